What follows belongs to an exercise in optimizing a design on an open flow for small area and a short achievable clock period; a production flow would make more cautious choices.
RTL that was checked went through simulation tests only; none was proved equivalent to the original.
Runs are listed by start time; runs that overlapped did not see each other's results, and the first one shown may already differ from the original design.
The series may have gaps, and a smaller design here may also do less where the tests do not look.
No functional check of the RTL was part of runs 2 to 16.

--- design/flow/config.mk ---
export PLATFORM = sky130hd
export DESIGN_NAME = bt656_rx_top
export DESIGN_NICKNAME = bt656_rx_top
export VERILOG_FILES = /design/flow/design.v
export SDC_FILE = /design/flow/constraint.sdc
export NUM_CORES = 4
export LEC_CHECK = 0
export CAP_MARGIN = 20
export CORE_MARGIN = 2
export CORE_UTILIZATION = 40
export SLEW_MARGIN = 20
--- design/flow/constraint.sdc ---
create_clock -name core_clock -period 5.5 [get_ports {clk}]
set_input_delay 1.1000 -clock core_clock [delete_from_list [all_inputs] [get_ports {clk}]]
set_output_delay 1.1000 -clock core_clock [all_outputs]
set_load 0.01 [all_outputs]
--- design/flow/design.v ---
`timescale 1ns/1ns
package bt656_pkg;
   typedef logic [7:0] byte_t;
   typedef logic [11:0] dim_t;
   typedef logic [15:0] frame_cnt_t;
   localparam int HDR_BIT_F = 6;
   localparam int HDR_BIT_V = 5;
   localparam int HDR_BIT_H = 4;
   localparam byte_t SYNC_PREAMBLE_FF = 8'hFF;
   localparam byte_t SYNC_PREAMBLE_00 = 8'h00;
   typedef enum logic [1:0]
   {
      WAIT_FRAME = 2'b00,
      WAIT_SAV   = 2'b01,
      ACTIVE     = 2'b10,
      BLANK      = 2'b11
   } line_state_e;
endpackage
`timescale 1ns/1ns
module bt656_header_decoder
(
   input  logic              clk,
   input  logic              rstn,
   input  logic              enable_i,
   input  bt656_pkg::byte_t  data_i,
   output logic              hdr_valid_o,
   output logic              is_eav_o,
   output logic              vblank_o,
   output logic              field_o,
   output bt656_pkg::byte_t  tap_byte_o
);
   localparam int DLY_LEN = 5;
   bt656_pkg::byte_t dly_q [0:DLY_LEN-1];
   bt656_pkg::byte_t xy_byte;
   logic  preamble_hit;
   always_ff @(posedge clk)
   begin
      if (!rstn)
      begin
         for (int i = 0; i < DLY_LEN; i++)
         begin
            dly_q[i] <= bt656_pkg::SYNC_PREAMBLE_00;
         end
      end
      else
      begin
         dly_q[0] <= data_i;
         for (int i = 1; i < DLY_LEN; i++)
         begin
            dly_q[i] <= dly_q[i-1];
         end
      end
   end
   assign preamble_hit = (dly_q[3] == bt656_pkg::SYNC_PREAMBLE_FF) &&
                         (dly_q[2] == bt656_pkg::SYNC_PREAMBLE_00) &&
                         (dly_q[1] == bt656_pkg::SYNC_PREAMBLE_00);
   assign xy_byte = dly_q[0];
   assign hdr_valid_o = enable_i && preamble_hit;
   assign is_eav_o   = xy_byte[bt656_pkg::HDR_BIT_H];
   assign vblank_o = xy_byte[bt656_pkg::HDR_BIT_V];
   assign field_o    = xy_byte[bt656_pkg::HDR_BIT_F];
   assign tap_byte_o = dly_q[DLY_LEN-1];
endmodule
`timescale 1ns/1ns
module bt656_line_tracker
(
   input  logic                  clk,
   input  logic                  rstn,
   input  logic                  enable_i,
   input  logic                  err_clr_i,
   input  logic                  hdr_valid_i,
   input  logic                  is_eav_i,
   input  logic                  vblank_i,
   input  logic                  field_i,
   input  bt656_pkg::byte_t      tap_byte_i,
   input  logic                  fifo_full_i,
   output logic                  wr_en_o,
   output bt656_pkg::byte_t      wr_byte_o,
   output logic                  wr_sof_o,
   output logic                  wr_eol_o,
   output bt656_pkg::dim_t       width_o,
   output bt656_pkg::dim_t       height_o,
   output logic                  size_err_o,
   output bt656_pkg::frame_cnt_t frame_cnt_o,
   output logic                  overflow_o
);
   localparam logic [2:0] HDR_SKIP = 3'd4;
   localparam int LEN_W = $bits(width_o) + 1;
   bt656_pkg::line_state_e      state_q, state_d;
   logic [2:0]       skip_q;
   logic             field_q;
   logic             sof_pend_q;
   logic             new_frame, sav_active, eav_det, wr_req, line_end;
   logic [LEN_W-1:0] byte_cnt_q, line_len_q, line_bytes;
   logic             width_valid_q, frame_seen_q, height_valid_q;
   bt656_pkg::dim_t             line_cnt_q, height_q;
   logic             width_err, height_err;
   assign new_frame  = hdr_valid_i && field_q && !field_i;
   assign sav_active = hdr_valid_i && !is_eav_i && !vblank_i;
   assign eav_det    = hdr_valid_i && is_eav_i;
   assign wr_req   = (state_q == bt656_pkg::ACTIVE) && (skip_q == '0);
   assign line_end = wr_req && eav_det;
   assign line_bytes = byte_cnt_q + 1'b1;
   assign width_err  = width_valid_q && (line_bytes != line_len_q);
   assign height_err = height_valid_q && (line_cnt_q != height_q);
   always_comb
   begin
      state_d = state_q;
      case (state_q)
         bt656_pkg::WAIT_FRAME:
         begin
            if (new_frame)
               state_d = bt656_pkg::WAIT_SAV;
         end
         bt656_pkg::WAIT_SAV, bt656_pkg::BLANK:
         begin
            if (sav_active)
               state_d = bt656_pkg::ACTIVE;
         end
         bt656_pkg::ACTIVE:
         begin
            if (line_end)
               state_d = bt656_pkg::BLANK;
         end
         default:
            state_d = bt656_pkg::WAIT_FRAME;
      endcase
   end
   assign wr_en_o   = wr_req && !fifo_full_i;
   assign wr_byte_o = tap_byte_i;
   assign wr_sof_o  = sof_pend_q;
   assign wr_eol_o  = eav_det;
   assign width_o  = line_len_q[LEN_W-1:1];
   assign height_o = height_q;
   always_ff @(posedge clk)
   begin
      if (!rstn || !enable_i)
      begin
         state_q        <= bt656_pkg::WAIT_FRAME;
         skip_q         <= '0;
         field_q        <= 1'b0;
         sof_pend_q     <= 1'b0;
         byte_cnt_q     <= '0;
         line_len_q     <= '0;
         width_valid_q  <= 1'b0;
         line_cnt_q     <= '0;
         height_q       <= '0;
         frame_seen_q   <= 1'b0;
         height_valid_q <= 1'b0;
         size_err_o     <= 1'b0;
         overflow_o     <= 1'b0;
         frame_cnt_o    <= '0;
      end
      else
      begin
         state_q <= state_d;
         if (hdr_valid_i)
            field_q <= field_i;
         if (state_d == bt656_pkg::ACTIVE && state_q != bt656_pkg::ACTIVE)
            skip_q <= HDR_SKIP;
         else if (skip_q != '0)
            skip_q <= skip_q - 1'b1;
         if (line_end)
         begin
            byte_cnt_q    <= '0;
            line_len_q    <= line_bytes;
            width_valid_q <= 1'b1;
            line_cnt_q    <= line_cnt_q + 1'b1;
         end
         else if (wr_req)
            byte_cnt_q <= byte_cnt_q + 1'b1;
         if (wr_en_o)
            sof_pend_q <= 1'b0;
         if (new_frame)
         begin
            sof_pend_q   <= 1'b1;
            frame_cnt_o  <= frame_cnt_o + 1'b1;
            frame_seen_q <= 1'b1;
            line_cnt_q   <= '0;
            if (frame_seen_q)
            begin
               height_q       <= line_cnt_q;
               height_valid_q <= 1'b1;
            end
         end
         if (err_clr_i)
         begin
            size_err_o <= 1'b0;
            overflow_o <= 1'b0;
         end
         if ((line_end && width_err) || (new_frame && height_err))
            size_err_o <= 1'b1;
         if (wr_req && fifo_full_i)
            overflow_o <= 1'b1;
      end
   end
endmodule
`timescale 1ns/1ns
module line_fifo
#(
   parameter int FIFO_DEPTH = 64
)
(
   input  logic             clk,
   input  logic             rstn,
   input  logic             flush_i,
   input  logic             wr_en_i,
   input  bt656_pkg::byte_t wr_byte_i,
   input  logic             wr_sof_i,
   input  logic             wr_eol_i,
   output logic             full_o,
   input  logic             rd_en_i,
   output logic             empty_o,
   output bt656_pkg::byte_t rd_byte_o,
   output logic             rd_sof_o,
   output logic             rd_eol_o
);
   localparam int AW      = $clog2(FIFO_DEPTH);
   localparam int ENTRY_W = $bits(wr_byte_i) + 2;
   logic [ENTRY_W-1:0] mem [0:FIFO_DEPTH-1];
   logic [AW-1:0]      wr_ptr_q, rd_ptr_q;
   logic [AW:0]        count_q;
   logic               wr_ok, rd_ok;
   assign full_o  = (count_q == FIFO_DEPTH[AW:0]);
   assign empty_o = (count_q == '0);
   assign wr_ok   = wr_en_i && !full_o;
   assign rd_ok   = rd_en_i && !empty_o;
   always_ff @(posedge clk)
   begin
      if (wr_ok)
         mem[wr_ptr_q] <= {wr_eol_i, wr_sof_i, wr_byte_i};
   end
   always_ff @(posedge clk)
   begin
      if (!rstn || flush_i)
      begin
         wr_ptr_q <= '0;
         rd_ptr_q <= '0;
         count_q  <= '0;
      end
      else
      begin
         if (wr_ok)
            wr_ptr_q <= wr_ptr_q + 1'b1;
         if (rd_ok)
            rd_ptr_q <= rd_ptr_q + 1'b1;
         if (wr_ok && !rd_ok)
            count_q <= count_q + 1'b1;
         else if (rd_ok && !wr_ok)
            count_q <= count_q - 1'b1;
      end
   end
   assign {rd_eol_o, rd_sof_o, rd_byte_o} = mem[rd_ptr_q];
endmodule
`timescale 1ns/1ns
module bt656_rx_top
#(
   parameter int FIFO_DEPTH = 64
)
(
   input  logic        clk,
   input  logic        rstn,
   input  logic        rx_enable_i,
   input  logic        size_err_clr_i,
   input  logic [7:0]  bt656_data_i,
   output logic        m_axis_tvalid_o,
   input  logic        m_axis_tready_i,
   output logic [7:0]  m_axis_tdata_o,
   output logic        m_axis_tuser_o,
   output logic        m_axis_tlast_o,
   output logic [11:0] width_o,
   output logic [11:0] height_o,
   output logic        size_err_o,
   output logic        overflow_o,
   output logic [15:0] frame_cnt_o
);
   logic  wr_en, wr_sof, wr_eol, fifo_full;
   bt656_pkg::byte_t wr_byte;
   logic  fifo_empty, rd_en, head_sof, head_eol;
   bt656_pkg::byte_t head_byte;
   logic  hdr_valid, is_eav, vblank, field;
   bt656_pkg::byte_t tap_byte;
   bt656_header_decoder u_decoder
   (
      .clk      (clk),
      .rstn     (rstn),
      .enable_i (rx_enable_i),
      .data_i   (bt656_data_i),
      .hdr_valid_o (hdr_valid),
      .is_eav_o    (is_eav),
      .vblank_o    (vblank),
      .field_o     (field),
      .tap_byte_o  (tap_byte)
   );
   bt656_line_tracker u_tracker
   (
      .clk         (clk),
      .rstn        (rstn),
      .enable_i    (rx_enable_i),
      .err_clr_i   (size_err_clr_i),
      .hdr_valid_i (hdr_valid),
      .is_eav_i    (is_eav),
      .vblank_i    (vblank),
      .field_i     (field),
      .tap_byte_i  (tap_byte),
      .fifo_full_i (fifo_full),
      .wr_en_o     (wr_en),
      .wr_byte_o   (wr_byte),
      .wr_sof_o    (wr_sof),
      .wr_eol_o    (wr_eol),
      .width_o     (width_o),
      .height_o    (height_o),
      .size_err_o  (size_err_o),
      .frame_cnt_o (frame_cnt_o),
      .overflow_o  (overflow_o)
   );
   line_fifo #(.FIFO_DEPTH(FIFO_DEPTH)) u_fifo
   (
      .clk       (clk),
      .rstn      (rstn),
      .flush_i   (!rx_enable_i),
      .wr_en_i   (wr_en),
      .wr_byte_i (wr_byte),
      .wr_sof_i  (wr_sof),
      .wr_eol_i  (wr_eol),
      .full_o    (fifo_full),
      .rd_en_i   (rd_en),
      .empty_o   (fifo_empty),
      .rd_byte_o (head_byte),
      .rd_sof_o  (head_sof),
      .rd_eol_o  (head_eol)
   );
   assign m_axis_tvalid_o = !fifo_empty && rx_enable_i;
   assign m_axis_tdata_o  = head_byte;
   assign m_axis_tuser_o  = m_axis_tvalid_o && head_sof;
   assign m_axis_tlast_o  = m_axis_tvalid_o && head_eol;
   assign rd_en           = m_axis_tvalid_o && m_axis_tready_i;
endmodule
--- design/flow/run.sh ---
#!/bin/bash
# synth_recipe.tcl (not shown) runs the flow's synth.tcl, then flattens the netlist and writes it again
# the make line also repeats each setting of config.mk as NAME=value (left out here)
make -C /OpenROAD-flow-scripts/flow DESIGN_CONFIG=/design/flow/config.mk WORK_HOME=/design/flow/orfs CLKGATE_MAP_FILE= SYNTH_SCRIPT=/design/flow/synth_recipe.tcl finish
==> run_results.csv, run 1 <==
group,metric,value,unit
layout,layout-drive-gt1-share,0.213,
grt,grt_max_degree,76,
floorplanning,dieArea,0.0794,mm^2
layout,area_growth,15.3,%
cts,post_cts_buffers,0,
setup_path,worstPathArrival,3.71,ns
synth,synth_top_area_share,0.623,
timing,finalCritPeriodShare,0.874,
place,gp_congestion,0.798,
synth,avgSynthCellArea,17.8,um^2
flow_run,drv_cap,0,
cts,cts.sinks,783,
setup_path,timing_worst_setup_path_type,"flip-flop to output port",
synth,yosysTopAreaCell,"edfxtp_1",
timing,setup_violations,0,
timing,maxSlewViolCount,0,
grt,grt_usage,0.176,
cts,cts_hold_buf,0,
routing,drc,0,
cts,h-tree-depth,3,
synth,synth_edf_count,640,
synth,yosysSeqAreaShare,0.716,
layout,diodes,0,
cts,cts.reportedPaths.clkPinSlew,0.06,ns
place,io_buffers,65,
setup_path,start_kind,"flip-flop",
timing,fin_crit,4.81,ns
grt,grt_pass1_vias,15924,
synth,netlist_area,0.0309,mm^2
setup_path,cp-end-kind,"output port",
routing,routedWlPerCell,23.4,um
floorplanning,initial_utilization,0.405,
synth,async_reset_ff_frac,0,
place,dp_hpwl,41900,um
grt,antenna_found_initial,2,
cts,worstSkewPairLatency,0.64,ns
floorplanning,num_rows,101,
cts,cts_tree,"done",
synth,synthTopCellsByArea,"edfxtp_1 (62%), mux4_2 (14%), dfxtp_1 (9.3%), nor2_1 (2.1%), xor2_1 (1.2%)",
setup_path,critical_path_required,4.40,ns
synth,syn_inst,1730,
routing,vias_per_cell,5.35,
run_status,outcome,"no timing/DRC/antenna violations",
timing,max_freq,0.208,GHz
floorplanning,io-pin-count,66,
cts,root_buffer,"clkbuf_16",
layout,final_nets,1858,
routing,ant_nets,0,
synth,synth.ff_latch_count,783,
routing,drtPass1Iterations,5,
cts,cts_buffers,83,
cts,post_cts_resized,0,
setup_path,cp_max_fo,23,
floorplanning,core_area,0.0762,mm^2
grt,grt_pass1_wl,103000,um
timing,rsz0062_at_grt,"no",
floorplanning,die_w,282,um
routing,num_vias,15653,
timing,skew,0.0321,ns
routing,dr.first_iter.drc_count,1518,
timing,finalHoldViolations,0,
timing,relSlewSlack,0.265,
synth,syn_nets,1758,
grt,grt-ovfl-total,0,
cts,ctsLongestPathBuffers,3,
timing,setup_tns,0,ns
synth,synth-main-ff-cell,"edfxtp_1",
routing,routed_wl,68600,um
timing,tightest_slew,1.10,ns
worst_hold_path,hold_class,"flip-flop to flip-flop",
floorplanning,dieHeight,282,um
synth,synth_cell_types,57,
synth,yosysWarnings,4,
## sequential cells by signal, indices dropped and copies added (netlist names), 7 cells and up, named ones only
name / flops
u_fifo.mem: 640
u_decoder.dly_q: 40
u_tracker.frame_cnt_o: 16
u_tracker.byte_cnt_q: 13
u_tracker.line_len_q: 13
u_tracker.height_q: 12
u_tracker.line_cnt_q: 12
u_fifo.count_q: 7
## cell usage in the layout, fill, tap and decap left out, drive strengths merged, types with 14 or more instances in the layout
cell type	synthesis	final
a21oi	35	35
a22oi	16	16
and2	45	45
buf	47	55
clkbuf	58	107
clkdlybuf4s50	0	65
clkinv	0	27
dfxtp	143	143
edfxtp	640	640
ha	14	14
inv	14	18
mux2i	22	22
mux4	198	198
nand2	72	72
nand3	30	30
nand4	14	14
nor2	172	172
nor4	14	14
o21ai	14	14
xnor2	40	40
xor2	42	42
## worst paths after layout
| kind | cells past startpoint | start | end | slack, ns |
|---|---|---|---|---|
| setup / recovery | 6 | flip-flop | m_axis_tlast_o | 0.69 |
| hold / removal | 1 | u_decoder.dly_q[0][7] | u_decoder.dly_q[1][7] | 0.44 |
| setup reg to reg | 8 | u_tracker.skip_q[0] | u_fifo.mem[3][3] | 1.23 |
| hold reg to reg | 1 | u_decoder.dly_q[0][7] | u_decoder.dly_q[1][7] | 0.44 |
## cell usage after synthesis, types with 3 or more instances
cell type / instances
nand2b_1: 3
a22oi_1: 16
nor2_1: 171
xnor2_1: 40
nand3_1: 30
buf_4: 17
nand2_1: 72
nor3_1: 7
edfxtp_1: 640
or3_1: 10
and2_1: 45
clkbuf_1: 58
o21ai_0: 14
nand3b_1: 4
a211o_1: 4
nand4b_1: 3
nor2b_1: 11
inv_1: 14
xor2_1: 42
dfxtp_1: 143
mux2i_1: 22
and3_1: 8
nand4_1: 13
nor3_2: 6
nor4_1: 13
a211oi_1: 3
nor3b_1: 3
buf_1: 10
mux4_2: 198
o22ai_1: 5
a21oi_1: 35
buf_2: 20
or4_1: 4
or2_2: 3
ha_1: 14
## worst max-delay path, cell delays in order (launching register included)
cell	delay, ns
dfxtp_4	0.56
buf_12	0.27
mux4_2	0.55
mux4_2	0.46
o21ai_0	0.42
o22ai_1	0.26
clkdlybuf4s50_1	0.54
## area by class of cell
class	count	area [um^2]
Clock buffer	107	2180
Clock inverter	44	536
Fill cell	6410	40600
Inverter	14	52.6
Multi-Input combinational cell	828	8270
Sequential cell	783	22100
Tap cell	1030	1290
Timing Repair Buffer	120	1150
## through the flow
stage / cell area (um^2) / util / setup slack, ns / std cells / hold WS [ns]
finish: 35600 / 0.467 / 0.691 / 2926 / 0.437
global placement: 32800 / 0.431 / 0.980 / 2772 / 0.422
global route: 35600 / 0.467 / 0.506 / 2926 / 0.452
CTS: 35500 / 0.466 / 0.550 / 2924 / 0.436
detailed placement: 32800 / 0.431 / 0.986 / 2773 / 0.418
floorplan: 30900 / - / 2.14 / 1730 / 0.412
## layer usage
metal  GRT usage  wire length, um  vias to the layer above
met4      0.0424             1190                        2
met3      0.0378             3920                       77
met5           0               11                        -
li1            -                -                     6963
met2       0.278            32700                      413
met1       0.250            30800                     8198
## logic make-up after synthesis
kind of cell	Yosys count	synth area share
AOI/OAI and AO/OA	94	0.0194
xor gates and xnor gates	82	0.0233
adders and majority gates	15	0.00633
buffers and inverters	119	0.0174
DFF	783	0.716
muxes	220	0.152
and+or+nand+nor	417	0.0663
Power of run 1 is not shown: the default activity estimate is doubtful for this run.
==> run 2: changes to the inputs <==
--- a/design/flow/design.v
+++ b/design/flow/design.v
@@ -32,33 +32,31 @@
    localparam int DLY_LEN = 5;
    bt656_pkg::byte_t dly_q [0:DLY_LEN-1];
    bt656_pkg::byte_t xy_byte;
-   logic  preamble_hit;
+   logic  hit_q;
    always_ff @(posedge clk)
    begin
+      dly_q[0] <= data_i;
+      for (int i = 1; i < DLY_LEN; i++)
+         dly_q[i] <= dly_q[i-1];
       if (!rstn)
       begin
-         for (int i = 0; i < DLY_LEN; i++)
-         begin
-            dly_q[i] <= bt656_pkg::SYNC_PREAMBLE_00;
-         end
-      end
-      else
-      begin
-         dly_q[0] <= data_i;
-         for (int i = 1; i < DLY_LEN; i++)
-         begin
-            dly_q[i] <= dly_q[i-1];
-         end
+         dly_q[0][0] <= 1'b0;
+         dly_q[1][0] <= 1'b0;
+         dly_q[2][0] <= 1'b0;
       end
    end
-   assign preamble_hit = (dly_q[3] == bt656_pkg::SYNC_PREAMBLE_FF) &&
-                         (dly_q[2] == bt656_pkg::SYNC_PREAMBLE_00) &&
-                         (dly_q[1] == bt656_pkg::SYNC_PREAMBLE_00);
+   always_ff @(posedge clk)
+   begin
+      hit_q <= rstn &&
+               (dly_q[2] == bt656_pkg::SYNC_PREAMBLE_FF) &&
+               (dly_q[1] == bt656_pkg::SYNC_PREAMBLE_00) &&
+               (dly_q[0] == bt656_pkg::SYNC_PREAMBLE_00);
+   end
    assign xy_byte = dly_q[0];
-   assign hdr_valid_o = enable_i && preamble_hit;
-   assign is_eav_o   = xy_byte[bt656_pkg::HDR_BIT_H];
+   assign hdr_valid_o = enable_i && hit_q;
+   assign is_eav_o = xy_byte[bt656_pkg::HDR_BIT_H];
    assign vblank_o = xy_byte[bt656_pkg::HDR_BIT_V];
-   assign field_o    = xy_byte[bt656_pkg::HDR_BIT_F];
+   assign field_o  = xy_byte[bt656_pkg::HDR_BIT_F];
    assign tap_byte_o = dly_q[DLY_LEN-1];
 endmodule
 `timescale 1ns/1ns
@@ -84,49 +82,24 @@
    output bt656_pkg::frame_cnt_t frame_cnt_o,
    output logic                  overflow_o
 );
-   localparam logic [2:0] HDR_SKIP = 3'd4;
-   localparam int LEN_W = $bits(width_o) + 1;
-   bt656_pkg::line_state_e      state_q, state_d;
-   logic [2:0]       skip_q;
+   localparam int LEN_W = 13;
+   logic             frame_seen_q, active_q, wr_req_q;
+   logic [1:0]       skip_q;
    logic             field_q;
    logic             sof_pend_q;
-   logic             new_frame, sav_active, eav_det, wr_req, line_end;
-   logic [LEN_W-1:0] byte_cnt_q, line_len_q, line_bytes;
-   logic             width_valid_q, frame_seen_q, height_valid_q;
-   bt656_pkg::dim_t             line_cnt_q, height_q;
+   logic             new_frame, sav_active, eav_det, line_end, sav_start;
+   logic [LEN_W-1:0] line_bytes_q, line_len_q;
+   logic             width_valid_q, height_valid_q;
+   bt656_pkg::dim_t  line_cnt_q, height_q;
    logic             width_err, height_err;
    assign new_frame  = hdr_valid_i && field_q && !field_i;
    assign sav_active = hdr_valid_i && !is_eav_i && !vblank_i;
    assign eav_det    = hdr_valid_i && is_eav_i;
-   assign wr_req   = (state_q == bt656_pkg::ACTIVE) && (skip_q == '0);
-   assign line_end = wr_req && eav_det;
-   assign line_bytes = byte_cnt_q + 1'b1;
-   assign width_err  = width_valid_q && (line_bytes != line_len_q);
+   assign line_end  = wr_req_q && eav_det;
+   assign sav_start = frame_seen_q && !active_q && sav_active;
+   assign width_err  = width_valid_q && (line_bytes_q != line_len_q);
    assign height_err = height_valid_q && (line_cnt_q != height_q);
-   always_comb
-   begin
-      state_d = state_q;
-      case (state_q)
-         bt656_pkg::WAIT_FRAME:
-         begin
-            if (new_frame)
-               state_d = bt656_pkg::WAIT_SAV;
-         end
-         bt656_pkg::WAIT_SAV, bt656_pkg::BLANK:
-         begin
-            if (sav_active)
-               state_d = bt656_pkg::ACTIVE;
-         end
-         bt656_pkg::ACTIVE:
-         begin
-            if (line_end)
-               state_d = bt656_pkg::BLANK;
-         end
-         default:
-            state_d = bt656_pkg::WAIT_FRAME;
-      endcase
-   end
-   assign wr_en_o   = wr_req && !fifo_full_i;
+   assign wr_en_o   = wr_req_q && !fifo_full_i;
    assign wr_byte_o = tap_byte_i;
    assign wr_sof_o  = sof_pend_q;
    assign wr_eol_o  = eav_det;
@@ -136,16 +109,17 @@
    begin
       if (!rstn || !enable_i)
       begin
-         state_q        <= bt656_pkg::WAIT_FRAME;
+         frame_seen_q   <= 1'b0;
+         active_q       <= 1'b0;
+         wr_req_q       <= 1'b0;
          skip_q         <= '0;
          field_q        <= 1'b0;
          sof_pend_q     <= 1'b0;
-         byte_cnt_q     <= '0;
+         line_bytes_q   <= LEN_W'(1);
          line_len_q     <= '0;
          width_valid_q  <= 1'b0;
          line_cnt_q     <= '0;
          height_q       <= '0;
-         frame_seen_q   <= 1'b0;
          height_valid_q <= 1'b0;
          size_err_o     <= 1'b0;
          overflow_o     <= 1'b0;
@@ -153,22 +127,33 @@
       end
       else
       begin
-         state_q <= state_d;
          if (hdr_valid_i)
             field_q <= field_i;
-         if (state_d == bt656_pkg::ACTIVE && state_q != bt656_pkg::ACTIVE)
-            skip_q <= HDR_SKIP;
-         else if (skip_q != '0)
+         if (sav_start)
+         begin
+            active_q <= 1'b1;
+            skip_q   <= 2'd3;
+         end
+         else if (active_q && !wr_req_q)
+         begin
             skip_q <= skip_q - 1'b1;
+            if (skip_q == 2'd0)
+               wr_req_q <= 1'b1;
+         end
          if (line_end)
          begin
-            byte_cnt_q    <= '0;
-            line_len_q    <= line_bytes;
+            active_q <= 1'b0;
+            wr_req_q <= 1'b0;
+         end
+         if (line_end)
+         begin
+            line_bytes_q  <= LEN_W'(1);
+            line_len_q    <= line_bytes_q;
             width_valid_q <= 1'b1;
             line_cnt_q    <= line_cnt_q + 1'b1;
          end
-         else if (wr_req)
-            byte_cnt_q <= byte_cnt_q + 1'b1;
+         else if (wr_req_q)
+            line_bytes_q <= line_bytes_q + 1'b1;
          if (wr_en_o)
             sof_pend_q <= 1'b0;
          if (new_frame)
@@ -190,7 +175,7 @@
          end
          if ((line_end && width_err) || (new_frame && height_err))
             size_err_o <= 1'b1;
-         if (wr_req && fifo_full_i)
+         if (wr_req_q && fifo_full_i)
             overflow_o <= 1'b1;
       end
    end
@@ -209,48 +194,85 @@
    input  logic             wr_sof_i,
    input  logic             wr_eol_i,
    output logic             full_o,
-   input  logic             rd_en_i,
-   output logic             empty_o,
+   input  logic             rd_req_i,
+   output logic             not_empty_o,
    output bt656_pkg::byte_t rd_byte_o,
    output logic             rd_sof_o,
    output logic             rd_eol_o
 );
    localparam int AW      = $clog2(FIFO_DEPTH);
-   localparam int ENTRY_W = $bits(wr_byte_i) + 2;
-   logic [ENTRY_W-1:0] mem [0:FIFO_DEPTH-1];
-   logic [AW-1:0]      wr_ptr_q, rd_ptr_q;
-   logic [AW:0]        count_q;
-   logic               wr_ok, rd_ok;
-   assign full_o  = (count_q == FIFO_DEPTH[AW:0]);
-   assign empty_o = (count_q == '0);
-   assign wr_ok   = wr_en_i && !full_o;
-   assign rd_ok   = rd_en_i && !empty_o;
+   localparam int ENTRY_W = 10;
+   logic [ENTRY_W-1:0] sr [0:FIFO_DEPTH-2];
+   logic [ENTRY_W-1:0] wr_entry, next_entry;
+   logic [AW:0]        idx_q;
+   logic               ne_q, full_q;
+   logic               wr_ok, rd_ok, cnt_one, cnt_63, load_wr;
+   bt656_pkg::byte_t   head_byte_q;
+   logic               head_sof_q, head_eol_q;
+   assign wr_entry = {wr_eol_i, wr_sof_i, wr_byte_i};
+   assign wr_ok    = wr_en_i && !full_q;
+   assign rd_ok    = rd_req_i && ne_q;
+   assign cnt_one  = (idx_q == '1);
+   assign cnt_63   = (idx_q == (AW+1)'(FIFO_DEPTH - 3));
    always_ff @(posedge clk)
    begin
       if (wr_ok)
-         mem[wr_ptr_q] <= {wr_eol_i, wr_sof_i, wr_byte_i};
+      begin
+         sr[0] <= wr_entry;
+         for (int i = 1; i < FIFO_DEPTH-1; i++)
+            sr[i] <= sr[i-1];
+      end
+   end
+   assign next_entry = sr[idx_q[AW-1:0]];
+   assign load_wr = rd_ok ? cnt_one : !ne_q;
+   always_ff @(posedge clk)
+   begin
+      if (load_wr)
+         head_byte_q <= wr_byte_i;
+      else if (rd_ok)
+         head_byte_q <= next_entry[ENTRY_W-3:0];
    end
    always_ff @(posedge clk)
    begin
       if (!rstn || flush_i)
       begin
-         wr_ptr_q <= '0;
-         rd_ptr_q <= '0;
-         count_q  <= '0;
+         idx_q      <= '1 - 1'b1;
+         ne_q       <= 1'b0;
+         full_q     <= 1'b0;
+         head_sof_q <= 1'b0;
+         head_eol_q <= 1'b0;
       end
       else
       begin
-         if (wr_ok)
-            wr_ptr_q <= wr_ptr_q + 1'b1;
-         if (rd_ok)
-            rd_ptr_q <= rd_ptr_q + 1'b1;
          if (wr_ok && !rd_ok)
-            count_q <= count_q + 1'b1;
+            idx_q <= idx_q + 1'b1;
          else if (rd_ok && !wr_ok)
-            count_q <= count_q - 1'b1;
+            idx_q <= idx_q - 1'b1;
+         if (wr_ok)
+            ne_q <= 1'b1;
+         else if (rd_ok && cnt_one)
+            ne_q <= 1'b0;
+         if (wr_ok && !rd_ok && cnt_63)
+            full_q <= 1'b1;
+         else if (rd_ok)
+            full_q <= 1'b0;
+         if (load_wr)
+         begin
+            head_sof_q <= wr_ok && wr_sof_i;
+            head_eol_q <= wr_ok && wr_eol_i;
+         end
+         else if (rd_ok)
+         begin
+            head_sof_q <= next_entry[ENTRY_W-2];
+            head_eol_q <= next_entry[ENTRY_W-1];
+         end
       end
    end
-   assign {rd_eol_o, rd_sof_o, rd_byte_o} = mem[rd_ptr_q];
+   assign full_o      = full_q;
+   assign not_empty_o = ne_q;
+   assign rd_byte_o   = head_byte_q;
+   assign rd_sof_o    = head_sof_q;
+   assign rd_eol_o    = head_eol_q;
 endmodule
 `timescale 1ns/1ns
 module bt656_rx_top
@@ -276,7 +298,7 @@
 );
    logic  wr_en, wr_sof, wr_eol, fifo_full;
    bt656_pkg::byte_t wr_byte;
-   logic  fifo_empty, rd_en, head_sof, head_eol;
+   logic  fifo_ne, rd_req, head_sof, head_eol;
    bt656_pkg::byte_t head_byte;
    logic  hdr_valid, is_eav, vblank, field;
    bt656_pkg::byte_t tap_byte;
@@ -324,15 +346,15 @@
       .wr_sof_i  (wr_sof),
       .wr_eol_i  (wr_eol),
       .full_o    (fifo_full),
-      .rd_en_i   (rd_en),
-      .empty_o   (fifo_empty),
+      .rd_req_i  (rd_req),
+      .not_empty_o (fifo_ne),
       .rd_byte_o (head_byte),
       .rd_sof_o  (head_sof),
       .rd_eol_o  (head_eol)
    );
-   assign m_axis_tvalid_o = !fifo_empty && rx_enable_i;
+   assign m_axis_tvalid_o = fifo_ne && rx_enable_i;
    assign m_axis_tdata_o  = head_byte;
-   assign m_axis_tuser_o  = m_axis_tvalid_o && head_sof;
-   assign m_axis_tlast_o  = m_axis_tvalid_o && head_eol;
-   assign rd_en           = m_axis_tvalid_o && m_axis_tready_i;
+   assign m_axis_tuser_o  = rx_enable_i && head_sof;
+   assign m_axis_tlast_o  = rx_enable_i && head_eol;
+   assign rd_req          = rx_enable_i && m_axis_tready_i;
 endmodule
==> run_results.csv, run 2 <==
group,metric,value,unit
run_status,outcome,"no timing/DRC/antenna violations",
routing,drc,0,
timing,tightest_slew,1.31,ns
timing,setup_violations,0,
synth,yosysWarnings,5,
timing,fin_crit,4.26,ns
routing,ant_nets,0,
floorplanning,num_rows,97,
routing,drtPass1Iterations,6,
place,io_buffers,65,
synth,yosysSeqAreaShare,0.765,
synth,yosys-top-cells-count,"edfxtp_1 (638), a22oi_1 (206), dfxtp_1 (129), nor2_1 (107), nand2_1 (106)",
floorplanning,die_w,270,um
layout,area_growth,17.0,%
floorplanning,core_area,0.0701,mm^2
setup_path,reg2reg_from,"u_fifo.idx_q[1]",
cts,cts.sinks,767,
timing,rsz0062_at_grt,"no",
synth,synthTopCellsByArea,"edfxtp_1 (67%), dfxtp_1 (9.1%), a22oi_1 (5.4%), nor2_1 (1.4%), nand2_1 (1.4%)",
synth,avgSynthCellArea,15.7,um^2
cts,root_buffer,"clkbuf_16",
timing,max_freq,0.235,GHz
cts,post_cts_resized,0,
layout,final_common_cell,"edfxtp_1",
synth,synth-main-ff-cell,"edfxtp_1",
cts,cts_buffers,81,
layout,largest_reg_flops,630,
grt,grt_pass1_wl,130000,um
setup_path,cp_max_fo,20,
setup_path,critical_path_required,5.94,ns
layout,reg_top3,"u_fifo.sr (630), u_decoder.dly_q (40), u_tracker.frame_cnt_o (16)",
layout,top_register,"u_fifo.sr",
routing,num_vias,18470,
routing,routed_wl,93100,um
grt,grt-ovfl-total,0,
setup_path,crit_chain,"nand2b_1, nor2_2, a2111oi_0, nand3_1, or4_1, o31ai_1, a31oi_1",
timing,setup_tns,0,ns
synth,async_reset_ff_frac,0,
setup_path,crit_start,"u_fifo.idx_q[1]",
timing,maxSlewViolCount,0,
grt,antenna_found_initial,2,
routing,dr.first_iter.drc_count,3067,
floorplanning,dieArea,0.0731,mm^2
setup_path,rr_endpoint,"u_fifo.head_sof_q",
place,post-place-ws,1.44,ns
place,dp_hpwl,60100,um
setup_path,worstPathArrival,4.70,ns
timing,fin_ws,1.24,ns
layout,layout-drive-gt1-share,0.122,
setup_path,cp-end-kind,"flip-flop",
setup_path,start_kind,"flip-flop",
floorplanning,io-pin-count,66,
worst_hold_path,holdPathEnd,"u_decoder.dly_q[4][6]",
synth,synth_edf_count,638,
synth,synth.ff_latch_count,767,
layout,mostFrequentLayoutCells,"edfxtp_1 (638), a22oi_1 (206), dfxtp_1 (129), nand2_1 (105), clkbuf_16 (86)",
synth,synth_top_area_share,0.675,
grt,grt_max_degree,170,
synth,synth_cell_types,71,
setup_path,timing_worst_setup_path_type,"flip-flop to flip-flop",
routing,routedWlPerCell,31.6,um
setup_path,slowest_stage,"dfxtp_1",
grt,grt_usage,0.249,
floorplanning,dieHeight,270,um
place,gp_congestion,0.964,
synth,yosysTopAreaCell,"edfxtp_1",
cts,worstSkewPairLatency,0.63,ns
setup_path,cp_num_buf_inv,0,
cts,h-tree-depth,3,
timing,finalCritPeriodShare,0.774,
synth,netlist_area,0.0284,mm^2
layout,final_nets,1962,
setup_path,reg2reg_depth,7,
worst_hold_path,worstHoldPathCells,0,
cts,cts_tree,"done",
cts,post_cts_buffers,0,
flow_run,drv_cap,0,
worst_hold_path,hold_class,"flip-flop to flip-flop",
timing,finalHoldViolations,0,
routing,vias_per_cell,6.26,
cts,cts.reportedPaths.clkPinSlew,0.06,ns
cts,cts_hold_buf,0,
cts,ctsLongestPathBuffers,3,
setup_path,r2r_slack,1.24,ns
synth,synthMostInstantiatedCell,"edfxtp_1",
setup_path,slowest_delay,0.94,ns
floorplanning,initial_utilization,0.405,
layout,num-fill-cells,6073,
grt,grt_pass1_vias,17690,
synth,syn_inst,1804,
setup_path,cp_top_family,"simple AND/OR/NAND/NOR gates",
timing,skew,0.0341,ns
synth,syn_nets,1828,
worst_hold_path,min-delay-start,"u_decoder.dly_q[3][6]",
timing,relSlewSlack,0.128,
[run 2: cell count changes after synthesis, sizes merged, moves of 34 or more]
cell and change:
a22oi +190, nor2 -54, and2 -35, mux4 -197
a221oi +34, nand2 +35
[run 2: cell type report]
| type | instances | area, um^2 | share of cell area |
|---|---|---|---|
| diodes | 3 | 7.51 | 0.000226 |
| clock buffers | 98 | 2210 | 0.0664 |
| clock inverters | 53 | 563 | 0.0170 |
| inverters | 13 | 52.6 | 0.00158 |
| multi-input cells | 954 | 6360 | 0.191 |
| flip-flops and latches | 767 | 21700 | 0.655 |
| well taps | 940 | 1180 | 0.0354 |
| repair buffers | 121 | 1110 | 0.0335 |
[run 2: worst max path at each step]
| stage | endpoint | slack, ns | cells past startpoint |
|---|---|---|---|
| 6_report | u_fifo.head_sof_q | 1.24 | 7 |
| 5_1_grt | u_fifo.head_sof_q | 1.09 | 7 |
| 4_1_cts | u_fifo.head_sof_q | 1.41 | 7 |
| 3_5_place_dp | u_fifo.head_sof_q | 1.44 | 7 |
| 3_3_place_gp | u_fifo.head_byte_q[0] | 1.29 | 7 |
| 2_1_floorplan | u_fifo.idx_q[6] | -6.29 | 13 |
[run 2: routing by layer]
| layer | track usage | wire length, um | vias to the layer above |
|---|---|---|---|
| met5 | 0 | 0 | - |
| met4 | 0.118 | 4740 | 0 |
| met3 | 0.0743 | 11900 | 282 |
| met2 | 0.361 | 40000 | 1450 |
| met1 | 0.344 | 36400 | 9274 |
| li1 | - | - | 7464 |
[run 2: cells by family after synthesis]
group,share of synthesized area
simple gates,0.0852
xor+xnor,0.0179
flops,0.765
buf+inv,0.0152
mux,0.0101
fa+ha+maj,0.00511
compound gates,0.101
[run 2: through the flow]
step / util / hold slack, ns / instance area (um^2) / std cells
floorplan: - / 0.310 / 28400 / 1804
global placement: 0.434 / 0.313 / 30400 / 2795
detailed placement: 0.434 / 0.313 / 30400 / 2795
CTS: 0.473 / 0.327 / 33200 / 2946
global route: 0.473 / 0.325 / 33200 / 2946
finish: 0.474 / 0.327 / 33200 / 2949
Power of run 2 is not shown: the default activity estimate is doubtful for this run.
==> run 3: changes to the inputs <==
--- a/design/flow/config.mk
+++ b/design/flow/config.mk
@@ -8,4 +8,5 @@
 export CAP_MARGIN = 20
 export CORE_MARGIN = 2
 export CORE_UTILIZATION = 40
+export SETUP_SLACK_MARGIN = 2.8
 export SLEW_MARGIN = 20
==> run_results.csv, run 3 <==
group,metric,value,unit
cts,cts_buffers,81,
setup_path,crit_chain,"buf_6, nor2b_1, buf_4, and3_1, a2111oi_1, nand3_1, nor4_2, a31oi_2, o221a_1",
layout,final_common_cell,"edfxtp_1",
layout,top_register,"u_fifo.sr",
setup_path,worstPathArrival,3.26,ns
timing,fin_ws,2.76,ns
layout,layout.cells.non_filler,3022,
routing,vias_per_cell,6.26,
synth,yosysTopAreaCell,"edfxtp_1",
synth,yosysWarnings,5,
synth,synth_edf_count,638,
setup_path,slowest_delay,0.52,ns
synth,netlist_area,0.0284,mm^2
layout,final_nets,2034,
synth,synthAdderAreaFrac,0.00511,
synth,synth_cell_types,71,
grt,grt-ovfl-total,0,
timing,max_freq,0.365,GHz
floorplanning,dieArea,0.0731,mm^2
layout,reg_top3,"u_fifo.sr (630), u_decoder.dly_q (40), u_tracker.frame_cnt_o (16)",
run_status,outcome,"no timing/DRC/antenna violations",
routing,num_vias,18919,
grt,grt_usage,0.252,
place,post-place-ws,1.44,ns
timing,fin_crit,2.74,ns
cts,worstSkewPairLatency,0.63,ns
synth,synthSimpleGateAreaFrac,0.0852,
timing,finalCritPeriodShare,0.499,
layout,largest_reg_flops,630,
synth,synthTopCellsByArea,"edfxtp_1 (67%), dfxtp_1 (9.1%), a22oi_1 (5.4%), nor2_1 (1.4%), nand2_1 (1.4%)",
floorplanning,die_w,270,um
layout,layout-drive-gt1-share,0.176,
synth,synth_top_area_share,0.675,
synth,synth-compound-area-share,0.101,
timing,maxSlewViolCount,0,
layout,num-fill-cells,5961,
synth,avgSynthCellArea,15.7,um^2
synth,synth-main-ff-cell,"edfxtp_1",
synth,async_reset_ff_frac,0,
timing,tightest_slew,1.13,ns
cts,cts.reportedPaths.clkPinSlew,0.06,ns
routing,drtPass1Iterations,7,
timing,setup_violations,0,
floorplanning,io-pin-count,66,
setup_path,timing_worst_setup_path_type,"flip-flop to flip-flop",
synth,synthMostInstantiatedCell,"edfxtp_1",
place,dpl.cell_count,2795,
timing,finalHoldViolations,0,
routing,dr.first_iter.drc_count,3261,
synth,syn_inst,1804,
synth,synth.ff_latch_count,767,
timing,skew,0.0333,ns
grt,grt_pass1_wl,132000,um
grt,grt_max_degree,170,
setup_path,cp-end-kind,"flip-flop",
cts,cts.sinks,767,
cts,cts_tree,"done",
timing,rsz0062_at_grt,"yes",
timing,relSlewSlack,0.243,
routing,routedWlPerCell,31.3,um
worst_hold_path,hold_class,"flip-flop to flip-flop",
flow_run,drv_cap,0,
routing,routed_wl,94600,um
place,dp_hpwl,60100,um
synth,synth_xor_area_frac,0.0179,
routing,drc,0,
setup_path,slowest_stage,"a2111oi_1",
floorplanning,initial_utilization,0.405,
setup_path,cp_max_fo,13,
grt,grt_pass1_vias,17902,
place,gp_congestion,0.964,
cts,root_buffer,"clkbuf_16",
grt,antenna_found_initial,1,
synth,yosysSeqAreaShare,0.765,
setup_path,start_kind,"flip-flop",
cts,ctsLongestPathBuffers,3,
setup_path,critical_path_required,6.02,ns
floorplanning,dieHeight,270,um
synth,synth_comb_area_leader,"compound AO/OA/AOI/OAI gates",
floorplanning,core_area,0.0701,mm^2
synth,syn_nets,1828,
cts,h-tree-depth,3,
synth,yosys-top-cells-count,"edfxtp_1 (638), a22oi_1 (206), dfxtp_1 (129), nor2_1 (107), nand2_1 (106)",
floorplanning,num_rows,97,
layout,area_growth,21.3,%
synth,synthMuxAreaShare,0.0101,
place,io_buffers,65,
layout,mostFrequentLayoutCells,"edfxtp_1 (638), a22oi_1 (206), dfxtp_1 (122), buf_4 (105), nand2_1 (104)",
routing,ant_nets,0,
## run 3: cell type report
cell class	count	area (um^2)	area share
diodes	4	10.0	0.000291
clock buffers	98	2210	0.0641
clock inverters	53	563	0.0163
inverters	13	55.1	0.00160
multi-input cells	955	6820	0.198
flip-flops and latches	767	21800	0.632
well taps	940	1180	0.0341
repair buffers	192	1850	0.0538
## run 3: repair_timing
item	in CTS	in global routing
pin swaps	8	17
setup buffers	30	40
setup endpoints to repair	224	520
gates resized for setup	117	61
cloned	1	1
hold buffers	0	0
## run 3: final timing paths
kind	start	to	slack, ns	cells after the start
max	u_fifo.idx_q[0]	u_fifo.head_eol_q	2.76	9
min	u_decoder.dly_q[3][6]	u_decoder.dly_q[4][6]	0.33	0
max reg2reg	u_fifo.idx_q[0]	u_fifo.head_eol_q	2.76	9
min reg2reg	u_decoder.dly_q[3][6]	u_decoder.dly_q[4][6]	0.33	0
## run 3: cells by family (layout without fill, tap and decap cells)
family	count (synthesis)	count (layout)
AOI/OAI and AO/OA	395	395
buffers and inverters	83	356
muxes	26	26
adders and majority gates	11	11
xor gates and xnor gates	58	58
and+or+nand+nor	464	465
DFF	767	767
other	0	4
## run 3: critical path: cells and delay by family, from the launching register on
family,cells,cell delay (ns)
simple gates,4,0.80
compound gates,3,0.97
buf+inv,2,0.41
flops,1,0.44
## run 3: through the flow
| step | util | instance area, um^2 | hold slack, ns | TNS [ns] |
|---|---|---|---|---|
| 2_1_floorplan | - | 28400 | 0.310 | -3168.78 |
| 3_3_place_gp | 0.434 | 30400 | 0.313 | 0 |
| 3_5_place_dp | 0.434 | 30400 | 0.313 | 0 |
| 4_1_cts | 0.481 | 33700 | 0.327 | 0 |
| 5_1_grt | 0.491 | 34400 | 0.325 | 0 |
| 6_report | 0.491 | 34400 | 0.327 | 0 |
## run 3: routing by layer
metal / wire length [um] / global-route usage / vias up
met4: 4720 / 0.108 / 0
met5: 0 / 0 / -
met2: 41200 / 0.372 / 1490
li1: - / - / 7642
met3: 12800 / 0.0775 / 292
met1: 35900 / 0.344 / 9495
Power of run 3 is not shown: the default activity estimate is doubtful for this run.
==> run 4: changes to the inputs <==
--- a/design/flow/config.mk
+++ b/design/flow/config.mk
@@ -7,6 +7,6 @@
 export LEC_CHECK = 0
 export CAP_MARGIN = 20
 export CORE_MARGIN = 2
-export CORE_UTILIZATION = 40
+export CORE_UTILIZATION = 65
 export SETUP_SLACK_MARGIN = 2.8
 export SLEW_MARGIN = 20
==> run_results.csv, run 4 <==
group,metric,value,unit
layout,largest_reg_flops,630,
grt,gr-usage-met1,0.535,
layout,final_nets,2008,
timing,setup_violations,0,
setup_path,slowest_stage,"or4b_4",
timing,max_freq,0.352,GHz
synth,netlist_area,0.0284,mm^2
synth,synth_edf_count,638,
synth,synthMostInstantiatedCell,"edfxtp_1",
routing,vias_per_cell,7.32,
synth,synth_cell_types,71,
grt,grt_max_degree,182,
setup_path,critical_path_required,6.07,ns
grt,grt_usage,0.396,
floorplanning,initial_utilization,0.659,
layout,final_common_cell,"edfxtp_1",
layout,area_growth,18.7,%
floorplanning,io-pin-count,66,
setup_path,crit_top_cell,"buf_4",
timing,fin_crit,2.84,ns
setup_path,crit_chain,"buf_4, or4b_4, nor2_2, buf_4, a22oi_1, nand3_1, nor4_1, a31oi_2, o221a_1",
timing,tightest_slew,0.978,ns
synth,synth.ff_latch_count,767,
layout,final_core_util,0.783,
floorplanning,die_w,213,um
timing,finalCritPeriodShare,0.517,
setup_path,r2r_slack,2.66,ns
synth,synth-main-ff-cell,"edfxtp_1",
routing,routed_wl,90700,um
synth,yosysTopAreaCell,"edfxtp_1",
timing,finalHoldViolations,0,
routing,num_vias,19261,
run_status,outcome,"no timing/DRC/antenna violations",
setup_path,cp_max_fo,13,
cts,cts.sinks,767,
cts,cts_hold_buf,0,
layout,top_register,"u_fifo.sr",
synth,avgSynthCellArea,15.7,um^2
routing,ant_nets,0,
synth,yosysSeqAreaShare,0.765,
floorplanning,dieHeight,213,um
layout,layout-drive-gt1-share,0.173,
flow_run,drv_cap,0,
cts,h-tree-depth,3,
grt,grt_busiest_layer,"met2",
synth,yosys-top-cells-count,"edfxtp_1 (638), a22oi_1 (206), dfxtp_1 (129), nor2_1 (107), nand2_1 (106)",
synth,async_reset_ff_frac,0,
place,post-place-ws,1.64,ns
routing,drtPass1Iterations,8,
grt,use_met2,0.558,
synth,synth_top_area_share,0.675,
setup_path,reg2reg_depth,9,
timing,fin_ws,2.66,ns
layout,num-fill-cells,2467,
floorplanning,core_area,0.0431,mm^2
cts,worstSkewPairLatency,0.64,ns
synth,syn_inst,1804,
setup_path,slowest_delay,0.55,ns
worst_hold_path,worstHoldPathCells,0,
setup_path,rr_endpoint,"u_fifo.head_eol_q",
timing,maxSlewViolCount,0,
setup_path,reg2reg_from,"u_fifo.idx_q[5]",
floorplanning,num_rows,76,
cts,cts.reportedPaths.clkPinSlew,0.06,ns
cts,cts_tree,"done",
grt,grt_pass1_vias,17468,
cts,ctsLongestPathBuffers,3,
grt,antenna_found_initial,2,
timing,rsz0062_at_grt,"yes",
grt,grt-ovfl-total,0,
routing,dr.first_iter.drc_count,3912,
cts,cts_buffers,76,
worst_hold_path,hold_class,"flip-flop to flip-flop",
grt,grt_use_met3,0.149,
routing,drc,0,
floorplanning,dieArea,0.0454,mm^2
worst_hold_path,holdPathEnd,"u_decoder.dly_q[4][2]",
cts,root_buffer,"clkbuf_16",
layout,reg_top3,"u_fifo.sr (630), u_decoder.dly_q (40), u_tracker.frame_cnt_o (16)",
timing,skew,0.0333,ns
place,gp_congestion,0.962,
setup_path,start_kind,"flip-flop",
synth,synthTopCellsByArea,"edfxtp_1 (67%), dfxtp_1 (9.1%), a22oi_1 (5.4%), nor2_1 (1.4%), nand2_1 (1.4%)",
layout,mostFrequentLayoutCells,"edfxtp_1 (638), a22oi_1 (205), dfxtp_1 (121), nand2_1 (104), clkbuf_16 (82)",
setup_path,cp-end-kind,"flip-flop",
synth,yosysWarnings,5,
setup_path,timing_worst_setup_path_type,"flip-flop to flip-flop",
grt,grt_pass1_wl,123000,um
synth,syn_nets,1828,
setup_path,worstPathArrival,3.41,ns
place,io_buffers,65,
worst_hold_path,min-delay-start,"u_decoder.dly_q[3][2]",
routing,routedWlPerCell,34.5,um
timing,relSlewSlack,0.339,
place,dp_hpwl,55000,um
-- run 4: repair_timing --
| action | 4_1_cts | 5_1_grt |
|---|---|---|
| gates cloned | 2 | 4 |
| resized for setup | 110 | 62 |
| pin swaps | 11 | 9 |
| setup buffers | 30 | 19 |
| setup endpoints to repair | 335 | 381 |
-- run 4: how the worst max path moves through the flow --
| stage | startpoint | end | slack, ns | cells past startpoint |
|---|---|---|---|---|
| 2_1_floorplan | u_tracker.wr_req_q | u_fifo.idx_q[6] | -6.29 | 13 |
| 3_3_place_gp | rx_enable_i | u_tracker.line_cnt_q[11] | 1.72 | 7 |
| 3_5_place_dp | rx_enable_i | u_tracker.line_cnt_q[11] | 1.64 | 7 |
| 4_1_cts | u_fifo.idx_q[2] | u_fifo.head_eol_q | 2.64 | 8 |
| 5_1_grt | u_fifo.idx_q[0] | u_fifo.head_sof_q | 2.64 | 9 |
| 6_report | u_fifo.idx_q[5] | u_fifo.head_eol_q | 2.66 | 9 |
-- run 4: area by class of cell --
type	count	area, um^2	area share
Clock buffer	89	2010	0.0597
Clock inverter	51	485	0.0144
Inverter	13	55.1	0.00163
Tap cell	585	732	0.0217
Timing Repair Buffer	171	1810	0.0537
Multi-Input combinational cell	955	6860	0.203
Antenna cell	2	5.00	0.000148
Sequential cell	767	21800	0.645
-- run 4: metal layers --
| layer | vias up | share of wire | wire (um) |
|---|---|---|---|
| li1 | 7581 | - | - |
| met1 | 9382 | 0.34 | 31300 |
| met2 | 1868 | 0.42 | 37700 |
| met3 | 426 | 0.17 | 15100 |
| met4 | 4 | 0.073 | 6660 |
| met5 | - | 0.00026 | 24 |
-- run 4: per-stage QoR --
| stage | setup TNS, ns | instances | area, um^2 | hold WS (ns) |
|---|---|---|---|---|
| 2_1_floorplan | -3168.78 | 1804 | 28400 | 0.310 |
| 3_3_place_gp | 0 | 2436 | 30000 | 0.310 |
| 3_5_place_dp | 0 | 2436 | 30000 | 0.312 |
| 4_1_cts | 0 | 2608 | 33100 | 0.325 |
| 5_1_grt | 0 | 2631 | 33700 | 0.327 |
| 6_report | 0 | 2633 | 33700 | 0.311 |
-- run 4: cell families (layout without fill, tap and decap cells) --
group	after synthesis	count (layout)	synth area share
xor+xnor	58	58	0.0179
mux	26	26	0.0101
fa+ha+maj	11	11	0.00511
flops	767	767	0.765
simple gates	464	465	0.0852
buf+inv	83	324	0.0152
compound gates	395	395	0.101
other cells	0	2	0
-- run 4: worst max-delay path: cells and delay by family, from the launching register on --
kind / cells / cell delay [ns]
and+or+nand+nor: 4 / 1.12
AOI/OAI and AO/OA: 3 / 0.66
DFF: 1 / 0.50
buffers and inverters: 2 / 0.49
Power of run 4 is not shown: the default activity estimate is doubtful for this run.
==> run 5: changes to the inputs <==
--- a/design/flow/design.v
+++ b/design/flow/design.v
@@ -200,20 +200,28 @@
    output logic             rd_sof_o,
    output logic             rd_eol_o
 );
-   localparam int AW      = $clog2(FIFO_DEPTH);
    localparam int ENTRY_W = 10;
+   localparam int GRP     = 8;
    logic [ENTRY_W-1:0] sr [0:FIFO_DEPTH-2];
    logic [ENTRY_W-1:0] wr_entry, next_entry;
-   logic [AW:0]        idx_q;
-   logic               ne_q, full_q;
-   logic               wr_ok, rd_ok, cnt_one, cnt_63, load_wr;
+   logic [GRP-1:0]     lo_q, hi_q;
+   logic [GRP-1:0]     grp [0:ENTRY_W-1];
+   logic               ne_q, one_q, full_q;
+   logic               wr_ok, rd_ok, inc, dec, two_up, at_zero, up, down;
+   logic               cnt_2, cnt_63, load_wr;
    bt656_pkg::byte_t   head_byte_q;
    logic               head_sof_q, head_eol_q;
    assign wr_entry = {wr_eol_i, wr_sof_i, wr_byte_i};
    assign wr_ok    = wr_en_i && !full_q;
    assign rd_ok    = rd_req_i && ne_q;
-   assign cnt_one  = (idx_q == '1);
-   assign cnt_63   = (idx_q == (AW+1)'(FIFO_DEPTH - 3));
+   assign inc      = wr_ok && !rd_ok;
+   assign dec      = rd_ok && !wr_ok;
+   assign two_up   = ne_q && !one_q;
+   assign at_zero  = lo_q[0] && hi_q[0];
+   assign cnt_2    = two_up && at_zero;
+   assign cnt_63   = lo_q[5] && hi_q[7];
+   assign up       = inc && two_up;
+   assign down     = dec && two_up && !at_zero;
    always_ff @(posedge clk)
    begin
       if (wr_ok)
@@ -223,8 +231,21 @@
             sr[i] <= sr[i-1];
       end
    end
-   assign next_entry = sr[idx_q[AW-1:0]];
-   assign load_wr = rd_ok ? cnt_one : !ne_q;
+   always_comb
+   begin
+      for (int b = 0; b < ENTRY_W; b++)
+      begin
+         for (int h = 0; h < GRP; h++)
+         begin
+            grp[b][h] = 1'b0;
+            for (int l = 0; l < GRP; l++)
+               if (GRP*h + l < FIFO_DEPTH-1)
+                  grp[b][h] = grp[b][h] | (lo_q[l] & sr[GRP*h + l][b]);
+         end
+         next_entry[b] = |(hi_q & grp[b]);
+      end
+   end
+   assign load_wr = rd_ok ? one_q : !ne_q;
    always_ff @(posedge clk)
    begin
       if (load_wr)
@@ -236,23 +257,37 @@
    begin
       if (!rstn || flush_i)
       begin
-         idx_q      <= '1 - 1'b1;
+         lo_q       <= GRP'(1);
+         hi_q       <= GRP'(1);
          ne_q       <= 1'b0;
+         one_q      <= 1'b0;
          full_q     <= 1'b0;
          head_sof_q <= 1'b0;
          head_eol_q <= 1'b0;
       end
       else
       begin
-         if (wr_ok && !rd_ok)
-            idx_q <= idx_q + 1'b1;
-         else if (rd_ok && !wr_ok)
-            idx_q <= idx_q - 1'b1;
+         if (up)
+         begin
+            lo_q <= {lo_q[GRP-2:0], lo_q[GRP-1]};
+            if (lo_q[GRP-1])
+               hi_q <= {hi_q[GRP-2:0], hi_q[GRP-1]};
+         end
+         else if (down)
+         begin
+            lo_q <= {lo_q[0], lo_q[GRP-1:1]};
+            if (lo_q[0])
+               hi_q <= {hi_q[0], hi_q[GRP-1:1]};
+         end
          if (wr_ok)
             ne_q <= 1'b1;
-         else if (rd_ok && cnt_one)
+         else if (rd_ok && one_q)
             ne_q <= 1'b0;
-         if (wr_ok && !rd_ok && cnt_63)
+         if (inc)
+            one_q <= !ne_q;
+         else if (dec)
+            one_q <= cnt_2;
+         if (inc && cnt_63)
             full_q <= 1'b1;
          else if (rd_ok)
             full_q <= 1'b0;
--- a/design/flow/config.mk
+++ b/design/flow/config.mk
@@ -7,6 +7,6 @@
 export LEC_CHECK = 0
 export CAP_MARGIN = 20
 export CORE_MARGIN = 2
-export CORE_UTILIZATION = 65
+export CORE_UTILIZATION = 40
 export SETUP_SLACK_MARGIN = 2.8
 export SLEW_MARGIN = 20
==> run_results.csv, run 5 <==
group,metric,value,unit
setup_path,slowest_stage,"and2_1",
routing,drc,0,
synth,netlist_area,0.0282,mm^2
setup_path,crit_chain,"buf_4, and2_1, buf_2",
synth,avgSynthCellArea,16.2,um^2
layout,num-fill-cells,6050,
setup_path,worstPathArrival,1.57,ns
synth,yosysTopAreaCell,"edfxtp_1",
floorplanning,die_w,270,um
place,dpl.cell_count,2655,
cts,ctsLongestPathBuffers,3,
cts,cts_tree,"done",
routing,ant_nets,0,
timing,finalHoldViolations,0,
place,dp_hpwl,32500,um
synth,yosysWarnings,6,
routing,wl_met1,28500,um
cts,cts_hold_buf,0,
grt,grt_pass1_vias,15957,
setup_path,critPathCapture,"m_axis_tlast_o",
floorplanning,num_rows,97,
routing,vias_per_cell,5.75,
synth,yosys-top-cells-count,"edfxtp_1 (638), a22oi_1 (341), dfxtp_1 (139), nand2_1 (88), nand4_1 (80)",
routing,dr.first_iter.drc_count,1870,
cts,h-tree-depth,3,
grt,grt_max_degree,169,
routing,drtPass1Iterations,7,
layout,reg_top3,"u_fifo.sr (630), u_decoder.dly_q (40), u_tracker.frame_cnt_o (16)",
setup_path,reg2reg_from,"u_fifo.lo_q[0]",
layout,final_core_util,0.466,
setup_path,rr_endpoint,"u_fifo.head_byte_q[6]",
timing,skew,0.0161,ns
synth,syn_nets,1765,
routing,routedWlPerCell,22.8,um
synth,async_reset_ff_frac,0,
synth,synth.ff_latch_count,777,
setup_path,slowest_delay,0.17,ns
layout,mostFrequentLayoutCells,"edfxtp_1 (638), a22oi_1 (341), dfxtp_1 (128), nand2_1 (87), clkbuf_16 (82)",
layout,layout-drive-gt1-share,0.0986,
synth,yosysSeqAreaShare,0.778,
timing,maxSlewViolCount,0,
routing,met2_length,29300,um
flow_run,drv_cap,0,
timing,fin_hold_ws,0.328,ns
routing,routed.top_layer,"met4",
layout,layout.cells.non_filler,2807,
setup_path,r2r_slack,2.99,ns
floorplanning,dieHeight,270,um
layout,largest_reg_flops,630,
timing,finalCritPeriodShare,0.486,
cts,cts.sinks,777,
layout,diodes,0,
timing,setup_tns,0,ns
setup_path,critical_path_required,4.40,ns
grt,antenna_found_initial,0,
synth,syn_inst,1746,
timing,relSlewSlack,0.251,
floorplanning,initial_utilization,0.403,
layout,final_common_cell,"edfxtp_1",
setup_path,reg2reg_depth,6,
layout,area_growth,15.4,%
timing,fin_crit,2.67,ns
setup_path,crit_start,"rx_enable_i",
cts,cts.reportedPaths.clkPinSlew,0.05,ns
place,io_buffers,65,
layout,top_register,"u_fifo.sr",
grt,grt-ovfl-total,0,
timing,setup_violations,0,
worst_hold_path,hold_class,"flip-flop to flip-flop",
synth,synth_edf_count,638,
synth,synth-main-ff-cell,"edfxtp_1",
synth,synth_top_area_share,0.679,
setup_path,cp_max_fo,12,
floorplanning,core_area,0.0699,mm^2
grt,grt_usage,0.171,
floorplanning,io-pin-count,66,
timing,rsz0062_at_grt,"no",
cts,cts_buffers,78,
layout,final_nets,1823,
run_status,outcome,"no timing/DRC/antenna violations",
routing,route.met3.wl,4730,um
setup_path,start_kind,"input port",
place,gp_congestion,0.750,
synth,synthTopCellsByArea,"edfxtp_1 (68%), dfxtp_1 (9.9%), a22oi_1 (9.1%), nand4_1 (1.8%), nand2_1 (1.2%)",
timing,max_freq,0.374,GHz
setup_path,timing_worst_setup_path_type,"input port to output port",
routing,num_vias,16132,
cts,worstSkewPairLatency,0.61,ns
grt,grt_pass1_wl,97300,um
synth,synthMostInstantiatedCell,"edfxtp_1",
synth,synth_cell_types,52,
cts,root_buffer,"clkbuf_16",
routing,routed_wl,63900,um
timing,tightest_slew,1.12,ns
floorplanning,dieArea,0.0726,mm^2
setup_path,cp-end-kind,"output port",
==> run 5: cell types whose count changed after synthesis, moves of 18 or more <==
cell	previous run	this run
nor4_1	27	7
a22o_1	30	0
a221oi_1	34	1
buf_2	17	38
a21oi_1	63	40
o21ai_0	28	8
a22oi_1	206	341
nand3_1	48	28
nand4_1	47	80
nand2_1	106	88
nor2_1	107	61
==> run 5: repair_timing <==
action | in CTS | in global routing
resized for setup | 30 | 10
setup buffers | 5 | 2
setup endpoints to repair | 488 | 18
gates cloned | 2 | 0
pin swaps | 0 | 0
==> run 5: critical path, delay by kind of cell <==
| family | cells | cell delay (ns) |
|---|---|---|
| buffers and inverters | 2 | 0.29 |
| and+or+nand+nor | 1 | 0.17 |
==> run 5: cells by family after synthesis <==
| logic type | synth area share |
|---|---|
| simple gates | 0.0612 |
| flops | 0.778 |
| buf+inv | 0.0217 |
| xor+xnor | 0.0174 |
| compound gates | 0.114 |
| fa+ha+maj | 0.00266 |
| mux | 0.00541 |
==> run 5: how the worst min path moves through the flow <==
stage                                      from                    end  depth (start not counted)  slack (ns)
after floorplan           u_decoder.dly_q[3][0]  u_decoder.dly_q[4][0]                          0        0.31
after global placement    u_decoder.dly_q[3][1]  u_decoder.dly_q[4][1]                          0        0.31
after detailed placement  u_decoder.dly_q[3][1]  u_decoder.dly_q[4][1]                          0        0.32
after CTS                 u_decoder.dly_q[3][4]  u_decoder.dly_q[4][4]                          0        0.33
after global routing      u_decoder.dly_q[3][4]  u_decoder.dly_q[4][4]                          0        0.34
final                     u_decoder.dly_q[3][3]  u_decoder.dly_q[4][3]                          0        0.33
==> run 5: metrics by stage <==
step | area (um^2) | setup WS (ns)
6_report | 32600 | 2.83
5_1_grt | 32600 | 2.80
4_1_cts | 32500 | 2.72
3_5_place_dp | 29700 | 1.79
3_3_place_gp | 29700 | 1.77
2_1_floorplan | 28200 | -5.98
==> run 5: layer usage <==
layer  GRT usage  up-vias
li1            -     7116
met4      0.0548        0
met1       0.245     8283
met5           0        -
met3      0.0377      108
met2       0.261      625
==> run 5: layout make-up <==
type	instances	area [um^2]	area share
inverters	12	48.8	0.00150
flip-flops and latches	777	22000	0.675
well taps	940	1180	0.0361
multi-input cells	839	5670	0.174
clock buffers	107	2200	0.0676
repair buffers	96	1090	0.0334
clock inverters	36	397	0.0122
Power of run 5 is not shown: the default activity estimate is doubtful for this run.
==> run 6: changes to the inputs <==
--- a/design/flow/config.mk
+++ b/design/flow/config.mk
@@ -8,5 +8,6 @@
 export CAP_MARGIN = 20
 export CORE_MARGIN = 2
 export CORE_UTILIZATION = 40
+export CTS_BUF_LIST = sky130_fd_sc_hd__clkbuf_4 sky130_fd_sc_hd__clkbuf_8
 export SETUP_SLACK_MARGIN = 2.8
 export SLEW_MARGIN = 20
==> run_results.csv, run 6 <==
group,metric,value,unit
cts,cts.sinks,777,
setup_path,cp_num_cells,3,
timing,rsz0062_at_grt,"no",
worst_hold_path,hold_class,"flip-flop to flip-flop",
setup_path,worstPathArrival,1.58,ns
layout,mostFrequentLayoutCells,"edfxtp_1 (638), a22oi_1 (341), clkbuf_8 (133), dfxtp_1 (128), nand2_1 (87)",
place,dp_hpwl,32500,um
synth,yosys-top-cells-count,"edfxtp_1 (638), a22oi_1 (341), dfxtp_1 (139), nand2_1 (88), nand4_1 (80)",
layout,diodes,0,
setup_path,slowest_stage,"and2_1",
timing,tightest_slew,1.15,ns
setup_path,reg2reg_from,"u_fifo.lo_q[7]",
cts,ctsLongestPathBuffers,3,
floorplanning,core_area,0.0699,mm^2
timing,fin_hold_ws,0.326,ns
grt,grt_pass1_wl,98900,um
layout,final_common_cell,"edfxtp_1",
routing,dr.first_iter.drc_count,1807,
setup_path,r2r_slack,2.87,ns
setup_path,start_kind,"input port",
setup_path,critical_path_required,4.40,ns
run_status,outcome,"no timing/DRC/antenna violations",
setup_path,cp_num_buf_inv,2,
place,gp_congestion,0.750,
synth,netlist_area,0.0282,mm^2
floorplanning,num_rows,97,
layout,area_growth,14.8,%
layout,largest_reg_flops,630,
routing,routedWlPerCell,22.6,um
timing,relSlewSlack,0.230,
timing,maxSlewViolCount,0,
synth,synth_cell_types,52,
synth,yosysTopAreaCell,"edfxtp_1",
setup_path,reg2reg_depth,6,
cts,cts_hold_buf,0,
synth,syn_inst,1746,
layout,top_register,"u_fifo.sr",
cts,cts_buffers,120,
floorplanning,dieHeight,270,um
routing,routed_wl,65200,um
setup_path,critPathCapture,"m_axis_tlast_o",
cts,cts.reportedPaths.clkPinSlew,0.06,ns
synth,synth.ff_latch_count,777,
floorplanning,io-pin-count,66,
setup_path,cp-end-kind,"output port",
synth,synthMostInstantiatedCell,"edfxtp_1",
setup_path,crit_chain,"buf_4, and2_1, buf_2",
layout,layout-drive-gt1-share,0.139,
setup_path,cp_top_family,"buffers and inverters",
timing,setup_violations,0,
synth,syn_nets,1765,
setup_path,slowest_delay,0.18,ns
routing,drtPass1Iterations,8,
synth,async_reset_ff_frac,0,
layout,reg_top3,"u_fifo.sr (630), u_decoder.dly_q (40), u_tracker.frame_cnt_o (16)",
setup_path,timing_worst_setup_path_type,"input port to output port",
timing,skew,0.0236,ns
synth,yosysSeqAreaShare,0.778,
layout,final_nets,1865,
grt,grt_usage,0.174,
synth,synth_edf_count,638,
timing,fin_crit,2.68,ns
cts,root_buffer,"clkbuf_8",
setup_path,rr_endpoint,"u_fifo.head_byte_q[6]",
timing,max_freq,0.373,GHz
routing,drc,0,
setup_path,cp_max_fo,12,
floorplanning,initial_utilization,0.403,
grt,grt_use_met3,0.0384,
grt,grt_busiest_layer,"met2",
grt,grt_max_degree,169,
synth,synth-main-ff-cell,"edfxtp_1",
cts,h-tree-depth,3,
place,io_buffers,65,
timing,finalCritPeriodShare,0.487,
grt,grt_pass1_vias,16349,
synth,synthTopCellsByArea,"edfxtp_1 (68%), dfxtp_1 (9.9%), a22oi_1 (9.1%), nand4_1 (1.8%), nand2_1 (1.2%)",
grt,gr-usage-met1,0.244,
routing,ant_nets,0,
cts,cts_tree,"done",
synth,synth_top_area_share,0.679,
grt,grt-ovfl-total,0,
synth,yosysWarnings,6,
timing,finalHoldViolations,0,
floorplanning,die_w,270,um
routing,vias_per_cell,5.69,
grt,antenna_found_initial,0,
cts,worstSkewPairLatency,0.72,ns
routing,num_vias,16436,
floorplanning,dieArea,0.0726,mm^2
flow_run,drv_cap,0,
synth,avgSynthCellArea,16.2,um^2
setup_path,crit_start,"rx_enable_i",
grt,use_met2,0.267,
## run 6: logic make-up (layout without fill, tap and decap cells)
| logic type | after synthesis | after routing | share of synthesized area |
|---|---|---|---|
| flops | 777 | 777 | 0.778 |
| compound gates | 432 | 432 | 0.114 |
| simple gates | 330 | 330 | 0.0612 |
| buf+inv | 130 | 332 | 0.0217 |
| xor+xnor | 56 | 56 | 0.0174 |
| mux | 15 | 15 | 0.00541 |
| fa+ha+maj | 6 | 6 | 0.00266 |
## run 6: worst min path at each step
stage,cells past startpoint,startpoint,endpoint
after floorplan,0,u_decoder.dly_q[3][0],u_decoder.dly_q[4][0]
after global placement,0,u_decoder.dly_q[3][1],u_decoder.dly_q[4][1]
after detailed placement,0,u_decoder.dly_q[3][1],u_decoder.dly_q[4][1]
after CTS,0,u_decoder.dly_q[3][1],u_decoder.dly_q[4][1]
after global routing,0,u_decoder.dly_q[3][4],u_decoder.dly_q[4][4]
final,0,u_decoder.dly_q[3][1],u_decoder.dly_q[4][1]
## run 6: stage by stage
step           cells  setup TNS (ns)  instance area [um^2]  setup slack [ns]   util
2_1_floorplan   1746        -3216.11                 28200             -5.98      -
3_3_place_gp    2655               0                 29700              1.77  0.425
3_5_place_dp    2655               0                 29700              1.79  0.425
4_1_cts         2886               0                 32300              2.68  0.463
5_1_grt         2888               0                 32400              2.80  0.463
6_report        2888               0                 32400              2.82  0.463
## run 6: final cells by class
cell class,count,area (um^2)
fill,6159,37500
timing repair buffer,96,1010
inverter,12,48.8
clock buffer,174,2140
clock inverter,50,369
multi-input combinational,839,5670
sequential,777,22000
tap,940,1180
## run 6: repair_timing
item,4_1_cts,5_1_grt
gates resized for setup,74,3
endpoints found under the setup margin,513,4
pin swaps,0,0
setup buffers,5,2
cloned,2,0
## run 6: per-layer routing
metal	routed length [um]	share of wire
met1	29000	0.45
met2	29600	0.45
met3	4920	0.075
met4	1650	0.025
met5	0	0
## run 6: worst register-to-register path, delay by kind of cell, from the launching register on
family,cells,cell delay [ns]
buffers and inverters,1,0.59
AND/OR/NAND/NOR,2,0.53
AO/OA/AOI/OAI,3,0.58
flip-flops,1,0.69
Power of run 6 is not shown: the default activity estimate is doubtful for this run.
==> run 7: changes to the inputs <==
--- a/design/flow/config.mk
+++ b/design/flow/config.mk
@@ -8,6 +8,8 @@
 export CAP_MARGIN = 20
 export CORE_MARGIN = 2
 export CORE_UTILIZATION = 40
-export CTS_BUF_LIST = sky130_fd_sc_hd__clkbuf_4 sky130_fd_sc_hd__clkbuf_8
+export CTS_BUF_LIST = sky130_fd_sc_hd__clkbuf_8
+export CTS_CLUSTER_DIAMETER = 60
+export CTS_CLUSTER_SIZE = 20
 export SETUP_SLACK_MARGIN = 2.8
 export SLEW_MARGIN = 20
==> run_results.csv, run 7 <==
group,metric,value,unit
timing,skew,0.0310,ns
timing,relSlewSlack,0.225,
routing,routedWlPerCell,23.0,um
layout,num-fill-cells,6249,
routing,vias_per_cell,5.76,
floorplanning,dieHeight,270,um
place,io_buffers,65,
synth,synth.ff_latch_count,777,
synth,synth_cell_types,52,
cts,root_buffer,"clkbuf_8",
cts,worstSkewPairLatency,0.68,ns
place,dp_hpwl,32500,um
timing,maxSlewViolCount,0,
floorplanning,die_w,270,um
routing,drc,0,
timing,max_freq,0.374,GHz
setup_path,timing_worst_setup_path_type,"input port to output port",
timing,setup_tns,0,ns
setup_path,worstPathArrival,1.58,ns
grt,grt_usage,0.169,
timing,finalHoldViolations,0,
routing,drtPass1Iterations,5,
cts,h-tree-depth,2,
synth,yosysSeqAreaShare,0.778,
synth,yosysWarnings,6,
timing,fin_crit,2.68,ns
grt,grt-ovfl-total,0,
layout,final_common_cell,"edfxtp_1",
routing,routed_wl,63200,um
cts,cts.sinks,777,
synth,synthMostInstantiatedCell,"edfxtp_1",
grt,antenna_found_initial,0,
synth,syn_inst,1746,
layout,mostFrequentLayoutCells,"edfxtp_1 (638), a22oi_1 (341), dfxtp_1 (117), nand2_1 (87), nand4_1 (80)",
layout,reg_top3,"u_fifo.sr (630), u_decoder.dly_q (40), u_tracker.frame_cnt_o (16)",
synth,avgSynthCellArea,16.2,um^2
worst_hold_path,hold_class,"flip-flop to flip-flop",
grt,grt_pass1_vias,15549,
timing,rsz0062_at_grt,"no",
floorplanning,num_rows,97,
routing,num_vias,15794,
cts,cts_buffers,51,
layout,top_register,"u_fifo.sr",
timing,setup_violations,0,
synth,async_reset_ff_frac,0,
synth,synth_edf_count,638,
floorplanning,core_area,0.0699,mm^2
layout,layout-drive-gt1-share,0.0854,
floorplanning,io-pin-count,66,
routing,dr.first_iter.drc_count,1931,
setup_path,cp_max_fo,12,
synth,synth_top_area_share,0.679,
layout,area_growth,9.78,%
setup_path,critical_path_required,4.40,ns
synth,synthTopCellsByArea,"edfxtp_1 (68%), dfxtp_1 (9.9%), a22oi_1 (9.1%), nand4_1 (1.8%), nand2_1 (1.2%)",
synth,syn_nets,1765,
cts,cts.reportedPaths.clkPinSlew,0.11,ns
layout,final_nets,1796,
synth,synth-main-ff-cell,"edfxtp_1",
cts,ctsLongestPathBuffers,3,
grt,grt_max_degree,169,
setup_path,cp-end-kind,"output port",
cts,cts_tree,"done",
routing,ant_nets,0,
timing,tightest_slew,1.16,ns
setup_path,start_kind,"input port",
layout,diodes,0,
place,gp_congestion,0.750,
timing,finalCritPeriodShare,0.487,
floorplanning,dieArea,0.0726,mm^2
layout,largest_reg_flops,630,
flow_run,drv_cap,0,
run_status,outcome,"no timing/DRC/antenna violations",
floorplanning,initial_utilization,0.403,
synth,yosysTopAreaCell,"edfxtp_1",
synth,netlist_area,0.0282,mm^2
grt,grt_pass1_wl,96200,um
synth,yosys-top-cells-count,"edfxtp_1 (638), a22oi_1 (341), dfxtp_1 (139), nand2_1 (88), nand4_1 (80)",
run 7: cell counts after synthesis:
Identical to the previous run, type by type.
run 7: cell families after synthesis:
kind of cell / share of synthesized area
flip-flops: 0.778
AO/OA/AOI/OAI: 0.114
XOR/XNOR: 0.0174
multiplexers: 0.00541
AND/OR/NAND/NOR: 0.0612
buffers and inverters: 0.0217
adder cells (fa/ha/maj): 0.00266
run 7: repair_timing:
item	CTS	global route
setup buffers	6	1
gates cloned	2	0
endpoints found under the hold margin	0	0
gates resized for setup	86	5
endpoints found under the setup margin	518	4
hold buffers	0	0
run 7: final cells by class:
class	count	area [um^2]	area share
Sequential cell	777	22000	0.710
Multi-Input combinational cell	839	5670	0.183
Tap cell	940	1180	0.0380
Timing Repair Buffer	96	1020	0.0328
Clock buffer	51	702	0.0227
Clock inverter	29	357	0.0115
Inverter	12	48.8	0.00158
run 7: worst paths after layout:
kind                      endpoint             startpoint  cells after the start  slack (ns)
max                 m_axis_tlast_o            rx_enable_i                      3        2.82
min          u_decoder.dly_q[4][3]  u_decoder.dly_q[3][3]                      0        0.34
max reg2reg  u_fifo.head_byte_q[6]         u_fifo.lo_q[4]                      6        2.98
min reg2reg  u_decoder.dly_q[4][3]  u_decoder.dly_q[3][3]                      0        0.34
run 7: critical path: stages:
cell and delay, ns:
buf_4 0.16, and2_1 0.17, buf_2 0.13
run 7: metrics by stage:
stage | setup WS, ns | util | cells | hold slack (ns) | cell area [um^2]
3_3_place_gp | 1.77 | 0.425 | 2655 | 0.314 | 29700
2_1_floorplan | -5.98 | - | 1746 | 0.310 | 28200
6_report | 2.82 | 0.443 | 2744 | 0.342 | 31000
3_5_place_dp | 1.79 | 0.425 | 2655 | 0.316 | 29700
5_1_grt | 2.81 | 0.443 | 2744 | 0.340 | 31000
4_1_cts | 2.68 | 0.442 | 2743 | 0.344 | 30900
run 7: routing by layer:
| metal | global-route usage | wire, um | vias up |
|---|---|---|---|
| li1 | - | - | 7001 |
| met2 | 0.260 | 28700 | 608 |
| met5 | 0.00132 | 0 | - |
| met1 | 0.245 | 28400 | 8084 |
| met3 | 0.0299 | 4540 | 101 |
| met4 | 0.0515 | 1600 | 0 |
Power of run 7 is not shown: the default activity estimate is doubtful for this run.
==> run 8: changes to the inputs <==
--- a/design/flow/config.mk
+++ b/design/flow/config.mk
@@ -8,8 +8,7 @@
 export CAP_MARGIN = 20
 export CORE_MARGIN = 2
 export CORE_UTILIZATION = 40
-export CTS_BUF_LIST = sky130_fd_sc_hd__clkbuf_8
-export CTS_CLUSTER_DIAMETER = 60
-export CTS_CLUSTER_SIZE = 20
+export CTS_CLUSTER_DIAMETER = 80
+export CTS_CLUSTER_SIZE = 30
 export SETUP_SLACK_MARGIN = 2.8
 export SLEW_MARGIN = 20
==> run_results.csv, run 8 <==
group,metric,value,unit
layout,top_register,"u_fifo.sr",
cts,root_buffer,"clkbuf_16",
flow_run,drv_cap,0,
cts,cts_buffers,34,
setup_path,cp_num_cells,3,
floorplanning,dieHeight,270,um
setup_path,slowest_stage,"clkdlybuf4s15_1",
timing,finalCritPeriodShare,0.504,
synth,syn_nets,1765,
setup_path,cp-end-kind,"output port",
grt,grt-ovfl-total,0,
grt,grt_pass1_vias,15472,
worst_hold_path,hold_class,"flip-flop to flip-flop",
synth,synth_cell_types,52,
synth,synthMostInstantiatedCell,"edfxtp_1",
routing,num_vias,15836,
setup_path,rr_endpoint,"u_fifo.head_byte_q[6]",
timing,maxSlewViolCount,0,
layout,reg_top3,"u_fifo.sr (630), u_decoder.dly_q (40), u_tracker.frame_cnt_o (16)",
setup_path,cp_max_fo,12,
place,placed_area,0.0297,mm^2
layout,stdcell_area,0.0312,mm^2
floorplanning,die_w,270,um
cts,cts_tree,"done",
floorplanning,num_rows,97,
cts,cts.sinks,777,
cts,worstSkewPairLatency,0.59,ns
layout,largest_reg_flops,630,
setup_path,worstPathArrival,1.67,ns
floorplanning,initial_utilization,0.403,
cts,ctsLongestPathBuffers,3,
synth,async_reset_ff_frac,0,
cts,h-tree-depth,2,
timing,tightest_slew,1.13,ns
cts,cts.reportedPaths.clkPinSlew,0.11,ns
synth,yosysWarnings,6,
synth,synth_top_area_share,0.679,
timing,relSlewSlack,0.245,
setup_path,reg2reg_depth,6,
run_status,outcome,"no timing/DRC/antenna violations",
grt,grt_max_degree,169,
place,dp_hpwl,32500,um
setup_path,timing_worst_setup_path_type,"input port to output port",
setup_path,cp_num_buf_inv,2,
grt,grt_pass1_wl,95500,um
floorplanning,io-pin-count,66,
timing,fin_crit,2.77,ns
timing,rsz0062_at_grt,"yes",
layout,layout-drive-gt1-share,0.0685,
routing,ant_nets,0,
setup_path,crit_chain,"buf_4, and2_1, clkdlybuf4s15_1",
synth,synth.ff_latch_count,777,
routing,vias_per_cell,5.82,
grt,grt_usage,0.168,
layout,mostFrequentLayoutCells,"edfxtp_1 (638), a22oi_1 (341), dfxtp_1 (124), nand2_1 (87), nand4_1 (80)",
synth,synth_edf_count,638,
synth,synthTopCellsByArea,"edfxtp_1 (68%), dfxtp_1 (9.9%), a22oi_1 (9.1%), nand4_1 (1.8%), nand2_1 (1.2%)",
synth,synth-main-ff-cell,"edfxtp_1",
setup_path,crit_start,"rx_enable_i",
layout,final_nets,1779,
setup_path,start_kind,"input port",
routing,drtPass1Iterations,6,
timing,max_freq,0.361,GHz
routing,routed_wl,62900,um
synth,netlist_area,0.0282,mm^2
timing,finalHoldViolations,0,
grt,antenna_found_initial,0,
timing,skew,0.0266,ns
timing,setup_violations,0,
synth,yosysTopAreaCell,"edfxtp_1",
layout,final_core_util,0.446,
floorplanning,core_area,0.0699,mm^2
synth,yosys-top-cells-count,"edfxtp_1 (638), a22oi_1 (341), dfxtp_1 (139), nand2_1 (88), nand4_1 (80)",
synth,syn_inst,1746,
setup_path,r2r_slack,2.93,ns
routing,dr.first_iter.drc_count,1993,
routing,routedWlPerCell,23.1,um
layout,num-fill-cells,6192,
floorplanning,dieArea,0.0726,mm^2
setup_path,critical_path_required,4.40,ns
place,gp_congestion,0.750,
layout,final_common_cell,"edfxtp_1",
setup_path,reg2reg_from,"u_fifo.lo_q[4]",
setup_path,critPathCapture,"m_axis_tvalid_o",
setup_path,slowest_delay,0.23,ns
synth,yosysSeqAreaShare,0.778,
routing,drc,0,
synth,avgSynthCellArea,16.2,um^2
place,io_buffers,65,
cts,cts_hold_buf,0,
layout,diodes,0,
setup_path,cp_top_family,"buffers and inverters",
layout,area_growth,10.5,%
[run 8: layout make-up]
| class | count | area (um^2) | area share |
|---|---|---|---|
| Inverter | 12 | 48.8 | 0.00157 |
| Clock buffer | 44 | 952 | 0.0306 |
| Clock inverter | 12 | 251 | 0.00807 |
| Tap cell | 940 | 1180 | 0.0377 |
| Timing Repair Buffer | 96 | 1080 | 0.0348 |
| Multi-Input combinational cell | 839 | 5670 | 0.182 |
| Sequential cell | 777 | 22000 | 0.705 |
[run 8: cells by family (layout without fill, tap and decap cells)]
family          Yosys count  in the layout  synth area share
compound gates          432            432             0.114
xor+xnor                 56             56            0.0174
fa+ha+maj                 6              6           0.00266
buf+inv                 130            164            0.0217
flops                   777            777             0.778
mux                      15             15           0.00541
simple gates            330            330            0.0612
[run 8: how the worst min path moves through the flow]
stage,from,endpoint,slack [ns],depth (start not counted)
after global routing,u_decoder.dly_q[3][4],u_decoder.dly_q[4][4],0.35,0
after CTS,u_decoder.dly_q[3][1],u_decoder.dly_q[4][1],0.34,0
final,u_decoder.dly_q[3][3],u_decoder.dly_q[4][3],0.34,0
after floorplan,u_decoder.dly_q[3][0],u_decoder.dly_q[4][0],0.31,0
after global placement,u_decoder.dly_q[3][1],u_decoder.dly_q[4][1],0.31,0
after detailed placement,u_decoder.dly_q[3][1],u_decoder.dly_q[4][1],0.32,0
[run 8: routing by layer]
layer | global-route usage | up-vias | wire length [um]
met1 | 0.244 | 8134 | 28000
met5 | 0 | - | 0
met2 | 0.259 | 644 | 28600
met3 | 0.0316 | 83 | 4890
met4 | 0.0475 | 0 | 1390
li1 | - | 6975 | -
[run 8: timing repair]
item	4_1_cts	5_1_grt
gates resized for setup	26	6
cloned	2	0
setup buffers	6	1
endpoints found under the setup margin	498	12
pin swaps	0	0
[run 8: stage by stage]
step	cells	TNS (ns)	setup slack [ns]	hold WS [ns]
final	2720	0	2.73	0.341
after global routing	2720	0	2.69	0.353
after CTS	2719	0	2.68	0.342
after detailed placement	2655	0	1.79	0.316
after global placement	2655	0	1.77	0.314
after floorplan	1746	-3216.11	-5.98	0.310
Power of run 8 is not shown: the default activity estimate is doubtful for this run.
==> run 9: changes to the inputs <==
--- a/design/flow/config.mk
+++ b/design/flow/config.mk
@@ -8,7 +8,7 @@
 export CAP_MARGIN = 20
 export CORE_MARGIN = 2
 export CORE_UTILIZATION = 40
-export CTS_CLUSTER_DIAMETER = 80
-export CTS_CLUSTER_SIZE = 30
-export SETUP_SLACK_MARGIN = 2.8
+export CTS_CLUSTER_DIAMETER = 60
+export CTS_CLUSTER_SIZE = 25
+export SETUP_SLACK_MARGIN = 3.0
 export SLEW_MARGIN = 20
==> run_results.csv, run 9 <==
group,metric,value,unit
flow_run,drv_cap,0,
setup_path,cp_max_fo,4,
grt,antenna_found_initial,0,
layout,layout-drive-gt1-share,0.0924,
grt,grt_pass1_vias,15563,
grt,grt-ovfl-total,0,
setup_path,start_kind,"input port",
place,dp_hpwl,32500,um
synth,yosysWarnings,6,
synth,synth-main-ff-cell,"edfxtp_1",
timing,rsz0062_at_grt,"yes",
setup_path,slowest_delay,0.15,ns
cts,root_buffer,"clkbuf_16",
routing,routed_wl,64100,um
layout,layout.cells.non_filler,2759,
worst_hold_path,worstHoldPathCells,0,
timing,max_freq,0.388,GHz
cts,cts_buffers,46,
synth,async_reset_ff_frac,0,
worst_hold_path,hold_class,"flip-flop to flip-flop",
routing,ant_nets,0,
synth,synth.ff_latch_count,777,
setup_path,crit_chain,"buf_12, and2_4, buf_6",
floorplanning,io-pin-count,66,
floorplanning,dieArea,0.0726,mm^2
layout,final_nets,1802,
cts,cts.reportedPaths.clkPinSlew,0.09,ns
cts,cts_tree,"done",
floorplanning,initial_utilization,0.403,
grt,grt_usage,0.170,
synth,synth_cell_types,52,
grt,grt_pass1_wl,96300,um
timing,skew,0.0221,ns
cts,ctsLongestPathBuffers,3,
timing,maxSlewViolCount,0,
timing,fin_crit,2.58,ns
timing,setup_tns,0,ns
layout,final_common_cell,"edfxtp_1",
setup_path,slowest_stage,"and2_4",
cts,worstSkewPairLatency,0.61,ns
timing,relSlewSlack,0.234,
synth,syn_nets,1765,
setup_path,cp-end-kind,"output port",
timing,finalCritPeriodShare,0.468,
layout,reg_top3,"u_fifo.sr (630), u_decoder.dly_q (40), u_tracker.frame_cnt_o (16)",
routing,dr.first_iter.drc_count,1874,
setup_path,worstPathArrival,1.48,ns
setup_path,timing_worst_setup_path_type,"input port to output port",
timing,tightest_slew,1.15,ns
synth,synth_edf_count,638,
timing,finalHoldViolations,0,
cts,h-tree-depth,2,
place,gp_congestion,0.750,
layout,area_growth,12.4,%
timing,setup_violations,0,
synth,synth_top_area_share,0.679,
place,io_buffers,65,
run_status,outcome,"no timing/DRC/antenna violations",
layout,largest_reg_flops,630,
routing,routedWlPerCell,23.2,um
setup_path,critical_path_required,4.40,ns
synth,netlist_area,0.0282,mm^2
layout,mostFrequentLayoutCells,"edfxtp_1 (638), a22oi_1 (341), dfxtp_1 (125), nand2_1 (87), nand4_1 (80)",
routing,num_vias,15900,
grt,grt_max_degree,99,
synth,syn_inst,1746,
synth,yosys-top-cells-count,"edfxtp_1 (638), a22oi_1 (341), dfxtp_1 (139), nand2_1 (88), nand4_1 (80)",
synth,yosysTopAreaCell,"edfxtp_1",
layout,top_register,"u_fifo.sr",
floorplanning,dieHeight,270,um
floorplanning,die_w,270,um
routing,vias_per_cell,5.76,
synth,avgSynthCellArea,16.2,um^2
place,dpl.cell_count,2655,
floorplanning,core_area,0.0699,mm^2
synth,synthTopCellsByArea,"edfxtp_1 (68%), dfxtp_1 (9.9%), a22oi_1 (9.1%), nand4_1 (1.8%), nand2_1 (1.2%)",
cts,cts_hold_buf,0,
setup_path,r2r_slack,3.06,ns
cts,cts.sinks,777,
floorplanning,num_rows,97,
setup_path,reg2reg_depth,6,
routing,drtPass1Iterations,6,
routing,drc,0,
synth,synthMostInstantiatedCell,"edfxtp_1",
synth,yosysSeqAreaShare,0.778,
==> run 9: cell type report <==
type,instances,area [um^2]
Sequential cell,777,22000
Fill cell,6168,38200
Antenna cell,1,2.50
Inverter,12,48.8
Multi-Input combinational cell,840,5690
Clock inverter,33,349
Clock buffer,50,1210
Tap cell,940,1180
Timing Repair Buffer,106,1240
==> run 9: per-layer routing <==
metal / part of all wire / global-route usage / wire length (um) / up-vias
met1: 0.44 / 0.244 / 28400 / 8069
met2: 0.46 / 0.262 / 29400 / 692
met3: 0.078 / 0.0330 / 4980 / 83
met5: 0 / 0 / 0 / -
li1: - / - / - / 7056
met4: 0.021 / 0.0499 / 1340 / 0
==> run 9: final timing paths <==
kind / from / to
setup reg to reg: u_fifo.lo_q[2] / u_fifo.head_byte_q[2]
hold / removal: u_decoder.dly_q[3][4] / u_decoder.dly_q[4][4]
hold reg to reg: u_decoder.dly_q[3][4] / u_decoder.dly_q[4][4]
setup / recovery: rx_enable_i / m_axis_tvalid_o
==> run 9: logic make-up (layout without fill, tap and decap cells) <==
kind of cell | after synthesis | after routing | synth area share
other | 0 | 1 | 0
flip-flops | 777 | 777 | 0.778
AO/OA/AOI/OAI | 432 | 433 | 0.114
adder cells (fa/ha/maj) | 6 | 6 | 0.00266
buffers and inverters | 130 | 201 | 0.0217
AND/OR/NAND/NOR | 330 | 330 | 0.0612
multiplexers | 15 | 15 | 0.00541
XOR/XNOR | 56 | 56 | 0.0174
==> run 9: repair_timing <==
action                                  4_1_cts  5_1_grt
pin swaps                                     1        1
endpoints found under the setup margin      574      187
resized for setup                            90       10
setup buffers                                 8        8
gates cloned                                  3        1
==> run 9: stage by stage <==
stage	setup slack (ns)	instance area, um^2	hold WS [ns]	util
floorplan	-5.98	28200	0.310	-
global placement	1.77	29700	0.314	0.425
detailed placement	1.79	29700	0.316	0.425
CTS	2.89	31500	0.338	0.451
global route	2.92	31700	0.350	0.453
finish	2.92	31700	0.334	0.453
==> run 9: critical path, delay by kind of cell <==
kind,cells,cell delay [ns]
and+or+nand+nor,1,0.15
buffers and inverters,2,0.22
Power of run 9 is not shown: the default activity estimate is doubtful for this run.
==> run 10: changes to the inputs <==
--- a/design/flow/config.mk
+++ b/design/flow/config.mk
@@ -7,8 +7,8 @@
 export LEC_CHECK = 0
 export CAP_MARGIN = 20
 export CORE_MARGIN = 2
-export CORE_UTILIZATION = 40
-export CTS_CLUSTER_DIAMETER = 60
-export CTS_CLUSTER_SIZE = 25
-export SETUP_SLACK_MARGIN = 3.0
+export CORE_UTILIZATION = 55
+export CTS_CLUSTER_DIAMETER = 80
+export CTS_CLUSTER_SIZE = 30
+export SETUP_SLACK_MARGIN = 2.8
 export SLEW_MARGIN = 20
==> run_results.csv, run 10 <==
group,metric,value,unit
synth,synthMostInstantiatedCell,"edfxtp_1",
grt,antenna_found_initial,1,
routing,routedWlPerCell,25.3,um
synth,synth.ff_latch_count,777,
synth,yosysWarnings,6,
routing,wl_met1,28500,um
floorplanning,io-pin-count,66,
grt,grt_pass1_wl,92900,um
routing,route.met3.wl,4440,um
timing,setup_violations,0,
cts,h-tree-depth,2,
run_status,outcome,"no timing/DRC/antenna violations",
routing,met2_length,28000,um
synth,synth-main-ff-cell,"edfxtp_1",
grt,grt_usage,0.227,
layout,layout-drive-gt1-share,0.0752,
synth,syn_nets,1765,
layout,mostFrequentLayoutCells,"edfxtp_1 (638), a22oi_1 (341), dfxtp_1 (120), nand2_1 (87), nand4_1 (80)",
synth,syn_inst,1746,
timing,skew,0.0222,ns
synth,synth_cell_types,52,
cts,root_buffer,"clkbuf_16",
timing,fin_crit,2.65,ns
layout,diodes,0,
layout,final_nets,1774,
setup_path,worstPathArrival,1.55,ns
grt,grt-ovfl-total,0,
cts,cts_tree,"done",
setup_path,reg2reg_depth,6,
setup_path,cp-end-kind,"output port",
synth,yosysTopAreaCell,"edfxtp_1",
layout,area_growth,9.08,%
cts,cts.sinks,777,
place,post-place-ws,1.85,ns
synth,synth_top_area_share,0.679,
routing,drc,0,
setup_path,rr_endpoint,"u_fifo.head_byte_q[5]",
place,gp_congestion,0.790,
timing,tightest_slew,1.19,ns
timing,finalHoldViolations,0,
grt,grt_pass1_vias,15241,
synth,synthTopCellsByArea,"edfxtp_1 (68%), dfxtp_1 (9.9%), a22oi_1 (9.1%), nand4_1 (1.8%), nand2_1 (1.2%)",
place,dp_hpwl,32000,um
routing,dr.first_iter.drc_count,1918,
routing,ant_nets,0,
floorplanning,dieArea,0.0531,mm^2
setup_path,timing_worst_setup_path_type,"input port to output port",
layout,top_register,"u_fifo.sr",
layout,reg_top3,"u_fifo.sr (630), u_decoder.dly_q (40), u_tracker.frame_cnt_o (16)",
worst_hold_path,worstHoldPathCells,0,
timing,max_freq,0.377,GHz
routing,routed_wl,62100,um
setup_path,r2r_slack,2.89,ns
routing,num_vias,15747,
place,placed_area,0.0293,mm^2
timing,rsz0062_at_grt,"yes",
layout,multi_input_area,0.00567,mm^2
layout,seq_area,0.0220,mm^2
timing,relSlewSlack,0.204,
synth,synth_edf_count,638,
synth,async_reset_ff_frac,0,
cts,worstSkewPairLatency,0.59,ns
flow_run,drv_cap,0,
floorplanning,die_w,230,um
place,io_buffers,65,
synth,yosysSeqAreaShare,0.778,
layout,num-fill-cells,3714,
floorplanning,num_rows,82,
synth,netlist_area,0.0282,mm^2
cts,cts.reportedPaths.clkPinSlew,0.11,ns
routing,routed.top_layer,"met5",
timing,maxSlewViolCount,0,
timing,finalCritPeriodShare,0.482,
floorplanning,core_area,0.0504,mm^2
layout,stdcell_area,0.0308,mm^2
cts,ctsLongestPathBuffers,3,
routing,drtPass1Iterations,7,
cts,cts_buffers,37,
routing,vias_per_cell,6.42,
floorplanning,initial_utilization,0.560,
setup_path,reg2reg_from,"u_fifo.lo_q[1]",
setup_path,cp_max_fo,12,
floorplanning,dieHeight,230,um
worst_hold_path,holdPathEnd,"u_decoder.dly_q[4][2]",
grt,grt_max_degree,171,
worst_hold_path,hold_class,"flip-flop to flip-flop",
synth,avgSynthCellArea,16.2,um^2
synth,yosys-top-cells-count,"edfxtp_1 (638), a22oi_1 (341), dfxtp_1 (139), nand2_1 (88), nand4_1 (80)",
setup_path,critical_path_required,4.40,ns
setup_path,start_kind,"input port",
timing,fin_ws,2.85,ns
layout,largest_reg_flops,630,
worst_hold_path,min-delay-start,"u_decoder.dly_q[3][2]",
layout,final_common_cell,"edfxtp_1",
run 10: area by class of cell:
class,count,share of cell area
inverter,12,0.00159
timing repair buffer,88,0.0302
tap,672,0.0273
clock inverter,25,0.0107
multi-input combinational,839,0.184
clock buffer,40,0.0312
sequential,777,0.715
run 10: logic make-up after synthesis:
logic type               count (synthesis)  share of synthesized area
AO/OA/AOI/OAI                          432                      0.114
XOR/XNOR                                56                     0.0174
adder cells (fa/ha/maj)                  6                    0.00266
buffers and inverters                  130                     0.0217
flip-flops                             777                      0.778
multiplexers                            15                    0.00541
AND/OR/NAND/NOR                        330                     0.0612
run 10: repair_timing:
action / 4_1_cts / 5_1_grt
pin swaps: 0 / 0
endpoints found under the setup margin: 357 / 270
gates cloned: 0 / 1
hold buffers: 0 / 0
gates resized for setup: 37 / 19
setup buffers: 0 / 4
run 10: worst max-delay path by stage:
stage | endpoint | slack [ns] | startpoint
CTS | m_axis_tvalid_o | 2.69 | rx_enable_i
floorplan | u_fifo.hi_q[0] | -5.98 | u_tracker.wr_req_q
detailed placement | m_axis_tvalid_o | 1.85 | rx_enable_i
finish | m_axis_tlast_o | 2.85 | rx_enable_i
global route | u_fifo.sr[32][2] | 2.79 | u_tracker.wr_req_q
global placement | m_axis_tvalid_o | 1.86 | rx_enable_i
run 10: through the flow:
| stage | utilization | hold WS, ns | instances | setup TNS [ns] |
|---|---|---|---|---|
| finish | 0.611 | 0.327 | 2453 | 0 |
| detailed placement | 0.582 | 0.312 | 2383 | 0 |
| global placement | 0.582 | 0.314 | 2383 | 0 |
| floorplan | - | 0.310 | 1746 | -3216.11 |
| global route | 0.611 | 0.341 | 2453 | 0 |
| CTS | 0.608 | 0.328 | 2448 | 0 |
run 10: layer usage:
| metal | track usage | vias up |
|---|---|---|
| met5 | 0 | - |
| met4 | 0.0480 | 2 |
| met3 | 0.0436 | 75 |
| met2 | 0.340 | 560 |
| met1 | 0.349 | 8126 |
| li1 | - | 6984 |
run 10: critical path: stages:
cell and delay (ns):
buf_4 0.16, and2_1 0.16, buf_2 0.13
Power of run 10 is not shown: the default activity estimate is doubtful for this run.
==> run 11: changes to the inputs <==
==> design/flow/flow/run.sh (new file) <==
#!/bin/bash
# The standard layout with two changes: clock tree synthesis adds no
# dummy loads, and the port buffers start at buf_2 (repair resizes them).
set -euo pipefail
cd "$(dirname "$0")/.."
export CTS_ARGS="-sink_clustering_enable -repair_clock_nets -dont_use_dummy_load -sink_clustering_size 25 -sink_clustering_max_diameter 60"
export BUFFER_PORTS_ARGS="-buffer_cell sky130_fd_sc_hd__buf_2"
bash standard.sh > standard_flow.log 2>&1
==> design/flow/standard.sh (new file) <==
#!/bin/bash
# synth_recipe.tcl (not shown) runs the flow's synth.tcl, then flattens the netlist and writes it again
# the make line also repeats each setting of config.mk as NAME=value (left out here)
make -C /OpenROAD-flow-scripts/flow DESIGN_CONFIG=/design/flow/config.mk WORK_HOME=/design/flow/orfs CLKGATE_MAP_FILE= SYNTH_SCRIPT=/design/flow/synth_recipe.tcl "${@:-finish}"
--- a/design/flow/config.mk
+++ b/design/flow/config.mk
@@ -7,8 +7,8 @@
 export LEC_CHECK = 0
 export CAP_MARGIN = 20
 export CORE_MARGIN = 2
-export CORE_UTILIZATION = 55
-export CTS_CLUSTER_DIAMETER = 80
-export CTS_CLUSTER_SIZE = 30
-export SETUP_SLACK_MARGIN = 2.8
+export CORE_UTILIZATION = 40
+export CTS_CLUSTER_DIAMETER = 60
+export CTS_CLUSTER_SIZE = 25
+export SETUP_SLACK_MARGIN = 3.0
 export SLEW_MARGIN = 20
removed: design/flow/run.sh
==> run_results.csv, run 11 <==
group,metric,value,unit
layout,top_register,"u_fifo.sr",
place,dp_hpwl,32800,um
cts,root_buffer,"clkbuf_16",
cts,ctsLongestPathBuffers,3,
floorplanning,dieArea,0.0726,mm^2
setup_path,cp_max_fo,4,
layout,diodes,0,
timing,fin_crit,2.58,ns
synth,syn_inst,1746,
layout,seq_area,0.0220,mm^2
setup_path,slowest_stage,"and2_4",
synth,synth.ff_latch_count,777,
synth,avgSynthCellArea,16.2,um^2
floorplanning,initial_utilization,0.403,
layout,final_nets,1796,
cts,worstSkewPairLatency,0.61,ns
setup_path,start_kind,"input port",
synth,synth_top_area_share,0.679,
floorplanning,die_w,270,um
layout,area_growth,9.40,%
synth,yosysWarnings,6,
worst_hold_path,holdPathEnd,"u_decoder.dly_q[4][5]",
layout,layout-drive-gt1-share,0.102,
layout,stdcell_area,0.0308,mm^2
place,placed_area,0.0294,mm^2
routing,drtPass1Iterations,6,
setup_path,worstPathArrival,1.48,ns
floorplanning,dieHeight,270,um
routing,ant_nets,0,
timing,finalHoldViolations,0,
timing,skew,0.0548,ns
cts,cts.sinks,777,
synth,yosys-top-cells-count,"edfxtp_1 (638), a22oi_1 (341), dfxtp_1 (139), nand2_1 (88), nand4_1 (80)",
layout,final_core_util,0.441,
grt,grt_max_degree,185,
place,post-place-ws,2.54,ns
setup_path,r2r_slack,3.13,ns
grt,grt_pass1_vias,15470,
timing,max_freq,0.387,GHz
timing,finalCritPeriodShare,0.470,
synth,synth_cell_types,52,
flow_run,drv_cap,0,
synth,synthMostInstantiatedCell,"edfxtp_1",
place,gp_congestion,0.768,
setup_path,critical_path_required,4.40,ns
layout,largest_reg_flops,630,
timing,rsz0062_at_grt,"yes",
synth,yosysSeqAreaShare,0.778,
setup_path,reg2reg_depth,4,
setup_path,reg2reg_from,"u_tracker.wr_req_q",
place,io_buffers,65,
grt,grt_usage,0.167,
setup_path,cp-end-kind,"output port",
routing,vias_per_cell,5.85,
grt,grt-ovfl-total,0,
timing,fin_ws,2.92,ns
run_status,outcome,"no timing/DRC/antenna violations",
grt,grt_pass1_wl,94900,um
setup_path,crit_chain,"buf_12, and2_4, buf_6",
grt,antenna_found_initial,2,
layout,mostFrequentLayoutCells,"edfxtp_1 (638), a22oi_1 (341), dfxtp_1 (131), nand2_1 (87), nand4_1 (80)",
routing,dr.first_iter.drc_count,1806,
floorplanning,io-pin-count,66,
routing,routed_wl,63800,um
timing,maxSlewViolCount,0,
synth,yosysTopAreaCell,"edfxtp_1",
timing,setup_tns,0,ns
synth,async_reset_ff_frac,0,
routing,num_vias,15872,
cts,cts.reportedPaths.clkPinSlew,0.08,ns
setup_path,slowest_delay,0.16,ns
layout,multi_input_area,0.00567,mm^2
setup_path,rr_endpoint,"u_fifo.sr[56][6]",
cts,h-tree-depth,2,
layout,reg_top3,"u_fifo.sr (630), u_decoder.dly_q (40), u_tracker.frame_cnt_o (16)",
timing,relSlewSlack,0.189,
worst_hold_path,hold_class,"flip-flop to flip-flop",
timing,setup_violations,0,
layout,num-fill-cells,6137,
floorplanning,num_rows,97,
cts,cts_tree,"done",
layout,final_common_cell,"edfxtp_1",
cts,cts_buffers,47,
synth,synth_edf_count,638,
routing,routedWlPerCell,23.5,um
timing,tightest_slew,1.21,ns
cts,cts_hold_buf,0,
routing,drc,0,
worst_hold_path,worstHoldPathCells,0,
synth,syn_nets,1765,
floorplanning,core_area,0.0699,mm^2
synth,netlist_area,0.0282,mm^2
synth,synth-main-ff-cell,"edfxtp_1",
worst_hold_path,min-delay-start,"u_decoder.dly_q[3][5]",
synth,synthTopCellsByArea,"edfxtp_1 (68%), dfxtp_1 (9.9%), a22oi_1 (9.1%), nand4_1 (1.8%), nand2_1 (1.2%)",
setup_path,timing_worst_setup_path_type,"input port to output port",
[run 11: cell count changes in the layout (fill, tap and decap cells not counted), sizes merged]
cell,delta
clkinvlp,-4
dlymetal6s2s,-7
clkdlybuf4s50,-42
dlygate4sd2,-12
clkinv,-9
inv,-7
bufinv,-5
buf,+75
clkbuf,+5
[run 11: how the worst max path moves through the flow]
stage,cells after the start,start,to
3_3_place_gp,8,rx_enable_i,u_fifo.hi_q[0]
5_1_grt,3,rx_enable_i,m_axis_tvalid_o
2_1_floorplan,10,u_tracker.wr_req_q,u_fifo.hi_q[0]
4_1_cts,4,u_tracker.wr_req_q,u_fifo.sr[62][8]
6_report,3,rx_enable_i,m_axis_tvalid_o
3_5_place_dp,8,rx_enable_i,u_fifo.hi_q[5]
[run 11: through the flow]
step / hold WS, ns / cells
floorplan: 0.310 / 1746
global placement: 0.317 / 2657
detailed placement: 0.313 / 2657
CTS: 0.333 / 2711
global route: 0.340 / 2715
finish: 0.330 / 2715
[run 11: kinds of logic (layout without fill, tap and decap cells)]
kind of cell,Yosys count,count (layout),synth area share
compound gates,432,432,0.114
xor+xnor,56,56,0.0174
fa+ha+maj,6,6,0.00266
buf+inv,130,159,0.0217
flops,777,777,0.778
mux,15,15,0.00541
simple gates,330,330,0.0612
[run 11: routing by layer]
metal,up-vias,wire (um),share of wire,GRT usage
li1,6977,-,-,-
met1,8143,28000,0.44,0.236
met2,657,29700,0.47,0.263
met3,93,4550,0.071,0.0311
met4,2,1580,0.025,0.0566
met5,-,7,0.00011,0
[run 11: repair_timing]
action,4_1_cts,5_1_grt
endpoints found under the setup margin,267,276
resized for setup,11,6
cloned,0,1
pin swaps,2,1
setup buffers,7,3
[run 11: critical path: cells and delay by family]
kind	cells	cell delay, ns
and+or+nand+nor	1	0.16
buffers and inverters	2	0.22
[run 11: cell type report]
cell class / count / area share
Tap cell: 940 / 0.0381
Inverter: 12 / 0.00158
Timing Repair Buffer: 100 / 0.0262
Sequential cell: 777 / 0.712
Multi-Input combinational cell: 839 / 0.184
Clock buffer: 47 / 0.0381
Power of run 11 is not shown: the default activity estimate is doubtful for this run.
==> run 12: changes to the inputs <==
==> design/flow/run.sh (new file) <==
#!/bin/bash
# synth_recipe.tcl (not shown) runs the flow's synth.tcl, then flattens the netlist and writes it again
# the make line also repeats each setting of config.mk as NAME=value (left out here)
make -C /OpenROAD-flow-scripts/flow DESIGN_CONFIG=/design/flow/config.mk WORK_HOME=/design/flow/orfs CLKGATE_MAP_FILE= SYNTH_SCRIPT=/design/flow/synth_recipe.tcl finish
--- a/design/flow/config.mk
+++ b/design/flow/config.mk
@@ -10,5 +10,5 @@
 export CORE_UTILIZATION = 40
 export CTS_CLUSTER_DIAMETER = 60
 export CTS_CLUSTER_SIZE = 25
-export SETUP_SLACK_MARGIN = 3.0
+export SETUP_SLACK_MARGIN = 3.2
 export SLEW_MARGIN = 20
removed: design/flow/flow/run.sh
removed: design/flow/standard.sh
==> run_results.csv, run 12 <==
group,metric,value,unit
synth,yosysSeqAreaShare,0.778,
setup_path,timing_worst_setup_path_type,"input port to output port",
place,placed_area,0.0297,mm^2
setup_path,slowest_stage,"and2_4",
synth,yosysWarnings,6,
synth,async_reset_ff_frac,0,
timing,tightest_slew,0.739,ns
layout,top_register,"u_fifo.sr",
routing,drtPass1Iterations,6,
place,io_buffers,65,
cts,cts_tree,"done",
grt,grt_usage,0.179,
timing,max_freq,0.388,GHz
layout,reg_top3,"u_fifo.sr (630), u_decoder.dly_q (40), u_tracker.frame_cnt_o (16)",
layout,final_common_cell,"edfxtp_1",
layout,area_growth,14.4,%
setup_path,cp_max_fo,4,
floorplanning,core_area,0.0699,mm^2
synth,yosys-top-cells-count,"edfxtp_1 (638), a22oi_1 (341), dfxtp_1 (139), nand2_1 (88), nand4_1 (80)",
routing,ant_nets,0,
floorplanning,num_rows,97,
setup_path,worstPathArrival,1.47,ns
cts,cts.sinks,777,
place,gp_congestion,0.750,
floorplanning,dieArea,0.0726,mm^2
synth,synth.ff_latch_count,777,
worst_hold_path,hold_class,"flip-flop to flip-flop",
synth,syn_inst,1746,
timing,rsz0062_at_grt,"yes",
floorplanning,die_w,270,um
timing,fin_crit,2.57,ns
setup_path,start_kind,"input port",
routing,vias_per_cell,5.76,
grt,antenna_found_initial,0,
setup_path,cp-end-kind,"output port",
layout,stdcell_area,0.0322,mm^2
routing,routed_wl,66700,um
cts,cts.reportedPaths.clkPinSlew,0.09,ns
floorplanning,io-pin-count,66,
synth,synthMostInstantiatedCell,"edfxtp_1",
routing,routedWlPerCell,23.7,um
run_status,outcome,"no timing/DRC/antenna violations",
layout,diodes,0,
synth,avgSynthCellArea,16.2,um^2
floorplanning,initial_utilization,0.403,
cts,ctsLongestPathBuffers,3,
layout,final_nets,1860,
synth,synth-main-ff-cell,"edfxtp_1",
flow_run,drv_cap,0,
timing,setup_violations,0,
grt,grt-ovfl-total,0,
cts,root_buffer,"clkbuf_16",
grt,grt_max_degree,99,
layout,final_core_util,0.461,
routing,num_vias,16230,
synth,syn_nets,1765,
grt,grt_pass1_vias,16045,
timing,finalHoldViolations,0,
setup_path,cp_top_family,"buffers and inverters",
timing,finalCritPeriodShare,0.468,
synth,synthTopCellsByArea,"edfxtp_1 (68%), dfxtp_1 (9.9%), a22oi_1 (9.1%), nand4_1 (1.8%), nand2_1 (1.2%)",
cts,worstSkewPairLatency,0.61,ns
timing,skew,0.0232,ns
timing,maxSlewViolCount,0,
timing,relSlewSlack,0.507,
place,dp_hpwl,32500,um
floorplanning,dieHeight,270,um
setup_path,cp_num_buf_inv,2,
setup_path,crit_chain,"buf_12, and2_4, buf_6",
layout,layout-drive-gt1-share,0.169,
routing,drc,0,
grt,grt_pass1_wl,101000,um
synth,synth_top_area_share,0.679,
cts,h-tree-depth,2,
layout,mostFrequentLayoutCells,"edfxtp_1 (638), a22oi_1 (341), dfxtp_1 (88), nand2_1 (86), nand4_1 (80)",
synth,synth_edf_count,638,
synth,netlist_area,0.0282,mm^2
synth,synth_cell_types,52,
setup_path,critical_path_required,4.40,ns
synth,yosysTopAreaCell,"edfxtp_1",
layout,largest_reg_flops,630,
routing,dr.first_iter.drc_count,2070,
cts,cts_buffers,46,
setup_path,slowest_delay,0.15,ns
[run 12: cell counts after synthesis]
No cell type changed its count.
[run 12: area by class of cell]
class / instances / area, um^2
fillers: 6105 / 37700
flip-flops and latches: 777 / 22000
multi-input cells: 839 / 5700
repair buffers: 165 / 1720
clock buffers: 50 / 1210
well taps: 940 / 1180
clock inverters: 33 / 349
inverters: 12 / 48.8
[run 12: worst paths after layout]
check	start	to	slack (ns)	depth (start not counted)
worst max-delay path	rx_enable_i	m_axis_tvalid_o	2.93	3
worst min-delay path	u_decoder.dly_q[3][4]	u_decoder.dly_q[4][4]	0.34	0
worst max register to register	u_fifo.lo_q[5]	u_fifo.head_byte_q[3]	3.31	6
worst min register to register	u_decoder.dly_q[3][4]	u_decoder.dly_q[4][4]	0.34	0
[run 12: cells by family (layout without fill, tap and decap cells)]
kind of cell	after synthesis	after routing	synth area share
xor gates and xnor gates	56	56	0.0174
adders and majority gates	6	6	0.00266
buffers and inverters	130	260	0.0217
DFF	777	777	0.778
muxes	15	15	0.00541
and+or+nand+nor	330	330	0.0612
AOI/OAI and AO/OA	432	432	0.114
[run 12: per-stage QoR]
| stage | instances | hold slack [ns] | setup TNS, ns | worst slack (ns) |
|---|---|---|---|---|
| 2_1_floorplan | 1746 | 0.310 | -3216.11 | -5.98 |
| 3_3_place_gp | 2655 | 0.314 | 0 | 1.77 |
| 3_5_place_dp | 2655 | 0.316 | 0 | 1.79 |
| 4_1_cts | 2804 | 0.338 | 0 | 2.92 |
| 5_1_grt | 2816 | 0.350 | 0 | 2.92 |
| 6_report | 2816 | 0.336 | 0 | 2.93 |
[run 12: metal layers]
metal / part of all wire / track usage / up-vias
li1: - / - / 7163
met1: 0.44 / 0.254 / 8280
met2: 0.46 / 0.280 / 695
met3: 0.083 / 0.0362 / 92
met4: 0.020 / 0.0491 / 0
met5: 0 / 0 / -
[run 12: timing repair]
action                                 in CTS  in global routing
resized for setup                         284                 16
endpoints found under the hold margin       0                  0
setup buffers                              63                 10
pin swaps                                   3                  2
cloned                                      3                  2
hold buffers                                0                  0
setup endpoints to repair                 599                509
Power of run 12 is not shown: the default activity estimate is doubtful for this run.
==> run 13: changes to the inputs <==
==> design/flow/flow/run.sh (new file) <==
#!/bin/bash
# The standard layout with two changes: clock tree synthesis adds no
# dummy loads, and the port buffers start at buf_2 (repair resizes them).
set -euo pipefail
cd "$(dirname "$0")/.."
export CTS_ARGS="-sink_clustering_enable -repair_clock_nets -dont_use_dummy_load -sink_clustering_size 20 -sink_clustering_max_diameter 50 -buf_list sky130_fd_sc_hd__clkbuf_8"
export BUFFER_PORTS_ARGS="-buffer_cell sky130_fd_sc_hd__buf_1"
bash standard.sh > standard_flow.log 2>&1
==> design/flow/standard.sh (new file) <==
#!/bin/bash
# synth_recipe.tcl (not shown) runs the flow's synth.tcl, then flattens the netlist and writes it again
# the make line also repeats each setting of config.mk as NAME=value (left out here)
make -C /OpenROAD-flow-scripts/flow DESIGN_CONFIG=/design/flow/config.mk WORK_HOME=/design/flow/orfs CLKGATE_MAP_FILE= SYNTH_SCRIPT=/design/flow/synth_recipe.tcl "${@:-finish}"
--- a/design/flow/config.mk
+++ b/design/flow/config.mk
@@ -10,5 +10,5 @@
 export CORE_UTILIZATION = 40
 export CTS_CLUSTER_DIAMETER = 60
 export CTS_CLUSTER_SIZE = 25
-export SETUP_SLACK_MARGIN = 3.2
+export SETUP_SLACK_MARGIN = 3.0
 export SLEW_MARGIN = 20
removed: design/flow/run.sh
==> run_results.csv, run 13 <==
group,metric,value,unit
synth,synth_edf_count,638,
routing,drc,0,
routing,drtPass1Iterations,6,
setup_path,cp-end-kind,"output port",
timing,finalHoldViolations,0,
timing,fin_hold_ws,0.340,ns
timing,fin_crit,2.58,ns
grt,grt_pass1_wl,95900,um
timing,setup_violations,0,
synth,synth_top_area_share,0.679,
floorplanning,io-pin-count,66,
synth,yosysTopAreaCell,"edfxtp_1",
place,post-place-ws,2.23,ns
cts,cts_buffers,66,
place,gp_congestion,0.802,
setup_path,timing_worst_setup_path_type,"input port to output port",
routing,routedWlPerCell,23.4,um
cts,root_buffer,"clkbuf_8",
routing,vias_per_cell,5.86,
synth,synthMuxAreaShare,0.00541,
synth,synth_xor_area_frac,0.0174,
routing,ant_nets,0,
setup_path,slowest_delay,0.15,ns
worst_hold_path,hold_class,"flip-flop to flip-flop",
synth,synthMostInstantiatedCell,"edfxtp_1",
timing,fin_ws,2.92,ns
floorplanning,num_rows,97,
place,dp_hpwl,33300,um
layout,layout-drive-gt1-share,0.0857,
timing,finalCritPeriodShare,0.469,
floorplanning,die_w,270,um
setup_path,slowest_stage,"and2_4",
routing,dr.first_iter.drc_count,1679,
setup_path,start_kind,"input port",
synth,async_reset_ff_frac,0,
grt,antenna_found_initial,0,
flow_run,drv_cap,0,
floorplanning,initial_utilization,0.403,
cts,h-tree-depth,3,
setup_path,cp_max_fo,4,
synth,syn_inst,1746,
cts,cts.sinks,777,
floorplanning,core_area,0.0699,mm^2
synth,netlist_area,0.0282,mm^2
layout,area_growth,8.85,%
cts,ctsLongestPathBuffers,3,
routing,routed_wl,64300,um
synth,yosysSeqAreaShare,0.778,
synth,synth-main-ff-cell,"edfxtp_1",
routing,num_vias,16103,
grt,grt_max_degree,200,
synth,synth.ff_latch_count,777,
timing,maxSlewViolCount,0,
grt,grt_usage,0.169,
timing,skew,0.0747,ns
synth,synthAdderAreaFrac,0.00266,
setup_path,worstPathArrival,1.48,ns
layout,top_register,"u_fifo.sr",
grt,grt_pass1_vias,15566,
synth,synth-compound-area-share,0.114,
layout,final_nets,1829,
layout,reg_top3,"u_fifo.sr (630), u_decoder.dly_q (40), u_tracker.frame_cnt_o (16)",
run_status,outcome,"no timing/DRC/antenna violations",
setup_path,crit_chain,"buf_12, and2_4, buf_6",
synth,yosys-top-cells-count,"edfxtp_1 (638), a22oi_1 (341), dfxtp_1 (139), nand2_1 (88), nand4_1 (80)",
place,io_buffers,65,
timing,max_freq,0.388,GHz
synth,yosysWarnings,6,
synth,synthSimpleGateAreaFrac,0.0612,
layout,final_core_util,0.439,
synth,synthTopCellsByArea,"edfxtp_1 (68%), dfxtp_1 (9.9%), a22oi_1 (9.1%), nand4_1 (1.8%), nand2_1 (1.2%)",
synth,synth_comb_area_leader,"compound AO/OA/AOI/OAI gates",
floorplanning,dieHeight,270,um
layout,mostFrequentLayoutCells,"edfxtp_1 (638), a22oi_1 (341), dfxtp_1 (130), nand2_1 (87), nand4_1 (80)",
synth,synth_cell_types,52,
grt,grt-ovfl-total,0,
setup_path,critical_path_required,4.40,ns
cts,worstSkewPairLatency,0.67,ns
floorplanning,dieArea,0.0726,mm^2
layout,diodes,0,
cts,cts.reportedPaths.clkPinSlew,0.10,ns
synth,avgSynthCellArea,16.2,um^2
layout,largest_reg_flops,630,
timing,rsz0062_at_grt,"yes",
timing,tightest_slew,1.14,ns
synth,syn_nets,1765,
cts,cts_tree,"done",
layout,final_common_cell,"edfxtp_1",
timing,relSlewSlack,0.237,
[run 13: cell types whose count changed in the layout (fill, tap and decap cells not counted), moves of 10 or more]
cell / before / now
clkbuf_16: 50 / 0
buf_2: 39 / 0
clkdlybuf4s15_2: 11 / 0
clkdlybuf4s50_1: 10 / 0
clkbuf_8: 0 / 66
dfxtp_2: 38 / 1
buf_4: 64 / 30
buf_1: 0 / 61
dfxtp_1: 88 / 130
[run 13: worst paths after layout]
path                               from  cells past startpoint  slack (ns)                    end
setup / recovery            rx_enable_i                      3        2.92         m_axis_tuser_o
hold / removal    u_decoder.dly_q[3][4]                      0        0.34  u_decoder.dly_q[4][4]
setup reg to reg         u_fifo.lo_q[6]                      6        3.10  u_fifo.head_byte_q[3]
hold reg to reg   u_decoder.dly_q[3][4]                      0        0.34  u_decoder.dly_q[4][4]
[run 13: stage by stage]
step                cells  TNS [ns]  cell area (um^2)
global route         2748         0             30700
finish               2748         0             30700
global placement     2660         0             29300
detailed placement   2660         0             29300
floorplan            1746  -3216.11             28200
CTS                  2736         0             30500
[run 13: logic make-up (layout without fill, tap and decap cells)]
group	Yosys count	in the layout
buffers and inverters	130	192
AO/OA/AOI/OAI	432	432
adder cells (fa/ha/maj)	6	6
multiplexers	15	15
XOR/XNOR	56	56
AND/OR/NAND/NOR	330	330
flip-flops	777	777
[run 13: routing by layer]
metal	routed length, um	track usage	vias to the layer above
li1	-	-	7039
met5	0	0	-
met4	1590	0.0573	0
met3	5410	0.0311	100
met1	28000	0.242	8218
met2	29300	0.261	746
[run 13: final cells by class]
class | instances | area, um^2
Tap cell | 940 | 1180
Timing Repair inverter | 1 | 5.00
Fill cell | 6221 | 39200
Timing Repair Buffer | 113 | 907
Sequential cell | 777 | 22000
Inverter | 12 | 48.8
Multi-Input combinational cell | 839 | 5680
Clock buffer | 66 | 908
[run 13: worst max-delay path: cells and delay by family]
kind / cells / cell delay (ns)
AND/OR/NAND/NOR: 1 / 0.15
buffers and inverters: 2 / 0.22
[run 13: what timing repair did]
action | in CTS | in global routing
setup buffers | 8 | 12
endpoints found under the setup margin | 537 | 25
cloned | 2 | 0
resized for setup | 24 | 3
hold buffers | 0 | 0
pin swaps | 1 | 0
hold endpoints to repair | 0 | 0
Power of run 13 is not shown: the default activity estimate is doubtful for this run.
==> run 14: changes to the inputs <==
==> design/flow/flow/run.sh (replaced) <==
#!/bin/bash
# The standard layout with two changes: clock tree synthesis adds no
# dummy loads, and the port buffers start at buf_2 (repair resizes them).
set -euo pipefail
cd "$(dirname "$0")/.."
export CTS_ARGS="-sink_clustering_enable -repair_clock_nets -dont_use_dummy_load -sink_clustering_size 16 -sink_clustering_max_diameter 45 -buf_list sky130_fd_sc_hd__clkbuf_8"
export BUFFER_PORTS_ARGS="-buffer_cell sky130_fd_sc_hd__buf_1"
bash standard.sh > standard_flow.log 2>&1
--- a/design/flow/config.mk
+++ b/design/flow/config.mk
@@ -10,5 +10,5 @@
 export CORE_UTILIZATION = 40
 export CTS_CLUSTER_DIAMETER = 60
 export CTS_CLUSTER_SIZE = 25
-export SETUP_SLACK_MARGIN = 3.0
+export SETUP_SLACK_MARGIN = 2.9
 export SLEW_MARGIN = 20
==> run_results.csv, run 14 <==
group,metric,value,unit
run_status,outcome,"no timing/DRC/antenna violations",
worst_hold_path,min-delay-start,"u_decoder.dly_q[3][1]",
layout,top_register,"u_fifo.sr",
grt,grt_usage,0.169,
timing,relSlewSlack,0.304,
grt,antenna_found_initial,0,
synth,synthTopCellsByArea,"edfxtp_1 (68%), dfxtp_1 (9.9%), a22oi_1 (9.1%), nand4_1 (1.8%), nand2_1 (1.2%)",
layout,reg_top3,"u_fifo.sr (630), u_decoder.dly_q (40), u_tracker.frame_cnt_o (16)",
floorplanning,num_rows,97,
routing,vias_per_cell,5.83,
timing,fin_crit,2.58,ns
synth,async_reset_ff_frac,0,
timing,rsz0062_at_grt,"no",
setup_path,timing_worst_setup_path_type,"input port to output port",
synth,yosysSeqAreaShare,0.778,
timing,finalHoldViolations,0,
timing,tightest_slew,1.04,ns
layout,diodes,0,
worst_hold_path,holdPathEnd,"u_decoder.dly_q[4][1]",
setup_path,cp-end-kind,"output port",
floorplanning,die_w,270,um
cts,cts.sinks,777,
synth,yosysWarnings,6,
setup_path,critical_path_required,4.40,ns
timing,finalCritPeriodShare,0.470,
grt,grt_pass1_vias,15741,
floorplanning,initial_utilization,0.403,
synth,synth.ff_latch_count,777,
layout,mostFrequentLayoutCells,"edfxtp_1 (638), a22oi_1 (341), dfxtp_1 (131), nand2_1 (87), clkbuf_8 (83)",
cts,cts.reportedPaths.clkPinSlew,0.09,ns
timing,fin_hold_ws,0.335,ns
grt,grt_pass1_wl,96200,um
routing,drtPass1Iterations,5,
layout,final_nets,1845,
cts,cts_buffers,83,
routing,num_vias,16101,
floorplanning,io-pin-count,66,
synth,synth_edf_count,638,
setup_path,r2r_slack,3.03,ns
synth,syn_inst,1746,
synth,synth_top_area_share,0.679,
timing,max_freq,0.387,GHz
synth,yosys-top-cells-count,"edfxtp_1 (638), a22oi_1 (341), dfxtp_1 (139), nand2_1 (88), nand4_1 (80)",
cts,cts_tree,"done",
timing,setup_tns,0,ns
place,io_buffers,65,
timing,skew,0.0650,ns
synth,netlist_area,0.0282,mm^2
timing,setup_violations,0,
routing,ant_nets,0,
synth,yosysTopAreaCell,"edfxtp_1",
place,dp_hpwl,33300,um
setup_path,rr_endpoint,"u_fifo.head_byte_q[6]",
worst_hold_path,hold_class,"flip-flop to flip-flop",
synth,syn_nets,1765,
cts,h-tree-depth,3,
layout,layout-drive-gt1-share,0.0932,
synth,avgSynthCellArea,16.2,um^2
synth,synth_cell_types,52,
setup_path,start_kind,"input port",
routing,routed_wl,64300,um
floorplanning,dieArea,0.0726,mm^2
cts,root_buffer,"clkbuf_8",
setup_path,reg2reg_depth,6,
setup_path,worstPathArrival,1.48,ns
layout,final_common_cell,"edfxtp_1",
layout,largest_reg_flops,630,
setup_path,cp_max_fo,6,
cts,ctsLongestPathBuffers,3,
place,gp_congestion,0.802,
grt,grt-ovfl-total,0,
floorplanning,dieHeight,270,um
synth,synth-main-ff-cell,"edfxtp_1",
floorplanning,core_area,0.0699,mm^2
routing,drc,0,
grt,grt_max_degree,200,
timing,maxSlewViolCount,0,
flow_run,drv_cap,0,
routing,routedWlPerCell,23.3,um
routing,dr.first_iter.drc_count,1651,
cts,worstSkewPairLatency,0.68,ns
worst_hold_path,worstHoldPathCells,0,
cts,cts_hold_buf,0,
synth,synthMostInstantiatedCell,"edfxtp_1",
layout,area_growth,9.57,%
setup_path,reg2reg_from,"u_fifo.lo_q[0]",
-- run 14: cell counts after synthesis --
Identical to the previous run, type by type.
-- run 14: repair_timing --
| action | 4_1_cts | 5_1_grt |
|---|---|---|
| gates cloned | 2 | 1 |
| resized for setup | 23 | 3 |
| endpoints found under the setup margin | 434 | 202 |
| setup buffers | 4 | 14 |
-- run 14: critical path: stages --
cell and delay [ns]:
buf_12 0.11, and2_4 0.15, buf_6 0.11
-- run 14: cell families after synthesis --
family	Yosys count	share of synthesized area
flops	777	0.778
simple gates	330	0.0612
compound gates	432	0.114
mux	15	0.00541
xor+xnor	56	0.0174
buf+inv	130	0.0217
fa+ha+maj	6	0.00266
-- run 14: per-stage QoR --
stage	std cells	instance area [um^2]	utilization	setup slack, ns
floorplan	1746	28200	-	-5.98
global placement	2660	29300	0.420	2.26
detailed placement	2660	29300	0.420	2.23
CTS	2749	30700	0.439	2.90
global route	2764	30900	0.442	2.91
finish	2764	30900	0.442	2.92
-- run 14: cell type report --
type | count | area (um^2)
clock buffers | 83 | 1140
fillers | 6186 | 39000
inverters | 12 | 48.8
multi-input cells | 839 | 5680
flip-flops and latches | 777 | 22000
well taps | 940 | 1180
repair buffers | 112 | 877
repair inverters | 1 | 5.00
-- run 14: worst max-delay path by stage --
stage	to	depth (start not counted)	startpoint	slack, ns
floorplan	u_fifo.hi_q[0]	10	u_tracker.wr_req_q	-5.98
global placement	u_fifo.hi_q[0]	8	rx_enable_i	2.26
detailed placement	u_fifo.hi_q[5]	8	rx_enable_i	2.23
CTS	m_axis_tvalid_o	3	rx_enable_i	2.90
global route	m_axis_tvalid_o	3	rx_enable_i	2.91
finish	m_axis_tvalid_o	3	rx_enable_i	2.92
-- run 14: layer usage --
metal | up-vias | global-route usage | wire length [um]
met2 | 622 | 0.261 | 29900
li1 | 7079 | - | -
met3 | 89 | 0.0348 | 4470
met1 | 8311 | 0.241 | 28800
met4 | 0 | 0.0523 | 1130
met5 | - | 0.00132 | 0
Power of run 14 is not shown: the default activity estimate is doubtful for this run.
==> run 15: changes to the inputs <==
==> design/flow/flow/run.sh (replaced) <==
#!/bin/bash
# The standard layout with two changes: clock tree synthesis adds no
# dummy loads, and the port buffers start at buf_2 (repair resizes them).
set -euo pipefail
cd "$(dirname "$0")/.."
export CTS_ARGS="-sink_clustering_enable -repair_clock_nets -dont_use_dummy_load -sink_clustering_size 18 -sink_clustering_max_diameter 45 -buf_list sky130_fd_sc_hd__clkbuf_8"
export BUFFER_PORTS_ARGS="-buffer_cell sky130_fd_sc_hd__buf_1"
bash standard.sh > standard_flow.log 2>&1
--- a/design/flow/config.mk
+++ b/design/flow/config.mk
@@ -7,7 +7,7 @@
 export LEC_CHECK = 0
 export CAP_MARGIN = 20
 export CORE_MARGIN = 2
-export CORE_UTILIZATION = 40
+export CORE_UTILIZATION = 60
 export CTS_CLUSTER_DIAMETER = 60
 export CTS_CLUSTER_SIZE = 25
 export SETUP_SLACK_MARGIN = 2.9
==> run_results.csv, run 15 <==
group,metric,value,unit
floorplanning,io-pin-count,66,
synth,synth_cell_types,52,
floorplanning,num_rows,79,
routing,dr.first_iter.drc_count,1829,
layout,seq_area,0.0220,mm^2
synth,synthAdderAreaFrac,0.00266,
layout,top_register,"u_fifo.sr",
synth,yosysSeqAreaShare,0.778,
routing,drtPass1Iterations,6,
synth,synthMuxAreaShare,0.00541,
synth,yosysTopAreaCell,"edfxtp_1",
setup_path,cp_max_fo,12,
synth,synth-main-ff-cell,"edfxtp_1",
cts,worstSkewPairLatency,0.69,ns
timing,fin_crit,2.59,ns
routing,vias_per_cell,6.60,
cts,cts.sinks,777,
setup_path,timing_worst_setup_path_type,"input port to output port",
synth,synth.ff_latch_count,777,
place,gp_congestion,0.764,
timing,finalHoldViolations,0,
grt,grt-ovfl-total,0,
layout,reg_top3,"u_fifo.sr (630), u_decoder.dly_q (40), u_tracker.frame_cnt_o (16)",
routing,drc,0,
timing,setup_violations,0,
layout,final_nets,1815,
synth,syn_nets,1765,
synth,netlist_area,0.0282,mm^2
layout,diodes,0,
worst_hold_path,hold_class,"flip-flop to flip-flop",
timing,finalCritPeriodShare,0.470,
place,io_buffers,65,
layout,largest_reg_flops,630,
grt,antenna_found_initial,0,
layout,mostFrequentLayoutCells,"edfxtp_1 (638), a22oi_1 (341), dfxtp_1 (130), nand2_1 (87), nand4_1 (80)",
layout,final_common_cell,"edfxtp_1",
layout,multi_input_area,0.00568,mm^2
synth,yosys-top-cells-count,"edfxtp_1 (638), a22oi_1 (341), dfxtp_1 (139), nand2_1 (88), nand4_1 (80)",
synth,synth_comb_area_leader,"compound AO/OA/AOI/OAI gates",
cts,ctsLongestPathBuffers,3,
floorplanning,dieArea,0.0487,mm^2
timing,rsz0062_at_grt,"no",
synth,yosysWarnings,6,
place,dp_hpwl,31300,um
routing,routed_wl,62200,um
synth,syn_inst,1746,
timing,max_freq,0.386,GHz
setup_path,cp-end-kind,"output port",
grt,grt_usage,0.254,
timing,skew,0.0660,ns
layout,layout.cells.non_filler,2401,
timing,tightest_slew,1.12,ns
synth,synthMostInstantiatedCell,"edfxtp_1",
synth,avgSynthCellArea,16.2,um^2
cts,h-tree-depth,3,
cts,cts_buffers,76,
layout,layout-drive-gt1-share,0.0786,
grt,grt_pass1_vias,15341,
synth,async_reset_ff_frac,0,
synth,synth_edf_count,638,
grt,grt_max_degree,225,
grt,grt_pass1_wl,92500,um
floorplanning,dieHeight,221,um
layout,num-fill-cells,3303,
routing,routedWlPerCell,25.9,um
synth,synthSimpleGateAreaFrac,0.0612,
setup_path,start_kind,"input port",
floorplanning,core_area,0.0465,mm^2
synth,synth-compound-area-share,0.114,
cts,root_buffer,"clkbuf_8",
cts,cts.reportedPaths.clkPinSlew,0.10,ns
floorplanning,initial_utilization,0.607,
routing,num_vias,15858,
run_status,outcome,"no timing/DRC/antenna violations",
flow_run,drv_cap,0,
routing,ant_nets,0,
floorplanning,die_w,221,um
place,dpl.cell_count,2315,
setup_path,worstPathArrival,1.49,ns
layout,area_growth,6.89,%
synth,synth_top_area_share,0.679,
timing,relSlewSlack,0.251,
synth,synth_xor_area_frac,0.0174,
cts,cts_tree,"done",
timing,maxSlewViolCount,0,
synth,synthTopCellsByArea,"edfxtp_1 (68%), dfxtp_1 (9.9%), a22oi_1 (9.1%), nand4_1 (1.8%), nand2_1 (1.2%)",
setup_path,critical_path_required,4.40,ns
run 15: layout make-up:
class,instances,share of cell area
repair inverters,1,0.000166
clock buffers,76,0.0347
inverters,12,0.00162
flip-flops and latches,777,0.729
multi-input cells,839,0.188
repair buffers,89,0.0210
well taps,607,0.0252
run 15: through the flow:
step / worst slack [ns] / util / hold slack, ns / area, um^2 / setup TNS (ns)
floorplan: -5.98 / - / 0.310 / 28200 / -3216.11
global placement: 2.36 / 0.621 / 0.312 / 28800 / 0
detailed placement: 2.29 / 0.621 / 0.312 / 28800 / 0
CTS: 2.88 / 0.646 / 0.316 / 30000 / 0
global route: 2.90 / 0.649 / 0.319 / 30100 / 0
finish: 2.91 / 0.649 / 0.316 / 30100 / 0
run 15: cells by family after synthesis:
group           after synthesis
fa+ha+maj                     6
mux                          15
buf+inv                     130
simple gates                330
flops                       777
compound gates              432
xor+xnor                     56
run 15: worst max-delay path, stage by stage:
cell    delay, ns
buf_12       0.12
and2_4       0.15
buf_6        0.11
run 15: timing repair:
item / 4_1_cts / 5_1_grt
hold buffers: 0 / 0
setup buffers: 5 / 2
pin swaps: 0 / 1
gates resized for setup: 10 / 10
setup endpoints to repair: 17 / 167
gates cloned: 1 / 1
run 15: worst paths after layout:
kind | startpoint | endpoint | slack (ns) | depth (start not counted)
worst min-delay path | u_decoder.dly_q[2][0] | u_decoder.dly_q[3][0] | 0.32 | 0
worst min register to register | u_decoder.dly_q[2][0] | u_decoder.dly_q[3][0] | 0.32 | 0
worst max register to register | u_fifo.lo_q[5] | u_fifo.head_eol_q | 3.02 | 6
worst max-delay path | rx_enable_i | m_axis_tuser_o | 2.91 | 3
run 15: routing by layer:
layer	global-route usage	vias to the layer above	part of all wire
met1	0.371	8092	0.43
met2	0.382	672	0.45
li1	-	7009	-
met5	0	-	0
met4	0.0620	0	0.019
met3	0.0702	85	0.093
Power of run 15 is not shown: the default activity estimate is doubtful for this run.
==> run 16: changes to the inputs <==
--- a/design/flow/design.v
+++ b/design/flow/design.v
@@ -107,18 +107,38 @@
    assign height_o = height_q;
    always_ff @(posedge clk)
    begin
+      if (sav_start)
+      begin
+         skip_q       <= 2'd3;
+         line_bytes_q <= LEN_W'(1);
+      end
+      else
+      begin
+         if (active_q && !wr_req_q)
+            skip_q <= skip_q - 1'b1;
+         if (wr_req_q)
+            line_bytes_q <= line_bytes_q + 1'b1;
+      end
+      if (line_end)
+         line_cnt_q <= line_cnt_q + 1'b1;
+      if (wr_en_o)
+         sof_pend_q <= 1'b0;
+      if (new_frame)
+      begin
+         line_cnt_q <= '0;
+         sof_pend_q <= 1'b1;
+      end
+   end
+   always_ff @(posedge clk)
+   begin
       if (!rstn || !enable_i)
       begin
          frame_seen_q   <= 1'b0;
          active_q       <= 1'b0;
          wr_req_q       <= 1'b0;
-         skip_q         <= '0;
          field_q        <= 1'b0;
-         sof_pend_q     <= 1'b0;
-         line_bytes_q   <= LEN_W'(1);
          line_len_q     <= '0;
          width_valid_q  <= 1'b0;
-         line_cnt_q     <= '0;
          height_q       <= '0;
          height_valid_q <= 1'b0;
          size_err_o     <= 1'b0;
@@ -130,16 +150,9 @@
          if (hdr_valid_i)
             field_q <= field_i;
          if (sav_start)
-         begin
             active_q <= 1'b1;
-            skip_q   <= 2'd3;
-         end
-         else if (active_q && !wr_req_q)
-         begin
-            skip_q <= skip_q - 1'b1;
-            if (skip_q == 2'd0)
-               wr_req_q <= 1'b1;
-         end
+         else if (active_q && !wr_req_q && skip_q == 2'd0)
+            wr_req_q <= 1'b1;
          if (line_end)
          begin
             active_q <= 1'b0;
@@ -147,21 +160,13 @@
          end
          if (line_end)
          begin
-            line_bytes_q  <= LEN_W'(1);
             line_len_q    <= line_bytes_q;
             width_valid_q <= 1'b1;
-            line_cnt_q    <= line_cnt_q + 1'b1;
          end
-         else if (wr_req_q)
-            line_bytes_q <= line_bytes_q + 1'b1;
-         if (wr_en_o)
-            sof_pend_q <= 1'b0;
          if (new_frame)
          begin
-            sof_pend_q   <= 1'b1;
             frame_cnt_o  <= frame_cnt_o + 1'b1;
             frame_seen_q <= 1'b1;
-            line_cnt_q   <= '0;
             if (frame_seen_q)
             begin
                height_q       <= line_cnt_q;
==> run_results.csv, run 16 <==
group,metric,value,unit
routing,drtPass1Iterations,7,
routing,ant_nets,0,
synth,yosys-top-cells-count,"edfxtp_1 (638), a22oi_1 (341), dfxtp_1 (139), nand4_1 (88), nand2_1 (84)",
worst_hold_path,hold_class,"flip-flop to flip-flop",
cts,h-tree-depth,3,
cts,cts_buffers,75,
layout,final_common_cell,"edfxtp_1",
layout,multi_input_area,0.00565,mm^2
floorplanning,dieArea,0.0487,mm^2
cts,cts.reportedPaths.clkPinSlew,0.06,ns
setup_path,rr_endpoint,"u_fifo.head_byte_q[4]",
grt,antenna_found_initial,0,
synth,syn_nets,1764,
grt,grt_usage,0.256,
layout,area_growth,6.92,%
cts,cts_hold_buf,0,
grt,grt_pass1_vias,15372,
routing,routedWlPerCell,26.2,um
layout,stdcell_area,0.0301,mm^2
routing,num_vias,15951,
synth,yosysSeqAreaShare,0.778,
layout,largest_reg_flops,630,
setup_path,critical_path_required,4.40,ns
timing,relSlewSlack,0.187,
layout,mostFrequentLayoutCells,"edfxtp_1 (638), a22oi_1 (341), dfxtp_1 (129), nand4_1 (88), nand2_1 (83)",
setup_path,worstPathArrival,1.47,ns
floorplanning,num_rows,79,
timing,setup_tns,0,ns
setup_path,timing_worst_setup_path_type,"input port to output port",
timing,rsz0062_at_grt,"no",
setup_path,r2r_slack,3.00,ns
cts,root_buffer,"clkbuf_8",
timing,fin_hold_ws,0.329,ns
layout,num-fill-cells,3362,
grt,grt-ovfl-total,0,
routing,routed_wl,62700,um
timing,tightest_slew,1.22,ns
layout,layout-drive-gt1-share,0.0754,
grt,grt_pass1_wl,93000,um
synth,synth_top_area_share,0.680,
setup_path,cp-end-kind,"output port",
floorplanning,dieHeight,221,um
synth,synthMostInstantiatedCell,"edfxtp_1",
run_status,outcome,"no timing/DRC/antenna violations",
synth,avgSynthCellArea,16.2,um^2
synth,yosysWarnings,6,
cts,cts.sinks,777,
place,gp_congestion,0.761,
floorplanning,die_w,221,um
routing,dr.first_iter.drc_count,1827,
synth,synth-main-ff-cell,"edfxtp_1",
timing,finalCritPeriodShare,0.466,
setup_path,reg2reg_from,"u_fifo.lo_q[7]",
timing,finalHoldViolations,0,
place,placed_area,0.0288,mm^2
worst_hold_path,holdPathEnd,"u_decoder.dly_q[4][0]",
timing,fin_crit,2.57,ns
cts,worstSkewPairLatency,0.67,ns
setup_path,cp_max_fo,4,
cts,ctsLongestPathBuffers,3,
synth,yosysTopAreaCell,"edfxtp_1",
routing,drc,0,
layout,reg_top3,"u_fifo.sr (630), u_decoder.dly_q (40), u_tracker.frame_cnt_o (16)",
grt,grt_max_degree,164,
routing,vias_per_cell,6.65,
floorplanning,core_area,0.0465,mm^2
synth,netlist_area,0.0282,mm^2
synth,synth_edf_count,638,
timing,maxSlewViolCount,0,
place,dp_hpwl,31400,um
timing,setup_violations,0,
synth,synth_cell_types,49,
timing,max_freq,0.390,GHz
flow_run,drv_cap,0,
floorplanning,initial_utilization,0.607,
place,io_buffers,65,
floorplanning,io-pin-count,66,
cts,cts_tree,"done",
synth,synth.ff_latch_count,777,
worst_hold_path,worstHoldPathCells,0,
setup_path,reg2reg_depth,6,
timing,skew,0.0594,ns
setup_path,start_kind,"input port",
synth,synthTopCellsByArea,"edfxtp_1 (68%), dfxtp_1 (9.9%), a22oi_1 (9.1%), nand4_1 (2.0%), xor2_1 (1.3%)",
layout,top_register,"u_fifo.sr",
layout,seq_area,0.0220,mm^2
synth,syn_inst,1745,
layout,final_nets,1811,
worst_hold_path,min-delay-start,"u_decoder.dly_q[3][0]",
layout,diodes,0,
synth,async_reset_ff_frac,0,
run 16: metrics by stage:
stage | setup slack [ns] | utilization | cells
detailed placement | 2.20 | 0.621 | 2313
global placement | 2.28 | 0.621 | 2313
CTS | 2.91 | 0.647 | 2392
global route | 2.93 | 0.649 | 2397
finish | 2.93 | 0.649 | 2397
floorplan | -5.76 | - | 1745
run 16: cell families after synthesis:
logic type,after synthesis,share of synthesized area
compound gates,427,0.113
xor+xnor,59,0.0183
simple gates,329,0.0605
buf+inv,132,0.0221
mux,15,0.00541
flops,777,0.778
fa+ha+maj,6,0.00266
run 16: worst max-delay path, stage by stage:
cell    delay, ns
buf_12       0.10
and2_4       0.15
buf_6        0.11
run 16: how the worst max path moves through the flow:
| stage | start | end | slack, ns | cells after the start |
|---|---|---|---|---|
| 6_report | rx_enable_i | m_axis_tvalid_o | 2.93 | 3 |
| 5_1_grt | u_fifo.lo_q[7] | u_fifo.head_byte_q[4] | 2.93 | 6 |
| 4_1_cts | rx_enable_i | m_axis_tuser_o | 2.91 | 3 |
| 3_5_place_dp | rx_enable_i | u_fifo.hi_q[2] | 2.20 | 8 |
| 3_3_place_gp | rx_enable_i | u_tracker.line_cnt_q[10] | 2.28 | 5 |
| 2_1_floorplan | u_fifo.full_q | u_fifo.hi_q[7] | -5.76 | 9 |
run 16: per-layer routing:
metal,vias to the layer above,GRT usage,wire (um)
li1,6997,-,-
met1,8169,0.385,27900
met2,692,0.387,28800
met3,93,0.0480,4850
met4,0,0.0693,1250
met5,-,0,0
run 16: cell type report:
cell class,instances,area share
Clock buffer,75,0.0342
Inverter,10,0.00137
Multi-Input combinational cell,836,0.187
Sequential cell,777,0.729
Tap cell,607,0.0252
Timing Repair Buffer,92,0.0228
run 16: repair_timing:
action                                  in CTS  in global routing
cloned                                       2                  0
endpoints found under the setup margin     268                189
gates resized for setup                     17                  6
setup buffers                                2                  5
Power of run 16 is not shown: the default activity estimate is doubtful for this run.
==> run 17: changes to the inputs <==
--- a/design/flow/design.v
+++ b/design/flow/design.v
@@ -210,7 +210,8 @@
    logic [ENTRY_W-1:0] sr [0:FIFO_DEPTH-2];
    logic [ENTRY_W-1:0] wr_entry, next_entry;
    logic [GRP-1:0]     lo_q, hi_q;
-   logic [GRP-1:0]     grp [0:ENTRY_W-1];
+   logic [ENTRY_W-1:0] grp [0:GRP-1];
+   logic [ENTRY_W-1:0] next_acc [0:GRP];
    logic               ne_q, one_q, full_q;
    logic               wr_ok, rd_ok, inc, dec, two_up, at_zero, up, down;
    logic               cnt_2, cnt_63, load_wr;
@@ -236,20 +237,35 @@
             sr[i] <= sr[i-1];
       end
    end
-   always_comb
-   begin
-      for (int b = 0; b < ENTRY_W; b++)
-      begin
-         for (int h = 0; h < GRP; h++)
-         begin
-            grp[b][h] = 1'b0;
-            for (int l = 0; l < GRP; l++)
-               if (GRP*h + l < FIFO_DEPTH-1)
-                  grp[b][h] = grp[b][h] | (lo_q[l] & sr[GRP*h + l][b]);
+   for (genvar h = 0; h < GRP; h++)
+   begin : g_grp
+      logic [ENTRY_W-1:0] acc [0:GRP];
+      assign acc[0] = '0;
+      for (genvar l = 0; l < GRP; l++)
+      begin : g_term
+         if (GRP*h + l < FIFO_DEPTH-1)
+         begin : g_used
+            assign acc[l+1] = acc[l] | ({ENTRY_W{lo_q[l]}} & sr[GRP*h + l]);
+         end
+         else
+         begin : g_none
+            assign acc[l+1] = acc[l];
          end
-         next_entry[b] = |(hi_q & grp[b]);
+      end
+      assign grp[h] = acc[GRP];
+   end
+   for (genvar h = 0; h <= GRP; h++)
+   begin : g_next
+      if (h == 0)
+      begin : g_first
+         assign next_acc[0] = '0;
+      end
+      else
+      begin : g_rest
+         assign next_acc[h] = next_acc[h-1] | ({ENTRY_W{hi_q[h-1]}} & grp[h-1]);
       end
    end
+   assign next_entry = next_acc[GRP];
    assign load_wr = rd_ok ? one_q : !ne_q;
    always_ff @(posedge clk)
    begin
==> run_results.csv, run 17 <==
group,metric,value,unit
cts,h-tree-depth,3,
layout,final_nets,1835,
synth,synth_edf_count,638,
timing,relSlewSlack,0.204,
cts,cts.sinks,777,
floorplanning,initial_utilization,0.606,
synth,syn_inst,1751,
routing,drc,0,
synth,synthMostInstantiatedCell,"edfxtp_1",
layout,layout-drive-gt1-share,0.0821,
grt,antenna_found_initial,0,
synth,synth_cell_types,52,
synth,avgSynthCellArea,16.1,um^2
routing,num_vias,16057,
synth,synth.ff_latch_count,777,
synth,netlist_area,0.0281,mm^2
routing,routed_wl,62800,um
synth,synthTopCellsByArea,"edfxtp_1 (68%), dfxtp_1 (9.9%), a22oi_1 (9.0%), nand4_1 (1.8%), nand2_1 (1.3%)",
layout,area_growth,7.55,%
layout,final_common_cell,"edfxtp_1",
timing,skew,0.0731,ns
routing,routedWlPerCell,25.9,um
layout,mostFrequentLayoutCells,"edfxtp_1 (638), a22oi_1 (338), dfxtp_1 (130), nand2_1 (98), nand4_1 (82)",
floorplanning,num_rows,79,
place,placed_area,0.0289,mm^2
cts,cts.reportedPaths.clkPinSlew,0.06,ns
cts,root_buffer,"clkbuf_8",
synth,yosys-top-cells-count,"edfxtp_1 (638), a22oi_1 (338), dfxtp_1 (139), nand2_1 (99), nand4_1 (82)",
grt,gr-usage-met1,0.394,
timing,fin_hold_ws,0.327,ns
flow_run,drv_cap,0,
setup_path,cp_max_fo,8,
synth,synth_top_area_share,0.681,
timing,tightest_slew,1.19,ns
synth,syn_nets,1770,
synth,yosysTopAreaCell,"edfxtp_1",
setup_path,critical_path_required,4.40,ns
timing,rsz0062_at_grt,"no",
grt,grt-ovfl-total,0,
floorplanning,io-pin-count,66,
timing,maxSlewViolCount,0,
setup_path,worstPathArrival,1.48,ns
run_status,outcome,"no timing/DRC/antenna violations",
grt,grt_pass1_wl,94100,um
layout,top_register,"u_fifo.sr",
grt,grt_usage,0.260,
cts,worstSkewPairLatency,0.69,ns
synth,yosysWarnings,15,
timing,setup_violations,0,
routing,dr.first_iter.drc_count,1837,
place,dp_hpwl,31600,um
grt,use_met2,0.389,
timing,max_freq,0.388,GHz
synth,async_reset_ff_frac,0,
layout,reg_top3,"u_fifo.sr (630), u_decoder.dly_q (40), u_tracker.frame_cnt_o (16)",
place,gp_congestion,0.759,
layout,largest_reg_flops,630,
worst_hold_path,hold_class,"flip-flop to flip-flop",
setup_path,start_kind,"input port",
floorplanning,die_w,221,um
timing,fin_crit,2.58,ns
routing,drtPass1Iterations,7,
routing,vias_per_cell,6.63,
floorplanning,core_area,0.0465,mm^2
grt,grt_use_met3,0.0482,
place,io_buffers,65,
grt,grt_busiest_layer,"met1",
layout,multi_input_area,0.00564,mm^2
synth,yosysSeqAreaShare,0.780,
cts,cts_buffers,77,
floorplanning,dieArea,0.0486,mm^2
cts,ctsLongestPathBuffers,3,
setup_path,timing_worst_setup_path_type,"input port to output port",
floorplanning,dieHeight,221,um
layout,seq_area,0.0220,mm^2
routing,ant_nets,0,
layout,num-fill-cells,3288,
synth,synth-main-ff-cell,"edfxtp_1",
timing,finalHoldViolations,0,
grt,grt_pass1_vias,15521,
layout,stdcell_area,0.0303,mm^2
timing,finalCritPeriodShare,0.469,
grt,grt_max_degree,107,
setup_path,cp-end-kind,"output port",
cts,cts_tree,"done",
-- run 17: final timing paths --
kind         slack (ns)  cells past startpoint               endpoint                  start
max                2.92                      3         m_axis_tuser_o            rx_enable_i
min                0.33                      0  u_decoder.dly_q[4][7]  u_decoder.dly_q[3][7]
max reg2reg        2.99                      6  u_fifo.head_byte_q[3]         u_fifo.lo_q[7]
min reg2reg        0.33                      0  u_decoder.dly_q[4][7]  u_decoder.dly_q[3][7]
-- run 17: per-layer routing --
metal  vias to the layer above  wire [um]
li1                       7047          -
met1                      8257      27900
met2                       659      28400
met5                         -          0
met4                         0       1340
met3                        94       5180
-- run 17: cell type report --
cell class	count	area share
Clock buffer	77	0.0350
Inverter	11	0.00149
Antenna cell	1	0.0000827
Sequential cell	777	0.726
Timing Repair Buffer	105	0.0254
Tap cell	607	0.0251
Multi-Input combinational cell	843	0.187
Timing Repair inverter	1	0.000165
-- run 17: cells by family (layout without fill, tap and decap cells) --
group,Yosys count,in the layout,synth area share
AO/OA/AOI/OAI,430,430,0.113
flip-flops,777,777,0.780
other,0,1,0
multiplexers,12,12,0.00431
buffers and inverters,131,194,0.0208
AND/OR/NAND/NOR,338,338,0.0620
adder cells (fa/ha/maj),6,6,0.00267
XOR/XNOR,57,57,0.0177
-- run 17: through the flow --
| step | setup slack (ns) | setup TNS, ns | utilization | cells |
|---|---|---|---|---|
| after global placement | 1.93 | 0 | 0.621 | 2326 |
| after global routing | 2.91 | 0 | 0.651 | 2421 |
| after floorplan | -6.17 | -3229.35 | - | 1751 |
| after detailed placement | 1.82 | 0 | 0.621 | 2326 |
| after CTS | 2.90 | 0 | 0.650 | 2416 |
| final | 2.92 | 0 | 0.651 | 2422 |
-- run 17: timing repair --
| item | 4_1_cts | 5_1_grt |
|---|---|---|
| endpoints found under the setup margin | 352 | 164 |
| gates resized for setup | 13 | 5 |
| hold buffers | 0 | 0 |
| pin swaps | 1 | 0 |
| setup buffers | 10 | 5 |
| gates cloned | 3 | 0 |
-- run 17: critical path: stages --
cell    delay [ns]
buf_12        0.11
and2_1        0.14
buf_1         0.12
Power of run 17 is not shown: the default activity estimate is doubtful for this run.
==> run 18: changes to the inputs <==
==> design/flow/flow/run.sh (replaced) <==
#!/bin/bash
# The standard layout with two changes: clock tree synthesis adds no
# dummy loads, and the port buffers start at buf_1 (repair resizes them).
set -euo pipefail
cd "$(dirname "$0")/.."
export CTS_ARGS="-sink_clustering_enable -repair_clock_nets -dont_use_dummy_load -sink_clustering_size 12 -sink_clustering_max_diameter 40 -buf_list \"sky130_fd_sc_hd__clkbuf_4 sky130_fd_sc_hd__clkbuf_8\""
export BUFFER_PORTS_ARGS="-buffer_cell sky130_fd_sc_hd__buf_1"
bash standard.sh > standard_flow.log 2>&1
==> run_results.csv, run 18 <==
group,metric,value,unit
grt,grt_pass1_vias,15793,
synth,synthTopCellsByArea,"edfxtp_1 (68%), dfxtp_1 (9.9%), a22oi_1 (9.0%), nand4_1 (1.8%), nand2_1 (1.3%)",
synth,synth_edf_count,638,
synth,synthMuxAreaShare,0.00431,
cts,cts_buffers,104,
grt,grt_use_met3,0.0581,
grt,grt_usage,0.262,
synth,syn_nets,1770,
layout,final_nets,1863,
synth,synth_top_area_share,0.681,
layout,multi_input_area,0.00564,mm^2
layout,layout.cells.non_filler,2449,
routing,dr.first_iter.drc_count,1769,
layout,layout-drive-gt1-share,0.0972,
timing,fin_crit,2.58,ns
timing,fin_ws,2.92,ns
layout,num-fill-cells,3261,
synth,async_reset_ff_frac,0,
routing,routedWlPerCell,25.9,um
synth,yosysWarnings,15,
timing,max_freq,0.388,GHz
synth,syn_inst,1751,
layout,reg_top3,"u_fifo.sr (630), u_decoder.dly_q (40), u_tracker.frame_cnt_o (16)",
synth,yosys-top-cells-count,"edfxtp_1 (638), a22oi_1 (338), dfxtp_1 (139), nand2_1 (99), nand4_1 (82)",
synth,synthSimpleGateAreaFrac,0.0620,
synth,synth_cell_types,52,
flow_run,drv_cap,0,
layout,seq_area,0.0220,mm^2
grt,grt_busiest_layer,"met1",
cts,cts_hold_buf,0,
grt,use_met2,0.384,
floorplanning,core_area,0.0465,mm^2
cts,cts.reportedPaths.clkPinSlew,0.06,ns
cts,root_buffer,"clkbuf_8",
grt,grt_max_degree,107,
layout,final_common_cell,"edfxtp_1",
synth,synth-main-ff-cell,"edfxtp_1",
floorplanning,initial_utilization,0.606,
cts,cts.sinks,777,
synth,yosysTopAreaCell,"edfxtp_1",
floorplanning,die_w,221,um
routing,ant_nets,0,
timing,maxSlewViolCount,0,
synth,avgSynthCellArea,16.1,um^2
routing,num_vias,16201,
setup_path,slowest_stage,"and2_4",
cts,cts_tree,"done",
timing,setup_violations,0,
setup_path,cp-end-kind,"output port",
setup_path,r2r_slack,3.01,ns
layout,top_register,"u_fifo.sr",
synth,synth.ff_latch_count,777,
routing,routed_wl,63400,um
timing,rsz0062_at_grt,"no",
grt,grt-ovfl-total,0,
place,gp_congestion,0.759,
place,io_buffers,65,
floorplanning,dieHeight,221,um
routing,vias_per_cell,6.62,
floorplanning,num_rows,79,
setup_path,slowest_delay,0.15,ns
grt,grt_pass1_wl,95000,um
synth,synth_xor_area_frac,0.0177,
place,post-place-ws,1.82,ns
grt,gr-usage-met1,0.398,
cts,worstSkewPairLatency,0.71,ns
place,dp_hpwl,31600,um
timing,finalHoldViolations,0,
place,dpl.cell_count,2326,
setup_path,start_kind,"input port",
layout,largest_reg_flops,630,
synth,synth-compound-area-share,0.113,
grt,antenna_found_initial,0,
synth,synth_comb_area_leader,"compound AO/OA/AOI/OAI gates",
timing,setup_tns,0,ns
setup_path,crit_start,"rx_enable_i",
timing,finalCritPeriodShare,0.469,
synth,yosysSeqAreaShare,0.780,
setup_path,rr_endpoint,"u_fifo.head_byte_q[3]",
setup_path,cp_max_fo,8,
timing,skew,0.0601,ns
layout,diodes,0,
routing,drc,0,
routing,drtPass1Iterations,5,
layout,mostFrequentLayoutCells,"edfxtp_1 (638), a22oi_1 (338), dfxtp_1 (129), clkbuf_8 (104), nand2_1 (98)",
synth,synthMostInstantiatedCell,"edfxtp_1",
cts,ctsLongestPathBuffers,3,
worst_hold_path,hold_class,"flip-flop to flip-flop",
setup_path,critPathCapture,"m_axis_tlast_o",
setup_path,crit_chain,"buf_12, and2_4, buf_6",
layout,final_core_util,0.660,
timing,relSlewSlack,0.212,
setup_path,timing_worst_setup_path_type,"input port to output port",
setup_path,reg2reg_depth,6,
synth,netlist_area,0.0281,mm^2
setup_path,worstPathArrival,1.48,ns
floorplanning,io-pin-count,66,
setup_path,reg2reg_from,"u_fifo.lo_q[7]",
layout,area_growth,8.95,%
floorplanning,dieArea,0.0486,mm^2
run_status,outcome,"no timing/DRC/antenna violations",
timing,tightest_slew,1.18,ns
cts,h-tree-depth,3,
synth,synthAdderAreaFrac,0.00267,
setup_path,critical_path_required,4.40,ns
run 18: cell counts after synthesis:
No cell type changed its count.
run 18: worst min-delay path by stage:
stage,startpoint,endpoint,slack [ns],depth (start not counted)
final,u_decoder.dly_q[3][7],u_decoder.dly_q[4][7],0.31,0
after global routing,u_decoder.dly_q[3][7],u_decoder.dly_q[4][7],0.32,0
after CTS,u_decoder.dly_q[3][7],u_decoder.dly_q[4][7],0.31,0
after detailed placement,u_decoder.dly_q[3][1],u_decoder.dly_q[4][1],0.31,0
after global placement,u_decoder.dly_q[3][4],u_decoder.dly_q[4][4],0.31,0
after floorplan,u_decoder.dly_q[3][0],u_decoder.dly_q[4][0],0.31,0
run 18: metal layers:
| layer | vias up | part of all wire |
|---|---|---|
| li1 | 7106 | - |
| met1 | 8286 | 0.44 |
| met3 | 104 | 0.082 |
| met4 | 0 | 0.022 |
| met2 | 705 | 0.45 |
| met5 | - | 0 |
run 18: logic make-up (layout without fill, tap and decap cells):
family | after synthesis | after routing
AO/OA/AOI/OAI | 430 | 430
XOR/XNOR | 57 | 57
adder cells (fa/ha/maj) | 6 | 6
buffers and inverters | 131 | 222
flip-flops | 777 | 777
multiplexers | 12 | 12
AND/OR/NAND/NOR | 338 | 338
run 18: layout make-up:
type	count	share of cell area
clock buffers	104	0.0467
inverters	11	0.00147
multi-input cells	843	0.184
flip-flops and latches	777	0.717
well taps	607	0.0248
repair buffers	106	0.0258
repair inverters	1	0.000163
run 18: repair_timing:
item / CTS / global route
resized for setup: 16 / 4
setup endpoints to repair: 352 / 86
hold endpoints to repair: 0 / 0
gates cloned: 3 / 0
pin swaps: 1 / 0
setup buffers: 9 / 7
run 18: metrics by stage:
step	cell area, um^2	hold slack (ns)
floorplan	28200	0.310
detailed placement	28900	0.313
global route	30700	0.319
global placement	28900	0.313
CTS	30600	0.314
finish	30700	0.310
run 18: worst max-delay path: cells and delay by family:
kind	cells	cell delay (ns)
AND/OR/NAND/NOR	1	0.15
buffers and inverters	2	0.22
Power of run 18 is not shown: the default activity estimate is doubtful for this run.
==> run 19: changes to the inputs <==
==> design/flow/flow/run.sh (replaced) <==
#!/bin/bash
# The standard layout with two changes: clock tree synthesis adds no
# dummy loads, and the port buffers start at buf_1 (repair resizes them).
set -euo pipefail
cd "$(dirname "$0")/.."
export CTS_ARGS="-sink_clustering_enable -repair_clock_nets -dont_use_dummy_load -sink_clustering_size 18 -sink_clustering_max_diameter 45 -buf_list sky130_fd_sc_hd__clkbuf_8"
export BUFFER_PORTS_ARGS="-buffer_cell sky130_fd_sc_hd__buf_1"
bash standard.sh > standard_flow.log 2>&1
--- a/design/flow/config.mk
+++ b/design/flow/config.mk
@@ -7,7 +7,7 @@
 export LEC_CHECK = 0
 export CAP_MARGIN = 20
 export CORE_MARGIN = 2
-export CORE_UTILIZATION = 60
+export CORE_UTILIZATION = 70
 export CTS_CLUSTER_DIAMETER = 60
 export CTS_CLUSTER_SIZE = 25
 export SETUP_SLACK_MARGIN = 2.9
==> run_results.csv, run 19 <==
group,metric,value,unit
run_status,outcome,"no timing/DRC/antenna violations",
layout,seq_area,0.0220,mm^2
layout,diodes,0,
worst_hold_path,holdPathEnd,"u_decoder.dly_q[4][0]",
timing,fin_ws,2.92,ns
synth,netlist_area,0.0281,mm^2
setup_path,reg2reg_from,"u_fifo.lo_q[0]",
layout,reg_top3,"u_fifo.sr (630), u_decoder.dly_q (40), u_tracker.frame_cnt_o (16)",
worst_hold_path,min-delay-start,"u_decoder.dly_q[3][0]",
setup_path,timing_worst_setup_path_type,"input port to output port",
cts,cts.reportedPaths.clkPinSlew,0.09,ns
routing,drc,0,
layout,final_nets,1822,
floorplanning,initial_utilization,0.708,
setup_path,cp-end-kind,"output port",
setup_path,start_kind,"input port",
layout,mostFrequentLayoutCells,"edfxtp_1 (638), a22oi_1 (338), dfxtp_1 (130), nand2_1 (98), nand4_1 (82)",
routing,routed_wl,60000,um
place,io_buffers,65,
cts,cts.sinks,777,
grt,grt_pass1_wl,89700,um
cts,cts_tree,"done",
floorplanning,dieHeight,204,um
floorplanning,num_rows,73,
cts,cts_hold_buf,0,
synth,syn_inst,1751,
synth,synth-main-ff-cell,"edfxtp_1",
setup_path,rr_endpoint,"u_fifo.head_byte_q[7]",
routing,ant_nets,0,
synth,async_reset_ff_frac,0,
setup_path,reg2reg_depth,6,
timing,setup_tns,0,ns
layout,top_register,"u_fifo.sr",
routing,vias_per_cell,6.99,
layout,area_growth,6.50,%
routing,drtPass1Iterations,6,
floorplanning,dieArea,0.0418,mm^2
setup_path,cp_max_fo,5,
setup_path,worstPathArrival,1.48,ns
cts,worstSkewPairLatency,0.64,ns
floorplanning,core_area,0.0397,mm^2
synth,yosysSeqAreaShare,0.780,
flow_run,drv_cap,0,
synth,synth_cell_types,52,
place,gp_congestion,0.782,
place,post-place-ws,1.84,ns
grt,grt_usage,0.286,
timing,finalHoldViolations,0,
layout,num-fill-cells,2374,
timing,maxSlewViolCount,0,
timing,fin_crit,2.58,ns
cts,h-tree-depth,3,
synth,yosys-top-cells-count,"edfxtp_1 (638), a22oi_1 (338), dfxtp_1 (139), nand2_1 (99), nand4_1 (82)",
synth,syn_nets,1770,
timing,skew,0.0512,ns
layout,final_common_cell,"edfxtp_1",
routing,num_vias,16251,
synth,synth_edf_count,638,
place,dp_hpwl,30600,um
synth,synthTopCellsByArea,"edfxtp_1 (68%), dfxtp_1 (9.9%), a22oi_1 (9.0%), nand4_1 (1.8%), nand2_1 (1.3%)",
timing,rsz0062_at_grt,"no",
place,placed_area,0.0287,mm^2
timing,max_freq,0.388,GHz
cts,root_buffer,"clkbuf_8",
setup_path,critical_path_required,4.40,ns
synth,synth.ff_latch_count,777,
setup_path,r2r_slack,3.03,ns
cts,cts_buffers,68,
timing,tightest_slew,1.15,ns
grt,grt_pass1_vias,15255,
grt,grt-ovfl-total,0,
worst_hold_path,worstHoldPathCells,0,
synth,yosysWarnings,15,
layout,stdcell_area,0.0300,mm^2
synth,synthMostInstantiatedCell,"edfxtp_1",
floorplanning,io-pin-count,66,
layout,largest_reg_flops,630,
grt,antenna_found_initial,0,
grt,grt_max_degree,223,
routing,dr.first_iter.drc_count,2208,
timing,finalCritPeriodShare,0.468,
layout,layout-drive-gt1-share,0.0744,
synth,yosysTopAreaCell,"edfxtp_1",
cts,ctsLongestPathBuffers,3,
timing,relSlewSlack,0.232,
floorplanning,die_w,204,um
routing,routedWlPerCell,25.8,um
timing,setup_violations,0,
layout,multi_input_area,0.00564,mm^2
worst_hold_path,hold_class,"flip-flop to flip-flop",
synth,synth_top_area_share,0.681,
synth,avgSynthCellArea,16.1,um^2
==> run 19: cell type report <==
cell class	instances	share of cell area
timing repair buffer	101	0.0236
inverter	11	0.00150
tap	525	0.0219
sequential	777	0.733
multi-input combinational	843	0.188
clock buffer	68	0.0312
timing repair inverter	1	0.000167
==> run 19: cells by family after synthesis <==
family / share of synthesized area
buffers and inverters: 0.0208
xor gates and xnor gates: 0.0177
AOI/OAI and AO/OA: 0.113
DFF: 0.780
and+or+nand+nor: 0.0620
adders and majority gates: 0.00267
muxes: 0.00431
==> run 19: metal layers <==
| metal | GRT usage | share of wire | wire (um) | vias to the layer above |
|---|---|---|---|---|
| met3 | 0.0536 | 0.095 | 5710 | 93 |
| li1 | - | - | - | 7034 |
| met1 | 0.444 | 0.42 | 25300 | 8217 |
| met4 | 0.0870 | 0.023 | 1380 | 0 |
| met5 | 0 | 0 | 0 | - |
| met2 | 0.421 | 0.46 | 27600 | 907 |
==> run 19: per-stage QoR <==
step	hold slack (ns)	cells	util
after CTS	0.328	2322	0.752
after global placement	0.315	2241	0.723
after floorplan	0.310	1751	-
final	0.322	2326	0.754
after global routing	0.332	2326	0.754
after detailed placement	0.313	2241	0.723
==> run 19: worst max-delay path by stage <==
stage	end	slack (ns)	cells past startpoint	startpoint
6_report	m_axis_tuser_o	2.92	3	rx_enable_i
3_5_place_dp	u_fifo.hi_q[0]	1.84	7	rx_enable_i
2_1_floorplan	u_fifo.hi_q[4]	-6.17	10	u_tracker.wr_req_q
3_3_place_gp	u_fifo.hi_q[0]	1.95	7	rx_enable_i
5_1_grt	u_fifo.head_byte_q[7]	2.91	6	u_fifo.lo_q[0]
4_1_cts	m_axis_tuser_o	2.92	3	rx_enable_i
==> run 19: what timing repair did <==
action / CTS / global route
pin swaps: 1 / 0
setup buffers: 12 / 3
resized for setup: 12 / 2
gates cloned: 1 / 0
endpoints found under the setup margin: 170 / 7
==> run 19: critical path, cell delays in order <==
cell	delay (ns)
buf_12	0.10
and2_1	0.14
buf_2	0.13
Power of run 19 is not shown: the default activity estimate is doubtful for this run.
==> run 20: changes to the inputs <==
==> design/flow/flow/run.sh (replaced) <==
#!/bin/bash
# The standard layout with two changes: clock tree synthesis adds no
# dummy loads, and the port buffers start at buf_1 (repair resizes them).
set -euo pipefail
cd "$(dirname "$0")/.."
export CTS_ARGS="-sink_clustering_enable -repair_clock_nets -dont_use_dummy_load -sink_clustering_size 20 -sink_clustering_max_diameter 40 -buf_list sky130_fd_sc_hd__clkbuf_8"
export BUFFER_PORTS_ARGS="-buffer_cell sky130_fd_sc_hd__buf_1"
bash standard.sh > standard_flow.log 2>&1
==> run_results.csv, run 20 <==
group,metric,value,unit
place,io_buffers,65,
routing,vias_per_cell,6.95,
layout,stdcell_area,0.0302,mm^2
grt,grt_usage,0.285,
routing,drtPass1Iterations,6,
cts,h-tree-depth,3,
cts,root_buffer,"clkbuf_8",
floorplanning,initial_utilization,0.708,
timing,tightest_slew,1.24,ns
synth,yosysTopAreaCell,"edfxtp_1",
setup_path,critical_path_required,4.40,ns
layout,layout-drive-gt1-share,0.0795,
place,dpl.cell_count,2241,
floorplanning,io-pin-count,66,
layout,reg_top3,"u_fifo.sr (630), u_decoder.dly_q (40), u_tracker.frame_cnt_o (16)",
routing,drc,0,
cts,cts.sinks,777,
timing,setup_violations,0,
cts,cts_tree,"done",
routing,dr.first_iter.drc_count,2189,
synth,async_reset_ff_frac,0,
timing,finalHoldViolations,0,
floorplanning,dieHeight,204,um
synth,netlist_area,0.0281,mm^2
floorplanning,num_rows,73,
floorplanning,core_area,0.0397,mm^2
timing,max_freq,0.388,GHz
synth,synthMostInstantiatedCell,"edfxtp_1",
synth,synth_top_area_share,0.681,
run_status,outcome,"no timing/DRC/antenna violations",
place,dp_hpwl,30600,um
grt,grt-ovfl-total,0,
setup_path,crit_chain,"buf_12, and2_1, buf_2",
synth,synth_edf_count,638,
timing,relSlewSlack,0.175,
timing,maxSlewViolCount,0,
routing,routed_wl,60400,um
synth,yosysSeqAreaShare,0.780,
setup_path,worstPathArrival,1.48,ns
routing,routedWlPerCell,25.9,um
floorplanning,dieArea,0.0418,mm^2
synth,syn_nets,1770,
layout,final_common_cell,"edfxtp_1",
grt,grt_max_degree,223,
layout,num-fill-cells,2352,
synth,synth_cell_types,52,
setup_path,slowest_delay,0.14,ns
synth,yosysWarnings,15,
setup_path,start_kind,"input port",
synth,synth.ff_latch_count,777,
setup_path,cp_max_fo,5,
grt,grt_pass1_vias,15329,
timing,fin_ws,2.92,ns
grt,antenna_found_initial,0,
layout,mostFrequentLayoutCells,"edfxtp_1 (638), a22oi_1 (338), dfxtp_1 (130), nand2_1 (98), nand4_1 (82)",
cts,cts_buffers,80,
routing,num_vias,16249,
synth,syn_inst,1751,
floorplanning,die_w,204,um
flow_run,drv_cap,0,
layout,layout.cells.non_filler,2337,
synth,yosys-top-cells-count,"edfxtp_1 (638), a22oi_1 (338), dfxtp_1 (139), nand2_1 (99), nand4_1 (82)",
timing,skew,0.0566,ns
synth,synthTopCellsByArea,"edfxtp_1 (68%), dfxtp_1 (9.9%), a22oi_1 (9.0%), nand4_1 (1.8%), nand2_1 (1.3%)",
layout,diodes,0,
layout,final_nets,1833,
place,placed_area,0.0287,mm^2
cts,worstSkewPairLatency,0.65,ns
timing,fin_crit,2.58,ns
timing,finalCritPeriodShare,0.468,
worst_hold_path,hold_class,"flip-flop to flip-flop",
routing,ant_nets,0,
grt,grt_pass1_wl,89500,um
cts,cts.reportedPaths.clkPinSlew,0.08,ns
timing,rsz0062_at_grt,"no",
place,gp_congestion,0.782,
setup_path,slowest_stage,"and2_1",
layout,largest_reg_flops,630,
synth,avgSynthCellArea,16.1,um^2
setup_path,cp-end-kind,"output port",
setup_path,timing_worst_setup_path_type,"input port to output port",
cts,ctsLongestPathBuffers,3,
layout,area_growth,7.18,%
synth,synth-main-ff-cell,"edfxtp_1",
place,post-place-ws,1.84,ns
layout,top_register,"u_fifo.sr",
run 20: per-layer routing:
| metal | track usage | part of all wire | vias to the layer above |
|---|---|---|---|
| met2 | 0.418 | 0.46 | 902 |
| met3 | 0.0580 | 0.096 | 104 |
| met1 | 0.440 | 0.42 | 8182 |
| met4 | 0.0877 | 0.024 | 0 |
| li1 | - | - | 7061 |
| met5 | 0 | 0 | - |
run 20: what timing repair did:
action,CTS,global route
hold buffers,0,0
gates cloned,1,1
pin swaps,1,0
gates resized for setup,11,5
setup buffers,9,4
endpoints found under the setup margin,170,59
run 20: cell type report:
class	instances	area [um^2]	area share
Clock buffer	80	1100	0.0365
Timing Repair Buffer	100	733	0.0243
Timing Repair inverter	1	5.00	0.000166
Inverter	11	45.0	0.00149
Tap cell	525	657	0.0218
Sequential cell	777	22000	0.729
Multi-Input combinational cell	843	5640	0.187
run 20: logic make-up after synthesis:
kind of cell,synth area share
AOI/OAI and AO/OA,0.113
adders and majority gates,0.00267
DFF,0.780
and+or+nand+nor,0.0620
buffers and inverters,0.0208
muxes,0.00431
xor gates and xnor gates,0.0177
run 20: stage by stage:
step	hold WS (ns)	TNS, ns	utilization
after global placement	0.315	0	0.723
after CTS	0.311	0	0.755
after detailed placement	0.313	0	0.723
after floorplan	0.310	-3229.35	-
after global routing	0.329	0	0.759
final	0.326	0	0.759
run 20: path summary, 6_finish.rpt:
check                        startpoint                     to  slack [ns]  cells past startpoint
setup / recovery            rx_enable_i         m_axis_tuser_o        2.92                      3
hold / removal    u_decoder.dly_q[0][7]  u_decoder.dly_q[1][7]        0.33                      0
setup reg to reg         u_fifo.lo_q[2]  u_fifo.head_byte_q[7]        3.00                      6
hold reg to reg   u_decoder.dly_q[0][7]  u_decoder.dly_q[1][7]        0.33                      0
run 20: critical path: cells and delay by family:
| kind | cells | cell delay, ns |
|---|---|---|
| simple gates | 1 | 0.14 |
| buf+inv | 2 | 0.23 |
Power of run 20 is not shown: the default activity estimate is doubtful for this run.
==> run 21: changes to the inputs <==
==> design/flow/flow/run.sh (replaced) <==
#!/bin/bash
# The standard layout with two changes: clock tree synthesis adds no
# dummy loads, and the port buffers start at buf_1 (repair resizes them).
set -euo pipefail
cd "$(dirname "$0")/.."
export CTS_ARGS="-sink_clustering_enable -repair_clock_nets -dont_use_dummy_load -sink_clustering_size 18 -sink_clustering_max_diameter 45 -buf_list sky130_fd_sc_hd__clkbuf_8"
export BUFFER_PORTS_ARGS="-buffer_cell sky130_fd_sc_hd__buf_1"
bash standard.sh > standard_flow.log 2>&1
--- a/design/flow/config.mk
+++ b/design/flow/config.mk
@@ -7,7 +7,7 @@
 export LEC_CHECK = 0
 export CAP_MARGIN = 20
 export CORE_MARGIN = 2
-export CORE_UTILIZATION = 70
+export CORE_UTILIZATION = 82
 export CTS_CLUSTER_DIAMETER = 60
 export CTS_CLUSTER_SIZE = 25
 export SETUP_SLACK_MARGIN = 2.9
==> run_results.csv, run 21 <==
group,metric,value,unit
run_status,outcome,"no timing/DRC/antenna violations",
grt,grt_usage,0.347,
grt,grt-ovfl-total,0,
synth,synth_edf_count,638,
synth,synth_top_area_share,0.681,
layout,layout-drive-gt1-share,0.0678,
synth,yosysSeqAreaShare,0.780,
routing,routedWlPerCell,28.3,um
timing,skew,0.0406,ns
synth,async_reset_ff_frac,0,
grt,antenna_found_initial,2,
layout,final_common_cell,"edfxtp_1",
place,io_buffers,65,
setup_path,reg2reg_depth,6,
setup_path,slowest_stage,"dfxtp_4",
floorplanning,num_rows,67,
routing,vias_per_cell,7.53,
synth,synth.ff_latch_count,777,
setup_path,crit_start,"u_fifo.lo_q[3]",
cts,worstSkewPairLatency,0.66,ns
synth,yosysWarnings,15,
routing,drc,0,
setup_path,cp_max_fo,31,
place,dpl.cell_count,2167,
setup_path,r2r_slack,2.85,ns
synth,synth_cell_types,52,
synth,netlist_area,0.0281,mm^2
cts,cts.reportedPaths.clkPinSlew,0.11,ns
cts,ctsLongestPathBuffers,3,
timing,rsz0062_at_grt,"no",
worst_hold_path,worstHoldPathCells,0,
timing,finalCritPeriodShare,0.483,
worst_hold_path,hold_class,"flip-flop to flip-flop",
grt,grt_max_degree,210,
setup_path,start_kind,"flip-flop",
synth,yosysTopAreaCell,"edfxtp_1",
routing,dr.first_iter.drc_count,2706,
setup_path,timing_worst_setup_path_type,"flip-flop to flip-flop",
routing,ant_nets,0,
cts,root_buffer,"clkbuf_8",
timing,fin_ws,2.85,ns
synth,yosys-top-cells-count,"edfxtp_1 (638), a22oi_1 (338), dfxtp_1 (139), nand2_1 (99), nand4_1 (82)",
synth,avgSynthCellArea,16.1,um^2
flow_run,drv_cap,0,
setup_path,reg2reg_from,"u_fifo.lo_q[3]",
floorplanning,core_area,0.0337,mm^2
worst_hold_path,holdPathEnd,"u_decoder.dly_q[4][3]",
setup_path,rr_endpoint,"u_fifo.head_byte_q[7]",
setup_path,crit_chain,"buf_4, a22oi_1, nand4_1, a22oi_1, and4_1, o21ai_0",
setup_path,cp_num_buf_inv,1,
cts,cts_tree,"done",
timing,tightest_slew,1.17,ns
layout,area_growth,5.35,%
cts,cts_hold_buf,0,
synth,syn_inst,1751,
place,dp_hpwl,34000,um
synth,syn_nets,1770,
layout,final_nets,1805,
layout,mostFrequentLayoutCells,"edfxtp_1 (638), a22oi_1 (338), dfxtp_1 (130), nand2_1 (98), nand4_1 (82)",
setup_path,cp_top_family,"flip-flops",
grt,grt_pass1_vias,16363,
floorplanning,dieHeight,189,um
routing,num_vias,16813,
cts,cts.sinks,777,
layout,top_register,"u_fifo.sr",
cts,h-tree-depth,2,
place,post-place-ws,1.90,ns
layout,reg_top3,"u_fifo.sr (630), u_decoder.dly_q (40), u_tracker.frame_cnt_o (16)",
synth,synthTopCellsByArea,"edfxtp_1 (68%), dfxtp_1 (9.9%), a22oi_1 (9.0%), nand4_1 (1.8%), nand2_1 (1.3%)",
synth,synthMostInstantiatedCell,"edfxtp_1",
place,gp_congestion,0.797,
layout,layout.cells.non_filler,2233,
floorplanning,initial_utilization,0.835,
setup_path,slowest_delay,0.73,ns
routing,drtPass1Iterations,8,
setup_path,critical_path_required,5.90,ns
synth,synth-main-ff-cell,"edfxtp_1",
timing,setup_violations,0,
timing,max_freq,0.377,GHz
timing,fin_crit,2.65,ns
floorplanning,dieArea,0.0358,mm^2
floorplanning,die_w,189,um
timing,maxSlewViolCount,0,
cts,cts_buffers,54,
routing,routed_wl,63100,um
timing,relSlewSlack,0.220,
setup_path,cp-end-kind,"flip-flop",
setup_path,worstPathArrival,3.06,ns
setup_path,crit_top_cell,"a22oi_1",
worst_hold_path,min-delay-start,"u_decoder.dly_q[3][3]",
layout,largest_reg_flops,630,
floorplanning,io-pin-count,66,
timing,finalHoldViolations,0,
grt,grt_pass1_wl,92900,um
==> run 21: cell counts after synthesis <==
Identical to the previous run, type by type.
==> run 21: cell families (layout without fill, tap and decap cells) <==
family,count (synthesis),in the layout,synth area share
xor gates and xnor gates,57,57,0.0177
buffers and inverters,131,164,0.0208
AOI/OAI and AO/OA,430,430,0.113
and+or+nand+nor,338,338,0.0620
muxes,12,12,0.00431
DFF,777,777,0.780
other,0,1,0
adders and majority gates,6,6,0.00267
==> run 21: cell type report <==
class / instances / area (um^2)
sequential: 777 / 22000
tap: 448 / 561
antenna: 1 / 2.50
inverter: 11 / 45.0
multi-input combinational: 843 / 5650
timing repair buffer: 97 / 659
clock buffer: 54 / 743
timing repair inverter: 2 / 12.5
fill: 1309 / 4060
==> run 21: routing by layer <==
metal | part of all wire | global-route usage | routed length (um) | vias to the layer above
met4 | 0.038 | 0.163 | 2400 | 2
met1 | 0.36 | 0.490 | 22700 | 8191
met2 | 0.48 | 0.544 | 30200 | 1437
met3 | 0.12 | 0.0599 | 7810 | 195
li1 | - | - | - | 6988
met5 | 0.00016 | 0 | 10 | -
==> run 21: what timing repair did <==
action                     CTS  global route
setup endpoints to repair  389            10
gates resized for setup      9             7
pin swaps                    1             0
gates cloned                 2             0
hold endpoints to repair     0             0
setup buffers                6             3
==> run 21: per-stage QoR <==
step                 TNS, ns  hold WS, ns  area, um^2  utilization
floorplan           -3229.35        0.310       28200            -
global placement           0        0.312       28700        0.850
detailed placement         0        0.312       28700        0.850
CTS                        0        0.336       29500        0.877
global route               0        0.348       29600        0.879
finish                     0        0.339       29600        0.879
==> run 21: worst max path at each step <==
stage / to / slack (ns) / cells after the start
2_1_floorplan: u_fifo.hi_q[4] / -6.17 / 10
3_3_place_gp: u_fifo.hi_q[0] / 1.98 / 7
3_5_place_dp: u_fifo.hi_q[0] / 1.90 / 7
4_1_cts: m_axis_tuser_o / 2.89 / 3
5_1_grt: m_axis_tuser_o / 2.89 / 3
6_report: u_fifo.head_byte_q[7] / 2.85 / 6
Power of run 21 is not shown: the default activity estimate is doubtful for this run.
==> run 22: changes to the inputs <==
--- a/design/flow/config.mk
+++ b/design/flow/config.mk
@@ -7,8 +7,9 @@
 export LEC_CHECK = 0
 export CAP_MARGIN = 20
 export CORE_MARGIN = 2
-export CORE_UTILIZATION = 82
+export CORE_UTILIZATION = 75
 export CTS_CLUSTER_DIAMETER = 60
 export CTS_CLUSTER_SIZE = 25
+export GPL_TIMING_DRIVEN = 0
 export SETUP_SLACK_MARGIN = 2.9
 export SLEW_MARGIN = 20
==> run_results.csv, run 22 <==
group,metric,value,unit
run_status,outcome,"no timing/DRC/antenna violations",
setup_path,cp-end-kind,"output port",
timing,tightest_slew,1.13,ns
routing,num_vias,17524,
floorplanning,dieHeight,198,um
routing,drc,0,
routing,drtPass1Iterations,8,
setup_path,reg2reg_from,"u_fifo.lo_q[1]",
synth,avgSynthCellArea,16.1,um^2
place,gp_congestion,0.969,
timing,rsz0062_at_grt,"yes",
synth,yosysTopAreaCell,"edfxtp_1",
floorplanning,io-pin-count,66,
layout,layout-drive-gt1-share,0.0949,
grt,grt_pass1_vias,16596,
synth,async_reset_ff_frac,0,
cts,cts_tree,"done",
synth,synthSimpleGateAreaFrac,0.0620,
floorplanning,die_w,198,um
cts,cts_hold_buf,0,
layout,final_common_cell,"edfxtp_1",
routing,dr.first_iter.drc_count,3285,
setup_path,critical_path_required,4.40,ns
floorplanning,core_area,0.0368,mm^2
setup_path,cp_max_fo,6,
layout,num-fill-cells,1869,
grt,antenna_found_initial,2,
layout,reg_top3,"u_fifo.sr (630), u_decoder.dly_q (40), u_tracker.frame_cnt_o (16)",
setup_path,start_kind,"input port",
layout,area_growth,7.87,%
cts,h-tree-depth,2,
place,io_buffers,65,
worst_hold_path,min-delay-start,"u_decoder.dly_q[3][4]",
grt,grt_pass1_wl,104000,um
grt,grt_usage,0.372,
routing,routed_wl,71600,um
cts,cts.reportedPaths.clkPinSlew,0.10,ns
synth,synth-compound-area-share,0.113,
synth,synthMuxAreaShare,0.00431,
layout,layout.cells.non_filler,2368,
timing,fin_hold_ws,0.333,ns
synth,synth.ff_latch_count,777,
timing,max_freq,0.373,GHz
synth,syn_inst,1751,
setup_path,worstPathArrival,1.58,ns
cts,worstSkewPairLatency,0.70,ns
place,dp_hpwl,47500,um
timing,relSlewSlack,0.248,
synth,synth_cell_types,52,
layout,final_nets,1918,
cts,root_buffer,"clkbuf_8",
synth,netlist_area,0.0281,mm^2
routing,routedWlPerCell,30.2,um
synth,yosys-top-cells-count,"edfxtp_1 (638), a22oi_1 (338), dfxtp_1 (139), nand2_1 (99), nand4_1 (82)",
cts,ctsLongestPathBuffers,3,
routing,vias_per_cell,7.40,
worst_hold_path,worstHoldPathCells,0,
grt,grt_max_degree,41,
timing,finalCritPeriodShare,0.487,
setup_path,reg2reg_depth,7,
floorplanning,num_rows,70,
synth,yosysWarnings,15,
grt,grt-ovfl-total,0,
setup_path,timing_worst_setup_path_type,"input port to output port",
synth,synthTopCellsByArea,"edfxtp_1 (68%), dfxtp_1 (9.9%), a22oi_1 (9.0%), nand4_1 (1.8%), nand2_1 (1.3%)",
cts,cts_buffers,55,
place,dpl.cell_count,2303,
layout,final_core_util,0.825,
floorplanning,initial_utilization,0.765,
cts,cts.sinks,777,
synth,synthAdderAreaFrac,0.00267,
setup_path,rr_endpoint,"u_fifo.head_byte_q[0]",
timing,fin_ws,2.82,ns
worst_hold_path,hold_class,"flip-flop to flip-flop",
synth,yosysSeqAreaShare,0.780,
timing,finalHoldViolations,0,
place,post-place-ws,2.15,ns
layout,mostFrequentLayoutCells,"edfxtp_1 (638), a22oi_1 (338), dfxtp_1 (138), nand2_1 (99), nand4_1 (82)",
flow_run,drv_cap,0,
worst_hold_path,holdPathEnd,"u_decoder.dly_q[4][4]",
timing,fin_crit,2.68,ns
synth,synth_top_area_share,0.681,
synth,synth-main-ff-cell,"edfxtp_1",
floorplanning,dieArea,0.0391,mm^2
synth,syn_nets,1770,
timing,setup_violations,0,
timing,maxSlewViolCount,0,
synth,synth_edf_count,638,
synth,synth_xor_area_frac,0.0177,
routing,ant_nets,0,
synth,synth_comb_area_leader,"compound AO/OA/AOI/OAI gates",
setup_path,r2r_slack,2.84,ns
synth,synthMostInstantiatedCell,"edfxtp_1",
layout,top_register,"u_fifo.sr",
timing,skew,0.0534,ns
layout,largest_reg_flops,630,
-- run 22: cell count changes in the layout (fill, tap and decap cells not counted), moves of 2 or more --
cell	delta
clkbuf_1	+34
buf_2	+27
clkbuf_2	+26
buf_1	+11
dfxtp_1	+8
dfxtp_4	-7
buf_12	+4
buf_16	+4
clkbuf_8	+2
clkdlybuf4s15_2	+2
diode_2	+2
-- run 22: per-stage QoR --
stage               setup TNS (ns)  area (um^2)
finish                           0        30300
CTS                              0        30300
floorplan                 -3229.35        28200
detailed placement               0        29400
global route                     0        30300
global placement          -5109.84        29000
-- run 22: worst max path at each step --
stage               slack (ns)               to               start
finish                    2.82  m_axis_tvalid_o         rx_enable_i
global placement         -9.17   u_fifo.hi_q[6]  u_tracker.wr_req_q
detailed placement        2.15   u_fifo.hi_q[6]         rx_enable_i
global route              2.81  m_axis_tvalid_o         rx_enable_i
floorplan                -6.17   u_fifo.hi_q[4]  u_tracker.wr_req_q
CTS                       2.82  m_axis_tvalid_o         rx_enable_i
-- run 22: worst max-delay path, cell delays in order --
cell and delay, ns:
buf_8 0.10, buf_6 0.12, and2_4 0.15, buf_6 0.11
-- run 22: timing repair --
item / CTS / global route
endpoints found under the hold margin: 0 / 0
setup buffers: 6 / 0
pin swaps: 1 / 2
endpoints found under the setup margin: 69 / 12
gates resized for setup: 33 / 60
cloned: 1 / 0
-- run 22: cell families after synthesis --
family	count (synthesis)
flip-flops	777
adder cells (fa/ha/maj)	6
multiplexers	12
buffers and inverters	131
AO/OA/AOI/OAI	430
AND/OR/NAND/NOR	338
XOR/XNOR	57
-- run 22: routing by layer --
layer / share of wire / track usage
met5: 0.00071 / 0
met4: 0.052 / 0.175
met3: 0.15 / 0.104
met2: 0.45 / 0.547
met1: 0.35 / 0.527
-- run 22: area by class of cell --
| type | count | area [um^2] | area share |
|---|---|---|---|
| multi-input combinational | 843 | 5640 | 0.186 |
| timing repair buffer | 90 | 733 | 0.0242 |
| tap | 468 | 586 | 0.0193 |
| timing repair inverter | 1 | 5.00 | 0.000165 |
| sequential | 777 | 21900 | 0.723 |
| antenna | 3 | 7.51 | 0.000247 |
| inverter | 11 | 45.0 | 0.00148 |
| buffer | 120 | 628 | 0.0207 |
| clock buffer | 55 | 757 | 0.0249 |
Power of run 22 is not shown: the default activity estimate is doubtful for this run.
==> run 23: changes to the inputs <==
--- a/design/flow/config.mk
+++ b/design/flow/config.mk
@@ -10,6 +10,5 @@
 export CORE_UTILIZATION = 75
 export CTS_CLUSTER_DIAMETER = 60
 export CTS_CLUSTER_SIZE = 25
-export GPL_TIMING_DRIVEN = 0
 export SETUP_SLACK_MARGIN = 2.9
 export SLEW_MARGIN = 20
==> run_results.csv, run 23 <==
group,metric,value,unit
run_status,outcome,"no timing/DRC/antenna violations",
timing,rsz0062_at_grt,"no",
setup_path,slowest_delay,0.15,ns
synth,synth.ff_latch_count,777,
grt,grt-ovfl-total,0,
synth,yosys-top-cells-count,"edfxtp_1 (638), a22oi_1 (338), dfxtp_1 (139), nand2_1 (99), nand4_1 (82)",
routing,dr.first_iter.drc_count,2008,
cts,cts.sinks,777,
grt,grt_pass1_wl,87600,um
grt,antenna_found_initial,1,
setup_path,reg2reg_depth,6,
layout,mostFrequentLayoutCells,"edfxtp_1 (638), a22oi_1 (338), dfxtp_1 (129), nand2_1 (98), nand4_1 (82)",
cts,h-tree-depth,2,
synth,synthMostInstantiatedCell,"edfxtp_1",
synth,syn_nets,1770,
floorplanning,initial_utilization,0.765,
timing,relSlewSlack,0.272,
timing,setup_violations,0,
setup_path,rr_endpoint,"u_fifo.head_byte_q[2]",
setup_path,critical_path_required,4.40,ns
setup_path,cp-end-kind,"output port",
floorplanning,die_w,198,um
cts,cts_buffers,58,
setup_path,timing_worst_setup_path_type,"input port to output port",
floorplanning,dieArea,0.0391,mm^2
layout,top_register,"u_fifo.sr",
setup_path,start_kind,"input port",
setup_path,crit_chain,"buf_12, and2_4, buf_6",
flow_run,drv_cap,0,
routing,drtPass1Iterations,6,
setup_path,slowest_stage,"and2_4",
setup_path,reg2reg_from,"u_fifo.lo_q[1]",
setup_path,critPathCapture,"m_axis_tlast_o",
layout,final_nets,1810,
place,dp_hpwl,30700,um
layout,reg_top3,"u_fifo.sr (630), u_decoder.dly_q (40), u_tracker.frame_cnt_o (16)",
synth,netlist_area,0.0281,mm^2
worst_hold_path,hold_class,"flip-flop to flip-flop",
routing,routed_wl,59400,um
cts,ctsLongestPathBuffers,3,
timing,max_freq,0.389,GHz
timing,finalHoldViolations,0,
layout,area_growth,5.67,%
worst_hold_path,worstHoldPathCells,0,
cts,cts_tree,"done",
setup_path,crit_start,"rx_enable_i",
synth,yosysWarnings,15,
setup_path,r2r_slack,3.09,ns
place,io_buffers,65,
routing,num_vias,15993,
routing,vias_per_cell,7.09,
synth,yosysTopAreaCell,"edfxtp_1",
grt,grt_usage,0.297,
layout,final_common_cell,"edfxtp_1",
cts,worstSkewPairLatency,0.70,ns
floorplanning,num_rows,70,
timing,finalCritPeriodShare,0.467,
floorplanning,core_area,0.0368,mm^2
routing,routedWlPerCell,26.3,um
routing,ant_nets,0,
synth,synth_cell_types,52,
timing,maxSlewViolCount,0,
place,gp_congestion,0.814,
timing,fin_crit,2.57,ns
synth,yosysSeqAreaShare,0.780,
setup_path,worstPathArrival,1.47,ns
grt,grt_pass1_vias,15587,
synth,synth_edf_count,638,
floorplanning,io-pin-count,66,
synth,synth-main-ff-cell,"edfxtp_1",
synth,syn_inst,1751,
layout,largest_reg_flops,630,
grt,grt_max_degree,208,
cts,root_buffer,"clkbuf_8",
setup_path,cp_max_fo,5,
cts,cts.reportedPaths.clkPinSlew,0.10,ns
synth,synthTopCellsByArea,"edfxtp_1 (68%), dfxtp_1 (9.9%), a22oi_1 (9.0%), nand4_1 (1.8%), nand2_1 (1.3%)",
floorplanning,dieHeight,198,um
layout,layout-drive-gt1-share,0.0715,
routing,drc,0,
timing,skew,0.0545,ns
timing,tightest_slew,1.09,ns
synth,avgSynthCellArea,16.1,um^2
layout,diodes,0,
synth,synth_top_area_share,0.681,
synth,async_reset_ff_frac,0,
layout,final_core_util,0.808,
run 23: timing repair:
| action | 4_1_cts | 5_1_grt |
|---|---|---|
| setup endpoints to repair | 24 | 20 |
| hold buffers | 0 | 0 |
| pin swaps | 1 | 0 |
| resized for setup | 10 | 9 |
| cloned | 2 | 0 |
| setup buffers | 6 | 9 |
run 23: cells by family after synthesis:
kind of cell / after synthesis / synth area share
AND/OR/NAND/NOR: 338 / 0.0620
AO/OA/AOI/OAI: 430 / 0.113
adder cells (fa/ha/maj): 6 / 0.00267
multiplexers: 12 / 0.00431
buffers and inverters: 131 / 0.0208
XOR/XNOR: 57 / 0.0177
flip-flops: 777 / 0.780
run 23: worst max-delay path: cells and delay by family:
kind | cells | cell delay, ns
buffers and inverters | 2 | 0.22
and+or+nand+nor | 1 | 0.15
run 23: worst min path at each step:
stage                                startpoint               endpoint  slack (ns)
final                     u_decoder.dly_q[3][7]  u_decoder.dly_q[4][7]        0.31
after global placement    u_decoder.dly_q[3][4]  u_decoder.dly_q[4][4]        0.31
after CTS                 u_decoder.dly_q[3][5]  u_decoder.dly_q[4][5]        0.31
after detailed placement  u_decoder.dly_q[3][7]  u_decoder.dly_q[4][7]        0.31
after floorplan           u_decoder.dly_q[3][0]  u_decoder.dly_q[4][0]        0.31
after global routing      u_decoder.dly_q[3][5]  u_decoder.dly_q[4][5]        0.31
run 23: layer usage:
metal / vias up / wire length (um) / GRT usage
met1: 7957 / 24200 / 0.440
met5: - / 13 / 0
met2: 912 / 27200 / 0.447
li1: 6995 / - / -
met3: 127 / 6210 / 0.0656
met4: 2 / 1740 / 0.104
run 23: per-stage QoR:
step	TNS, ns	area, um^2	cells	hold WS [ns]	setup slack, ns
5_1_grt	0	29700	2257	0.309	2.92
3_5_place_dp	0	28700	2182	0.314	1.92
3_3_place_gp	0	28700	2182	0.312	1.97
6_report	0	29700	2257	0.314	2.93
4_1_cts	0	29600	2248	0.308	2.90
2_1_floorplan	-3229.35	28200	1751	0.310	-6.17
run 23: area by class of cell:
cell class	count	area [um^2]
sequential	777	22000
inverter	11	45.0
clock buffer	58	798
fill	1941	7060
multi-input combinational	843	5650
timing repair inverter	2	10.0
tap	468	586
timing repair buffer	98	671
Power of run 23 is not shown: the default activity estimate is doubtful for this run.
==> run 24: changes to the inputs <==
--- a/design/flow/config.mk
+++ b/design/flow/config.mk
@@ -10,5 +10,5 @@
 export CORE_UTILIZATION = 75
 export CTS_CLUSTER_DIAMETER = 60
 export CTS_CLUSTER_SIZE = 25
-export SETUP_SLACK_MARGIN = 2.9
+export SETUP_SLACK_MARGIN = 3.0
 export SLEW_MARGIN = 20
==> run_results.csv, run 24 <==
group,metric,value,unit
setup_path,critical_path_required,4.40,ns
grt,antenna_found_initial,0,
routing,vias_per_cell,7.20,
cts,cts_buffers,58,
synth,async_reset_ff_frac,0,
timing,rsz0062_at_grt,"yes",
synth,syn_inst,1751,
layout,seq_area,0.0220,mm^2
setup_path,cp_top_family,"buffers and inverters",
grt,grt_usage,0.313,
floorplanning,dieArea,0.0391,mm^2
grt,grt_max_degree,180,
timing,finalHoldViolations,0,
layout,reg_top3,"u_fifo.sr (630), u_decoder.dly_q (40), u_tracker.frame_cnt_o (16)",
layout,final_common_cell,"edfxtp_1",
synth,avgSynthCellArea,16.1,um^2
setup_path,cp_max_fo,4,
setup_path,slowest_delay,0.15,ns
synth,yosys-top-cells-count,"edfxtp_1 (638), a22oi_1 (338), dfxtp_1 (139), nand2_1 (99), nand4_1 (82)",
cts,cts_hold_buf,0,
floorplanning,core_area,0.0368,mm^2
floorplanning,io-pin-count,66,
timing,max_freq,0.389,GHz
floorplanning,die_w,198,um
grt,gr-usage-met1,0.462,
setup_path,cp-end-kind,"output port",
cts,cts.reportedPaths.clkPinSlew,0.10,ns
synth,synth_top_area_share,0.681,
timing,finalCritPeriodShare,0.467,
floorplanning,initial_utilization,0.765,
grt,use_met2,0.479,
synth,synth.ff_latch_count,777,
layout,mostFrequentLayoutCells,"edfxtp_1 (638), a22oi_1 (338), dfxtp_1 (129), nand2_1 (98), nand4_1 (82)",
timing,maxSlewViolCount,0,
place,post-place-ws,1.83,ns
flow_run,drv_cap,0,
run_status,outcome,"no timing/DRC/antenna violations",
routing,dr.first_iter.drc_count,2092,
floorplanning,num_rows,70,
timing,fin_crit,2.57,ns
synth,yosysTopAreaCell,"edfxtp_1",
grt,grt-ovfl-total,0,
setup_path,start_kind,"input port",
synth,synthMostInstantiatedCell,"edfxtp_1",
timing,fin_ws,2.93,ns
cts,cts_tree,"done",
routing,num_vias,16243,
place,io_buffers,65,
setup_path,slowest_stage,"and2_4",
layout,top_register,"u_fifo.sr",
layout,multi_input_area,0.00565,mm^2
place,gp_congestion,0.790,
floorplanning,dieHeight,198,um
synth,yosysSeqAreaShare,0.780,
timing,relSlewSlack,0.200,
grt,grt_busiest_layer,"met2",
setup_path,worstPathArrival,1.47,ns
cts,root_buffer,"clkbuf_8",
layout,area_growth,6.10,%
cts,worstSkewPairLatency,0.68,ns
timing,skew,0.0574,ns
cts,h-tree-depth,2,
routing,drtPass1Iterations,6,
place,placed_area,0.0287,mm^2
worst_hold_path,hold_class,"flip-flop to flip-flop",
routing,routed_wl,60700,um
place,dp_hpwl,31400,um
grt,grt_pass1_wl,91000,um
cts,ctsLongestPathBuffers,3,
setup_path,crit_chain,"buf_12, and2_4, buf_6",
timing,fin_hold_ws,0.336,ns
synth,synth_edf_count,638,
timing,tightest_slew,1.20,ns
synth,yosysWarnings,15,
cts,cts.sinks,777,
synth,synth_cell_types,52,
setup_path,timing_worst_setup_path_type,"input port to output port",
synth,synth-main-ff-cell,"edfxtp_1",
timing,setup_tns,0,ns
routing,drc,0,
layout,num-fill-cells,1950,
layout,largest_reg_flops,630,
routing,routedWlPerCell,26.9,um
timing,setup_violations,0,
grt,grt_use_met3,0.0673,
layout,final_nets,1810,
layout,layout-drive-gt1-share,0.0710,
synth,synthTopCellsByArea,"edfxtp_1 (68%), dfxtp_1 (9.9%), a22oi_1 (9.0%), nand4_1 (1.8%), nand2_1 (1.3%)",
setup_path,cp_num_buf_inv,2,
synth,syn_nets,1770,
layout,stdcell_area,0.0298,mm^2
grt,grt_pass1_vias,15816,
layout,diodes,0,
routing,ant_nets,0,
synth,netlist_area,0.0281,mm^2
run 24: cells by family (layout without fill, tap and decap cells):
group / Yosys count / count (layout) / share of synthesized area
multiplexers: 12 / 12 / 0.00431
flip-flops: 777 / 777 / 0.780
adder cells (fa/ha/maj): 6 / 6 / 0.00267
AO/OA/AOI/OAI: 430 / 430 / 0.113
buffers and inverters: 131 / 169 / 0.0208
AND/OR/NAND/NOR: 338 / 338 / 0.0620
XOR/XNOR: 57 / 57 / 0.0177
run 24: worst paths after layout:
path / slack, ns / cells past startpoint / endpoint / from
hold / removal: 0.34 / 0 / u_decoder.dly_q[4][7] / u_decoder.dly_q[3][7]
setup reg to reg: 3.07 / 6 / u_fifo.head_byte_q[1] / u_fifo.lo_q[6]
hold reg to reg: 0.34 / 0 / u_decoder.dly_q[4][7] / u_decoder.dly_q[3][7]
setup / recovery: 2.93 / 3 / m_axis_tlast_o / rx_enable_i
run 24: per-layer routing:
metal | vias up | part of all wire
li1 | 7010 | -
met3 | 108 | 0.11
met5 | - | 0
met1 | 8122 | 0.40
met2 | 1003 | 0.46
met4 | 0 | 0.027
run 24: cell type report:
cell class,instances,area share
inverters,11,0.00151
well taps,468,0.0196
repair buffers,100,0.0268
clock buffers,58,0.0267
flip-flops and latches,777,0.736
multi-input cells,843,0.189
run 24: stage by stage:
| stage | instances | util |
|---|---|---|
| global route | 2257 | 0.811 |
| global placement | 2183 | 0.779 |
| floorplan | 1751 | - |
| detailed placement | 2183 | 0.779 |
| CTS | 2251 | 0.808 |
| finish | 2257 | 0.811 |
run 24: timing repair:
action	4_1_cts	5_1_grt
setup buffers	8	5
resized for setup	17	5
pin swaps	0	1
setup endpoints to repair	421	383
cloned	2	1
Power of run 24 is not shown: the default activity estimate is doubtful for this run.
==> run 25: changes to the inputs <==
==> design/flow/flow/run.sh (replaced) <==
#!/bin/bash
# The standard layout with two changes: clock tree synthesis adds no
# dummy loads, and the port buffers start at buf_1 (repair resizes them).
set -euo pipefail
cd "$(dirname "$0")/.."
export CTS_ARGS="-sink_clustering_enable -repair_clock_nets -dont_use_dummy_load -sink_clustering_size 30 -sink_clustering_max_diameter 40 -buf_list sky130_fd_sc_hd__clkbuf_16"
export BUFFER_PORTS_ARGS="-buffer_cell sky130_fd_sc_hd__buf_1"
bash standard.sh > standard_flow.log 2>&1
--- a/design/flow/config.mk
+++ b/design/flow/config.mk
@@ -10,5 +10,5 @@
 export CORE_UTILIZATION = 75
 export CTS_CLUSTER_DIAMETER = 60
 export CTS_CLUSTER_SIZE = 25
-export SETUP_SLACK_MARGIN = 3.0
+export SETUP_SLACK_MARGIN = 2.9
 export SLEW_MARGIN = 20
==> run_results.csv, run 25 <==
group,metric,value,unit
routing,dr.first_iter.drc_count,2040,
layout,layout-drive-gt1-share,0.0792,
synth,synth_top_area_share,0.681,
grt,grt_max_degree,208,
cts,ctsLongestPathBuffers,3,
floorplanning,num_rows,70,
cts,cts.sinks,777,
setup_path,critical_path_required,4.40,ns
layout,final_nets,1826,
setup_path,timing_worst_setup_path_type,"input port to output port",
setup_path,worstPathArrival,1.47,ns
synth,netlist_area,0.0281,mm^2
timing,finalCritPeriodShare,0.468,
floorplanning,dieHeight,198,um
layout,final_common_cell,"edfxtp_1",
timing,fin_crit,2.57,ns
synth,syn_inst,1751,
cts,worstSkewPairLatency,0.61,ns
run_status,outcome,"no timing/DRC/antenna violations",
synth,yosysSeqAreaShare,0.780,
grt,grt_pass1_wl,90100,um
synth,synth_cell_types,52,
cts,root_buffer,"clkbuf_16",
routing,vias_per_cell,7.15,
flow_run,drv_cap,0,
synth,syn_nets,1770,
layout,top_register,"u_fifo.sr",
grt,grt_use_met3,0.0668,
layout,mostFrequentLayoutCells,"edfxtp_1 (638), a22oi_1 (338), dfxtp_1 (130), nand2_1 (98), nand4_1 (82)",
floorplanning,dieArea,0.0391,mm^2
routing,num_vias,16262,
grt,gr-usage-met1,0.451,
worst_hold_path,hold_class,"flip-flop to flip-flop",
setup_path,reg2reg_from,"u_fifo.lo_q[3]",
synth,yosysWarnings,15,
synth,synth-main-ff-cell,"edfxtp_1",
synth,synth_edf_count,638,
timing,tightest_slew,1.08,ns
layout,diodes,0,
grt,grt_usage,0.308,
floorplanning,io-pin-count,66,
setup_path,crit_start,"rx_enable_i",
routing,routedWlPerCell,26.7,um
timing,finalHoldViolations,0,
timing,max_freq,0.389,GHz
layout,seq_area,0.0220,mm^2
cts,cts_tree,"done",
worst_hold_path,min-delay-start,"u_decoder.dly_q[3][4]",
cts,h-tree-depth,3,
floorplanning,die_w,198,um
place,gp_congestion,0.814,
floorplanning,initial_utilization,0.765,
timing,rsz0062_at_grt,"no",
grt,grt-ovfl-total,0,
layout,largest_reg_flops,630,
place,dp_hpwl,30700,um
synth,synthMostInstantiatedCell,"edfxtp_1",
synth,synth.ff_latch_count,777,
floorplanning,core_area,0.0368,mm^2
synth,synthTopCellsByArea,"edfxtp_1 (68%), dfxtp_1 (9.9%), a22oi_1 (9.0%), nand4_1 (1.8%), nand2_1 (1.3%)",
timing,setup_violations,0,
synth,avgSynthCellArea,16.1,um^2
grt,antenna_found_initial,0,
synth,async_reset_ff_frac,0,
timing,setup_tns,0,ns
grt,grt_pass1_vias,15935,
layout,reg_top3,"u_fifo.sr (630), u_decoder.dly_q (40), u_tracker.frame_cnt_o (16)",
layout,multi_input_area,0.00565,mm^2
routing,ant_nets,0,
cts,cts.reportedPaths.clkPinSlew,0.07,ns
routing,drtPass1Iterations,8,
setup_path,start_kind,"input port",
grt,grt_busiest_layer,"met2",
timing,skew,0.0478,ns
synth,yosysTopAreaCell,"edfxtp_1",
timing,relSlewSlack,0.280,
layout,num-fill-cells,1751,
place,io_buffers,65,
timing,maxSlewViolCount,0,
setup_path,cp-end-kind,"output port",
routing,drc,0,
routing,routed_wl,60700,um
cts,cts_buffers,76,
setup_path,cp_max_fo,7,
layout,area_growth,9.46,%
grt,use_met2,0.468,
synth,yosys-top-cells-count,"edfxtp_1 (638), a22oi_1 (338), dfxtp_1 (139), nand2_1 (99), nand4_1 (82)",
[run 25: cell counts after synthesis]
Identical to the previous run, type by type.
[run 25: worst paths after layout]
| check | cells past startpoint | endpoint | slack [ns] |
|---|---|---|---|
| max | 3 | m_axis_tlast_o | 2.93 |
| min | 0 | u_decoder.dly_q[4][4] | 0.31 |
| max reg2reg | 6 | u_fifo.head_byte_q[7] | 2.99 |
| min reg2reg | 0 | u_decoder.dly_q[4][4] | 0.31 |
[run 25: timing repair]
action	CTS	global route
endpoints found under the setup margin	31	18
gates cloned	2	0
setup buffers	5	8
hold buffers	0	0
gates resized for setup	11	7
pin swaps	1	0
[run 25: layer usage]
metal / vias up / wire length, um / part of all wire
met5: - / 0 / 0
met4: 0 / 1720 / 0.028
met3: 133 / 5990 / 0.099
met2: 988 / 28500 / 0.47
met1: 8106 / 24500 / 0.40
li1: 7035 / - / -
[run 25: logic make-up (layout without fill, tap and decap cells)]
| logic type | after synthesis | after routing | synth area share |
|---|---|---|---|
| AO/OA/AOI/OAI | 430 | 430 | 0.113 |
| XOR/XNOR | 57 | 57 | 0.0177 |
| adder cells (fa/ha/maj) | 6 | 6 | 0.00267 |
| buffers and inverters | 131 | 185 | 0.0208 |
| flip-flops | 777 | 777 | 0.780 |
| multiplexers | 12 | 12 | 0.00431 |
| AND/OR/NAND/NOR | 338 | 338 | 0.0620 |
[run 25: worst max-delay path, cell delays in order]
cell and delay, ns:
buf_12 0.11, and2_4 0.15, buf_6 0.11
[run 25: layout make-up]
class                   instances  area share
flip-flops and latches        777       0.713
multi-input cells             843       0.183
clock buffers                  76      0.0618
repair buffers                 96      0.0206
well taps                     468      0.0190
inverters                      11     0.00146
repair inverters                2    0.000325
[run 25: through the flow]
step | area, um^2 | std cells | hold slack, ns | setup slack, ns | utilization
5_1_grt | 30800 | 2273 | 0.310 | 2.92 | 0.837
3_5_place_dp | 28700 | 2182 | 0.314 | 1.92 | 0.779
4_1_cts | 30700 | 2265 | 0.313 | 2.90 | 0.834
3_3_place_gp | 28700 | 2182 | 0.312 | 1.97 | 0.779
2_1_floorplan | 28200 | 1751 | 0.310 | -6.17 | -
6_report | 30800 | 2273 | 0.307 | 2.93 | 0.837
Power of run 25 is not shown: the default activity estimate is doubtful for this run.
==> run 26: changes to the inputs <==
==> design/flow/flow/run.sh (replaced) <==
#!/bin/bash
# The standard layout with two changes: clock tree synthesis adds no
# dummy loads, and the port buffers start at buf_1 (repair resizes them).
set -euo pipefail
cd "$(dirname "$0")/.."
export CTS_ARGS="-sink_clustering_enable -repair_clock_nets -dont_use_dummy_load -sink_clustering_size 22 -sink_clustering_max_diameter 35 -buf_list sky130_fd_sc_hd__clkbuf_8"
export BUFFER_PORTS_ARGS="-buffer_cell sky130_fd_sc_hd__buf_1"
bash standard.sh > standard_flow.log 2>&1
==> run_results.csv, run 26 <==
group,metric,value,unit
setup_path,cp_max_fo,5,
floorplanning,core_area,0.0368,mm^2
grt,grt_pass1_wl,89100,um
synth,synth_top_area_share,0.681,
routing,drc,0,
timing,setup_tns,0,ns
synth,synth.ff_latch_count,777,
place,dp_hpwl,30700,um
cts,cts_tree,"done",
synth,synth-main-ff-cell,"edfxtp_1",
floorplanning,initial_utilization,0.765,
grt,antenna_found_initial,0,
cts,h-tree-depth,3,
layout,top_register,"u_fifo.sr",
timing,maxSlewViolCount,0,
place,dpl.cell_count,2182,
layout,final_core_util,0.824,
grt,grt_max_degree,208,
layout,reg_top3,"u_fifo.sr (630), u_decoder.dly_q (40), u_tracker.frame_cnt_o (16)",
synth,yosysTopAreaCell,"edfxtp_1",
layout,layout-drive-gt1-share,0.0938,
place,placed_area,0.0287,mm^2
synth,avgSynthCellArea,16.1,um^2
place,io_buffers,65,
cts,cts.reportedPaths.clkPinSlew,0.07,ns
timing,rsz0062_at_grt,"no",
synth,synthTopCellsByArea,"edfxtp_1 (68%), dfxtp_1 (9.9%), a22oi_1 (9.0%), nand4_1 (1.8%), nand2_1 (1.3%)",
synth,synth_cell_types,52,
timing,max_freq,0.390,GHz
routing,dr.first_iter.drc_count,2229,
cts,cts_hold_buf,0,
worst_hold_path,hold_class,"flip-flop to flip-flop",
timing,skew,0.0676,ns
routing,num_vias,16403,
cts,cts.sinks,777,
timing,finalCritPeriodShare,0.467,
floorplanning,dieHeight,198,um
layout,mostFrequentLayoutCells,"edfxtp_1 (638), a22oi_1 (338), dfxtp_1 (130), nand2_1 (98), clkbuf_8 (98)",
timing,tightest_slew,1.06,ns
routing,routed.top_layer,"met4",
synth,syn_inst,1751,
timing,fin_crit,2.57,ns
synth,synth_edf_count,638,
routing,wl_met1,24100,um
cts,worstSkewPairLatency,0.68,ns
synth,synthMostInstantiatedCell,"edfxtp_1",
synth,yosysWarnings,15,
routing,drtPass1Iterations,6,
layout,final_common_cell,"edfxtp_1",
setup_path,cp-end-kind,"output port",
layout,diodes,0,
place,gp_congestion,0.814,
floorplanning,io-pin-count,66,
routing,ant_nets,0,
layout,stdcell_area,0.0303,mm^2
setup_path,reg2reg_depth,6,
synth,syn_nets,1770,
grt,grt-ovfl-total,0,
timing,setup_violations,0,
grt,grt_pass1_vias,15933,
synth,async_reset_ff_frac,0,
cts,ctsLongestPathBuffers,3,
synth,yosys-top-cells-count,"edfxtp_1 (638), a22oi_1 (338), dfxtp_1 (139), nand2_1 (99), nand4_1 (82)",
layout,final_nets,1855,
cts,cts_buffers,98,
floorplanning,die_w,198,um
routing,routedWlPerCell,25.8,um
floorplanning,dieArea,0.0391,mm^2
run_status,outcome,"no timing/DRC/antenna violations",
layout,layout.cells.non_filler,2302,
routing,route.met3.wl,6250,um
floorplanning,num_rows,70,
synth,netlist_area,0.0281,mm^2
setup_path,timing_worst_setup_path_type,"input port to output port",
timing,relSlewSlack,0.292,
routing,vias_per_cell,7.13,
layout,area_growth,7.71,%
routing,routed_wl,59500,um
setup_path,critical_path_required,4.40,ns
grt,grt_usage,0.302,
timing,finalHoldViolations,0,
worst_hold_path,worstHoldPathCells,0,
setup_path,worstPathArrival,1.47,ns
flow_run,drv_cap,0,
cts,root_buffer,"clkbuf_8",
layout,largest_reg_flops,630,
setup_path,start_kind,"input port",
synth,yosysSeqAreaShare,0.780,
routing,met2_length,27700,um
## run 26: layer usage
layer | global-route usage | up-vias
li1 | - | 7101
met1 | 0.448 | 8216
met2 | 0.462 | 973
met3 | 0.0577 | 113
met4 | 0.100 | 0
met5 | 0 | -
## run 26: path summary, 6_finish.rpt
kind	from	to	slack [ns]
worst max-delay path	rx_enable_i	m_axis_tlast_o	2.93
worst min-delay path	u_decoder.dly_q[3][4]	u_decoder.dly_q[4][4]	0.34
worst max register to register	u_fifo.lo_q[3]	u_fifo.head_byte_q[7]	3.03
worst min register to register	u_decoder.dly_q[3][4]	u_decoder.dly_q[4][4]	0.34
## run 26: area by class of cell
type | count | area, um^2
Clock buffer | 98 | 1350
Fill cell | 1823 | 6480
Inverter | 11 | 45.0
Multi-Input combinational cell | 843 | 5650
Sequential cell | 777 | 22000
Tap cell | 468 | 586
Timing Repair Buffer | 103 | 696
Timing Repair inverter | 2 | 10.0
## run 26: metrics by stage
stage	hold WS [ns]	setup WS (ns)
floorplan	0.310	-6.17
global placement	0.312	1.97
detailed placement	0.314	1.92
CTS	0.335	2.90
global route	0.338	2.90
finish	0.336	2.93
## run 26: kinds of logic after synthesis
kind of cell / synth area share
flip-flops: 0.780
multiplexers: 0.00431
AND/OR/NAND/NOR: 0.0620
XOR/XNOR: 0.0177
adder cells (fa/ha/maj): 0.00267
buffers and inverters: 0.0208
AO/OA/AOI/OAI: 0.113
## run 26: critical path, stage by stage
cell and delay (ns):
buf_12 0.10, and2_4 0.15, buf_6 0.11
## run 26: what timing repair did
item                                   4_1_cts  5_1_grt
pin swaps                                    1        0
endpoints found under the hold margin        0        0
resized for setup                           12        6
setup buffers                                5       15
gates cloned                                 2        0
setup endpoints to repair                   28       15
Power of run 26 is not shown: the default activity estimate is doubtful for this run.
==> run 27: changes to the inputs <==
==> design/flow/flow/run.sh (replaced) <==
#!/bin/bash
# The standard layout with two changes: clock tree synthesis adds no
# dummy loads, and the port buffers start at buf_1 (repair resizes them).
set -euo pipefail
cd "$(dirname "$0")/.."
export CTS_ARGS="-sink_clustering_enable -repair_clock_nets -dont_use_dummy_load -sink_clustering_size 20 -sink_clustering_max_diameter 60 -buf_list sky130_fd_sc_hd__clkbuf_8"
export BUFFER_PORTS_ARGS="-buffer_cell sky130_fd_sc_hd__buf_1"
bash standard.sh > standard_flow.log 2>&1
==> run_results.csv, run 27 <==
group,metric,value,unit
timing,finalCritPeriodShare,0.467,
cts,cts.reportedPaths.clkPinSlew,0.12,ns
setup_path,cp_max_fo,5,
grt,grt_max_degree,208,
synth,syn_inst,1751,
cts,worstSkewPairLatency,0.66,ns
synth,synth_cell_types,52,
setup_path,cp-end-kind,"output port",
worst_hold_path,hold_class,"flip-flop to flip-flop",
routing,drtPass1Iterations,6,
routing,dr.first_iter.drc_count,2031,
layout,layout.cells.non_filler,2242,
floorplanning,io-pin-count,66,
routing,routed_wl,58600,um
floorplanning,core_area,0.0368,mm^2
layout,top_register,"u_fifo.sr",
timing,rsz0062_at_grt,"no",
place,post-place-ws,1.92,ns
timing,skew,0.0346,ns
cts,cts_hold_buf,0,
worst_hold_path,min-delay-start,"u_decoder.dly_q[3][2]",
place,io_buffers,65,
synth,avgSynthCellArea,16.1,um^2
grt,grt_pass1_wl,87100,um
place,gp_congestion,0.814,
routing,vias_per_cell,7.13,
synth,synth-main-ff-cell,"edfxtp_1",
synth,synthTopCellsByArea,"edfxtp_1 (68%), dfxtp_1 (9.9%), a22oi_1 (9.0%), nand4_1 (1.8%), nand2_1 (1.3%)",
layout,area_growth,4.98,%
routing,routedWlPerCell,26.1,um
run_status,outcome,"no timing/DRC/antenna violations",
timing,fin_ws,2.93,ns
floorplanning,dieHeight,198,um
setup_path,worstPathArrival,1.47,ns
layout,layout-drive-gt1-share,0.0626,
routing,ant_nets,0,
synth,synth_top_area_share,0.681,
setup_path,start_kind,"input port",
synth,synth_edf_count,638,
cts,cts_buffers,45,
synth,yosysTopAreaCell,"edfxtp_1",
timing,maxSlewViolCount,0,
setup_path,r2r_slack,3.04,ns
synth,yosysSeqAreaShare,0.780,
synth,synth.ff_latch_count,777,
grt,grt_pass1_vias,15363,
timing,tightest_slew,1.06,ns
place,dp_hpwl,30700,um
timing,max_freq,0.389,GHz
routing,drc,0,
setup_path,timing_worst_setup_path_type,"input port to output port",
floorplanning,die_w,198,um
synth,synthMostInstantiatedCell,"edfxtp_1",
worst_hold_path,holdPathEnd,"u_decoder.dly_q[4][2]",
flow_run,drv_cap,0,
cts,h-tree-depth,2,
synth,yosys-top-cells-count,"edfxtp_1 (638), a22oi_1 (338), dfxtp_1 (139), nand2_1 (99), nand4_1 (82)",
cts,cts.sinks,777,
floorplanning,dieArea,0.0391,mm^2
layout,final_core_util,0.803,
setup_path,reg2reg_from,"u_fifo.lo_q[0]",
synth,async_reset_ff_frac,0,
setup_path,reg2reg_depth,6,
layout,reg_top3,"u_fifo.sr (630), u_decoder.dly_q (40), u_tracker.frame_cnt_o (16)",
timing,finalHoldViolations,0,
worst_hold_path,worstHoldPathCells,0,
timing,fin_crit,2.57,ns
setup_path,critical_path_required,4.40,ns
place,dpl.cell_count,2182,
cts,ctsLongestPathBuffers,3,
routing,num_vias,15994,
synth,yosysWarnings,15,
floorplanning,initial_utilization,0.765,
cts,cts_tree,"done",
layout,mostFrequentLayoutCells,"edfxtp_1 (638), a22oi_1 (338), dfxtp_1 (129), nand2_1 (98), nand4_1 (82)",
layout,final_common_cell,"edfxtp_1",
floorplanning,num_rows,70,
layout,final_nets,1794,
timing,relSlewSlack,0.293,
grt,antenna_found_initial,2,
layout,num-fill-cells,1935,
synth,syn_nets,1770,
layout,largest_reg_flops,630,
grt,grt_usage,0.295,
timing,setup_violations,0,
setup_path,rr_endpoint,"u_fifo.head_byte_q[0]",
cts,root_buffer,"clkbuf_8",
synth,netlist_area,0.0281,mm^2
grt,grt-ovfl-total,0,
[run 27: cell types whose count changed in the layout (fill, tap and decap cells not counted)]
cell,before,now
and3b_1,0,1
and3b_2,1,0
buf_12,9,12
buf_16,1,0
buf_4,27,17
clkbuf_8,98,45
dfxtp_1,130,129
dfxtp_2,2,3
diode_2,0,1
[run 27: worst max path at each step]
stage	start	to	slack, ns	cells past startpoint
2_1_floorplan	u_tracker.wr_req_q	u_fifo.hi_q[4]	-6.17	10
3_3_place_gp	rx_enable_i	u_fifo.hi_q[0]	1.97	7
5_1_grt	rx_enable_i	m_axis_tlast_o	2.92	3
6_report	rx_enable_i	m_axis_tlast_o	2.93	3
3_5_place_dp	rx_enable_i	u_fifo.hi_q[0]	1.92	7
4_1_cts	rx_enable_i	m_axis_tuser_o	2.90	3
[run 27: layer usage]
metal | track usage | share of wire | vias to the layer above
li1 | - | - | 6961
met1 | 0.445 | 0.41 | 7979
met2 | 0.452 | 0.46 | 944
met3 | 0.0555 | 0.11 | 108
met4 | 0.0841 | 0.024 | 2
met5 | 0 | 0.00015 | -
[run 27: per-stage QoR]
stage	TNS, ns	hold WS, ns	cell area, um^2
3_5_place_dp	0	0.314	28700
3_3_place_gp	0	0.312	28700
4_1_cts	0	0.322	29400
5_1_grt	0	0.331	29500
2_1_floorplan	-3229.35	0.310	28200
6_report	0	0.327	29500
[run 27: what timing repair did]
action / CTS / global route
setup buffers: 5 / 7
pin swaps: 1 / 0
setup endpoints to repair: 26 / 9
gates resized for setup: 11 / 7
gates cloned: 2 / 0
[run 27: area by class of cell]
cell class                 count  area, um^2  share of cell area
sequential                   777       22000               0.744
multi-input combinational    843        5650               0.191
timing repair buffer          95         653              0.0221
clock buffer                  45         619              0.0210
tap                          468         586              0.0198
inverter                      11        45.0             0.00153
timing repair inverter         2        10.0            0.000339
antenna                        1        2.50           0.0000847
[run 27: logic make-up after synthesis]
family | share of synthesized area
flops | 0.780
mux | 0.00431
compound gates | 0.113
buf+inv | 0.0208
xor+xnor | 0.0177
fa+ha+maj | 0.00267
simple gates | 0.0620
[run 27: critical path, stage by stage]
cell and delay, ns:
buf_12 0.11, and2_4 0.15, buf_6 0.11
Power of run 27 is not shown: the default activity estimate is doubtful for this run.
==> run 28: changes to the inputs <==
==> design/flow/flow/run.sh (replaced) <==
#!/bin/bash
# The standard layout with two changes: clock tree synthesis adds no
# dummy loads, and the port buffers start at buf_1 (repair resizes them).
set -euo pipefail
cd "$(dirname "$0")/.."
export CTS_ARGS="-sink_clustering_enable -repair_clock_nets -dont_use_dummy_load -sink_clustering_size 16 -sink_clustering_max_diameter 70 -buf_list sky130_fd_sc_hd__clkbuf_8"
export BUFFER_PORTS_ARGS="-buffer_cell sky130_fd_sc_hd__buf_1"
bash standard.sh > standard_flow.log 2>&1
==> run_results.csv, run 28 <==
group,metric,value,unit
routing,num_vias,16153,
floorplanning,dieHeight,198,um
layout,layout.cells.non_filler,2251,
cts,ctsLongestPathBuffers,3,
layout,diodes,0,
routing,drtPass1Iterations,6,
timing,relSlewSlack,0.237,
synth,syn_nets,1770,
synth,synth.ff_latch_count,777,
timing,rsz0062_at_grt,"no",
layout,top_register,"u_fifo.sr",
timing,fin_crit,2.57,ns
routing,routedWlPerCell,26.1,um
layout,reg_top3,"u_fifo.sr (630), u_decoder.dly_q (40), u_tracker.frame_cnt_o (16)",
layout,layout-drive-gt1-share,0.0684,
grt,grt_busiest_layer,"met2",
floorplanning,num_rows,70,
timing,max_freq,0.389,GHz
grt,grt_pass1_wl,87400,um
layout,seq_area,0.0220,mm^2
place,dpl.cell_count,2182,
floorplanning,die_w,198,um
layout,final_core_util,0.806,
layout,largest_reg_flops,630,
timing,skew,0.0424,ns
layout,num-fill-cells,1932,
run_status,outcome,"no timing/DRC/antenna violations",
timing,setup_violations,0,
floorplanning,core_area,0.0368,mm^2
cts,cts_hold_buf,0,
cts,root_buffer,"clkbuf_8",
setup_path,timing_worst_setup_path_type,"input port to output port",
worst_hold_path,hold_class,"flip-flop to flip-flop",
synth,yosysSeqAreaShare,0.780,
synth,netlist_area,0.0281,mm^2
synth,synth_cell_types,52,
routing,routed_wl,58700,um
grt,grt_usage,0.296,
cts,worstSkewPairLatency,0.68,ns
synth,synthMostInstantiatedCell,"edfxtp_1",
floorplanning,initial_utilization,0.765,
cts,cts_tree,"done",
place,io_buffers,65,
cts,cts_buffers,54,
synth,synthTopCellsByArea,"edfxtp_1 (68%), dfxtp_1 (9.9%), a22oi_1 (9.0%), nand4_1 (1.8%), nand2_1 (1.3%)",
layout,mostFrequentLayoutCells,"edfxtp_1 (638), a22oi_1 (338), dfxtp_1 (129), nand2_1 (98), nand4_1 (82)",
setup_path,slowest_delay,0.15,ns
setup_path,cp-end-kind,"output port",
routing,vias_per_cell,7.18,
synth,synth_edf_count,638,
setup_path,worstPathArrival,1.47,ns
setup_path,cp_max_fo,5,
synth,synth-main-ff-cell,"edfxtp_1",
layout,area_growth,5.42,%
routing,dr.first_iter.drc_count,2057,
place,gp_congestion,0.814,
floorplanning,io-pin-count,66,
routing,ant_nets,0,
setup_path,crit_chain,"buf_12, and2_4, buf_6",
layout,final_common_cell,"edfxtp_1",
synth,async_reset_ff_frac,0,
place,dp_hpwl,30700,um
timing,tightest_slew,1.14,ns
synth,avgSynthCellArea,16.1,um^2
setup_path,critical_path_required,4.40,ns
synth,yosysWarnings,15,
setup_path,slowest_stage,"and2_4",
timing,finalCritPeriodShare,0.467,
layout,stdcell_area,0.0297,mm^2
synth,syn_inst,1751,
grt,grt_use_met3,0.0560,
timing,fin_hold_ws,0.307,ns
grt,gr-usage-met1,0.446,
place,placed_area,0.0287,mm^2
layout,final_nets,1804,
routing,drc,0,
cts,h-tree-depth,2,
cts,cts.sinks,777,
setup_path,start_kind,"input port",
floorplanning,dieArea,0.0391,mm^2
grt,grt-ovfl-total,0,
flow_run,drv_cap,0,
synth,yosysTopAreaCell,"edfxtp_1",
grt,grt_pass1_vias,15402,
layout,multi_input_area,0.00565,mm^2
timing,maxSlewViolCount,0,
grt,grt_max_degree,208,
synth,yosys-top-cells-count,"edfxtp_1 (638), a22oi_1 (338), dfxtp_1 (139), nand2_1 (99), nand4_1 (82)",
synth,synth_top_area_share,0.681,
timing,finalHoldViolations,0,
grt,antenna_found_initial,1,
setup_path,cp_num_buf_inv,2,
setup_path,cp_top_family,"buffers and inverters",
cts,cts.reportedPaths.clkPinSlew,0.10,ns
grt,use_met2,0.450,
[run 28: changes by cell type in the layout (fill, tap and decap cells not counted)]
cell,previous run,this run
clkbuf_8,45,54
buf_12,12,10
buf_4,17,19
and3b_1,1,0
and3b_2,0,1
buf_16,0,1
diode_2,1,0
[run 28: stage by stage]
step           TNS (ns)  setup WS, ns
5_1_grt               0          2.91
2_1_floorplan  -3229.35         -6.17
3_3_place_gp          0          1.97
3_5_place_dp          0          1.92
4_1_cts               0          2.90
6_report              0          2.93
[run 28: worst paths after layout]
check,start,endpoint,slack (ns),cells after the start
worst max-delay path,rx_enable_i,m_axis_tlast_o,2.93,3
worst min-delay path,u_decoder.dly_q[3][7],u_decoder.dly_q[4][7],0.31,0
worst max register to register,u_fifo.lo_q[3],u_fifo.head_byte_q[7],3.02,6
worst min register to register,u_decoder.dly_q[3][7],u_decoder.dly_q[4][7],0.31,0
[run 28: layout make-up]
| cell class | count | area share |
|---|---|---|
| timing repair inverter | 2 | 0.000338 |
| timing repair buffer | 96 | 0.0221 |
| inverter | 11 | 0.00152 |
| tap | 468 | 0.0197 |
| multi-input combinational | 843 | 0.190 |
| clock buffer | 54 | 0.0251 |
| sequential | 777 | 0.741 |
[run 28: worst reg2reg max path: stages (launching register included)]
cell	delay, ns
dfxtp_4	1.02
buf_4	0.46
a22oi_1	0.14
nand4_1	0.13
a22oi_1	0.11
and4_1	0.31
o21ai_0	0.16
[run 28: what timing repair did]
action	4_1_cts	5_1_grt
gates cloned	2	0
endpoints found under the setup margin	26	16
pin swaps	1	0
setup buffers	5	8
gates resized for setup	11	8
endpoints found under the hold margin	0	0
[run 28: routing by layer]
layer	share of wire	vias to the layer above
met5	0	-
met4	0.025	0
met3	0.10	106
met2	0.46	945
met1	0.41	8115
li1	-	6987
[run 28: cell families (layout without fill, tap and decap cells)]
group	count (synthesis)	in the layout	share of synthesized area
XOR/XNOR	57	57	0.0177
flip-flops	777	777	0.780
AND/OR/NAND/NOR	338	338	0.0620
buffers and inverters	131	163	0.0208
AO/OA/AOI/OAI	430	430	0.113
adder cells (fa/ha/maj)	6	6	0.00267
multiplexers	12	12	0.00431
Power of run 28 is not shown: the default activity estimate is doubtful for this run.
==> run 29: changes to the inputs <==
==> design/flow/flow/run.sh (replaced) <==
#!/bin/bash
# The standard layout with three changes: synthesis maps the logic with
# an area-oriented ABC script (flow/abc_area.script in place of ORFS's
# abc_speed.script; the registers are mapped as in the standard
# synthesis), clock tree synthesis adds no dummy loads, and the port
# buffers start at buf_1 (repair resizes them).
set -euo pipefail
cd "$(dirname "$0")/.."
export CTS_ARGS="-sink_clustering_enable -repair_clock_nets -dont_use_dummy_load -sink_clustering_size 16 -sink_clustering_max_diameter 70 -buf_list sky130_fd_sc_hd__clkbuf_8"
export BUFFER_PORTS_ARGS="-buffer_cell sky130_fd_sc_hd__buf_1"
rm -rf scripts_area
cp -r "$FLOW_HOME/scripts" scripts_area
cp flow/abc_area.script scripts_area/abc_speed.script
bash standard.sh SCRIPTS_DIR="$PWD/scripts_area" synth > synth_flow.log 2>&1
bash standard.sh > standard_flow.log 2>&1
==> design/flow/flow/abc_area.script (new file) <==
&get -n
&st
&dch
&nf -a
&put
==> run_results.csv, run 29 <==
group,metric,value,unit
timing,setup_tns,0,ns
routing,num_vias,16184,
cts,ctsLongestPathBuffers,3,
synth,synth_edf_count,638,
run_status,outcome,"no timing/DRC/antenna violations",
timing,rsz0062_at_grt,"no",
worst_hold_path,hold_class,"flip-flop to flip-flop",
synth,yosysWarnings,15,
timing,maxSlewViolCount,0,
timing,fin_hold_ws,0.333,ns
worst_hold_path,worstHoldPathCells,0,
synth,synth_cell_types,39,
place,gp_congestion,0.791,
cts,cts_hold_buf,0,
setup_path,rr_endpoint,"u_fifo.head_byte_q[4]",
grt,grt_usage,0.299,
synth,synth_top_area_share,0.699,
cts,cts_tree,"done",
layout,layout-drive-gt1-share,0.0629,
place,io_buffers,65,
flow_run,drv_cap,0,
routing,ant_nets,0,
routing,drtPass1Iterations,8,
timing,finalCritPeriodShare,0.471,
grt,grt_pass1_wl,87300,um
routing,dr.first_iter.drc_count,2689,
setup_path,critical_path_required,4.40,ns
setup_path,start_kind,"input port",
synth,avgSynthCellArea,17.0,um^2
synth,synthMostInstantiatedCell,"edfxtp_1",
timing,tightest_slew,1.03,ns
timing,setup_violations,0,
cts,worstSkewPairLatency,0.67,ns
layout,top_register,"u_fifo.sr",
cts,cts_buffers,54,
setup_path,reg2reg_depth,7,
cts,cts.sinks,777,
routing,drc,0,
worst_hold_path,holdPathEnd,"u_decoder.dly_q[4][5]",
cts,root_buffer,"clkbuf_8",
floorplanning,dieArea,0.0381,mm^2
floorplanning,initial_utilization,0.756,
setup_path,worstPathArrival,1.49,ns
floorplanning,die_w,195,um
routing,vias_per_cell,7.30,
cts,h-tree-depth,2,
synth,synth.ff_latch_count,777,
layout,final_nets,1771,
layout,mostFrequentLayoutCells,"edfxtp_1 (638), a222oi_1 (132), dfxtp_1 (130), nor2_1 (108), nand2_1 (98)",
layout,reg_top3,"u_fifo.sr (630), u_decoder.dly_q (40), u_tracker.frame_cnt_o (16)",
timing,max_freq,0.386,GHz
floorplanning,dieHeight,195,um
timing,relSlewSlack,0.310,
cts,cts.reportedPaths.clkPinSlew,0.09,ns
routing,routedWlPerCell,26.6,um
synth,yosysTopAreaCell,"edfxtp_1",
floorplanning,core_area,0.0363,mm^2
synth,syn_inst,1613,
setup_path,timing_worst_setup_path_type,"input port to output port",
timing,skew,0.0296,ns
synth,synthTopCellsByArea,"edfxtp_1 (70%), dfxtp_1 (10%), a222oi_1 (4.8%), a22oi_1 (1.7%), nand3_1 (1.5%)",
floorplanning,num_rows,70,
floorplanning,io-pin-count,66,
synth,synth-main-ff-cell,"edfxtp_1",
setup_path,r2r_slack,2.96,ns
synth,yosys-top-cells-count,"edfxtp_1 (638), dfxtp_1 (139), a222oi_1 (132), nor2_1 (108), nand2_1 (100)",
layout,diodes,0,
synth,syn_nets,1632,
grt,grt_pass1_vias,15465,
synth,yosysSeqAreaShare,0.800,
timing,finalHoldViolations,0,
setup_path,cp-end-kind,"output port",
grt,antenna_found_initial,0,
grt,grt-ovfl-total,0,
place,dp_hpwl,30900,um
routing,routed_wl,59100,um
grt,grt_max_degree,195,
timing,fin_crit,2.59,ns
worst_hold_path,min-delay-start,"u_decoder.dly_q[3][5]",
setup_path,reg2reg_from,"u_fifo.lo_q[5]",
layout,largest_reg_flops,630,
layout,final_core_util,0.812,
setup_path,cp_max_fo,8,
layout,area_growth,7.43,%
synth,async_reset_ff_frac,0,
layout,final_common_cell,"edfxtp_1",
synth,netlist_area,0.0274,mm^2
[run 29: cell types whose count changed after synthesis, moves of 11 or more]
cell,delta
buf_1,-32
and2_0,+16
o21ai_0,+21
nor2_1,+46
a22oi_1,-275
nand3_1,+55
buf_2,-18
inv_1,-11
a22o_1,+26
clkbuf_1,-53
xnor2_1,-12
a221oi_1,+24
nand4_1,-54
a222oi_1,+120
[run 29: metal layers]
metal,up-vias,GRT usage,part of all wire
li1,6985,-,-
met1,7903,0.451,0.39
met2,1176,0.462,0.47
met3,120,0.0487,0.12
met4,0,0.0930,0.025
met5,-,0,0
[run 29: how the worst max path moves through the flow]
stage                     slack, ns  cells past startpoint                from                        to
final                          2.91                      3         rx_enable_i            m_axis_tuser_o
after global routing           2.86                      8  u_tracker.wr_req_q            u_fifo.hi_q[2]
after CTS                      2.90                      3         rx_enable_i            m_axis_tlast_o
after detailed placement       2.20                      7         rx_enable_i  u_tracker.line_cnt_q[10]
after global placement         2.31                      7         rx_enable_i  u_tracker.line_cnt_q[10]
after floorplan                2.49                      8  u_tracker.wr_req_q            u_fifo.hi_q[1]
[run 29: cells by family after synthesis]
group | count (synthesis) | share of synthesized area
muxes | 9 | 0.00329
buffers and inverters | 20 | 0.00438
DFF | 777 | 0.800
adders and majority gates | 6 | 0.00274
and+or+nand+nor | 392 | 0.0666
xor gates and xnor gates | 36 | 0.0115
AOI/OAI and AO/OA | 373 | 0.111
[run 29: through the flow]
step	instances	worst slack [ns]	area [um^2]
final	2218	2.91	29400
after global placement	2151	2.31	28400
after CTS	2208	2.90	29200
after detailed placement	2151	2.20	28400
after global routing	2218	2.86	29400
after floorplan	1613	2.49	27500
[run 29: final cells by class]
| class | instances | area [um^2] |
|---|---|---|
| repair buffers | 94 | 663 |
| multi-input cells | 816 | 5410 |
| repair inverters | 1 | 11.3 |
| inverters | 8 | 57.6 |
| clock buffers | 54 | 743 |
| flip-flops and latches | 777 | 22000 |
| fillers | 1866 | 6810 |
| well taps | 468 | 586 |
[run 29: critical path, stage by stage]
cell    delay (ns)
buf_6         0.11
and2_4        0.15
buf_2         0.13
[run 29: timing repair]
| item | in CTS | in global routing |
|---|---|---|
| setup endpoints to repair | 12 | 19 |
| gates cloned | 0 | 1 |
| pin swaps | 2 | 3 |
| setup buffers | 3 | 9 |
| gates resized for setup | 18 | 11 |
Power of run 29 is not shown: the default activity estimate is doubtful for this run.
==> run 30: changes to the inputs <==
--- a/design/flow/design.v
+++ b/design/flow/design.v
@@ -29,35 +29,30 @@
    output logic              field_o,
    output bt656_pkg::byte_t  tap_byte_o
 );
-   localparam int DLY_LEN = 5;
-   bt656_pkg::byte_t dly_q [0:DLY_LEN-1];
+   bt656_pkg::byte_t dly0_q, dly1_q, dly2_q, dly3_q, dly4_q;
    bt656_pkg::byte_t xy_byte;
    logic  hit_q;
    always_ff @(posedge clk)
    begin
-      dly_q[0] <= data_i;
-      for (int i = 1; i < DLY_LEN; i++)
-         dly_q[i] <= dly_q[i-1];
-      if (!rstn)
-      begin
-         dly_q[0][0] <= 1'b0;
-         dly_q[1][0] <= 1'b0;
-         dly_q[2][0] <= 1'b0;
-      end
+      dly0_q <= {data_i[7:1], data_i[0] & rstn};
+      dly1_q <= {dly0_q[7:1], dly0_q[0] & rstn};
+      dly2_q <= {dly1_q[7:1], dly1_q[0] & rstn};
+      dly3_q <= dly2_q;
+      dly4_q <= dly3_q;
    end
    always_ff @(posedge clk)
    begin
       hit_q <= rstn &&
-               (dly_q[2] == bt656_pkg::SYNC_PREAMBLE_FF) &&
-               (dly_q[1] == bt656_pkg::SYNC_PREAMBLE_00) &&
-               (dly_q[0] == bt656_pkg::SYNC_PREAMBLE_00);
+               (dly2_q == bt656_pkg::SYNC_PREAMBLE_FF) &&
+               (dly1_q == bt656_pkg::SYNC_PREAMBLE_00) &&
+               (dly0_q == bt656_pkg::SYNC_PREAMBLE_00);
    end
-   assign xy_byte = dly_q[0];
+   assign xy_byte = dly0_q;
    assign hdr_valid_o = enable_i && hit_q;
    assign is_eav_o = xy_byte[bt656_pkg::HDR_BIT_H];
    assign vblank_o = xy_byte[bt656_pkg::HDR_BIT_V];
    assign field_o  = xy_byte[bt656_pkg::HDR_BIT_F];
-   assign tap_byte_o = dly_q[DLY_LEN-1];
+   assign tap_byte_o = dly4_q;
 endmodule
 `timescale 1ns/1ns
 module bt656_line_tracker
@@ -207,11 +202,11 @@
 );
    localparam int ENTRY_W = 10;
    localparam int GRP     = 8;
-   logic [ENTRY_W-1:0] sr [0:FIFO_DEPTH-2];
+   logic [FIFO_DEPTH-2:0][ENTRY_W-1:0] sr;
    logic [ENTRY_W-1:0] wr_entry, next_entry;
    logic [GRP-1:0]     lo_q, hi_q;
-   logic [ENTRY_W-1:0] grp [0:GRP-1];
-   logic [ENTRY_W-1:0] next_acc [0:GRP];
+   logic [GRP-1:0][ENTRY_W-1:0] grp;
+   logic [GRP:0][ENTRY_W-1:0] next_acc;
    logic               ne_q, one_q, full_q;
    logic               wr_ok, rd_ok, inc, dec, two_up, at_zero, up, down;
    logic               cnt_2, cnt_63, load_wr;
@@ -231,28 +226,25 @@
    always_ff @(posedge clk)
    begin
       if (wr_ok)
-      begin
-         sr[0] <= wr_entry;
-         for (int i = 1; i < FIFO_DEPTH-1; i++)
-            sr[i] <= sr[i-1];
-      end
+         sr <= {sr[FIFO_DEPTH-3:0], wr_entry};
    end
    for (genvar h = 0; h < GRP; h++)
    begin : g_grp
-      logic [ENTRY_W-1:0] acc [0:GRP];
-      assign acc[0] = '0;
+      logic [(GRP+1)*ENTRY_W-1:0] acc;
+      assign acc[ENTRY_W-1:0] = '0;
       for (genvar l = 0; l < GRP; l++)
       begin : g_term
          if (GRP*h + l < FIFO_DEPTH-1)
          begin : g_used
-            assign acc[l+1] = acc[l] | ({ENTRY_W{lo_q[l]}} & sr[GRP*h + l]);
+            assign acc[(l+1)*ENTRY_W +: ENTRY_W] = acc[l*ENTRY_W +: ENTRY_W] |
+                                                   ({ENTRY_W{lo_q[l]}} & sr[GRP*h + l]);
          end
          else
          begin : g_none
-            assign acc[l+1] = acc[l];
+            assign acc[(l+1)*ENTRY_W +: ENTRY_W] = acc[l*ENTRY_W +: ENTRY_W];
          end
       end
-      assign grp[h] = acc[GRP];
+      assign grp[h] = acc[GRP*ENTRY_W +: ENTRY_W];
    end
    for (genvar h = 0; h <= GRP; h++)
    begin : g_next
==> design/flow/flow/run.sh (replaced) <==
#!/bin/bash
# The standard layout with two changes: clock tree synthesis adds no
# dummy loads, and the port buffers start at buf_1 (repair resizes them).
set -euo pipefail
cd "$(dirname "$0")/.."
export CTS_ARGS="-sink_clustering_enable -repair_clock_nets -dont_use_dummy_load -sink_clustering_size 16 -sink_clustering_max_diameter 70 -buf_list sky130_fd_sc_hd__clkbuf_8"
export BUFFER_PORTS_ARGS="-buffer_cell sky130_fd_sc_hd__buf_1"
bash standard.sh > standard_flow.log 2>&1
removed: design/flow/flow/abc_area.script
==> run_results.csv, run 30 <==
group,metric,value,unit
timing,relSlewSlack,0.277,
setup_path,cp-end-kind,"output port",
synth,synth_top_area_share,0.682,
cts,worstSkewPairLatency,0.67,ns
run_status,outcome,"no timing/DRC/antenna violations",
worst_hold_path,min-delay-start,"u_decoder.dly3_q[2]",
floorplanning,io-pin-count,66,
timing,setup_tns,0,ns
synth,synth-main-ff-cell,"edfxtp_1",
timing,setup_violations,0,
timing,maxSlewViolCount,0,
synth,yosysWarnings,3,
grt,grt_usage,0.301,
floorplanning,core_area,0.0368,mm^2
synth,yosysSeqAreaShare,0.781,
flow_run,drv_cap,0,
setup_path,worstPathArrival,1.51,ns
synth,synth.ff_latch_count,777,
floorplanning,dieHeight,198,um
layout,top_register,"u_fifo.sr",
layout,num-fill-cells,1938,
routing,routed_wl,59500,um
cts,cts_buffers,54,
setup_path,cp_top_family,"buffers and inverters",
place,gp_congestion,0.807,
layout,diodes,0,
timing,fin_hold_ws,0.335,ns
layout,final_nets,1801,
grt,grt_max_degree,197,
grt,antenna_found_initial,0,
synth,synth_cell_types,49,
routing,dr.first_iter.drc_count,2209,
setup_path,timing_worst_setup_path_type,"input port to output port",
routing,vias_per_cell,7.24,
grt,grt_pass1_wl,88500,um
synth,avgSynthCellArea,16.1,um^2
setup_path,slowest_delay,0.16,ns
layout,multi_input_area,0.00559,mm^2
synth,yosysTopAreaCell,"edfxtp_1",
floorplanning,dieArea,0.0390,mm^2
routing,ant_nets,0,
setup_path,start_kind,"input port",
floorplanning,die_w,198,um
cts,cts.sinks,777,
routing,num_vias,16265,
timing,max_freq,0.383,GHz
layout,mostFrequentLayoutCells,"edfxtp_1 (638), a22oi_1 (321), dfxtp_1 (131), nand2_1 (86), nand4_1 (68)",
setup_path,cp_max_fo,13,
synth,async_reset_ff_frac,0,
cts,cts_tree,"done",
setup_path,slowest_stage,"and2_4",
grt,grt-ovfl-total,0,
place,dp_hpwl,31400,um
layout,final_common_cell,"edfxtp_1",
setup_path,cp_num_buf_inv,2,
setup_path,critical_path_required,4.40,ns
synth,synthMostInstantiatedCell,"edfxtp_1",
timing,rsz0062_at_grt,"no",
timing,finalHoldViolations,0,
layout,area_growth,5.56,%
grt,grt_pass1_vias,15536,
cts,cts.reportedPaths.clkPinSlew,0.09,ns
cts,cts_hold_buf,0,
synth,netlist_area,0.0281,mm^2
cts,root_buffer,"clkbuf_8",
routing,drtPass1Iterations,6,
synth,syn_nets,1767,
synth,syn_inst,1748,
synth,yosys-top-cells-count,"edfxtp_1 (638), a22oi_1 (321), dfxtp_1 (139), nand2_1 (87), nand4_1 (68)",
floorplanning,num_rows,70,
routing,routedWlPerCell,26.5,um
timing,fin_crit,2.61,ns
timing,skew,0.0425,ns
layout,layout-drive-gt1-share,0.0607,
synth,synth_edf_count,638,
setup_path,crit_chain,"buf_12, and2_4, buf_6",
layout,seq_area,0.0220,mm^2
setup_path,reg2reg_from,"u_fifo.lo_q[4]",
worst_hold_path,hold_class,"flip-flop to flip-flop",
synth,synthTopCellsByArea,"edfxtp_1 (68%), dfxtp_1 (9.9%), a22oi_1 (8.6%), nand4_1 (1.5%), nand2_1 (1.2%)",
routing,drc,0,
timing,tightest_slew,1.08,ns
cts,h-tree-depth,2,
place,io_buffers,65,
setup_path,crit_start,"rx_enable_i",
layout,largest_reg_flops,630,
timing,finalCritPeriodShare,0.474,
cts,ctsLongestPathBuffers,3,
floorplanning,initial_utilization,0.764,
layout,reg_top3,"u_fifo.sr (630), u_tracker.frame_cnt_o (16)",
==> run 30: cell count changes after synthesis, moves of 26 or more <==
cell,before,now
a221oi_1,27,1
a222oi_1,132,10
nand4_1,28,68
nor2_1,108,63
a22o_1,26,0
clkbuf_1,0,53
nand3_1,83,24
o21ai_0,37,10
a22oi_1,63,321
buf_1,0,34
==> run 30: path summary, 6_finish.rpt <==
check / to / slack, ns / cells past startpoint
setup reg to reg: u_fifo.head_byte_q[2] / 2.97 / 6
setup / recovery: m_axis_tuser_o / 2.89 / 3
hold reg to reg: u_decoder.dly4_q[2] / 0.34 / 0
hold / removal: u_decoder.dly4_q[2] / 0.34 / 0
==> run 30: per-layer routing <==
layer / track usage / share of wire / vias to the layer above
met1: 0.450 / 0.40 / 8133
met2: 0.458 / 0.47 / 1009
met4: 0.109 / 0.030 / 0
li1: - / - / 6993
met5: 0 / 0 / -
met3: 0.0505 / 0.10 / 130
==> run 30: cell type report <==
| type | instances | area share |
|---|---|---|
| Sequential cell | 777 | 0.741 |
| Multi-Input combinational cell | 837 | 0.189 |
| Clock buffer | 54 | 0.0251 |
| Timing Repair Buffer | 96 | 0.0236 |
| Tap cell | 468 | 0.0197 |
| Inverter | 16 | 0.00215 |
==> run 30: cell families (layout without fill, tap and decap cells) <==
kind of cell               after synthesis  count (layout)  synth area share
adders and majority gates                6               6           0.00267
buffers and inverters                  135             166            0.0211
xor gates and xnor gates                58              58            0.0181
AOI/OAI and AO/OA                      452             452             0.118
muxes                                   13              13           0.00468
DFF                                    777             777             0.781
and+or+nand+nor                        307             308            0.0546
==> run 30: what timing repair did <==
item                                    4_1_cts  5_1_grt
pin swaps                                     1        2
cloned                                        2        1
gates resized for setup                      16       11
setup buffers                                 6        6
endpoints found under the setup margin      444      241
==> run 30: worst reg2reg max path, delay by kind of cell, from the launching register on <==
kind            cells  cell delay, ns
compound gates      4            1.12
flops               1            0.51
simple gates        1            0.33
buf+inv             1            0.30
==> run 30: per-stage QoR <==
step	instance area, um^2	utilization	setup WS, ns	std cells
2_1_floorplan	28100	-	-5.93	1748
3_3_place_gp	28600	0.777	1.94	2179
3_5_place_dp	28600	0.777	1.77	2179
4_1_cts	29500	0.803	2.90	2241
5_1_grt	29700	0.806	2.89	2248
6_report	29700	0.806	2.89	2248
Power of run 30 is not shown: the default activity estimate is doubtful for this run.
==> run 31: changes to the inputs <==
==> design/flow/flow/run.sh (replaced) <==
#!/bin/bash
# The standard layout with three changes: clock tree synthesis adds no
# dummy loads, the port buffers start at buf_1 (repair resizes them), and
# the pins of the one input-to-output path (rx_enable_i to tvalid, tuser
# and tlast) are placed side by side.
set -euo pipefail
cd "$(dirname "$0")/.."
export CTS_ARGS="-sink_clustering_enable -repair_clock_nets -dont_use_dummy_load -sink_clustering_size 16 -sink_clustering_max_diameter 70 -buf_list sky130_fd_sc_hd__clkbuf_8"
export BUFFER_PORTS_ARGS="-buffer_cell sky130_fd_sc_hd__buf_1"
export PLACE_PINS_ARGS="-group_pins {rx_enable_i m_axis_tvalid_o m_axis_tuser_o m_axis_tlast_o}"
bash standard.sh > standard_flow.log 2>&1
==> run_results.csv, run 31 <==
group,metric,value,unit
run_status,outcome,"no timing/DRC/antenna violations",
cts,worstSkewPairLatency,0.67,ns
timing,fin_crit,2.59,ns
worst_hold_path,hold_class,"flip-flop to flip-flop",
cts,cts.sinks,777,
layout,reg_top3,"u_fifo.sr (630), u_tracker.frame_cnt_o (16)",
timing,maxSlewViolCount,0,
timing,rsz0062_at_grt,"yes",
place,dpl.cell_count,2179,
grt,antenna_found_initial,0,
flow_run,drv_cap,0,
timing,tightest_slew,1.12,ns
synth,synth_top_area_share,0.682,
cts,cts_hold_buf,0,
synth,syn_nets,1767,
floorplanning,initial_utilization,0.764,
synth,avgSynthCellArea,16.1,um^2
synth,synth_edf_count,638,
cts,cts_buffers,54,
synth,synthTopCellsByArea,"edfxtp_1 (68%), dfxtp_1 (9.9%), a22oi_1 (8.6%), nand4_1 (1.5%), nand2_1 (1.2%)",
setup_path,timing_worst_setup_path_type,"input port to output port",
layout,final_nets,1795,
synth,synth-main-ff-cell,"edfxtp_1",
place,io_buffers,65,
routing,drc,0,
cts,cts.reportedPaths.clkPinSlew,0.10,ns
synth,netlist_area,0.0281,mm^2
synth,synth.ff_latch_count,777,
setup_path,worstPathArrival,1.49,ns
synth,synthMostInstantiatedCell,"edfxtp_1",
routing,routed_wl,58300,um
timing,relSlewSlack,0.255,
setup_path,cp-end-kind,"output port",
place,dp_hpwl,31600,um
place,gp_congestion,0.820,
timing,setup_violations,0,
synth,yosysWarnings,3,
floorplanning,core_area,0.0368,mm^2
layout,layout.cells.non_filler,2242,
synth,synth_cell_types,49,
grt,grt_max_degree,177,
cts,h-tree-depth,2,
floorplanning,dieArea,0.0390,mm^2
cts,ctsLongestPathBuffers,3,
grt,grt_usage,0.304,
layout,diodes,0,
cts,root_buffer,"clkbuf_8",
cts,cts_tree,"done",
timing,finalHoldViolations,0,
routing,dr.first_iter.drc_count,1804,
layout,final_common_cell,"edfxtp_1",
setup_path,critical_path_required,4.40,ns
floorplanning,dieHeight,198,um
routing,num_vias,16117,
routing,routedWlPerCell,26.0,um
synth,syn_inst,1748,
timing,finalCritPeriodShare,0.471,
grt,grt-ovfl-total,0,
floorplanning,die_w,198,um
grt,grt_pass1_wl,89800,um
routing,ant_nets,0,
synth,yosysSeqAreaShare,0.781,
synth,yosys-top-cells-count,"edfxtp_1 (638), a22oi_1 (321), dfxtp_1 (139), nand2_1 (87), nand4_1 (68)",
layout,largest_reg_flops,630,
layout,top_register,"u_fifo.sr",
timing,skew,0.0574,ns
timing,max_freq,0.386,GHz
floorplanning,num_rows,70,
routing,vias_per_cell,7.19,
floorplanning,io-pin-count,66,
setup_path,cp_max_fo,13,
synth,async_reset_ff_frac,0,
synth,yosysTopAreaCell,"edfxtp_1",
grt,grt_pass1_vias,15708,
layout,mostFrequentLayoutCells,"edfxtp_1 (638), a22oi_1 (321), dfxtp_1 (130), nand2_1 (86), nand4_1 (68)",
layout,area_growth,5.16,%
setup_path,start_kind,"input port",
routing,drtPass1Iterations,6,
layout,layout-drive-gt1-share,0.0581,
## run 31: kinds of logic (layout without fill, tap and decap cells)
logic type	after synthesis	count (layout)	synth area share
buf+inv	135	160	0.0211
xor+xnor	58	58	0.0181
mux	13	13	0.00468
flops	777	777	0.781
compound gates	452	452	0.118
fa+ha+maj	6	6	0.00267
simple gates	307	308	0.0546
## run 31: repair_timing
item / CTS / global route
setup buffers: 3 / 3
resized for setup: 19 / 14
cloned: 3 / 0
endpoints found under the setup margin: 258 / 259
pin swaps: 1 / 2
## run 31: area by class of cell
class / instances / area [um^2]
multi-input combinational: 837 / 5600
clock buffer: 54 / 743
fill: 1996 / 7240
inverter: 16 / 63.8
timing repair buffer: 89 / 581
sequential: 777 / 22000
timing repair inverter: 1 / 5.00
tap: 468 / 586
## run 31: worst max-delay path, cell delays in order
cell and delay [ns]:
buf_12 0.12, and2_4 0.16, buf_6 0.11
## run 31: final timing paths
path | startpoint | end | slack, ns | depth (start not counted)
hold / removal | u_decoder.dly3_q[3] | u_decoder.dly4_q[3] | 0.31 | 0
setup / recovery | rx_enable_i | m_axis_tlast_o | 2.91 | 3
hold reg to reg | u_decoder.dly3_q[3] | u_decoder.dly4_q[3] | 0.31 | 0
setup reg to reg | u_fifo.lo_q[5] | u_fifo.head_byte_q[7] | 2.98 | 6
## run 31: layer usage
| metal | routed length (um) | vias up | part of all wire | track usage |
|---|---|---|---|---|
| met5 | 0 | - | 0 | 0 |
| met4 | 1620 | 0 | 0.028 | 0.107 |
| met3 | 5640 | 97 | 0.097 | 0.0516 |
| met2 | 27300 | 952 | 0.47 | 0.465 |
| met1 | 23800 | 8083 | 0.41 | 0.455 |
| li1 | - | 6985 | - | - |
## run 31: stage by stage
step | utilization | instance area, um^2 | TNS (ns) | hold WS, ns | worst slack (ns)
after detailed placement | 0.777 | 28600 | 0 | 0.312 | 1.87
after global placement | 0.777 | 28600 | 0 | 0.314 | 2.00
after floorplan | - | 28100 | -3214.78 | 0.310 | -5.93
after global routing | 0.803 | 29500 | 0 | 0.326 | 2.89
final | 0.803 | 29500 | 0 | 0.307 | 2.91
after CTS | 0.802 | 29500 | 0 | 0.316 | 2.90
Power of run 31 is not shown: the default activity estimate is doubtful for this run.

## re-timing with driven ports
Ports are ideal in the flow. The routed layouts listed here were re-timed in OpenROAD. Step 1: set_driving_cell puts a clkbuf_16 on clk and a buf_2 on each other input, an assumption about the parent block. Step 2, shift: input delay + t, output delay - t, t = (earliest + latest rising clock arrival at the registers) / 2. This alone moves slack from input paths to output paths. Slacks: ideal ports / drivers / drivers and shift; pairs: ideal ports / drivers.
run | shift t [ns] | setup slack, ns | worst setup path at the end
run 1 | 0.682 | 0.691 / 0.633 / 0.882 | input to output
run 2 | 0.679 | 1.241 / 1.241 / 1.241 | register to register
run 3 | 0.674 | 2.757 / 2.757 / 2.407 | input to register
run 4 | 0.686 | 2.658 / 2.658 / 2.408 | input to register
run 5 | 0.664 | 2.825 / 2.764 / 2.323 | input to register
run 6 | 0.765 | 2.822 / 2.767 / 2.195 | input to register
run 7 | 0.724 | 2.823 / 2.767 / 2.320 | input to register
run 8 | 0.641 | 2.727 / 2.662 / 2.330 | input to register
run 9 | 0.659 | 2.924 / 2.850 / 2.461 | input to register
run 10 | 0.643 | 2.849 / 2.796 / 2.336 | input to register
run 11 | 0.641 | 2.916 / 2.845 / 2.445 | input to register
run 12 | 0.666 | 2.925 / 2.850 / 2.596 | input to register
run 13 | 0.683 | 2.920 / 2.851 / 2.413 | input to register
run 14 | 0.699 | 2.915 / 2.813 / 2.449 | input to register
run 15 | 0.706 | 2.913 / 2.867 / 2.539 | input to register
run 16 | 0.696 | 2.935 / 2.884 / 2.419 | input to register
run 17 | 0.712 | 2.922 / 2.875 / 2.401 | input to register
run 18 | 0.733 | 2.922 / 2.876 / 2.517 | input to register
run 19 | 0.676 | 2.924 / 2.875 / 2.371 | input to register
run 20 | 0.681 | 2.924 / 2.875 / 2.381 | input to register
run 21 | 0.700 | 2.845 / 2.845 / 2.507 | input to register
run 22 | 0.728 | 2.819 / 2.778 / 2.330 | input to register
run 23 | 0.726 | 2.931 / 2.886 / 2.369 | input to register
run 24 | 0.714 | 2.931 / 2.884 / 2.420 | input to register
run 25 | 0.637 | 2.926 / 2.881 / 2.470 | input to register
run 26 | 0.694 | 2.933 / 2.888 / 2.414 | input to register
run 27 | 0.696 | 2.930 / 2.884 / 2.408 | input to register
run 28 | 0.709 | 2.932 / 2.886 / 2.368 | input to register
run 29 | 0.705 | 2.909 / 2.877 / 2.322 | input to register
run 30 | 0.707 | 2.890 / 2.822 / 2.572 | input to register
run 31 | 0.700 | 2.909 / 2.862 / 2.603 | input to register
After both steps every run listed still meets setup and hold. For run 6, which loses most, drivers alone change the setup slack by -0.055 ns; drivers and shift together by -0.627 ns.
